From an optimization exercise on the open Yosys and OpenROAD flow, aimed at small area; shortcuts taken in it are not production practice. At most, simulation tests tie the RTL to the original design; equivalence was not proved. Order is by start time. A run may have started before the one above it ended, and the first run may already hold edits. The series may have gaps, and a smaller design here may also do less where the tests do not look. The RTL of run 7 was laid out without a check of its function.

File: flow/run.sh
#!/bin/bash
# synth_recipe.tcl (not shown) runs the flow's synth.tcl, then flattens the netlist and writes it again
# the make line also repeats each setting of config.mk as NAME=value (left out here)
make -C /OpenROAD-flow-scripts/flow DESIGN_CONFIG=/design/flow/config.mk WORK_HOME=/design/flow/orfs CLKGATE_MAP_FILE= SYNTH_SCRIPT=/design/flow/synth_recipe.tcl finish
File: flow/config.mk
export PLATFORM = sky130hd
export DESIGN_NAME = gm_curve_mc
export DESIGN_NICKNAME = gm_curve_mc
export VERILOG_FILES = /design/flow/design.v
export SDC_FILE = /design/flow/constraint.sdc
export NUM_CORES = 4
export LEC_CHECK = 0
export CAP_MARGIN = 20
export CORE_MARGIN = 2
export CORE_UTILIZATION = 40
export SLEW_MARGIN = 20
File: flow/constraint.sdc
create_clock -name core_clock -period 10.0 [get_ports {pclk}]
set_input_delay 2.0000 -clock core_clock [delete_from_list [all_inputs] [get_ports {pclk}]]
set_output_delay 2.0000 -clock core_clock [all_outputs]
set_load 0.01 [all_outputs]
File: flow/design.v
module gm_curve_mc #(
    parameter int  CH_NUM   = 3,
    parameter int  DATI_SZ  = 10,
    parameter int  DATO_SZ  = 10,
    parameter int  SEG_BITS = 4,
    localparam int CHW      = (CH_NUM > 1) ? $clog2(CH_NUM) : 1
) (
    input  logic                      pclk,
    input  logic                      prst,
    input  logic [CH_NUM*DATI_SZ-1:0] px_i,
    input  logic                      px_vld_i,
    input  logic                      frm_str,
    input  logic                      gm_en,
    input  logic [4:0]                gm_str,
    input  logic                      tbl_we,
    input  logic [CHW-1:0]            tbl_ch,
    input  logic [SEG_BITS:0]         tbl_addr,
    input  logic [DATO_SZ-1:0]        tbl_wdat,
    input  logic                      tbl_upd,
    output logic                      tbl_upd_pend,
    output logic [CH_NUM*DATO_SZ-1:0] px_o,
    output logic                      px_vld_o
);
    localparam int NSEG = 1 << SEG_BITS;
    localparam int DXW  = DATI_SZ - SEG_BITS;    
    localparam int DYW  = DATO_SZ + 1;           
    localparam int PW   = DATO_SZ + DXW + 2;     
    localparam logic [SEG_BITS:0]    ADDR_MAX = (SEG_BITS+1)'(NSEG);
    localparam logic [CHW:0]         CH_LIM   = (CHW+1)'(CH_NUM);
    localparam logic signed [PW-1:0] RND      = PW'(1 << (DXW - 1));
    localparam int BW = DATO_SZ + 6;
    function automatic logic [DATO_SZ-1:0] ident_knot(input integer k);
        integer v;
        v = (k << DATO_SZ) >> SEG_BITS;
        if (v > ((1 << DATO_SZ) - 1))
            v = (1 << DATO_SZ) - 1;
        ident_knot = v[DATO_SZ-1:0];
    endfunction
    localparam int NKNOT = CH_NUM * (NSEG + 1);
    logic [NKNOT*DATO_SZ-1:0] r_shadow;
    logic [NKNOT*DATO_SZ-1:0] r_act;
    logic               r_upd_pend;
    logic               r_gm_en_act;
    logic [4:0]         r_str_act;
    logic               w_swap;
    logic               w_wr_ok;
    assign w_swap  = frm_str & (r_upd_pend | tbl_upd);
    assign w_wr_ok = tbl_we && (tbl_addr <= ADDR_MAX) && ({1'b0, tbl_ch} < CH_LIM);
    for (genvar c = 0; c < CH_NUM; c++) begin : g_tc
        for (genvar k = 0; k <= NSEG; k++) begin : g_tk
            localparam int IDX = c * (NSEG + 1) + k;
            always_ff @(posedge pclk) begin
                if (prst) begin
                    r_shadow[IDX*DATO_SZ +: DATO_SZ] <= ident_knot(k);
                    r_act[IDX*DATO_SZ +: DATO_SZ]    <= ident_knot(k);
                end else begin
                    if (w_swap)
                        r_act[IDX*DATO_SZ +: DATO_SZ] <= r_shadow[IDX*DATO_SZ +: DATO_SZ];
                    if (w_wr_ok && ({1'b0, tbl_ch} == (CHW+1)'(c)) && (tbl_addr == (SEG_BITS+1)'(k)))
                        r_shadow[IDX*DATO_SZ +: DATO_SZ] <= tbl_wdat;
                end
            end
        end
    end
    always_ff @(posedge pclk) begin
        if (prst) begin
            r_upd_pend  <= 1'b0;
            r_gm_en_act <= 1'b0;
            r_str_act   <= 5'd0;
        end else begin
            if (w_swap)
                r_upd_pend <= 1'b0;
            else if (tbl_upd)
                r_upd_pend <= 1'b1;
            if (frm_str) begin
                r_gm_en_act <= gm_en;
                r_str_act   <= (gm_str > 5'd16) ? 5'd16 : gm_str;
            end
        end
    end
    assign tbl_upd_pend = r_upd_pend;
    logic                      r_s1_vld, r_s2_vld, r_out_vld;
    logic                      r_s1_en, r_s2_en;
    logic                      r_s3_vld, r_s3_en;
    logic [4:0]                r_s1_str, r_s2_str, r_s3_str;
    always_ff @(posedge pclk) begin
        if (prst) begin
            r_s1_vld  <= 1'b0;
            r_s2_vld  <= 1'b0;
            r_out_vld <= 1'b0;
            r_s1_en   <= 1'b0;
            r_s2_en   <= 1'b0;
            r_s3_vld <= 1'b0;
            r_s3_en  <= 1'b0;
            r_s1_str <= 5'd0;
            r_s2_str <= 5'd0;
            r_s3_str <= 5'd0;
        end else begin
            r_s1_vld <= px_vld_i;
            r_s2_vld <= r_s1_vld;
            if (px_vld_i) begin
                r_s1_en <= r_gm_en_act;
                r_s1_str <= r_str_act;
            end
            if (r_s1_vld) begin
                r_s2_en <= r_s1_en;
                r_s2_str <= r_s1_str;
            end
            r_s3_vld  <= r_s2_vld;
            r_out_vld <= r_s3_vld;
            if (r_s2_vld) begin
                r_s3_en  <= r_s2_en;
                r_s3_str <= r_s2_str;
            end
        end
    end
    for (genvar c = 0; c < CH_NUM; c++) begin : g_ch
        logic [DATI_SZ-1:0]    w_x;
        logic [SEG_BITS:0]     w_k0;
        logic [SEG_BITS:0]     w_k1;
        logic [DATO_SZ-1:0]    w_y0;
        logic [DATO_SZ-1:0]    w_y1;
        logic signed [DYW-1:0] w_dy;
        logic [DXW-1:0]        w_dx;
        logic [DATO_SZ-1:0]    w_lin;
        logic signed [PW-1:0]  w_dx_s;
        logic signed [PW-1:0]  w_dy_s;
        logic signed [PW-1:0]  w_prod;
        logic signed [PW-1:0]  w_sh;
        logic signed [PW-1:0]  w_sum;
        logic [DATO_SZ-1:0]    w_crv;
        logic                  w_unused_hi;
        logic [DATO_SZ-1:0]    r_s1_y0;
        logic signed [DYW-1:0] r_s1_dy;
        logic [DXW-1:0]        r_s1_dx;
        logic [DATO_SZ-1:0]    r_s1_lin;
        logic [DATO_SZ-1:0]    r_s2_y0;
        logic signed [PW-1:0]  r_s2_prod;
        logic [DATO_SZ-1:0]    r_s2_lin;
        logic [DATO_SZ-1:0]    r_out;
        assign w_x  = px_i[c*DATI_SZ +: DATI_SZ];
        assign w_k0 = {1'b0, w_x[DATI_SZ-1 -: SEG_BITS]};
        assign w_k1 = w_k0 + (SEG_BITS+1)'(1);
        assign w_dx = w_x[DXW-1:0];
        assign w_y0 = r_act[(c*(NSEG+1) + int'(w_k0))*DATO_SZ +: DATO_SZ];
        assign w_y1 = r_act[(c*(NSEG+1) + int'(w_k1))*DATO_SZ +: DATO_SZ];
        assign w_dy = $signed({1'b0, w_y1}) - $signed({1'b0, w_y0});
        if (DATI_SZ >= DATO_SZ) begin : g_msb
            assign w_lin = w_x[DATI_SZ-1 -: DATO_SZ];
        end else begin : g_shl
            assign w_lin = {w_x, {(DATO_SZ-DATI_SZ){1'b0}}};
        end
        assign w_dx_s = $signed({{(PW-DXW){1'b0}}, r_s1_dx});
        assign w_dy_s = $signed({{(PW-DYW){r_s1_dy[DYW-1]}}, r_s1_dy});
        assign w_prod = w_dx_s * w_dy_s + RND;
        assign w_sh        = r_s2_prod >>> DXW;
        assign w_sum       = $signed({{(PW-DATO_SZ){1'b0}}, r_s2_y0}) + w_sh;
        assign w_crv       = w_sum[DATO_SZ-1:0];
        assign w_unused_hi = ^w_sum[PW-1:DATO_SZ];
        logic [DATO_SZ-1:0] r_s3_crv;
        logic [DATO_SZ-1:0] r_s3_lin;
        logic [DATO_SZ-1:0] w_bl;
        logic [BW-1:0]      w_mix;
        logic               w_unused_mix;
        assign w_mix = BW'(r_s3_crv) * BW'(r_s3_str)
                     + BW'(r_s3_lin) * BW'(5'd16 - r_s3_str) + BW'(8);
        assign w_bl         = w_mix[DATO_SZ+3:4];
        assign w_unused_mix = ^{w_mix[BW-1:DATO_SZ+4], w_mix[3:0]};
        always_ff @(posedge pclk) begin
            if (prst) begin
                r_s1_y0   <= '0;
                r_s1_dy   <= '0;
                r_s1_dx   <= '0;
                r_s1_lin  <= '0;
                r_s2_y0   <= '0;
                r_s2_prod <= '0;
                r_s2_lin  <= '0;
                r_out     <= '0;
                r_s3_crv  <= '0;
                r_s3_lin  <= '0;
            end else begin
                if (px_vld_i) begin
                    r_s1_y0  <= w_y0;
                    r_s1_dy  <= w_dy;
                    r_s1_dx  <= w_dx;
                    r_s1_lin <= w_lin;
                end
                if (r_s1_vld) begin
                    r_s2_y0   <= r_s1_y0;
                    r_s2_prod <= w_prod;
                    r_s2_lin  <= r_s1_lin;
                end
                if (r_s2_vld) begin
                    r_s3_crv <= w_crv;
                    r_s3_lin <= r_s2_lin;
                end
                if (r_s3_vld)
                    r_out <= r_s3_en ? w_bl : r_s3_lin;
            end
        end
        assign px_o[c*DATO_SZ +: DATO_SZ] = r_out;
    end
    assign px_vld_o = r_out_vld;
endmodule
==> impl_metrics.tcl, run 1 <==
set metrics [dict create \
    numPortBuffers 90 \
    cts_tree "built" \
    postCtsResizedCells 0 \
    critPathCaptureType "flip-flop" \
    synth_ff_type "dfxtp_1" \
    synth_xor_area_share_pct 1.569 \
    grt_pass1_wl_um 302600 \
    cts_sinks 1322 \
    num_rows 158 \
    synth_comb_area_leader "simple AND/OR/NAND/NOR gates" \
    coreArea_mm2 0.1848 \
    rsz0062_at_grt "no" \
    critPathArrivalTime_ns 8.04 \
    max_slew_margin_pct 25.49 \
    reg2regPathDepth 23 \
    tightest_slew_ns 1.114 \
    fin_nets 8888 \
    numCtsBuffers 147 \
    cp_data_required_time_ns 10.63 \
    cts_max_level 4 \
    synth_edf_count 0 \
    criticalPathCategory "flip-flop to flip-flop" \
    yosys.area_share.simple_pct 18.36 \
    die_h_um 434.6 \
    yosys_warnings 1 \
    grt_max_degree 189 \
    antenna_found_initial 2 \
    io_pins 91 \
    synthMuxAreaShare_pct 15.57 \
    cpPeakStageDelay_ns 0.66 \
    yosysSeqAreaShare_pct 35.68 \
    cts_setup_buffers 0 \
    synth_compound_area_share_pct 7.313 \
    synth-adder-area-share_pct 15.62 \
    finalCritPeriodShare_pct 74.04 \
    drc 0 \
    drv_cap 0 \
    fmax_ghz 0.1351 \
    grt_pass1_vias 53380 \
    clk_pin_slew_worst_paths_ns 0.06 \
    outcome "finished clean" \
    fin_crit_ns 7.404 \
    track_usage_pct 19.98 \
    die_area_mm2 0.1889 \
    skew_ns 0.03399 \
    hpwlAfterDp_um 126200 \
    dr.pass1.iters 5 \
    cts_hold_buf 0 \
    worstSetupStartpointType "flip-flop" \
    viasPerCell 5.133 \
    synthDistinctLibCells 73 \
    finalSetupViolations 0 \
    path_cells "buf_4, nor4_2, nand2b_1, inv_1, and2_1, fa_1, inv_1, fa_1, inv_1, fa_1, fa_1, fa_1, inv_1, fa_1, inv_1, ha_1, inv_1, o21ai_0, a31oi_1, o21bai_1, a21o_1, xnor2_1, o21ai_0" \
    syn_area_per_cell_um2 8.835 \
    wl_um 189100 \
    wire_per_inst_um 17.61 \
    clockBufferDepth 3 \
    setup-tns-final_ns 0 \
    start_util_pct 40.13 \
    synthArstFlopShare_pct 0 \
    hold_viol 0 \
    dr.first_iter.drc_count 3782 \
    crit_path_max_fanout 61 \
    area_growth_pct 9.901 \
    ys_ff_latch 1322 \
    die_x_um 434.6 \
    root_buffer "clkbuf_16" \
    diodes 0 \
    clock_latency_ns 0.79 \
    hp-class "flip-flop to flip-flop" \
    drive_above_1_share_pct 6.951 \
    netlist_area_mm2 0.07417 \
    report.final.slew_viol_count 0 \
    crit_slowest_cell "inv_1" \
    place_congestion 0.8553 \
    overflow 0 \
    hold_path_depth 2 \
    postRouteAntennaNets 0 \
    synth_cells 8395 \
    num_vias 55120 \
]
==> path summary, 6_finish.rpt <==
check	slack, ns	end	startpoint
min	0.43	r_act[394]	r_shadow[394]
max reg2reg	2.60	g_ch[1].r_out[9]	r_s3_str[0]
min reg2reg	0.43	r_act[394]	r_shadow[394]
max	2.60	g_ch[1].r_out[9]	r_s3_str[0]
==> critical path, delay by kind of cell, from the launching register on <==
kind | cells | cell delay, ns
adder cells (fa/ha/maj) | 7 | 3.05
buffers and inverters | 7 | 1.50
XOR/XNOR | 1 | 0.10
flip-flops | 1 | 0.32
AND/OR/NAND/NOR | 3 | 1.02
AO/OA/AOI/OAI | 5 | 1.23
==> sequential cells by signal, indices dropped and copies added (netlist names), 5 cells and up <==
signal and cells:
r_s1_str 5, g_ch.r_s3_crv 30, g_ch.r_s2_prod 30, g_ch.r_s1_y0 30
r_str_act 5, r_s3_str 5, g_ch.r_s3_lin 30, r_shadow 510
g_ch.r_s2_lin 30, g_ch.r_s1_dx 15, r_act 510, g_ch.r_s1_dy 33
g_ch.r_s1_lin 15, r_s2_str 5, g_ch.r_out 30, g_ch.r_s2_y0 30
==> per-layer routing <==
metal | global-route usage [%] | routed length, um
met1 | 27.85 | 89050
met2 | 32.50 | 87490
met4 | 5.094 | 4006
met3 | 2.775 | 8469
met5 | 0 | 33
==> kinds of logic after synthesis <==
| group | Yosys count |
|---|---|
| mux | 1038 |
| compound gates | 967 |
| buf+inv | 1147 |
| xor+xnor | 132 |
| simple gates | 3106 |
| fa+ha+maj | 683 |
| flops | 1322 |
==> layout make-up <==
cell class / instances / area, um2
repair buffers: 153 / 1443
clock inverters: 47 / 564.3
clock buffers: 214 / 4307
flip-flops and latches: 1322 / 26480
multi-input cells: 5926 / 43380
inverters: 596 / 2245
well taps: 2480 / 3103
fillers: 17960 / 103300
==> stage by stage <==
stage / area [um2] / std cells / utilization (%) / setup slack, ns / hold WS [ns]
3_3_place_gp: 76560 / 10470 / 41.42 / 2.798 / 0.4350
3_5_place_dp: 76590 / 10480 / 41.43 / 2.673 / 0.4408
2_1_floorplan: 74170 / 8395 / - / 3.242 / 0.4291
4_1_cts: 81460 / 10740 / 44.07 / 2.638 / 0.4291
5_1_grt: 81510 / 10740 / 44.10 / 2.149 / 0.4555
6_report: 81510 / 10740 / 44.10 / 2.596 / 0.4311
==> Yosys cell counts (37+ instances only) <==
library cell / count / area [um2]
nand2_1: 1486 / 5578
o21ai_0: 73 / 365.4
mux4_2: 82 / 1847
and2_1: 355 / 2221
inv_1: 594 / 2230
clkbuf_1: 456 / 1712
a21oi_1: 688 / 3443
mux2i_1: 848 / 8488
nor2_1: 864 / 3243
a211oi_1: 37 / 277.8
fa_1: 405 / 8108
xnor2_1: 106 / 928.4
nand3_1: 183 / 915.9
nor2b_1: 43 / 269.0
dfxtp_1: 1322 / 26470
ha_1: 278 / 3478
buf_1: 64 / 240.2
nor3_1: 45 / 225.2
mux2_2: 108 / 1216
==> cells in the final DEF, fill, tap and decap left out, types with 20 or more instances in the layout <==
master	synthesis	final
o21ai_0	73	73
xnor2_1	106	105
nor2b_1	43	42
fa_1	405	405
and2_1	355	355
mux2i_1	848	848
nor2_1	864	864
a31oi_1	20	20
inv_1	594	594
clkbuf_16	0	152
nor3_1	45	45
xor2_1	25	25
buf_4	1	58
clkbuf_1	456	35
nand3_1	183	183
mux2_2	108	108
o21a_1	35	35
a21oi_1	688	688
a211oi_1	37	37
clkdlybuf4s50_1	0	69
a21boi_0	20	20
mux4_2	82	82
nand2_1	1486	1486
ha_1	278	277
clkbuf_8	0	27
dfxtp_1	1322	1318
nor2_4	27	27
Power of run 1 is not shown: the default activity estimate is doubtful for this run.
==> run 2, diff against run 1 <==
==> flow/design.v (replaced) <==
module gm_curve_mc #(
    parameter int  CH_NUM   = 3,
    parameter int  DATI_SZ  = 10,
    parameter int  DATO_SZ  = 10,
    parameter int  SEG_BITS = 4,
    localparam int CHW      = (CH_NUM > 1) ? $clog2(CH_NUM) : 1
) (
    input  logic                      pclk,
    input  logic                      prst,
    input  logic [CH_NUM*DATI_SZ-1:0] px_i,
    input  logic                      px_vld_i,
    input  logic                      frm_str,
    input  logic                      gm_en,
    input  logic [4:0]                gm_str,
    input  logic                      tbl_we,
    input  logic [CHW-1:0]            tbl_ch,
    input  logic [SEG_BITS:0]         tbl_addr,
    input  logic [DATO_SZ-1:0]        tbl_wdat,
    input  logic                      tbl_upd,
    output logic                      tbl_upd_pend,
    output logic [CH_NUM*DATO_SZ-1:0] px_o,
    output logic                      px_vld_o
);
    localparam int NSEG = 1 << SEG_BITS;
    localparam int NE   = NSEG / 2 + 1;          
    localparam int NO   = NSEG / 2;              
    localparam int DXW  = DATI_SZ - SEG_BITS;    
    localparam logic [SEG_BITS:0] ADDR_MAX = (SEG_BITS+1)'(NSEG);
    localparam logic [CHW:0]      CH_LIM   = (CHW+1)'(CH_NUM);
    function automatic logic [DATO_SZ-1:0] ident_knot(input integer k);
        integer v;
        v = (k << DATO_SZ) >> SEG_BITS;
        if (v > ((1 << DATO_SZ) - 1))
            v = (1 << DATO_SZ) - 1;
        ident_knot = v[DATO_SZ-1:0];
    endfunction
    logic       r_upd_pend;
    logic       r_act_id;       
    logic [3:0] r_sl;           
    logic       r_s16;          
    logic       w_swap;
    logic       w_wr_ok;
    logic [4:0] w_str;
    assign w_swap  = frm_str & (r_upd_pend | tbl_upd);
    assign w_wr_ok = tbl_we && (tbl_addr <= ADDR_MAX) && ({1'b0, tbl_ch} < CH_LIM);
    assign w_str = !gm_en ? 5'd0 : (gm_str > 5'd16) ? 5'd16 : gm_str;
    always_ff @(posedge pclk) begin
        if (prst) begin
            r_upd_pend <= 1'b0;
            r_act_id   <= 1'b1;
            r_sl       <= 4'd0;
            r_s16      <= 1'b0;
        end else begin
            if (w_swap)
                r_upd_pend <= 1'b0;
            else if (tbl_upd)
                r_upd_pend <= 1'b1;
            if (w_swap)
                r_act_id <= 1'b0;
            if (frm_str) begin
                r_sl  <= w_str[4] ? 4'hf : w_str[3:0];
                r_s16 <= w_str[4];
            end
        end
    end
    assign tbl_upd_pend = r_upd_pend;
    logic [3:0] r_s1_sl;        
    logic       r_s1_s16;
    logic       r_s1_vld;
    logic [DATO_SZ-1:0] w_wd0, w_wd1;
    assign w_wd0 = tbl_wdat & {DATO_SZ{~prst}};
    assign w_wd1 = tbl_wdat | {DATO_SZ{prst}};
    logic w_ld_act;
    assign w_ld_act = w_swap & ~prst;
    for (genvar c = 0; c < CH_NUM; c++) begin : g_ch
        logic [NE*DATO_SZ-1:0] r_act_e;
        logic [NO*DATO_SZ-1:0] r_act_o;
        for (genvar k = 0; k <= NSEG; k++) begin : g_tk
            localparam logic [DATO_SZ-1:0] ID = ident_knot(k);
            logic               w_sel;
            logic [DATO_SZ-1:0] w_d;
            logic [DATO_SZ-1:0] r_sh;
            assign w_sel = prst | (w_wr_ok && ({1'b0, tbl_ch} == (CHW+1)'(c))
                                          && (tbl_addr == (SEG_BITS+1)'(k)));
            assign w_d   = (w_wd1 & ID) | (w_wd0 & ~ID);
            always_ff @(posedge pclk) begin
                if (w_sel)
                    r_sh <= w_d;
            end
            if (k % 2 == 0) begin : g_e
                always_ff @(posedge pclk) begin
                    if (w_ld_act)
                        r_act_e[(k/2)*DATO_SZ +: DATO_SZ] <= r_sh;
                end
            end else begin : g_o
                always_ff @(posedge pclk) begin
                    if (w_ld_act)
                        r_act_o[(k/2)*DATO_SZ +: DATO_SZ] <= r_sh;
                end
            end
        end
        logic [DATI_SZ-1:0]    w_x;
        logic [SEG_BITS-1:0]   w_k;
        logic [DXW-1:0]        w_dx;
        logic [SEG_BITS-2:0]   w_jo;      
        logic [SEG_BITS-1:0]   w_je;      
        logic [DATO_SZ-1:0]    w_o, w_e, w_ot, w_et, w_oi, w_ei;
        logic [DATO_SZ-1:0]    w_crv;
        assign w_x  = px_i[c*DATI_SZ +: DATI_SZ];
        assign w_k  = w_x[DATI_SZ-1 -: SEG_BITS];
        assign w_dx = w_x[DXW-1:0];
        assign w_jo = w_k[SEG_BITS-1:1];
        assign w_je = {1'b0, w_jo} + {{(SEG_BITS-1){1'b0}}, w_k[0]};
        always_comb begin
            w_ot = '0;
            for (int i = 0; i < NO; i++)
                w_ot = w_ot | (r_act_o[i*DATO_SZ +: DATO_SZ] & {DATO_SZ{w_jo == (SEG_BITS-1)'(i)}});
            w_et = '0;
            for (int i = 0; i < NE; i++)
                w_et = w_et | (r_act_e[i*DATO_SZ +: DATO_SZ] & {DATO_SZ{w_je == SEG_BITS'(i)}});
        end
        assign w_oi = ident_knot(2 * int'(w_jo) + 1);
        assign w_ei = ident_knot(2 * int'(w_je));
        assign w_o  = r_act_id ? w_oi : w_ot;
        assign w_e  = r_act_id ? w_ei : w_et;
        logic [DXW-1:0]     w_sel;
        logic [DATO_SZ-1:0] w_m0, w_m1, w_m2, w_m3, w_m4, w_m5, w_y0;
        assign w_sel = w_dx ^ {DXW{w_k[0]}};
        assign w_m0  = w_sel[0] ? w_o : w_e;
        assign w_m1  = w_sel[1] ? w_o : w_e;
        assign w_m2  = w_sel[2] ? w_o : w_e;
        assign w_m3  = w_sel[3] ? w_o : w_e;
        assign w_m4  = w_sel[4] ? w_o : w_e;
        assign w_m5  = w_sel[5] ? w_o : w_e;
        assign w_y0  = w_k[0] ? w_o : w_e;
        logic a_s0, a_c1, a_x2, a_s3, a_c4, a_s5, a_c6, a_x7, a_s8, a_c9, a_x10, a_s11, a_c12, a_s13, a_c14, a_x15, a_s16, a_c17, a_x18, a_s19, a_c20, a_x21, a_s22, a_c23, a_s24, a_c25, a_x26, a_s27, a_c28, a_x29, a_s30, a_c31, a_x32, a_s33, a_c34, a_x35, a_s36, a_c37, a_s38, a_c39, a_x40, a_s41, a_c42, a_x43, a_s44, a_c45, a_x46, a_s47, a_c48, a_x49, a_s50, a_c51, a_x52, a_s53, a_c54, a_x55, a_s56, a_c57, a_x58, a_s59, a_c60, a_x61, a_s62, a_c63, a_x64, a_s65, a_c66, a_x67, a_s68, a_c69, a_x70, a_s71, a_c72, a_x73, a_s74, a_c75, a_x76, a_s77, a_c78, a_x79, a_s80, a_c81, a_x82, a_s83, a_c84, a_x85, a_s86, a_c87, a_x88, a_s89, a_c90, a_x91, a_s92, a_c93, a_x94, a_s95, a_c96, a_x97, a_s98, a_c99, a_x100, a_s101, a_c102, a_x103, a_s104, a_c105, a_x106, a_s107, a_c108, a_x109, a_s110, a_c111, a_x112, a_s113, a_c114, a_x115, a_s116, a_c117, a_x118, a_s119, a_c120, a_x121, a_s122, a_c123, a_x124, a_s125, a_c126, a_x127, a_s128, a_c129, a_x130, a_s131, a_c132, a_x133, a_s134, a_c135, a_x136, a_s137, a_c138, a_x139, a_s140, a_c141, a_x142, a_s143, a_c144, a_x145, a_s146, a_c147, a_x148, a_s149, a_c150, a_x151, a_s152, a_c153, a_x154, a_s155, a_c156, a_x157, a_s158, a_c159, a_x160, a_s161, a_c162, a_x163, a_s164, a_c165, a_x166, a_s167, a_c168, a_x169, a_s170, a_c171, a_x172, a_s173, a_c174;
        assign a_s0 = w_m0[0] ^ w_y0[0];
        assign a_c1 = w_m0[0] & w_y0[0];
        assign a_x2 = w_m0[1] ^ w_m1[0];
        assign a_s3 = a_x2 ^ w_y0[1];
        assign a_c4 = (w_m0[1] & w_m1[0]) | (a_x2 & w_y0[1]);
        assign a_s5 = a_c1 ^ a_s3;
        assign a_c6 = a_c1 & a_s3;
        assign a_x7 = w_m0[2] ^ w_m1[1];
        assign a_s8 = a_x7 ^ w_m2[0];
        assign a_c9 = (w_m0[2] & w_m1[1]) | (a_x7 & w_m2[0]);
        assign a_x10 = w_y0[2] ^ a_c4;
        assign a_s11 = a_x10 ^ a_s8;
        assign a_c12 = (w_y0[2] & a_c4) | (a_x10 & a_s8);
        assign a_s13 = a_c6 ^ a_s11;
        assign a_c14 = a_c6 & a_s11;
        assign a_x15 = w_m0[3] ^ w_m1[2];
        assign a_s16 = a_x15 ^ w_m2[1];
        assign a_c17 = (w_m0[3] & w_m1[2]) | (a_x15 & w_m2[1]);
        assign a_x18 = w_m3[0] ^ w_y0[3];
        assign a_s19 = a_x18 ^ a_c9;
        assign a_c20 = (w_m3[0] & w_y0[3]) | (a_x18 & a_c9);
        assign a_x21 = a_s16 ^ a_c12;
        assign a_s22 = a_x21 ^ a_s19;
        assign a_c23 = (a_s16 & a_c12) | (a_x21 & a_s19);
        assign a_s24 = a_c14 ^ a_s22;
        assign a_c25 = a_c14 & a_s22;
        assign a_x26 = w_m0[4] ^ w_m1[3];
        assign a_s27 = a_x26 ^ w_m2[2];
        assign a_c28 = (w_m0[4] & w_m1[3]) | (a_x26 & w_m2[2]);
        assign a_x29 = w_m3[1] ^ w_m4[0];
        assign a_s30 = a_x29 ^ w_y0[4];
        assign a_c31 = (w_m3[1] & w_m4[0]) | (a_x29 & w_y0[4]);
        assign a_x32 = a_c17 ^ a_s27;
        assign a_s33 = a_x32 ^ a_s30;
        assign a_c34 = (a_c17 & a_s27) | (a_x32 & a_s30);
        assign a_x35 = a_c20 ^ a_s33;
        assign a_s36 = a_x35 ^ a_c23;
        assign a_c37 = (a_c20 & a_s33) | (a_x35 & a_c23);
        assign a_s38 = a_c25 ^ a_s36;
        assign a_c39 = a_c25 & a_s36;
        assign a_x40 = 1'b1 ^ w_m0[5];
        assign a_s41 = a_x40 ^ w_m1[4];
        assign a_c42 = (1'b1 & w_m0[5]) | (a_x40 & w_m1[4]);
        assign a_x43 = w_m2[3] ^ w_m3[2];
        assign a_s44 = a_x43 ^ w_m4[1];
        assign a_c45 = (w_m2[3] & w_m3[2]) | (a_x43 & w_m4[1]);
        assign a_x46 = w_m5[0] ^ w_y0[5];
        assign a_s47 = a_x46 ^ a_c28;
        assign a_c48 = (w_m5[0] & w_y0[5]) | (a_x46 & a_c28);
        assign a_x49 = a_c31 ^ a_s41;
        assign a_s50 = a_x49 ^ a_s44;
        assign a_c51 = (a_c31 & a_s41) | (a_x49 & a_s44);
        assign a_x52 = a_c34 ^ a_s47;
        assign a_s53 = a_x52 ^ a_s50;
        assign a_c54 = (a_c34 & a_s47) | (a_x52 & a_s50);
        assign a_x55 = a_s53 ^ a_c37;
        assign a_s56 = a_x55 ^ a_c39;
        assign a_c57 = (a_s53 & a_c37) | (a_x55 & a_c39);
        assign a_x58 = w_m0[6] ^ w_m1[5];
        assign a_s59 = a_x58 ^ w_m2[4];
        assign a_c60 = (w_m0[6] & w_m1[5]) | (a_x58 & w_m2[4]);
        assign a_x61 = w_m3[3] ^ w_m4[2];
        assign a_s62 = a_x61 ^ w_m5[1];
        assign a_c63 = (w_m3[3] & w_m4[2]) | (a_x61 & w_m5[1]);
        assign a_x64 = w_y0[6] ^ a_c42;
        assign a_s65 = a_x64 ^ a_c45;
        assign a_c66 = (w_y0[6] & a_c42) | (a_x64 & a_c45);
        assign a_x67 = a_s59 ^ a_s62;
        assign a_s68 = a_x67 ^ a_c48;
        assign a_c69 = (a_s59 & a_s62) | (a_x67 & a_c48);
        assign a_x70 = a_c51 ^ a_s65;
        assign a_s71 = a_x70 ^ a_s68;
        assign a_c72 = (a_c51 & a_s65) | (a_x70 & a_s68);
        assign a_x73 = a_c54 ^ a_s71;
        assign a_s74 = a_x73 ^ a_c57;
        assign a_c75 = (a_c54 & a_s71) | (a_x73 & a_c57);
        assign a_x76 = w_m0[7] ^ w_m1[6];
        assign a_s77 = a_x76 ^ w_m2[5];
        assign a_c78 = (w_m0[7] & w_m1[6]) | (a_x76 & w_m2[5]);
        assign a_x79 = w_m3[4] ^ w_m4[3];
        assign a_s80 = a_x79 ^ w_m5[2];
        assign a_c81 = (w_m3[4] & w_m4[3]) | (a_x79 & w_m5[2]);
        assign a_x82 = w_y0[7] ^ a_c60;
        assign a_s83 = a_x82 ^ a_c63;
        assign a_c84 = (w_y0[7] & a_c60) | (a_x82 & a_c63);
        assign a_x85 = a_s77 ^ a_s80;
        assign a_s86 = a_x85 ^ a_c66;
        assign a_c87 = (a_s77 & a_s80) | (a_x85 & a_c66);
        assign a_x88 = a_s83 ^ a_c69;
        assign a_s89 = a_x88 ^ a_s86;
        assign a_c90 = (a_s83 & a_c69) | (a_x88 & a_s86);
        assign a_x91 = a_c72 ^ a_s89;
        assign a_s92 = a_x91 ^ a_c75;
        assign a_c93 = (a_c72 & a_s89) | (a_x91 & a_c75);
        assign a_x94 = w_m0[8] ^ w_m1[7];
        assign a_s95 = a_x94 ^ w_m2[6];
        assign a_c96 = (w_m0[8] & w_m1[7]) | (a_x94 & w_m2[6]);
        assign a_x97 = w_m3[5] ^ w_m4[4];
        assign a_s98 = a_x97 ^ w_m5[3];
        assign a_c99 = (w_m3[5] & w_m4[4]) | (a_x97 & w_m5[3]);
        assign a_x100 = w_y0[8] ^ a_c78;
        assign a_s101 = a_x100 ^ a_c81;
        assign a_c102 = (w_y0[8] & a_c78) | (a_x100 & a_c81);
        assign a_x103 = a_s95 ^ a_s98;
        assign a_s104 = a_x103 ^ a_c84;
        assign a_c105 = (a_s95 & a_s98) | (a_x103 & a_c84);
        assign a_x106 = a_s101 ^ a_c87;
        assign a_s107 = a_x106 ^ a_s104;
        assign a_c108 = (a_s101 & a_c87) | (a_x106 & a_s104);
        assign a_x109 = a_c90 ^ a_s107;
        assign a_s110 = a_x109 ^ a_c93;
        assign a_c111 = (a_c90 & a_s107) | (a_x109 & a_c93);
        assign a_x112 = w_m0[9] ^ w_m1[8];
        assign a_s113 = a_x112 ^ w_m2[7];
        assign a_c114 = (w_m0[9] & w_m1[8]) | (a_x112 & w_m2[7]);
        assign a_x115 = w_m3[6] ^ w_m4[5];
        assign a_s116 = a_x115 ^ w_m5[4];
        assign a_c117 = (w_m3[6] & w_m4[5]) | (a_x115 & w_m5[4]);
        assign a_x118 = w_y0[9] ^ a_c96;
        assign a_s119 = a_x118 ^ a_c99;
        assign a_c120 = (w_y0[9] & a_c96) | (a_x118 & a_c99);
        assign a_x121 = a_s113 ^ a_s116;
        assign a_s122 = a_x121 ^ a_c102;
        assign a_c123 = (a_s113 & a_s116) | (a_x121 & a_c102);
        assign a_x124 = a_s119 ^ a_c105;
        assign a_s125 = a_x124 ^ a_s122;
        assign a_c126 = (a_s119 & a_c105) | (a_x124 & a_s122);
        assign a_x127 = a_c108 ^ a_s125;
        assign a_s128 = a_x127 ^ a_c111;
        assign a_c129 = (a_c108 & a_s125) | (a_x127 & a_c111);
        assign a_x130 = w_m1[9] ^ w_m2[8];
        assign a_s131 = a_x130 ^ w_m3[7];
        assign a_c132 = (w_m1[9] & w_m2[8]) | (a_x130 & w_m3[7]);
        assign a_x133 = w_m4[6] ^ w_m5[5];
        assign a_s134 = a_x133 ^ a_c114;
        assign a_c135 = (w_m4[6] & w_m5[5]) | (a_x133 & a_c114);
        assign a_x136 = a_c117 ^ a_s131;
        assign a_s137 = a_x136 ^ a_c120;
        assign a_c138 = (a_c117 & a_s131) | (a_x136 & a_c120);
        assign a_x139 = a_s134 ^ a_c123;
        assign a_s140 = a_x139 ^ a_s137;
        assign a_c141 = (a_s134 & a_c123) | (a_x139 & a_s137);
        assign a_x142 = a_c126 ^ a_s140;
        assign a_s143 = a_x142 ^ a_c129;
        assign a_c144 = (a_c126 & a_s140) | (a_x142 & a_c129);
        assign a_x145 = w_m2[9] ^ w_m3[8];
        assign a_s146 = a_x145 ^ w_m4[7];
        assign a_c147 = (w_m2[9] & w_m3[8]) | (a_x145 & w_m4[7]);
        assign a_x148 = w_m5[6] ^ a_c132;
        assign a_s149 = a_x148 ^ a_s146;
        assign a_c150 = (w_m5[6] & a_c132) | (a_x148 & a_s146);
        assign a_x151 = a_c135 ^ a_s149;
        assign a_s152 = a_x151 ^ a_c138;
        assign a_c153 = (a_c135 & a_s149) | (a_x151 & a_c138);
        assign a_x154 = a_c141 ^ a_s152;
        assign a_s155 = a_x154 ^ a_c144;
        assign a_c156 = (a_c141 & a_s152) | (a_x154 & a_c144);
        assign a_x157 = w_m3[9] ^ w_m4[8];
        assign a_s158 = a_x157 ^ w_m5[7];
        assign a_c159 = (w_m3[9] & w_m4[8]) | (a_x157 & w_m5[7]);
        assign a_x160 = a_c147 ^ a_s158;
        assign a_s161 = a_x160 ^ a_c150;
        assign a_c162 = (a_c147 & a_s158) | (a_x160 & a_c150);
        assign a_x163 = a_s161 ^ a_c153;
        assign a_s164 = a_x163 ^ a_c156;
        assign a_c165 = (a_s161 & a_c153) | (a_x163 & a_c156);
        assign a_x166 = w_m4[9] ^ w_m5[8];
        assign a_s167 = a_x166 ^ a_c159;
        assign a_c168 = (w_m4[9] & w_m5[8]) | (a_x166 & a_c159);
        assign a_x169 = a_s167 ^ a_c162;
        assign a_s170 = a_x169 ^ a_c165;
        assign a_c171 = (a_s167 & a_c162) | (a_x169 & a_c165);
        assign a_x172 = w_m5[9] ^ a_c168;
        assign a_s173 = a_x172 ^ a_c171;
        assign a_c174 = (w_m5[9] & a_c168) | (a_x172 & a_c171);
        assign w_crv = {a_c174, a_s173, a_s170, a_s164, a_s155, a_s143, a_s128, a_s110, a_s92, a_s74};
        logic [DATO_SZ-1:0]    r_crv;
        logic [DATI_SZ-1:0]    r_x;
        always_ff @(posedge pclk) begin
            r_crv <= w_crv;
            r_x   <= w_x;
        end
        logic [DATO_SZ-1:0] w_r0, w_r1, w_r2, w_r3, w_r4, w_out;
        assign w_r0 = r_s1_sl[0] ? r_crv : r_x;
        assign w_r1 = r_s1_sl[1] ? r_crv : r_x;
        assign w_r2 = r_s1_sl[2] ? r_crv : r_x;
        assign w_r3 = r_s1_sl[3] ? r_crv : r_x;
        assign w_r4 = r_s1_s16   ? r_crv : r_x;
        logic b_s0, b_c1, b_x2, b_s3, b_c4, b_s5, b_c6, b_x7, b_s8, b_c9, b_x10, b_s11, b_c12, b_s13, b_c14, b_x15, b_s16, b_c17, b_x18, b_s19, b_c20, b_x21, b_s22, b_c23, b_x24, b_s25, b_c26, b_x27, b_s28, b_c29, b_x30, b_s31, b_c32, b_x33, b_s34, b_c35, b_x36, b_s37, b_c38, b_x39, b_s40, b_c41, b_x42, b_s43, b_c44, b_x45, b_s46, b_c47, b_x48, b_s49, b_c50, b_x51, b_s52, b_c53, b_x54, b_s55, b_c56, b_x57, b_s58, b_c59, b_x60, b_s61, b_c62, b_x63, b_s64, b_c65, b_x66, b_s67, b_c68, b_x69, b_s70, b_c71, b_x72, b_s73, b_c74, b_x75, b_s76, b_c77, b_x78, b_s79, b_c80, b_x81, b_s82, b_c83, b_x84, b_s85, b_c86, b_x87, b_s88, b_c89, b_x90, b_s91, b_c92, b_x93, b_s94, b_c95, b_x96, b_s97, b_c98, b_x99, b_s100, b_c101, b_x102, b_s103, b_c104, b_x105, b_s106, b_c107, b_x108, b_s109, b_c110, b_x111, b_s112, b_c113, b_x114, b_s115, b_c116;
        assign b_s0 = w_r0[0] ^ w_r4[0];
        assign b_c1 = w_r0[0] & w_r4[0];
        assign b_x2 = w_r0[1] ^ w_r1[0];
        assign b_s3 = b_x2 ^ w_r4[1];
        assign b_c4 = (w_r0[1] & w_r1[0]) | (b_x2 & w_r4[1]);
        assign b_s5 = b_c1 ^ b_s3;
        assign b_c6 = b_c1 & b_s3;
        assign b_x7 = w_r0[2] ^ w_r1[1];
        assign b_s8 = b_x7 ^ w_r2[0];
        assign b_c9 = (w_r0[2] & w_r1[1]) | (b_x7 & w_r2[0]);
        assign b_x10 = w_r4[2] ^ b_c4;
        assign b_s11 = b_x10 ^ b_s8;
        assign b_c12 = (w_r4[2] & b_c4) | (b_x10 & b_s8);
        assign b_s13 = b_c6 ^ b_s11;
        assign b_c14 = b_c6 & b_s11;
        assign b_x15 = 1'b1 ^ w_r0[3];
        assign b_s16 = b_x15 ^ w_r1[2];
        assign b_c17 = (1'b1 & w_r0[3]) | (b_x15 & w_r1[2]);
        assign b_x18 = w_r2[1] ^ w_r3[0];
        assign b_s19 = b_x18 ^ w_r4[3];
        assign b_c20 = (w_r2[1] & w_r3[0]) | (b_x18 & w_r4[3]);
        assign b_x21 = b_c9 ^ b_s16;
        assign b_s22 = b_x21 ^ b_s19;
        assign b_c23 = (b_c9 & b_s16) | (b_x21 & b_s19);
        assign b_x24 = b_c12 ^ b_s22;
        assign b_s25 = b_x24 ^ b_c14;
        assign b_c26 = (b_c12 & b_s22) | (b_x24 & b_c14);
        assign b_x27 = w_r0[4] ^ w_r1[3];
        assign b_s28 = b_x27 ^ w_r2[2];
        assign b_c29 = (w_r0[4] & w_r1[3]) | (b_x27 & w_r2[2]);
        assign b_x30 = w_r3[1] ^ w_r4[4];
        assign b_s31 = b_x30 ^ b_c17;
        assign b_c32 = (w_r3[1] & w_r4[4]) | (b_x30 & b_c17);
        assign b_x33 = b_c20 ^ b_s28;
        assign b_s34 = b_x33 ^ b_c23;
        assign b_c35 = (b_c20 & b_s28) | (b_x33 & b_c23);
        assign b_x36 = b_s31 ^ b_s34;
        assign b_s37 = b_x36 ^ b_c26;
        assign b_c38 = (b_s31 & b_s34) | (b_x36 & b_c26);
        assign b_x39 = w_r0[5] ^ w_r1[4];
        assign b_s40 = b_x39 ^ w_r2[3];
        assign b_c41 = (w_r0[5] & w_r1[4]) | (b_x39 & w_r2[3]);
        assign b_x42 = w_r3[2] ^ w_r4[5];
        assign b_s43 = b_x42 ^ b_c29;
        assign b_c44 = (w_r3[2] & w_r4[5]) | (b_x42 & b_c29);
        assign b_x45 = b_s40 ^ b_c32;
        assign b_s46 = b_x45 ^ b_s43;
        assign b_c47 = (b_s40 & b_c32) | (b_x45 & b_s43);
        assign b_x48 = b_c35 ^ b_s46;
        assign b_s49 = b_x48 ^ b_c38;
        assign b_c50 = (b_c35 & b_s46) | (b_x48 & b_c38);
        assign b_x51 = w_r0[6] ^ w_r1[5];
        assign b_s52 = b_x51 ^ w_r2[4];
        assign b_c53 = (w_r0[6] & w_r1[5]) | (b_x51 & w_r2[4]);
        assign b_x54 = w_r3[3] ^ w_r4[6];
        assign b_s55 = b_x54 ^ b_c41;
        assign b_c56 = (w_r3[3] & w_r4[6]) | (b_x54 & b_c41);
        assign b_x57 = b_s52 ^ b_c44;
        assign b_s58 = b_x57 ^ b_s55;
        assign b_c59 = (b_s52 & b_c44) | (b_x57 & b_s55);
        assign b_x60 = b_c47 ^ b_s58;
        assign b_s61 = b_x60 ^ b_c50;
        assign b_c62 = (b_c47 & b_s58) | (b_x60 & b_c50);
        assign b_x63 = w_r0[7] ^ w_r1[6];
        assign b_s64 = b_x63 ^ w_r2[5];
        assign b_c65 = (w_r0[7] & w_r1[6]) | (b_x63 & w_r2[5]);
        assign b_x66 = w_r3[4] ^ w_r4[7];
        assign b_s67 = b_x66 ^ b_c53;
        assign b_c68 = (w_r3[4] & w_r4[7]) | (b_x66 & b_c53);
        assign b_x69 = b_s64 ^ b_c56;
        assign b_s70 = b_x69 ^ b_s67;
        assign b_c71 = (b_s64 & b_c56) | (b_x69 & b_s67);
        assign b_x72 = b_c59 ^ b_s70;
        assign b_s73 = b_x72 ^ b_c62;
        assign b_c74 = (b_c59 & b_s70) | (b_x72 & b_c62);
        assign b_x75 = w_r0[8] ^ w_r1[7];
        assign b_s76 = b_x75 ^ w_r2[6];
        assign b_c77 = (w_r0[8] & w_r1[7]) | (b_x75 & w_r2[6]);
        assign b_x78 = w_r3[5] ^ w_r4[8];
        assign b_s79 = b_x78 ^ b_c65;
        assign b_c80 = (w_r3[5] & w_r4[8]) | (b_x78 & b_c65);
        assign b_x81 = b_s76 ^ b_c68;
        assign b_s82 = b_x81 ^ b_s79;
        assign b_c83 = (b_s76 & b_c68) | (b_x81 & b_s79);
        assign b_x84 = b_c71 ^ b_s82;
        assign b_s85 = b_x84 ^ b_c74;
        assign b_c86 = (b_c71 & b_s82) | (b_x84 & b_c74);
        assign b_x87 = w_r0[9] ^ w_r1[8];
        assign b_s88 = b_x87 ^ w_r2[7];
        assign b_c89 = (w_r0[9] & w_r1[8]) | (b_x87 & w_r2[7]);
        assign b_x90 = w_r3[6] ^ w_r4[9];
        assign b_s91 = b_x90 ^ b_c77;
        assign b_c92 = (w_r3[6] & w_r4[9]) | (b_x90 & b_c77);
        assign b_x93 = b_s88 ^ b_c80;
        assign b_s94 = b_x93 ^ b_s91;
        assign b_c95 = (b_s88 & b_c80) | (b_x93 & b_s91);
        assign b_x96 = b_c83 ^ b_s94;
        assign b_s97 = b_x96 ^ b_c86;
        assign b_c98 = (b_c83 & b_s94) | (b_x96 & b_c86);
        assign b_x99 = w_r1[9] ^ w_r2[8];
        assign b_s100 = b_x99 ^ w_r3[7];
        assign b_c101 = (w_r1[9] & w_r2[8]) | (b_x99 & w_r3[7]);
        assign b_x102 = b_c89 ^ b_s100;
        assign b_s103 = b_x102 ^ b_c92;
        assign b_c104 = (b_c89 & b_s100) | (b_x102 & b_c92);
        assign b_x105 = b_c95 ^ b_s103;
        assign b_s106 = b_x105 ^ b_c98;
        assign b_c107 = (b_c95 & b_s103) | (b_x105 & b_c98);
        assign b_x108 = w_r2[9] ^ w_r3[8];
        assign b_s109 = b_x108 ^ b_c101;
        assign b_c110 = (w_r2[9] & w_r3[8]) | (b_x108 & b_c101);
        assign b_x111 = b_s109 ^ b_c104;
        assign b_s112 = b_x111 ^ b_c107;
        assign b_c113 = (b_s109 & b_c104) | (b_x111 & b_c107);
        assign b_x114 = w_r3[9] ^ b_c110;
        assign b_s115 = b_x114 ^ b_c113;
        assign b_c116 = (w_r3[9] & b_c110) | (b_x114 & b_c113);
        assign w_out = {b_c116, b_s115, b_s112, b_s106, b_s97, b_s85, b_s73, b_s61, b_s49, b_s37};
        assign px_o[c*DATO_SZ +: DATO_SZ] = w_out;
    end
    always_ff @(posedge pclk) begin
        r_s1_sl  <= r_sl;
        r_s1_s16 <= r_s16;
        if (prst)
            r_s1_vld <= 1'b0;
        else
            r_s1_vld <= px_vld_i;
    end
    assign px_vld_o = r_s1_vld;
endmodule
--- a/flow/config.mk
+++ b/flow/config.mk
@@ -10,2 +10,5 @@
 export CORE_UTILIZATION = 40
+export CTS_CLUSTER_DIAMETER = 100
+export CTS_CLUSTER_SIZE = 30
+export GPL_TIMING_DRIVEN = 0
 export SLEW_MARGIN = 20
==> impl_metrics.tcl, run 2 <==
set metrics [dict create \
    netlist_area_mm2 0.04762 \
    drive_above_1_share_pct 18.58 \
    place_congestion 0.8648 \
    largestRegisters "g_ch.g_tk.r_sh (510), g_ch.r_act_e (270), g_ch.r_act_o (240)" \
    reg2regPathDepth 24 \
    synthArstFlopShare_pct 0 \
    yosysSeqAreaShare_pct 67.39 \
    cts_max_level 2 \
    die_x_um 349.0 \
    synth_common_cells "1020 x edfxtp_1, 306 x mux2i_1, 264 x fa_1, 134 x inv_1, 88 x a21oi_1" \
    wire_per_inst_um 25.20 \
    netlist_top_cells_area "edfxtp_1 64%, fa_1 11%, mux2i_1 6.4%" \
    cp_data_required_time_ns 8.00 \
    report.final.slew_viol_count 0 \
    endpoint "px_o[18]" \
    synth_cells 2719 \
    drc 0 \
    hpwlAfterDp_um 80660 \
    synth_ff_type "edfxtp_1" \
    clock_latency_ns 0.66 \
    overflow 0 \
    max_slew_margin_pct 18.31 \
    cts_sinks 1093 \
    synth_top_cell_area_share_pct 64.32 \
    rsz0062_at_grt "no" \
    critPathArrivalTime_ns 7.75 \
    clockBufferDepth 3 \
    worstSetupStartpointType "flip-flop" \
    num_rows 126 \
    drv_cap 0 \
    cts_hold_buf 0 \
    coreArea_mm2 0.1181 \
    synth_edf_count 1020 \
    grt_pass1_wl_um 167900 \
    final_common_cell "edfxtp_1" \
    grt_max_degree 32 \
    fin_nets 3273 \
    dp_cells 4400 \
    ys_ff_latch 1093 \
    yosysMostFrequentCell "edfxtp_1" \
    hp-class "flip-flop to flip-flop" \
    top_register "g_ch.g_tk.r_sh" \
    finalSetupViolations 0 \
    num_vias 24420 \
    area_growth_pct 13.70 \
    numCtsBuffers 44 \
    finalCritPeriodShare_pct 97.51 \
    yosys_warnings 1 \
    crit_start "r_s1_s16" \
    fmax_ghz 0.1026 \
    die_area_mm2 0.1218 \
    cts_tree "built" \
    stdcell_count 4496 \
    criticalPathCategory "flip-flop to primary output" \
    outcome "finished clean" \
    synth_top_cell_by_area "edfxtp_1" \
    track_usage_pct 18.57 \
    dr.first_iter.drc_count 2452 \
    crit_path_max_fanout 10 \
    grt_pass1_vias 25620 \
    numPortBuffers 90 \
    syn_area_per_cell_um2 17.51 \
    r2r_slack_ns 0.46 \
    worstReg2RegEnd "g_ch[2].r_crv[8]" \
    dr.pass1.iters 5 \
    tightest_slew_ns 1.225 \
    synthDistinctLibCells 73 \
    start_util_pct 40.33 \
    wl_um 113300 \
    fin_crit_ns 9.751 \
    critPathCaptureType "primary output" \
    antenna_found_initial 13 \
    clk_pin_slew_worst_paths_ns 0.11 \
    root_buffer "clkbuf_16" \
    mostFrequentLayoutCells "1020 x edfxtp_1, 290 x mux2i_1, 233 x fa_1" \
    skew_ns 0.03804 \
    largest_reg_flops 510 \
    fin_hold_ws_ns 0.3465 \
    die_h_um 349.0 \
    hold_viol 0 \
    viasPerCell 5.430 \
    r2r_start "r_act_id" \
    postRouteAntennaNets 0 \
    io_pins 91 \
]
-- run 2: cell count changes in the layout (fill, tap and decap cells not counted), sizes merged, moves of 542 or more --
cell	before	now
a21oi	689	89
edfxtp	0	1020
nor2	910	70
dfxtp	1322	73
nand2	1486	76
mux2i	848	306
-- run 2: timing repair --
| action | CTS | global route |
|---|---|---|
| setup buffers | 18 | 7 |
| pin swaps | 17 | 15 |
| endpoints found under the setup margin | 20 | 12 |
| endpoints found under the hold margin | 0 | 0 |
| resized for setup | 217 | 69 |
-- run 2: worst min-delay path by stage --
| stage | startpoint | end | slack [ns] | depth (start not counted) |
|---|---|---|---|---|
| 6_report | r_sl[0] | r_s1_sl[0] | 0.35 | 0 |
| 5_1_grt | r_sl[0] | r_s1_sl[0] | 0.36 | 0 |
| 4_1_cts | r_sl[0] | r_s1_sl[0] | 0.35 | 0 |
| 3_5_place_dp | r_sl[0] | r_s1_sl[0] | 0.34 | 0 |
| 3_3_place_gp | r_sl[1] | r_s1_sl[1] | 0.34 | 0 |
| 2_1_floorplan | r_sl[3] | r_s1_sl[3] | 0.33 | 0 |
-- run 2: worst max-delay path, stage by stage, from the launching register on --
cell and delay [ns]:
dfxtp_4 0.39, buf_12 0.15, buf_12 0.16, mux2i_4 0.23, fa_1 0.46, fa_1 0.54, inv_1 0.04, ha_1 0.26
a31o_2 0.22, fa_1 0.46, fa_2 0.41, fa_2 0.40, fa_1 0.46, fa_2 0.41, fa_2 0.40, fa_1 0.46
fa_1 0.46, fa_1 0.55, buf_4 0.11, clkdlybuf4s50_1 0.53
-- run 2: final cells by class --
type                       instances  area, um2
multi-input combinational       1346      15170
antenna                           10      25.02
fill                           10060      63940
clock inverter                     8      106.4
clock buffer                      56       1189
tap                             1536       1922
sequential                      1093      32100
inverter                         136      515.5
timing repair buffer             170       2066
buffer                           141       1052
-- run 2: through the flow --
step | util (%) | TNS [ns] | area (um2) | worst slack [ns]
2_1_floorplan | - | -68.36 | 47740 | -0.1340
3_3_place_gp | 42.82 | -1843.43 | 50560 | -3.612
3_5_place_dp | 43.93 | -23.02 | 51870 | -1.923
4_1_cts | 45.58 | 0 | 53820 | 0.0008580
5_1_grt | 45.84 | 0 | 54130 | 0.008040
6_report | 45.85 | 0 | 54140 | 0.2487
-- run 2: metal layers --
metal / track usage [%] / up-vias / wire, um
met3: 2.746 / 158 / 7168
li1: - / 10640 / -
met2: 31.22 / 797 / 55760
met4: 6.017 / 8 / 3628
met1: 24.85 / 12810 / 46700
met5: 0 / - / 57
-- run 2: cells by family after synthesis --
logic type | share of synthesized area, %
buf+inv | 2.614
fa+ha+maj | 11.57
simple gates | 2.869
xor+xnor | 0.3311
mux | 9.696
compound gates | 5.526
flops | 67.39
Power of run 2 is not shown: the default activity estimate is doubtful for this run.
==> run 3, diff against run 2 <==
--- a/flow/config.mk
+++ b/flow/config.mk
@@ -9,3 +9,3 @@
 export CORE_MARGIN = 2
-export CORE_UTILIZATION = 40
+export CORE_UTILIZATION = 60
 export CTS_CLUSTER_DIAMETER = 100
==> impl_metrics.tcl, run 3 <==
set metrics [dict create \
    die_x_um 285.7 \
    die_area_mm2 0.08163 \
    yosysSeqAreaShare_pct 67.39 \
    drc 0 \
    dr.pass1.iters 5 \
    fin_hold_ws_ns 0.3564 \
    hold_viol 0 \
    synth_top_cell_area_share_pct 64.32 \
    crit_path_max_fanout 10 \
    track_usage_pct 27.50 \
    worstSetupStartpointType "input pin" \
    synth_cells 2719 \
    cts_tree "built" \
    final_cell_area_mm2 0.05365 \
    multi_input_area_mm2 0.01520 \
    grt_pass1_vias 25810 \
    endpoint "g_ch[2].r_crv[8]" \
    finalCritPeriodShare_pct 97.48 \
    cpPeakStageDelay_ns 0.58 \
    yosys_warnings 1 \
    largest_reg_flops 510 \
    cp_data_required_time_ns 10.58 \
    num_rows 103 \
    overflow 0 \
    ys_ff_latch 1093 \
    fin_nets 3278 \
    place_congestion 0.8818 \
    tightest_slew_ns 1.139 \
    grt_pass1_wl_um 164500 \
    start_util_pct 60.47 \
    coreArea_mm2 0.07874 \
    fin_crit_ns 9.748 \
    report.final.slew_viol_count 0 \
    crit_start "px_i[29]" \
    fillers 5237 \
    yosysMostFrequentCell "edfxtp_1" \
    antenna_found_initial 6 \
    drive_above_1_share_pct 18.50 \
    dr.first_iter.drc_count 2537 \
    top_register "g_ch.g_tk.r_sh" \
    synth_common_cells "1020 x edfxtp_1, 306 x mux2i_1, 264 x fa_1, 134 x inv_1, 88 x a21oi_1" \
    grt_max_degree 32 \
    skew_ns 0.05570 \
    numCtsBuffers 45 \
    mostFrequentLayoutCells "1020 x edfxtp_1, 291 x mux2i_1, 234 x fa_1" \
    reg2regPathDepth 24 \
    clk_pin_slew_worst_paths_ns 0.10 \
    criticalPathCategory "input pin to flip-flop" \
    place_area_mm2 0.05120 \
    die_h_um 285.7 \
    synthDistinctLibCells 73 \
    syn_area_per_cell_um2 17.51 \
    area_growth_pct 12.67 \
    synth_top_cell_by_area "edfxtp_1" \
    synthArstFlopShare_pct 0 \
    wire_per_inst_um 27.40 \
    crit_top_cell "fa_1" \
    netlist_top_cells_area "edfxtp_1 64%, fa_1 11%, mux2i_1 6.4%" \
    cp.depth 26 \
    synth_ff_type "edfxtp_1" \
    hp-class "flip-flop to flip-flop" \
    hpwlAfterDp_um 77160 \
    path_buf_inv 7 \
    cts_sinks 1093 \
    final_core_util_pct 68.13 \
    final_common_cell "edfxtp_1" \
    max_slew_margin_pct 24.09 \
    postRouteAntennaNets 0 \
    drv_cap 0 \
    synth_edf_count 1020 \
    critPathCaptureType "flip-flop" \
    clockBufferDepth 3 \
    finalSetupViolations 0 \
    crit_slowest_cell "clkdlybuf4s50_1" \
    largestRegisters "g_ch.g_tk.r_sh (510), g_ch.r_act_e (270), g_ch.r_act_o (240)" \
    r2r_slack_ns 0.61 \
    critPathArrivalTime_ns 10.33 \
    viasPerCell 6.185 \
    regArea_mm2 0.03210 \
    io_pins 91 \
    r2r_start "r_act_id" \
    numPortBuffers 90 \
    wl_um 110000 \
    fmax_ghz 0.1026 \
    root_buffer "clkbuf_16" \
    outcome "finished clean" \
    worstReg2RegEnd "g_ch[1].r_crv[8]" \
    clock_latency_ns 0.67 \
    critPathTopFamily "adder cells" \
    num_vias 24830 \
    cts_max_level 2 \
    netlist_area_mm2 0.04762 \
]
## run 3: kinds of logic (layout without fill, tap and decap cells)
group	Yosys count	in the layout	synth area share, %
AOI/OAI and AO/OA	373	373	5.526
xor gates and xnor gates	18	18	0.3311
adders and majority gates	282	282	11.57
buffers and inverters	280	523	2.614
DFF	1093	1093	67.39
muxes	394	394	9.696
other	0	3	0
and+or+nand+nor	279	279	2.869
## run 3: how the worst min path moves through the flow
stage,cells after the start,to,slack [ns],start
2_1_floorplan,0,r_s1_sl[3],0.33,r_sl[3]
6_report,0,r_s1_s16,0.36,r_s16
4_1_cts,0,r_s1_s16,0.36,r_s16
3_3_place_gp,0,r_s1_sl[3],0.34,r_sl[3]
3_5_place_dp,0,r_s1_sl[3],0.34,r_sl[3]
5_1_grt,0,r_s1_sl[2],0.37,r_sl[2]
## run 3: per-layer routing
layer / GRT usage (%) / vias up / wire (um)
li1: - / 10650 / -
met1: 41.05 / 13020 / 46400
met2: 44.19 / 1002 / 53070
met5: 0 / - / 0
met3: 2.703 / 160 / 7485
met4: 7.644 / 0 / 3039
## run 3: through the flow
stage | cells | setup WS (ns) | setup TNS, ns
global route | 4015 | -0.02843 | -0.02843
global placement | 3859 | -3.779 | -1925.79
CTS | 4002 | 0.0003002 | 0
detailed placement | 3909 | -2.135 | -24.68
finish | 4015 | 0.2522 | 0
floorplan | 2719 | -0.1340 | -68.36
## run 3: area by class of cell
cell class                      instances  area share, %
Antenna cell                            3        0.01399
Sequential cell                      1093          59.83
Timing Repair Buffer                  174          3.878
Multi-Input combinational cell       1346          28.34
Inverter                              136         0.9538
Clock buffer                           61          2.211
Clock inverter                         11         0.3661
Buffer                                141          1.959
Tap cell                             1050          2.449
## run 3: timing repair
item	CTS	global route
gates resized for setup	218	84
pin swaps	19	19
endpoints found under the hold margin	0	0
setup buffers	22	8
hold buffers	0	0
setup endpoints to repair	24	12
Power of run 3 is not shown: the default activity estimate is doubtful for this run.
==> run 4, diff against run 3 <==
==> flow/flow/run.sh (new file) <==
#!/bin/bash
# Layout flow: the standard layout (standard.sh), with the standard
# synthesis unchanged. Two settings differ after synthesis:
#   * the port buffers are sky130_fd_sc_hd__buf_2 cells (every input and
#     output still gets its own buffer, as in the standard flow);
#   * power recovery after global routing sizes down cells on paths with
#     positive slack.
# Each step's full output goes to a log file in this folder; ORFS's own
# per-step logs stay under orfs/logs/.
set -euo pipefail
cd "$(dirname "$0")/.."
bash standard.sh synth > synth.log 2>&1
bash standard.sh "BUFFER_PORTS_ARGS=-buffer_cell sky130_fd_sc_hd__buf_2" \
    RECOVER_POWER=100 finish > layout.log 2>&1
==> flow/standard.sh (new file) <==
#!/bin/bash
# synth_recipe.tcl (not shown) runs the flow's synth.tcl, then flattens the netlist and writes it again
# the make line also repeats each setting of config.mk as NAME=value (left out here)
make -C /OpenROAD-flow-scripts/flow DESIGN_CONFIG=/design/flow/config.mk WORK_HOME=/design/flow/orfs CLKGATE_MAP_FILE= SYNTH_SCRIPT=/design/flow/synth_recipe.tcl "${@:-finish}"
--- a/flow/config.mk
+++ b/flow/config.mk
@@ -9,3 +9,3 @@
 export CORE_MARGIN = 2
-export CORE_UTILIZATION = 60
+export CORE_UTILIZATION = 40
 export CTS_CLUSTER_DIAMETER = 100
removed: flow/run.sh
==> impl_metrics.tcl, run 4 <==
set metrics [dict create \
    num_vias 24620 \
    synth_edf_count 1020 \
    cts_sinks 1093 \
    antenna_found_initial 18 \
    min_to "r_s1_sl[0]" \
    dr.pass1.iters 6 \
    cts_max_level 2 \
    cts_hold_buf 0 \
    clock_latency_ns 0.64 \
    postRouteAntennaNets 0 \
    die_x_um 349.0 \
    clk_pin_slew_worst_paths_ns 0.10 \
    mostFrequentLayoutCells "1020 x edfxtp_1, 294 x mux2i_1, 244 x fa_1" \
    yosysMostFrequentCell "edfxtp_1" \
    root_buffer "clkbuf_16" \
    die_h_um 349.0 \
    post-place-ws_ns -1.424 \
    cts_tree "built" \
    syn_area_per_cell_um2 17.51 \
    coreArea_mm2 0.1181 \
    grt_pass1_wl_um 167100 \
    overflow 0 \
    crit_top_cell "fa_1" \
    synth_ff_type "edfxtp_1" \
    drive_above_1_share_pct 15.59 \
    final_common_cell "edfxtp_1" \
    fin_crit_ns 9.740 \
    r2r_slack_ns 0.54 \
    synthDistinctLibCells 73 \
    synth_common_cells "1020 x edfxtp_1, 306 x mux2i_1, 264 x fa_1, 134 x inv_1, 88 x a21oi_1" \
    cpPeakStageDelay_ns 0.55 \
    clockBufferDepth 3 \
    crit_slowest_cell "fa_1" \
    finalSetupViolations 0 \
    criticalPathCategory "input pin to flip-flop" \
    setup_ws_ns 0.2602 \
    hpwlAfterDp_um 80490 \
    wire_per_inst_um 24.99 \
    largest_reg_flops 510 \
    largestRegisters "g_ch.g_tk.r_sh (510), g_ch.r_act_e (270), g_ch.r_act_o (240)" \
    cp_data_required_time_ns 10.59 \
    crit_path_max_fanout 10 \
    synth_cells 2719 \
    final_core_util_pct 44.47 \
    worstSetupStartpointType "input pin" \
    finalCritPeriodShare_pct 97.40 \
    fmax_ghz 0.1027 \
    so_faults "max-capacitance violations, max-slew violations" \
    tightest_slew_ns 2.596 \
    viasPerCell 5.469 \
    place_congestion 0.8829 \
    hold_viol 0 \
    stdcell_count 4502 \
    netlist_top_cells_area "edfxtp_1 64%, fa_1 11%, mux2i_1 6.4%" \
    critPathCaptureType "flip-flop" \
    skew_ns 0.03037 \
    outcome "complete, but fails checks" \
    final_cell_area_mm2 0.05251 \
    numPortBuffers 90 \
    reg2regPathDepth 27 \
    max_slew_margin_pct -73.44 \
    synth_top_cell_by_area "edfxtp_1" \
    drc 0 \
    numCtsBuffers 45 \
    worstReg2RegEnd "g_ch[0].r_crv[8]" \
    io_pins 91 \
    drv_cap 22 \
    die_area_mm2 0.1218 \
    yosys_warnings 1 \
    track_usage_pct 18.45 \
    hold_path_depth 0 \
    wl_um 112500 \
    area_growth_pct 10.28 \
    synthArstFlopShare_pct 0 \
    yosysSeqAreaShare_pct 67.39 \
    dr.first_iter.drc_count 2702 \
    fillers 10180 \
    netlist_area_mm2 0.04762 \
    critPathArrivalTime_ns 10.33 \
    fin_nets 3280 \
    r2r_start "r_act_id" \
    dp_cells 4404 \
    top_register "g_ch.g_tk.r_sh" \
    grt_max_degree 32 \
    hp-class "flip-flop to flip-flop" \
    num_rows 126 \
    place_area_mm2 0.05150 \
    report.final.slew_viol_count 514 \
    ys_ff_latch 1093 \
    hold_start "r_sl[0]" \
    synth_top_cell_area_share_pct 64.32 \
    start_util_pct 40.33 \
    grt_pass1_vias 25630 \
]
==> run 4: cell count changes in the layout (fill, tap and decap cells not counted), sizes merged, moves of 2 or more <==
cell	change
clkinv	-3
clkbuf	+75
buf	+2
clkdlybuf4s50	-78
diode	+6
inv	+2
==> run 4: repair_timing <==
item / CTS / global route
pin swaps: 10 / 16
setup buffers: 11 / 14
cloned: 0 / 0
resized for setup: 130 / 65
endpoints found under the setup margin: 16 / 10
==> run 4: layout make-up <==
cell class	instances	area, um2	area share, %
diodes	9	22.52	0.04289
plain buffers	142	962.2	1.832
clock inverters	11	171.4	0.3264
inverters	136	511.7	0.9745
repair buffers	175	863.3	1.644
flip-flops and latches	1093	32100	61.12
multi-input cells	1346	14800	28.19
well taps	1536	1922	3.660
clock buffers	54	1160	2.209
==> run 4: how the worst max path moves through the flow <==
stage | start | endpoint | slack [ns] | depth (start not counted)
final | px_i[16] | g_ch[1].r_crv[8] | 0.26 | 28
after global routing | r_s1_sl[2] | px_o[8] | -0.01 | 19
after CTS | r_s1_sl[3] | px_o[8] | 0.0006 | 19
after detailed placement | px_i[29] | g_ch[2].r_crv[8] | -1.42 | 26
after global placement | prst | g_ch[0].r_act_e[61] | -3.09 | 3
after floorplan | prst | g_ch[0].r_act_e[0] | -0.13 | 2
==> run 4: cell families after synthesis <==
kind of cell,Yosys count,share of synthesized area (%)
multiplexers,394,9.696
buffers and inverters,280,2.614
flip-flops,1093,67.39
XOR/XNOR,18,0.3311
adder cells (fa/ha/maj),282,11.57
AO/OA/AOI/OAI,373,5.526
AND/OR/NAND/NOR,279,2.869
==> run 4: layer usage <==
| metal | routed length, um | GRT usage (%) | vias up |
|---|---|---|---|
| met3 | 7581 | 2.220 | 184 |
| met4 | 3460 | 5.190 | 8 |
| li1 | - | - | 10650 |
| met5 | 46 | 0 | - |
| met1 | 46210 | 25.02 | 12880 |
| met2 | 55200 | 31.39 | 907 |
==> run 4: worst max-delay path, delay by kind of cell <==
kind / cells / cell delay [ns]
AOI/OAI and AO/OA: 6 / 1.46
adders and majority gates: 15 / 6.13
buffers and inverters: 5 / 0.50
and+or+nand+nor: 2 / 0.23
==> run 4: stage by stage <==
step | hold WS [ns] | setup TNS (ns)
2_1_floorplan | 0.3306 | -68.36
3_3_place_gp | 0.3372 | -1559.15
3_5_place_dp | 0.3466 | -13.33
4_1_cts | 0.3604 | 0
5_1_grt | 0.3654 | -0.01861
6_report | 0.3576 | 0
Power of run 4 is not shown: the default activity estimate is doubtful for this run.
==> run 5, diff against run 4 <==
==> flow/design.v (replaced) <==
module gm_curve_mc #(
    parameter int  CH_NUM   = 3,
    parameter int  DATI_SZ  = 10,
    parameter int  DATO_SZ  = 10,
    parameter int  SEG_BITS = 4,
    localparam int CHW      = (CH_NUM > 1) ? $clog2(CH_NUM) : 1
) (
    input  logic                      pclk,
    input  logic                      prst,
    input  logic [CH_NUM*DATI_SZ-1:0] px_i,
    input  logic                      px_vld_i,
    input  logic                      frm_str,
    input  logic                      gm_en,
    input  logic [4:0]                gm_str,
    input  logic                      tbl_we,
    input  logic [CHW-1:0]            tbl_ch,
    input  logic [SEG_BITS:0]         tbl_addr,
    input  logic [DATO_SZ-1:0]        tbl_wdat,
    input  logic                      tbl_upd,
    output logic                      tbl_upd_pend,
    output logic [CH_NUM*DATO_SZ-1:0] px_o,
    output logic                      px_vld_o
);
    localparam int NSEG = 1 << SEG_BITS;
    localparam int NE   = NSEG / 2 + 1;          
    localparam int NO   = NSEG / 2;              
    localparam int DXW  = DATI_SZ - SEG_BITS;    
    localparam logic [SEG_BITS:0] ADDR_MAX = (SEG_BITS+1)'(NSEG);
    localparam logic [CHW:0]      CH_LIM   = (CHW+1)'(CH_NUM);
    function automatic logic [DATO_SZ-1:0] ident_knot(input integer k);
        integer v;
        v = (k << DATO_SZ) >> SEG_BITS;
        if (v > ((1 << DATO_SZ) - 1))
            v = (1 << DATO_SZ) - 1;
        ident_knot = v[DATO_SZ-1:0];
    endfunction
    logic       r_upd_pend;
    logic       r_act_id;       
    logic [3:0] r_sl;           
    logic       r_s16;          
    logic       w_swap;
    logic       w_wr_ok;
    logic [4:0] w_str;
    assign w_swap  = frm_str & (r_upd_pend | tbl_upd);
    assign w_wr_ok = tbl_we && (tbl_addr <= ADDR_MAX) && ({1'b0, tbl_ch} < CH_LIM);
    assign w_str = !gm_en ? 5'd0 : (gm_str > 5'd16) ? 5'd16 : gm_str;
    always_ff @(posedge pclk) begin
        if (prst) begin
            r_upd_pend <= 1'b0;
            r_act_id   <= 1'b1;
            r_sl       <= 4'd0;
            r_s16      <= 1'b0;
        end else begin
            if (w_swap)
                r_upd_pend <= 1'b0;
            else if (tbl_upd)
                r_upd_pend <= 1'b1;
            if (w_swap)
                r_act_id <= 1'b0;
            if (frm_str) begin
                r_sl  <= w_str[4] ? 4'hf : w_str[3:0];
                r_s16 <= w_str[4];
            end
        end
    end
    assign tbl_upd_pend = r_upd_pend;
    logic [3:0] r_s1_sl;        
    logic       r_s1_s16;
    logic       r_s1_vld;
    logic [DATO_SZ-1:0] w_wd0, w_wd1;
    assign w_wd0 = tbl_wdat & {DATO_SZ{~prst}};
    assign w_wd1 = tbl_wdat | {DATO_SZ{prst}};
    logic w_ld_act;
    assign w_ld_act = w_swap & ~prst;
    for (genvar c = 0; c < CH_NUM; c++) begin : g_ch
        logic [NE*DATO_SZ-1:0] r_act_e;
        logic [NO*DATO_SZ-1:0] r_act_o;
        for (genvar k = 0; k <= NSEG; k++) begin : g_tk
            localparam logic [DATO_SZ-1:0] ID = ident_knot(k);
            logic               w_sel;
            logic [DATO_SZ-1:0] w_d;
            logic [DATO_SZ-1:0] r_sh;
            assign w_sel = prst | (w_wr_ok && ({1'b0, tbl_ch} == (CHW+1)'(c))
                                          && (tbl_addr == (SEG_BITS+1)'(k)));
            assign w_d   = (w_wd1 & ID) | (w_wd0 & ~ID);
            always_ff @(posedge pclk) begin
                if (w_sel)
                    r_sh <= w_d;
            end
            if (k % 2 == 0) begin : g_e
                always_ff @(posedge pclk) begin
                    if (w_ld_act)
                        r_act_e[(k/2)*DATO_SZ +: DATO_SZ] <= r_sh;
                end
            end else begin : g_o
                always_ff @(posedge pclk) begin
                    if (w_ld_act)
                        r_act_o[(k/2)*DATO_SZ +: DATO_SZ] <= r_sh;
                end
            end
        end
        logic [DATI_SZ-1:0]    w_x;
        logic [SEG_BITS-1:0]   w_k;
        logic [DXW-1:0]        w_dx;
        logic [SEG_BITS-2:0]   w_jo;      
        logic [SEG_BITS-1:0]   w_je;      
        logic [DATO_SZ-1:0]    w_o, w_e, w_oi, w_ei;
        assign w_x  = px_i[c*DATI_SZ +: DATI_SZ];
        assign w_k  = w_x[DATI_SZ-1 -: SEG_BITS];
        assign w_dx = w_x[DXW-1:0];
        assign w_jo = w_k[SEG_BITS-1:1];
        assign w_je = {1'b0, w_jo} + {{(SEG_BITS-1){1'b0}}, w_k[0]};
        logic [NO:0] w_hot_o;
        logic [NE:0] w_hot_e;
        assign w_oi = ident_knot(2 * int'(w_jo) + 1);
        assign w_ei = ident_knot(2 * int'(w_je));
        for (genvar i = 0; i < NO; i++) begin : g_ho
            assign w_hot_o[i] = ~r_act_id & (w_jo == (SEG_BITS-1)'(i));
        end
        for (genvar i = 0; i < NE; i++) begin : g_he
            assign w_hot_e[i] = ~r_act_id & (w_je == SEG_BITS'(i));
        end
        assign w_hot_o[NO] = r_act_id;
        assign w_hot_e[NE] = r_act_id;
        gm_curve_mc_aosel #(.N(NO+1), .W(DATO_SZ)) u_sel_o (
            .d({w_oi, r_act_o}), .sel(w_hot_o), .y(w_o));
        gm_curve_mc_aosel #(.N(NE+1), .W(DATO_SZ)) u_sel_e (
            .d({w_ei, r_act_e}), .sel(w_hot_e), .y(w_e));
        logic [DXW-1:0]     w_sel;
        logic [DATO_SZ-1:0] w_nm0, w_nm1, w_nm2, w_nm3, w_nm4, w_nm5, w_ny0;
        logic [DATO_SZ-1:0] w_ncrv;
        assign w_sel = w_dx ^ {DXW{w_k[0]}};
        assign w_nm0 = ~(w_sel[0] ? w_o : w_e);
        assign w_nm1 = ~(w_sel[1] ? w_o : w_e);
        assign w_nm2 = ~(w_sel[2] ? w_o : w_e);
        assign w_nm3 = ~(w_sel[3] ? w_o : w_e);
        assign w_nm4 = ~(w_sel[4] ? w_o : w_e);
        assign w_nm5 = ~(w_sel[5] ? w_o : w_e);
        assign w_ny0 = ~(w_k[0] ? w_o : w_e);
        logic a_s0, a_c1, a_s2, a_c3, a_s4, a_c5, a_s6, a_c7, a_s8, a_c9, a_s10, a_c11, a_s12, a_c13, a_s14, a_c15, a_s16, a_c17, a_s18, a_c19, a_s20, a_c21, a_s22, a_c23, a_s24, a_c25, a_s26, a_c27, a_s28, a_c29, a_s30, a_c31, a_s32, a_c33, a_s34, a_c35, a_s36, a_c37, a_s38, a_c39, a_s40, a_c41, a_s42, a_c43, a_s44, a_c45, a_s46, a_c47, a_s48, a_c49, a_s50, a_c51, a_s52, a_c53, a_s54, a_c55, a_s56, a_c57, a_s58, a_c59, a_s60, a_c61, a_s62, a_c63, a_s64, a_c65, a_s66, a_c67, a_s68, a_c69, a_s70, a_c71, a_s72, a_c73, a_s74, a_c75, a_s76, a_c77, a_s78, a_c79, a_s80, a_c81, a_s82, a_c83, a_s84, a_c85, a_s86, a_c87, a_s88, a_c89, a_s90, a_c91, a_s92, a_c93, a_s94, a_c95, a_s96, a_c97, a_s98, a_c99, a_s100, a_c101, a_s102, a_c103, a_s104, a_c105, a_s106, a_c107, a_s108, a_c109, a_s110, a_c111, a_s112, a_c113, a_s114, a_c115, a_s116, a_c117, a_s118, a_c119;
        assign a_s0 = ~(w_nm0[0] ^ w_ny0[0]);
        assign a_c1 = w_nm0[0] | w_ny0[0];
        gm_curve_mc_fa u_a_s2 (.a(w_nm0[1]), .b(w_nm1[0]), .c(w_ny0[1]), .s(a_s2), .co(a_c3));
        assign a_s4 = ~(a_c1 ^ a_s2);
        assign a_c5 = a_c1 | a_s2;
        gm_curve_mc_fa u_a_s6 (.a(w_nm0[2]), .b(w_nm1[1]), .c(w_nm2[0]), .s(a_s6), .co(a_c7));
        gm_curve_mc_fa u_a_s8 (.a(w_ny0[2]), .b(a_c3), .c(a_s6), .s(a_s8), .co(a_c9));
        assign a_s10 = ~(a_c5 ^ a_s8);
        assign a_c11 = a_c5 | a_s8;
        gm_curve_mc_fa u_a_s12 (.a(w_nm0[3]), .b(w_nm1[2]), .c(w_nm2[1]), .s(a_s12), .co(a_c13));
        gm_curve_mc_fa u_a_s14 (.a(w_nm3[0]), .b(w_ny0[3]), .c(a_c7), .s(a_s14), .co(a_c15));
        gm_curve_mc_fa u_a_s16 (.a(a_s12), .b(a_c9), .c(a_s14), .s(a_s16), .co(a_c17));
        assign a_s18 = ~(a_c11 ^ a_s16);
        assign a_c19 = a_c11 | a_s16;
        gm_curve_mc_fa u_a_s20 (.a(w_nm0[4]), .b(w_nm1[3]), .c(w_nm2[2]), .s(a_s20), .co(a_c21));
        gm_curve_mc_fa u_a_s22 (.a(w_nm3[1]), .b(w_nm4[0]), .c(w_ny0[4]), .s(a_s22), .co(a_c23));
        gm_curve_mc_fa u_a_s24 (.a(a_c13), .b(a_s20), .c(a_s22), .s(a_s24), .co(a_c25));
        gm_curve_mc_fa u_a_s26 (.a(a_c15), .b(a_s24), .c(a_c17), .s(a_s26), .co(a_c27));
        assign a_s28 = ~(a_c19 ^ a_s26);
        assign a_c29 = a_c19 | a_s26;
        assign a_s30 = w_nm0[5] ^ w_nm1[4];
        assign a_c31 = w_nm0[5] & w_nm1[4];
        gm_curve_mc_fa u_a_s32 (.a(w_nm2[3]), .b(w_nm3[2]), .c(w_nm4[1]), .s(a_s32), .co(a_c33));
        gm_curve_mc_fa u_a_s34 (.a(w_nm5[0]), .b(w_ny0[5]), .c(a_c21), .s(a_s34), .co(a_c35));
        gm_curve_mc_fa u_a_s36 (.a(a_c23), .b(a_s30), .c(a_s32), .s(a_s36), .co(a_c37));
        gm_curve_mc_fa u_a_s38 (.a(a_c25), .b(a_s34), .c(a_s36), .s(a_s38), .co(a_c39));
        gm_curve_mc_fa u_a_s40 (.a(a_s38), .b(a_c27), .c(a_c29), .s(a_s40), .co(a_c41));
        gm_curve_mc_fa u_a_s42 (.a(w_nm0[6]), .b(w_nm1[5]), .c(w_nm2[4]), .s(a_s42), .co(a_c43));
        gm_curve_mc_fa u_a_s44 (.a(w_nm3[3]), .b(w_nm4[2]), .c(w_nm5[1]), .s(a_s44), .co(a_c45));
        gm_curve_mc_fa u_a_s46 (.a(w_ny0[6]), .b(a_c31), .c(a_c33), .s(a_s46), .co(a_c47));
        gm_curve_mc_fa u_a_s48 (.a(a_s42), .b(a_s44), .c(a_c35), .s(a_s48), .co(a_c49));
        gm_curve_mc_fa u_a_s50 (.a(a_c37), .b(a_s46), .c(a_s48), .s(a_s50), .co(a_c51));
        gm_curve_mc_fa u_a_s52 (.a(a_c39), .b(a_s50), .c(a_c41), .s(a_s52), .co(a_c53));
        gm_curve_mc_fa u_a_s54 (.a(w_nm0[7]), .b(w_nm1[6]), .c(w_nm2[5]), .s(a_s54), .co(a_c55));
        gm_curve_mc_fa u_a_s56 (.a(w_nm3[4]), .b(w_nm4[3]), .c(w_nm5[2]), .s(a_s56), .co(a_c57));
        gm_curve_mc_fa u_a_s58 (.a(w_ny0[7]), .b(a_c43), .c(a_c45), .s(a_s58), .co(a_c59));
        gm_curve_mc_fa u_a_s60 (.a(a_s54), .b(a_s56), .c(a_c47), .s(a_s60), .co(a_c61));
        gm_curve_mc_fa u_a_s62 (.a(a_s58), .b(a_c49), .c(a_s60), .s(a_s62), .co(a_c63));
        gm_curve_mc_fa u_a_s64 (.a(a_c51), .b(a_s62), .c(a_c53), .s(a_s64), .co(a_c65));
        gm_curve_mc_fa u_a_s66 (.a(w_nm0[8]), .b(w_nm1[7]), .c(w_nm2[6]), .s(a_s66), .co(a_c67));
        gm_curve_mc_fa u_a_s68 (.a(w_nm3[5]), .b(w_nm4[4]), .c(w_nm5[3]), .s(a_s68), .co(a_c69));
        gm_curve_mc_fa u_a_s70 (.a(w_ny0[8]), .b(a_c55), .c(a_c57), .s(a_s70), .co(a_c71));
        gm_curve_mc_fa u_a_s72 (.a(a_s66), .b(a_s68), .c(a_c59), .s(a_s72), .co(a_c73));
        gm_curve_mc_fa u_a_s74 (.a(a_s70), .b(a_c61), .c(a_s72), .s(a_s74), .co(a_c75));
        gm_curve_mc_fa u_a_s76 (.a(a_c63), .b(a_s74), .c(a_c65), .s(a_s76), .co(a_c77));
        gm_curve_mc_fa u_a_s78 (.a(w_nm0[9]), .b(w_nm1[8]), .c(w_nm2[7]), .s(a_s78), .co(a_c79));
        gm_curve_mc_fa u_a_s80 (.a(w_nm3[6]), .b(w_nm4[5]), .c(w_nm5[4]), .s(a_s80), .co(a_c81));
        gm_curve_mc_fa u_a_s82 (.a(w_ny0[9]), .b(a_c67), .c(a_c69), .s(a_s82), .co(a_c83));
        gm_curve_mc_fa u_a_s84 (.a(a_s78), .b(a_s80), .c(a_c71), .s(a_s84), .co(a_c85));
        gm_curve_mc_fa u_a_s86 (.a(a_s82), .b(a_c73), .c(a_s84), .s(a_s86), .co(a_c87));
        gm_curve_mc_fa u_a_s88 (.a(a_c75), .b(a_s86), .c(a_c77), .s(a_s88), .co(a_c89));
        gm_curve_mc_fa u_a_s90 (.a(w_nm1[9]), .b(w_nm2[8]), .c(w_nm3[7]), .s(a_s90), .co(a_c91));
        gm_curve_mc_fa u_a_s92 (.a(w_nm4[6]), .b(w_nm5[5]), .c(a_c79), .s(a_s92), .co(a_c93));
        gm_curve_mc_fa u_a_s94 (.a(a_c81), .b(a_s90), .c(a_c83), .s(a_s94), .co(a_c95));
        gm_curve_mc_fa u_a_s96 (.a(a_s92), .b(a_c85), .c(a_s94), .s(a_s96), .co(a_c97));
        gm_curve_mc_fa u_a_s98 (.a(a_c87), .b(a_s96), .c(a_c89), .s(a_s98), .co(a_c99));
        gm_curve_mc_fa u_a_s100 (.a(w_nm2[9]), .b(w_nm3[8]), .c(w_nm4[7]), .s(a_s100), .co(a_c101));
        gm_curve_mc_fa u_a_s102 (.a(w_nm5[6]), .b(a_c91), .c(a_s100), .s(a_s102), .co(a_c103));
        gm_curve_mc_fa u_a_s104 (.a(a_c93), .b(a_s102), .c(a_c95), .s(a_s104), .co(a_c105));
        gm_curve_mc_fa u_a_s106 (.a(a_c97), .b(a_s104), .c(a_c99), .s(a_s106), .co(a_c107));
        gm_curve_mc_fa u_a_s108 (.a(w_nm3[9]), .b(w_nm4[8]), .c(w_nm5[7]), .s(a_s108), .co(a_c109));
        gm_curve_mc_fa u_a_s110 (.a(a_c101), .b(a_s108), .c(a_c103), .s(a_s110), .co(a_c111));
        gm_curve_mc_fa u_a_s112 (.a(a_s110), .b(a_c105), .c(a_c107), .s(a_s112), .co(a_c113));
        gm_curve_mc_fa u_a_s114 (.a(w_nm4[9]), .b(w_nm5[8]), .c(a_c109), .s(a_s114), .co(a_c115));
        gm_curve_mc_fa u_a_s116 (.a(a_s114), .b(a_c111), .c(a_c113), .s(a_s116), .co(a_c117));
        gm_curve_mc_fa u_a_s118 (.a(w_nm5[9]), .b(a_c115), .c(a_c117), .s(a_s118), .co(a_c119));
        assign w_ncrv = {a_c119, a_s118, a_s116, a_s112, a_s106, a_s98, a_s88, a_s76, a_s64, a_s52};
        logic [DATO_SZ-1:0]    r_ncrv;
        logic [DATI_SZ-1:0]    r_nx;
        always_ff @(posedge pclk) begin
            r_ncrv <= w_ncrv;
            r_nx   <= ~w_x;
        end
        logic [DATO_SZ-1:0] w_r0, w_r1, w_r2, w_r3, w_r4, w_out;
        assign w_r0 = ~(r_s1_sl[0] ? r_ncrv : r_nx);
        assign w_r1 = ~(r_s1_sl[1] ? r_ncrv : r_nx);
        assign w_r2 = ~(r_s1_sl[2] ? r_ncrv : r_nx);
        assign w_r3 = ~(r_s1_sl[3] ? r_ncrv : r_nx);
        assign w_r4 = ~(r_s1_s16   ? r_ncrv : r_nx);
        logic b_s0, b_c1, b_s2, b_c3, b_s4, b_c5, b_s6, b_c7, b_s8, b_c9, b_s10, b_c11, b_s12, b_c13, b_s14, b_c15, b_s16, b_c17, b_s18, b_c19, b_s20, b_c21, b_s22, b_c23, b_s24, b_c25, b_s26, b_c27, b_s28, b_c29, b_s30, b_c31, b_s32, b_c33, b_s34, b_c35, b_s36, b_c37, b_s38, b_c39, b_s40, b_c41, b_s42, b_c43, b_s44, b_c45, b_s46, b_c47, b_s48, b_c49, b_s50, b_c51, b_s52, b_c53, b_s54, b_c55, b_s56, b_c57, b_s58, b_c59, b_s60, b_c61, b_s62, b_c63, b_s64, b_c65, b_s66, b_c67, b_s68, b_c69, b_s70, b_c71, b_s72, b_c73, b_s74, b_c75, b_s76, b_c77, b_s78, b_c79;
        assign b_s0 = w_r0[0] ^ w_r4[0];
        assign b_c1 = w_r0[0] & w_r4[0];
        gm_curve_mc_fa u_b_s2 (.a(w_r0[1]), .b(w_r1[0]), .c(w_r4[1]), .s(b_s2), .co(b_c3));
        assign b_s4 = b_c1 ^ b_s2;
        assign b_c5 = b_c1 & b_s2;
        gm_curve_mc_fa u_b_s6 (.a(w_r0[2]), .b(w_r1[1]), .c(w_r2[0]), .s(b_s6), .co(b_c7));
        gm_curve_mc_fa u_b_s8 (.a(w_r4[2]), .b(b_c3), .c(b_s6), .s(b_s8), .co(b_c9));
        assign b_s10 = b_c5 ^ b_s8;
        assign b_c11 = b_c5 & b_s8;
        assign b_s12 = ~(w_r0[3] ^ w_r1[2]);
        assign b_c13 = w_r0[3] | w_r1[2];
        gm_curve_mc_fa u_b_s14 (.a(w_r2[1]), .b(w_r3[0]), .c(w_r4[3]), .s(b_s14), .co(b_c15));
        gm_curve_mc_fa u_b_s16 (.a(b_c7), .b(b_s12), .c(b_s14), .s(b_s16), .co(b_c17));
        gm_curve_mc_fa u_b_s18 (.a(b_c9), .b(b_s16), .c(b_c11), .s(b_s18), .co(b_c19));
        gm_curve_mc_fa u_b_s20 (.a(w_r0[4]), .b(w_r1[3]), .c(w_r2[2]), .s(b_s20), .co(b_c21));
        gm_curve_mc_fa u_b_s22 (.a(w_r3[1]), .b(w_r4[4]), .c(b_c13), .s(b_s22), .co(b_c23));
        gm_curve_mc_fa u_b_s24 (.a(b_c15), .b(b_s20), .c(b_c17), .s(b_s24), .co(b_c25));
        gm_curve_mc_fa u_b_s26 (.a(b_s22), .b(b_s24), .c(b_c19), .s(b_s26), .co(b_c27));
        gm_curve_mc_fa u_b_s28 (.a(w_r0[5]), .b(w_r1[4]), .c(w_r2[3]), .s(b_s28), .co(b_c29));
        gm_curve_mc_fa u_b_s30 (.a(w_r3[2]), .b(w_r4[5]), .c(b_c21), .s(b_s30), .co(b_c31));
        gm_curve_mc_fa u_b_s32 (.a(b_s28), .b(b_c23), .c(b_s30), .s(b_s32), .co(b_c33));
        gm_curve_mc_fa u_b_s34 (.a(b_c25), .b(b_s32), .c(b_c27), .s(b_s34), .co(b_c35));
        gm_curve_mc_fa u_b_s36 (.a(w_r0[6]), .b(w_r1[5]), .c(w_r2[4]), .s(b_s36), .co(b_c37));
        gm_curve_mc_fa u_b_s38 (.a(w_r3[3]), .b(w_r4[6]), .c(b_c29), .s(b_s38), .co(b_c39));
        gm_curve_mc_fa u_b_s40 (.a(b_s36), .b(b_c31), .c(b_s38), .s(b_s40), .co(b_c41));
        gm_curve_mc_fa u_b_s42 (.a(b_c33), .b(b_s40), .c(b_c35), .s(b_s42), .co(b_c43));
        gm_curve_mc_fa u_b_s44 (.a(w_r0[7]), .b(w_r1[6]), .c(w_r2[5]), .s(b_s44), .co(b_c45));
        gm_curve_mc_fa u_b_s46 (.a(w_r3[4]), .b(w_r4[7]), .c(b_c37), .s(b_s46), .co(b_c47));
        gm_curve_mc_fa u_b_s48 (.a(b_s44), .b(b_c39), .c(b_s46), .s(b_s48), .co(b_c49));
        gm_curve_mc_fa u_b_s50 (.a(b_c41), .b(b_s48), .c(b_c43), .s(b_s50), .co(b_c51));
        gm_curve_mc_fa u_b_s52 (.a(w_r0[8]), .b(w_r1[7]), .c(w_r2[6]), .s(b_s52), .co(b_c53));
        gm_curve_mc_fa u_b_s54 (.a(w_r3[5]), .b(w_r4[8]), .c(b_c45), .s(b_s54), .co(b_c55));
        gm_curve_mc_fa u_b_s56 (.a(b_s52), .b(b_c47), .c(b_s54), .s(b_s56), .co(b_c57));
        gm_curve_mc_fa u_b_s58 (.a(b_c49), .b(b_s56), .c(b_c51), .s(b_s58), .co(b_c59));
        gm_curve_mc_fa u_b_s60 (.a(w_r0[9]), .b(w_r1[8]), .c(w_r2[7]), .s(b_s60), .co(b_c61));
        gm_curve_mc_fa u_b_s62 (.a(w_r3[6]), .b(w_r4[9]), .c(b_c53), .s(b_s62), .co(b_c63));
        gm_curve_mc_fa u_b_s64 (.a(b_s60), .b(b_c55), .c(b_s62), .s(b_s64), .co(b_c65));
        gm_curve_mc_fa u_b_s66 (.a(b_c57), .b(b_s64), .c(b_c59), .s(b_s66), .co(b_c67));
        gm_curve_mc_fa u_b_s68 (.a(w_r1[9]), .b(w_r2[8]), .c(w_r3[7]), .s(b_s68), .co(b_c69));
        gm_curve_mc_fa u_b_s70 (.a(b_c61), .b(b_s68), .c(b_c63), .s(b_s70), .co(b_c71));
        gm_curve_mc_fa u_b_s72 (.a(b_c65), .b(b_s70), .c(b_c67), .s(b_s72), .co(b_c73));
        gm_curve_mc_fa u_b_s74 (.a(w_r2[9]), .b(w_r3[8]), .c(b_c69), .s(b_s74), .co(b_c75));
        gm_curve_mc_fa u_b_s76 (.a(b_s74), .b(b_c71), .c(b_c73), .s(b_s76), .co(b_c77));
        gm_curve_mc_fa u_b_s78 (.a(w_r3[9]), .b(b_c75), .c(b_c77), .s(b_s78), .co(b_c79));
        assign w_out = {b_c79, b_s78, b_s76, b_s72, b_s66, b_s58, b_s50, b_s42, b_s34, b_s26};
        assign px_o[c*DATO_SZ +: DATO_SZ] = w_out;
    end
    always_ff @(posedge pclk) begin
        r_s1_sl  <= r_sl;
        r_s1_s16 <= r_s16;
        if (prst)
            r_s1_vld <= 1'b0;
        else
            r_s1_vld <= px_vld_i;
    end
    assign px_vld_o = r_s1_vld;
endmodule
module gm_curve_mc_fa (
    input  logic a,
    input  logic b,
    input  logic c,
    output logic s,
    output logic co
);
    assign s  = a ^ b ^ c;
    assign co = (a & b) | (a & c) | (b & c);
endmodule
module gm_curve_mc_aosel #(
    parameter int N = 2,
    parameter int W = 1
) (
    input  logic [N*W-1:0] d,
    input  logic [N-1:0]   sel,
    output logic [W-1:0]   y
);
    always_comb begin
        y = '0;
        for (int i = 0; i < N; i++)
            y = y | (d[i*W +: W] & {W{sel[i]}});
    end
endmodule
==> flow/run.sh (new file) <==
#!/bin/bash
# synth_recipe.tcl (not shown) runs the flow's synth.tcl, then flattens the netlist and writes it again
# the make line also repeats each setting of config.mk as NAME=value (left out here)
make -C /OpenROAD-flow-scripts/flow DESIGN_CONFIG=/design/flow/config.mk WORK_HOME=/design/flow/orfs CLKGATE_MAP_FILE= SYNTH_SCRIPT=/design/flow/synth_recipe.tcl finish
--- a/flow/config.mk
+++ b/flow/config.mk
@@ -9,6 +9,8 @@
 export CORE_MARGIN = 2
-export CORE_UTILIZATION = 40
-export CTS_CLUSTER_DIAMETER = 100
-export CTS_CLUSTER_SIZE = 30
+export CORE_UTILIZATION = 60
+export CTS_BUF_LIST = sky130_fd_sc_hd__clkbuf_8
+export CTS_CLUSTER_DIAMETER = 60
+export CTS_CLUSTER_SIZE = 20
 export GPL_TIMING_DRIVEN = 0
 export SLEW_MARGIN = 20
+export SYNTH_HIERARCHICAL = 1
removed: flow/flow/run.sh
removed: flow/standard.sh
==> impl_metrics.tcl, run 5 <==
set metrics [dict create \
    final_cell_area_mm2 0.05225 \
    grt_pass1_wl_um 155500 \
    synth_common_cells "1020 x edfxtp_1, 348 x mux2i_1, 270 x fa_1, 120 x a22oi_1, 73 x dfxtp_1" \
    yosysMostFrequentCell "edfxtp_1" \
    crit_path_max_fanout 10 \
    clockBufferDepth 3 \
    synth_edf_count 1020 \
    synth_top_cell_by_area "edfxtp_1" \
    antenna_found_initial 13 \
    die_area_mm2 0.08064 \
    cp_data_required_time_ns 10.64 \
    worstSetupStartpointType "input pin" \
    synth_cells 2492 \
    dp_cells 3671 \
    fmax_ghz 0.1016 \
    drive_above_1_share_pct 16.36 \
    criticalPathCategory "input pin to flip-flop" \
    num_vias 23460 \
    dr.first_iter.drc_count 2411 \
    hold_viol 0 \
    grt_pass1_vias 24450 \
    yosys_warnings 9 \
    drv_cap 0 \
    skew_ns 0.05381 \
    numCtsBuffers 77 \
    synth_top_cell_area_share_pct 65.13 \
    critPathCaptureType "flip-flop" \
    viasPerCell 6.121 \
    coreArea_mm2 0.07747 \
    area_growth_pct 11.09 \
    fillers 5206 \
    fin_crit_ns 9.839 \
    ys_ff_latch 1093 \
    crit_top_cell "fa_1" \
    root_buffer "clkbuf_8" \
    synthDistinctLibCells 42 \
    syn_area_per_cell_um2 18.87 \
    top_register "g_ch.g_tk.r_sh" \
    report.final.slew_viol_count 0 \
    netlist_top_cells_area "edfxtp_1 65%, fa_1 11%, mux2i_1 7.4%" \
    place_congestion 0.8865 \
    final_core_util_pct 67.44 \
    hpwlAfterDp_um 73210 \
    wl_um 105600 \
    die_h_um 284.0 \
    overflow 0 \
    numPortBuffers 88 \
    tightest_slew_ns 1.029 \
    clk_pin_slew_worst_paths_ns 0.10 \
    start_util_pct 60.71 \
    dr.pass1.iters 6 \
    io_pins 91 \
    finalCritPeriodShare_pct 98.39 \
    crit_slowest_cell "fa_2" \
    synth_ff_type "edfxtp_1" \
    cts_tree "built" \
    cts_max_level 3 \
    finalSetupViolations 0 \
    netlist_area_mm2 0.04703 \
    largestRegisters "g_ch.g_tk.r_sh (510), g_ch.r_act_e (270), g_ch.r_act_o (240)" \
    place_area_mm2 0.05016 \
    yosysSeqAreaShare_pct 68.24 \
    cpPeakStageDelay_ns 0.61 \
    wire_per_inst_um 27.54 \
    clock_latency_ns 0.75 \
    hp-class "flip-flop to flip-flop" \
    multi_input_area_mm2 0.01437 \
    mostFrequentLayoutCells "1020 x edfxtp_1, 342 x mux2i_1, 269 x fa_1" \
    drc 0 \
    setup_ws_ns 0.1610 \
    cts_sinks 1093 \
    postRouteAntennaNets 0 \
    synthArstFlopShare_pct 0 \
    fin_nets 3084 \
    die_x_um 284.0 \
    track_usage_pct 26.45 \
    final_common_cell "edfxtp_1" \
    grt_max_degree 32 \
    post-place-ws_ns -1.735 \
    num_rows 102 \
    largest_reg_flops 510 \
    max_slew_margin_pct 31.26 \
    outcome "finished clean" \
    stdcell_count 3833 \
    critPathArrivalTime_ns 10.48 \
    regArea_mm2 0.03209 \
    cts_hold_buf 0 \
    r2r_slack_ns 0.31 \
]
-- run 5: logic make-up after synthesis --
group / count (synthesis) / share of synthesized area (%)
mux: 354 / 7.550
other cells: 2 / 0.01597
fa+ha+maj: 282 / 11.81
simple gates: 225 / 2.538
buf+inv: 171 / 2.070
flops: 1093 / 68.24
xor+xnor: 18 / 1.054
compound gates: 347 / 6.723
-- run 5: what timing repair did --
action,in CTS,in global routing
pin swaps,15,4
gates resized for setup,50,74
setup buffers,28,4
endpoints found under the setup margin,16,8
cloned,0,0
-- run 5: cell type report --
cell class                 instances  area share [%]
buffer                           130           1.724
sequential                      1093           61.42
antenna                            5         0.02395
timing repair buffer             154           3.537
multi-input combinational       1247           27.51
clock buffer                      77           2.028
tap                             1040           2.491
clock inverter                    47          0.9699
inverter                          40          0.2946
-- run 5: path summary, 6_finish.rpt --
check,from,endpoint,depth (start not counted)
worst max-delay path,px_i[27],g_ch[2].r_ncrv[8],26
worst min-delay path,r_sl[2],r_s1_sl[2],0
worst max register to register,r_act_id,g_ch[2].r_ncrv[8],24
worst min register to register,r_sl[2],r_s1_sl[2],0
-- run 5: worst max-delay path, delay by kind of cell --
family                   cells  cell delay [ns]
adder cells (fa/ha/maj)     16             6.57
AND/OR/NAND/NOR              5             1.13
buffers and inverters        3             0.59
multiplexers                 1             0.09
AO/OA/AOI/OAI                1             0.08
-- run 5: through the flow --
stage	setup TNS [ns]	hold slack, ns
finish	0	0.3509
global route	-0.02689	0.3588
CTS	0	0.3518
detailed placement	-17.63	0.3405
global placement	-1745.11	0.3361
floorplan	-125.50	0.3306
-- run 5: layer usage --
layer | routed length (um) | track usage, %
met1 | 43630 | 36.96
met2 | 51600 | 43.07
met3 | 7021 | 3.641
met4 | 3326 | 9.815
met5 | 0 | 0
-- run 5: per-module statistics from Yosys (local to each module, per instance), a selection --
module | cells inside | flops+latches
gm_curve_mc_fa | 1 | 0
gm_curve_mc | 1835 | 1093
Power of run 5 is not shown: the default activity estimate is doubtful for this run.
==> run 6, diff against run 5 <==
--- a/flow/config.mk
+++ b/flow/config.mk
@@ -10,5 +10,4 @@
 export CORE_UTILIZATION = 60
-export CTS_BUF_LIST = sky130_fd_sc_hd__clkbuf_8
-export CTS_CLUSTER_DIAMETER = 60
-export CTS_CLUSTER_SIZE = 20
+export CTS_CLUSTER_DIAMETER = 100
+export CTS_CLUSTER_SIZE = 30
 export GPL_TIMING_DRIVEN = 0
==> impl_metrics.tcl, run 6 <==
set metrics [dict create \
    wl_um 104800 \
    clockBufferDepth 3 \
    numCtsBuffers 47 \
    yosysMostFrequentCell "edfxtp_1" \
    synth_cells 2492 \
    syn_area_per_cell_um2 18.87 \
    grt_pass1_wl_um 154500 \
    wire_per_inst_um 27.65 \
    max_slew_margin_pct 25.13 \
    place_congestion 0.8865 \
    critPathArrivalTime_ns 10.39 \
    clk_pin_slew_worst_paths_ns 0.10 \
    synthDistinctLibCells 42 \
    io_pins 91 \
    drive_above_1_share_pct 15.19 \
    clock_latency_ns 0.65 \
    die_h_um 284.0 \
    netlist_area_mm2 0.04703 \
    outcome "finished clean" \
    skew_ns 0.05450 \
    mostFrequentLayoutCells "1020 x edfxtp_1, 341 x mux2i_1, 269 x fa_1" \
    crit_top_cell "fa_1" \
    hold_viol 0 \
    criticalPathCategory "input pin to flip-flop" \
    drc 0 \
    num_vias 23390 \
    crit_slowest_cell "fa_2" \
    synth_top_cell_by_area "edfxtp_1" \
    largest_reg_flops 510 \
    grt_max_degree 32 \
    cts_max_level 2 \
    largestRegisters "g_ch.g_tk.r_sh (510), g_ch.r_act_e (270), g_ch.r_act_o (240)" \
    cts_tree "built" \
    coreArea_mm2 0.07747 \
    dr.first_iter.drc_count 2071 \
    crit_path_max_fanout 7 \
    die_area_mm2 0.08064 \
    cpPeakStageDelay_ns 0.60 \
    synth_edf_count 1020 \
    numPortBuffers 88 \
    fillers 5175 \
    dr.pass1.iters 9 \
    die_x_um 284.0 \
    drv_cap 0 \
    cts_hold_buf 0 \
    hp-class "flip-flop to flip-flop" \
    ys_ff_latch 1093 \
    fin_hold_ws_ns 0.3574 \
    synth_ff_type "edfxtp_1" \
    yosys_warnings 9 \
    cp_data_required_time_ns 10.56 \
    finalSetupViolations 0 \
    finalCritPeriodShare_pct 98.29 \
    start_util_pct 60.71 \
    hpwlAfterDp_um 73210 \
    track_usage_pct 26.13 \
    cts_sinks 1093 \
    final_common_cell "edfxtp_1" \
    num_rows 102 \
    critPathCaptureType "flip-flop" \
    yosysSeqAreaShare_pct 68.24 \
    overflow 0 \
    worstSetupStartpointType "input pin" \
    fin_crit_ns 9.829 \
    root_buffer "clkbuf_16" \
    grt_pass1_vias 24100 \
    viasPerCell 6.172 \
    fmax_ghz 0.1017 \
    synth_top_cell_area_share_pct 65.13 \
    area_growth_pct 11.24 \
    postRouteAntennaNets 0 \
    fin_nets 3060 \
    antenna_found_initial 9 \
    synthArstFlopShare_pct 0 \
    report.final.slew_viol_count 0 \
    setup-tns-final_ns 0 \
    top_register "g_ch.g_tk.r_sh" \
    tightest_slew_ns 1.121 \
    synth_common_cells "1020 x edfxtp_1, 348 x mux2i_1, 270 x fa_1, 120 x a22oi_1, 73 x dfxtp_1" \
    netlist_top_cells_area "edfxtp_1 65%, fa_1 11%, mux2i_1 7.4%" \
]
[run 6: area by class of cell]
cell class / instances / area, um2 / area share, %
diodes: 4 / 10.01 / 0.01913
multi-input cells: 1247 / 14440 / 27.60
well taps: 1040 / 1301 / 2.487
clock buffers: 63 / 1246 / 2.382
plain buffers: 130 / 907.1 / 1.734
flip-flops and latches: 1093 / 32090 / 61.34
inverters: 40 / 160.2 / 0.3061
clock inverters: 13 / 269.0 / 0.5142
repair buffers: 160 / 1889 / 3.611
[run 6: final timing paths]
| check | to | slack, ns | from | cells after the start |
|---|---|---|---|---|
| worst min register to register | r_s1_sl[0] | 0.36 | r_sl[0] | 0 |
| worst min-delay path | r_s1_sl[0] | 0.36 | r_sl[0] | 0 |
| worst max-delay path | g_ch[2].r_ncrv[8] | 0.17 | px_i[27] | 27 |
| worst max register to register | g_ch[2].r_ncrv[8] | 0.31 | r_act_id | 24 |
[run 6: cell families (layout without fill, tap and decap cells)]
kind of cell               after synthesis  count (layout)  synth area share [%]
AOI/OAI and AO/OA                      347             347                 6.723
xor gates and xnor gates                18              18                 1.054
adders and majority gates              282             282                 11.81
buffers and inverters                  171             406                 2.070
DFF                                   1093            1093                 68.24
muxes                                  354             354                 7.550
other                                    2              25               0.01597
and+or+nand+nor                        225             225                 2.538
[run 6: what timing repair did]
action,in CTS,in global routing
pin swaps,15,5
cloned,0,0
gates resized for setup,73,68
setup buffers,34,5
endpoints found under the setup margin,17,8
[run 6: stage by stage]
stage	setup WS (ns)	area [um2]	instances	util [%]
4_1_cts	0.0002078	52090	3780	67.24
2_1_floorplan	-0.2460	47130	2511	-
6_report	0.1712	52320	3790	67.53
3_3_place_gp	-3.443	49310	3639	63.65
5_1_grt	-0.006482	52310	3789	67.53
3_5_place_dp	-1.735	50160	3671	64.75
[run 6: modules after synthesis, one instance, submodules excluded, excerpt]
module          flops+latches  cells
gm_curve_mc              1093   1835
gm_curve_mc_fa              0      1
[run 6: worst max-delay path: cells and delay by family]
family	cells	cell delay, ns
and+or+nand+nor	4	0.69
buffers and inverters	3	0.65
AOI/OAI and AO/OA	3	0.53
adders and majority gates	16	6.41
muxes	1	0.09
[run 6: metal layers]
layer / vias up / share of wire [%] / track usage [%]
met3: 132 / 6.6 / 3.416
met5: - / 0 / 0
li1: 10120 / - / -
met2: 877 / 49 / 43.34
met4: 0 / 2.5 / 7.103
met1: 12260 / 42 / 37.03
Power of run 6 is not shown: the default activity estimate is doubtful for this run.
==> run 7, diff against run 6 <==
--- a/flow/design.v
+++ b/flow/design.v
@@ -112,3 +112,4 @@
         assign w_je = {1'b0, w_jo} + {{(SEG_BITS-1){1'b0}}, w_k[0]};
-        logic [NO:0] w_hot_o;
+        logic [NO-1:0] w_hot_o;
+        logic [DATO_SZ-1:0] w_ot;
         logic [NE:0] w_hot_e;
@@ -122,6 +123,6 @@
         end
-        assign w_hot_o[NO] = r_act_id;
         assign w_hot_e[NE] = r_act_id;
-        gm_curve_mc_aosel #(.N(NO+1), .W(DATO_SZ)) u_sel_o (
-            .d({w_oi, r_act_o}), .sel(w_hot_o), .y(w_o));
+        gm_curve_mc_aosel #(.N(NO), .W(DATO_SZ)) u_sel_o (
+            .d(r_act_o), .sel(w_hot_o), .y(w_ot));
+        assign w_o = w_ot | (w_oi & {DATO_SZ{r_act_id}});
         gm_curve_mc_aosel #(.N(NE+1), .W(DATO_SZ)) u_sel_e (
==> flow/flow/run.sh (new file) <==
#!/bin/bash
# Layout flow: the standard layout (standard.sh) with the standard
# synthesis unchanged. One setting differs after synthesis: the port buffers
# are sky130_fd_sc_hd__buf_2 cells (every input and output still gets its own
# buffer, as in the standard flow).
# Each step's full output goes to a log file in this folder; ORFS's own
# per-step logs stay under orfs/logs/.
set -euo pipefail
cd "$(dirname "$0")/.."
bash standard.sh synth > synth.log 2>&1
bash standard.sh "BUFFER_PORTS_ARGS=-buffer_cell sky130_fd_sc_hd__buf_2" \
    finish > layout.log 2>&1
==> flow/standard.sh (new file) <==
#!/bin/bash
# synth_recipe.tcl (not shown) runs the flow's synth.tcl, then flattens the netlist and writes it again
# the make line also repeats each setting of config.mk as NAME=value (left out here)
make -C /OpenROAD-flow-scripts/flow DESIGN_CONFIG=/design/flow/config.mk WORK_HOME=/design/flow/orfs CLKGATE_MAP_FILE= SYNTH_SCRIPT=/design/flow/synth_recipe.tcl "${@:-finish}"
removed: flow/run.sh
==> impl_metrics.tcl, run 7 <==
set metrics [dict create \
    synthArstFlopShare_pct 0 \
    yosysSeqAreaShare_pct 68.26 \
    synth_common_cells "1020 x edfxtp_1, 270 x fa_1, 264 x mux2i_1, 210 x a22oi_1, 104 x nand2_1" \
    final_core_util_pct 66.43 \
    yosysMostFrequentCell "edfxtp_1" \
    max_slew_margin_pct 30.63 \
    worstSetupStartpointType "input pin" \
    mostFrequentLayoutCells "1020 x edfxtp_1, 267 x fa_1, 259 x mux2i_1" \
    rsz0062_at_grt "yes" \
    place_congestion 0.8442 \
    netlist_area_mm2 0.04701 \
    setup-tns-final_ns 0 \
    track_usage_pct 26.12 \
    outcome "finished clean" \
    fmax_ghz 0.1021 \
    start_util_pct 60.69 \
    synth_cells 2604 \
    fillers 5306 \
    fin_hold_ws_ns 0.3591 \
    clockBufferDepth 3 \
    cts_hold_buf 0 \
    yosys_warnings 9 \
    dr.first_iter.drc_count 2189 \
    worstReg2RegEnd "g_ch[2].r_ncrv[8]" \
    drive_above_1_share_pct 16.47 \
    cts_tree "built" \
    postRouteAntennaNets 0 \
    overflow 0 \
    critPathCaptureType "flip-flop" \
    area_growth_pct 9.459 \
    drc 0 \
    die_x_um 283.9 \
    reg2regPathDepth 26 \
    cts_max_level 2 \
    skew_ns 0.03172 \
    synth_edf_count 1020 \
    root_buffer "clkbuf_16" \
    finalSetupViolations 0 \
    synth_ff_type "edfxtp_1" \
    synth_top_cell_area_share_pct 65.15 \
    r2r_slack_ns 0.45 \
    num_rows 102 \
    synthDistinctLibCells 41 \
    report.final.slew_viol_count 0 \
    gr-max-usage-layer "met2" \
    crit_path_max_fanout 7 \
    die_area_mm2 0.08061 \
    grt_pass1_vias 24210 \
    wire_per_inst_um 26.94 \
    fin_crit_ns 9.794 \
    grt_max_degree 32 \
    r2r_start "r_act_id" \
    coreArea_mm2 0.07747 \
    final_common_cell "edfxtp_1" \
    die_h_um 283.9 \
    largestRegisters "g_ch.g_tk.r_sh (510), g_ch.r_act_e (270), g_ch.r_act_o (240)" \
    cp_data_required_time_ns 10.55 \
    drv_cap 0 \
    hpwlAfterDp_um 73740 \
    dr.pass1.iters 6 \
    cts_sinks 1093 \
    criticalPathCategory "input pin to flip-flop" \
    top_register "g_ch.g_tk.r_sh" \
    hp-class "flip-flop to flip-flop" \
    crit_start "px_i[26]" \
    numCtsBuffers 45 \
    endpoint "g_ch[2].r_ncrv[8]" \
    fin_nets 3150 \
    critPathArrivalTime_ns 10.35 \
    io_pins 91 \
    hold_viol 0 \
    viasPerCell 6.095 \
    num_vias 23630 \
    ys_ff_latch 1093 \
    antenna_found_initial 6 \
    grtUsageMet1_pct 37.14 \
    grtUsageMet2_pct 43.12 \
    clock_latency_ns 0.65 \
    wl_um 104400 \
    numPortBuffers 85 \
    tightest_slew_ns 1.041 \
    largest_reg_flops 510 \
    synth_top_cell_by_area "edfxtp_1" \
    grt_pass1_wl_um 154900 \
    clk_pin_slew_worst_paths_ns 0.10 \
    syn_area_per_cell_um2 18.05 \
    finalCritPeriodShare_pct 97.94 \
    netlist_top_cells_area "edfxtp_1 65%, fa_1 11%, mux2i_1 5.6%" \
    gr-usage-met3_pct 3.095 \
]
[run 7: final cells by class]
class | instances | area [um2] | area share [%]
Multi-Input combinational cell | 1321 | 13870 | 26.95
Antenna cell | 6 | 15.01 | 0.02918
Inverter | 40 | 153.9 | 0.2991
Buffer | 150 | 1204 | 2.339
Sequential cell | 1093 | 32090 | 62.36
Timing Repair Buffer | 158 | 1475 | 2.867
Tap cell | 1040 | 1301 | 2.529
Clock inverter | 9 | 151.4 | 0.2942
Clock buffer | 59 | 1200 | 2.332
[run 7: kinds of logic (layout without fill, tap and decap cells)]
logic type	after synthesis	in the layout	synth area share (%)
DFF	1093	1093	68.26
AOI/OAI and AO/OA	439	439	6.986
and+or+nand+nor	312	312	3.313
adders and majority gates	282	282	11.82
muxes	270	270	5.765
buffers and inverters	190	416	2.805
xor gates and xnor gates	18	18	1.054
other	0	6	0
[run 7: critical path: stages]
cell and delay (ns):
buf_2 0.16, ha_2 0.23, ha_4 0.18, mux2i_4 0.27, nor4_1 0.08, clkbuf_8 0.22
a22o_1 0.23, a221oi_2 0.29, nand4_1 0.13, buf_4 0.18, mux2i_1 0.17, fa_1 0.49
fa_2 0.36, fa_1 0.42, fa_1 0.46, nor4_2 0.14, nand2_1 0.10, fa_1 0.41
fa_1 0.41, fa_1 0.40, fa_1 0.39, fa_1 0.40, fa_1 0.39, fa_1 0.39
fa_1 0.39, fa_1 0.40, fa_2 0.63
[run 7: per-module statistics from Yosys (local to each module, per instance), a selection]
module,cells,times used
gm_curve_mc,1950,1
gm_curve_mc_fa,1,270
[run 7: through the flow]
| stage | area, um2 | instances | worst slack, ns |
|---|---|---|---|
| 2_1_floorplan | 47040 | 2604 | -0.2673 |
| 3_3_place_gp | 48770 | 3729 | -3.068 |
| 3_5_place_dp | 49620 | 3762 | -1.127 |
| 4_1_cts | 51180 | 3857 | 0.003372 |
| 5_1_grt | 51450 | 3873 | -0.03443 |
| 6_report | 51460 | 3876 | 0.2063 |
[run 7: repair_timing]
item | CTS | global route
pin swaps | 12 | 7
resized for setup | 6 | 49
gates cloned | 0 | 0
setup endpoints to repair | 7 | 7
setup buffers | 27 | 12
[run 7: worst min-delay path by stage]
| stage | startpoint | slack (ns) | cells after the start | end |
|---|---|---|---|---|
| 2_1_floorplan | r_sl[3] | 0.33 | 0 | r_s1_sl[3] |
| 3_3_place_gp | r_sl[0] | 0.33 | 0 | r_s1_sl[0] |
| 3_5_place_dp | r_sl[0] | 0.34 | 0 | r_s1_sl[0] |
| 4_1_cts | r_sl[2] | 0.36 | 0 | r_s1_sl[2] |
| 5_1_grt | r_sl[2] | 0.37 | 0 | r_s1_sl[2] |
| 6_report | r_sl[0] | 0.36 | 0 | r_s1_sl[0] |
[run 7: routing by layer]
| layer | part of all wire, % | wire length [um] |
|---|---|---|
| met1 | 42 | 43780 |
| met2 | 49 | 51600 |
| met3 | 6.0 | 6234 |
| met4 | 2.7 | 2790 |
| met5 | 0.013 | 14 |
Power of run 7 is not shown: the default activity estimate is doubtful for this run.
==> run 8, diff against run 7 <==
--- a/flow/design.v
+++ b/flow/design.v
@@ -112,4 +112,3 @@
         assign w_je = {1'b0, w_jo} + {{(SEG_BITS-1){1'b0}}, w_k[0]};
-        logic [NO-1:0] w_hot_o;
-        logic [DATO_SZ-1:0] w_ot;
+        logic [NO:0] w_hot_o;
         logic [NE:0] w_hot_e;
@@ -123,6 +122,6 @@
         end
+        assign w_hot_o[NO] = r_act_id;
         assign w_hot_e[NE] = r_act_id;
-        gm_curve_mc_aosel #(.N(NO), .W(DATO_SZ)) u_sel_o (
-            .d(r_act_o), .sel(w_hot_o), .y(w_ot));
-        assign w_o = w_ot | (w_oi & {DATO_SZ{r_act_id}});
+        gm_curve_mc_aosel #(.N(NO+1), .W(DATO_SZ)) u_sel_o (
+            .d({w_oi, r_act_o}), .sel(w_hot_o), .y(w_o));
         gm_curve_mc_aosel #(.N(NE+1), .W(DATO_SZ)) u_sel_e (
@@ -132,3 +131,5 @@
         logic [DATO_SZ-1:0] w_ncrv;
-        assign w_sel = w_dx ^ {DXW{w_k[0]}};
+        for (genvar i = 0; i < DXW; i++) begin : g_sel
+            gm_curve_mc_xor2 u (.a(w_dx[i]), .b(w_k[0]), .y(w_sel[i]));
+        end
         assign w_nm0 = ~(w_sel[0] ? w_o : w_e);
@@ -296,7 +297,41 @@
 );
-    always_comb begin
-        y = '0;
-        for (int i = 0; i < N; i++)
-            y = y | (d[i*W +: W] & {W{sel[i]}});
+    localparam int NG = (N + 2) / 3;             
+    for (genvar b = 0; b < W; b++) begin : g_b
+        logic [NG-1:0] w_g;                      
+        for (genvar g = 0; g < NG; g++) begin : g_g
+            if (N - 3*g >= 3) begin : g3
+                gm_curve_mc_aoi3 u (
+                    .a0(d[(3*g)*W + b]),   .b0(sel[3*g]),
+                    .a1(d[(3*g+1)*W + b]), .b1(sel[3*g+1]),
+                    .a2(d[(3*g+2)*W + b]), .b2(sel[3*g+2]),
+                    .y(w_g[g]));
+            end else if (N - 3*g == 2) begin : g2
+                gm_curve_mc_aoi2 u (
+                    .a0(d[(3*g)*W + b]),   .b0(sel[3*g]),
+                    .a1(d[(3*g+1)*W + b]), .b1(sel[3*g+1]),
+                    .y(w_g[g]));
+            end else begin : g1
+                assign w_g[g] = ~(d[(3*g)*W + b] & sel[3*g]);
+            end
+        end
+        assign y[b] = ~&w_g;
     end
 endmodule
+module gm_curve_mc_aoi3 (
+    input  logic a0, b0, a1, b1, a2, b2,
+    output logic y
+);
+    assign y = ~((a0 & b0) | (a1 & b1) | (a2 & b2));
+endmodule
+module gm_curve_mc_aoi2 (
+    input  logic a0, b0, a1, b1,
+    output logic y
+);
+    assign y = ~((a0 & b0) | (a1 & b1));
+endmodule
+module gm_curve_mc_xor2 (
+    input  logic a, b,
+    output logic y
+);
+    assign y = a ^ b;
+endmodule
==> flow/run.sh (new file) <==
#!/bin/bash
# synth_recipe.tcl (not shown) runs the flow's synth.tcl, then flattens the netlist and writes it again
# the make line also repeats each setting of config.mk as NAME=value (left out here)
make -C /OpenROAD-flow-scripts/flow DESIGN_CONFIG=/design/flow/config.mk WORK_HOME=/design/flow/orfs CLKGATE_MAP_FILE= SYNTH_SCRIPT=/design/flow/synth_recipe.tcl finish
removed: flow/flow/run.sh
removed: flow/standard.sh
==> impl_metrics.tcl, run 8 <==
set metrics [dict create \
    clock_latency_ns 0.62 \
    clockBufferDepth 3 \
    finalCritPeriodShare_pct 98.70 \
    synth_common_cells "1020 x edfxtp_1, 345 x mux2i_1, 270 x fa_1, 180 x a222oi_1, 73 x dfxtp_1" \
    final_core_util_pct 67.69 \
    drc 0 \
    numCtsBuffers 44 \
    netlist_area_mm2 0.04571 \
    start_util_pct 60.39 \
    synth_top_cell_area_share_pct 67.00 \
    yosysMostFrequentCell "edfxtp_1" \
    cts_sinks 1093 \
    hold_viol 0 \
    hold_path_depth 0 \
    hp-class "flip-flop to flip-flop" \
    synth_edf_count 1020 \
    synthArstFlopShare_pct 0 \
    num_rows 101 \
    wire_per_inst_um 27.24 \
    drive_above_1_share_pct 14.44 \
    mostFrequentLayoutCells "1020 x edfxtp_1, 336 x mux2i_1, 255 x fa_1" \
    regArea_mm2 0.03209 \
    report.final.slew_viol_count 0 \
    num_vias 23010 \
    largest_reg_flops 510 \
    hpwlAfterDp_um 68500 \
    critPathArrivalTime_ns 10.36 \
    cts_max_level 2 \
    dr.first_iter.drc_count 2847 \
    grt_max_degree 32 \
    io_pins 91 \
    root_buffer "clkbuf_16" \
    criticalPathCategory "input pin to flip-flop" \
    fin_crit_ns 9.870 \
    coreArea_mm2 0.07570 \
    synthDistinctLibCells 42 \
    overflow 0 \
    cts_tree "built" \
    top_register "g_ch.g_tk.r_sh" \
    area_growth_pct 12.08 \
    r2r_start "r_act_id" \
    outcome "finished clean" \
    synth_top_cell_by_area "edfxtp_1" \
    ys_ff_latch 1093 \
    synth_ff_type "edfxtp_1" \
    drv_cap 0 \
    netlist_top_cells_area "edfxtp_1 67%, fa_1 12%, mux2i_1 7.6%" \
    setup-tns-final_ns 0 \
    finalSetupViolations 0 \
    grt_pass1_wl_um 147000 \
    track_usage_pct 25.50 \
    fmax_ghz 0.1013 \
    worstReg2RegEnd "g_ch[1].r_ncrv[8]" \
    die_area_mm2 0.07841 \
    viasPerCell 6.311 \
    tightest_slew_ns 1.009 \
    rsz0062_at_grt "no" \
    postRouteAntennaNets 0 \
    multi_input_area_mm2 0.01371 \
    grt_pass1_vias 23710 \
    final_common_cell "edfxtp_1" \
    hold_start "r_s16" \
    dr.pass1.iters 10 \
    cp_data_required_time_ns 10.49 \
    cts_hold_buf 0 \
    place_congestion 0.8785 \
    max_slew_margin_pct 32.60 \
    numPortBuffers 88 \
    skew_ns 0.03988 \
    fillers 4964 \
    place_area_mm2 0.04894 \
    syn_area_per_cell_um2 19.12 \
    die_h_um 280.0 \
    r2r_slack_ns 0.48 \
    die_x_um 280.0 \
    reg2regPathDepth 22 \
    clk_pin_slew_worst_paths_ns 0.10 \
    synth_cells 2391 \
    crit_path_max_fanout 10 \
    yosys_warnings 7 \
    yosysSeqAreaShare_pct 70.20 \
    wl_um 99300 \
    worstSetupStartpointType "input pin" \
    diodes 0 \
    antenna_found_initial 1 \
    min_to "r_s1_s16" \
    final_cell_area_mm2 0.05124 \
    critPathCaptureType "flip-flop" \
    fin_nets 2987 \
    largestRegisters "g_ch.g_tk.r_sh (510), g_ch.r_act_e (270), g_ch.r_act_o (240)" \
]
==> run 8: cell types whose count changed after synthesis, moves of 33 or more <==
cell / change
nand2_1: -53
o21ai_0: -79
nand3_1: +33
a222oi_1: +180
buf_6: -34
mux2i_1: +81
a22oi_1: -210
==> run 8: cells by family after synthesis <==
group	Yosys count	synth area share (%)
AOI/OAI and AO/OA	259	5.173
xor gates and xnor gates	18	0.3449
adders and majority gates	282	12.15
buffers and inverters	131	1.522
DFF	1093	70.20
muxes	351	7.702
other	2	0.01643
and+or+nand+nor	255	2.890
==> run 8: repair_timing <==
item,CTS,global route
gates resized for setup,147,38
setup buffers,57,7
endpoints found under the setup margin,18,9
pin swaps,41,16
==> run 8: metrics by stage <==
step	cells	hold WS [ns]	setup WS, ns
after floorplan	2410	0.3306	-0.2460
after global placement	3476	0.3459	-3.387
after detailed placement	3515	0.3447	-2.434
after CTS	3639	0.3627	0.005523
after global routing	3645	0.3732	0.0006857
final	3645	0.3613	0.1304
==> run 8: per-layer routing <==
layer / wire length [um] / vias to the layer above / global-route usage, %
met5: 0 / - / 0
met4: 1822 / 0 / 5.279
met3: 7865 / 107 / 2.840
met2: 48310 / 905 / 41.96
met1: 41310 / 12020 / 37.62
li1: - / 9971 / -
==> run 8: worst max path at each step <==
stage               cells past startpoint  slack (ns)     start                  to
floorplan                               3       -0.25      prst  g_ch[0].r_act_e[0]
CTS                                    25       0.006  px_i[18]   g_ch[1].r_ncrv[8]
global route                           25      0.0007  px_i[29]   g_ch[2].r_ncrv[8]
finish                                 24        0.13  px_i[19]   g_ch[1].r_ncrv[8]
global placement                        3       -3.39   frm_str  g_ch[2].r_act_e[2]
detailed placement                     24       -2.43  px_i[26]   g_ch[2].r_ncrv[8]
==> run 8: final cells by class <==
type | instances | share of cell area [%]
sequential | 1093 | 62.63
clock inverter | 9 | 0.2686
multi-input combinational | 1186 | 26.76
buffer | 90 | 1.116
tap | 978 | 2.388
clock buffer | 58 | 2.251
timing repair buffer | 191 | 4.264
inverter | 40 | 0.3150
==> run 8: Yosys stat by module, one instance, submodules excluded, a selection <==
module	copies in the design	flip-flops and latches	cells inside	area, um2
gm_curve_mc_fa	270	0	1	20.02
gm_curve_mc_aoi3	180	0	1	10.01
gm_curve_mc	1	1093	1830	37860
gm_curve_mc_xor2	18	0	1	8.758
==> run 8: worst max-delay path, cell delays in order <==
cell and delay [ns]:
clkdlybuf4s18_2 0.40, clkinvlp_4 0.20, buf_4 0.17, nand2_1 0.14
nor3_4 0.10, a222oi_1 0.49, nand3_1 0.47, mux2i_1 0.35
fa_1 0.45, fa_2 0.36, fa_1 0.42, fa_1 0.42
or4_1 0.40, a21o_1 0.18, fa_1 0.39, fa_2 0.36
fa_2 0.35, fa_1 0.40, fa_2 0.36, fa_2 0.35
fa_1 0.38, fa_1 0.39, fa_1 0.39, fa_1 0.43
Power of run 8 is not shown: the default activity estimate is doubtful for this run.
==> run 9, diff against run 8 <==
==> flow/flow/run.sh (new file) <==
#!/bin/bash
# Layout flow: the standard layout (standard.sh) with the standard
# synthesis unchanged. Two settings differ after synthesis:
#   * the port buffers are sky130_fd_sc_hd__buf_2 cells (every input and
#     output still gets its own buffer, as in the standard flow);
#   * the largest buffers (buf_8, buf_12, buf_16) are not used by the
#     placement and timing repair; the platform's own don't-use list still
#     applies (its config.mk appends to this variable).
# Each step's full output goes to a log file in this folder; ORFS's own
# per-step logs stay under orfs/logs/.
set -euo pipefail
cd "$(dirname "$0")/.."
bash standard.sh synth > synth.log 2>&1
DONT_USE_CELLS="sky130_fd_sc_hd__buf_8 sky130_fd_sc_hd__buf_12 sky130_fd_sc_hd__buf_16" \
    bash standard.sh "BUFFER_PORTS_ARGS=-buffer_cell sky130_fd_sc_hd__buf_2" \
    finish > layout.log 2>&1
==> flow/standard.sh (new file) <==
#!/bin/bash
# synth_recipe.tcl (not shown) runs the flow's synth.tcl, then flattens the netlist and writes it again
# the make line also repeats each setting of config.mk as NAME=value (left out here)
make -C /OpenROAD-flow-scripts/flow DESIGN_CONFIG=/design/flow/config.mk WORK_HOME=/design/flow/orfs CLKGATE_MAP_FILE= SYNTH_SCRIPT=/design/flow/synth_recipe.tcl "${@:-finish}"
removed: flow/run.sh
==> impl_metrics.tcl, run 9 <==
set metrics [dict create \
    outcome "finished clean" \
    cts_tree "built" \
    largest_reg_flops 510 \
    die_h_um 280.0 \
    synthArstFlopShare_pct 0 \
    io_pins 91 \
    start_util_pct 60.39 \
    hpwlAfterDp_um 69190 \
    numCtsBuffers 44 \
    r2r_start "r_act_id" \
    yosysSeqAreaShare_pct 70.20 \
    min_to "r_s1_s16" \
    grtUsageMet2_pct 42.43 \
    synth_common_cells "1020 x edfxtp_1, 345 x mux2i_1, 270 x fa_1, 180 x a222oi_1, 73 x dfxtp_1" \
    critPathTopFamily "adder cells" \
    path_buf_inv 2 \
    hp-class "flip-flop to flip-flop" \
    area_growth_pct 11.12 \
    grt_pass1_wl_um 148000 \
    worstSetupStartpointType "input pin" \
    final_core_util_pct 67.11 \
    critPathArrivalTime_ns 10.27 \
    wire_per_inst_um 27.38 \
    fin_hold_ws_ns 0.3657 \
    overflow 0 \
    track_usage_pct 25.77 \
    cts_hold_buf 0 \
    place_congestion 0.8665 \
    fin_nets 2985 \
    grt_pass1_vias 23710 \
    die_area_mm2 0.07841 \
    r2r_slack_ns 0.60 \
    drive_above_1_share_pct 17.30 \
    crit_top_cell "fa_1" \
    synthDistinctLibCells 42 \
    crit_start "px_i[16]" \
    crit_slowest_cell "a222oi_1" \
    cts_max_level 2 \
    root_buffer "clkbuf_16" \
    cp_data_required_time_ns 10.50 \
    skew_ns 0.03373 \
    final_cell_area_mm2 0.05080 \
    hold_start "r_s16" \
    largestRegisters "g_ch.g_tk.r_sh (510), g_ch.r_act_e (270), g_ch.r_act_o (240)" \
    synth_ff_type "edfxtp_1" \
    grtUsageMet1_pct 38.28 \
    finalSetupViolations 0 \
    synth_cells 2391 \
    finalCritPeriodShare_pct 97.71 \
    syn_area_per_cell_um2 19.12 \
    drc 0 \
    die_x_um 280.0 \
    yosys_warnings 7 \
    ys_ff_latch 1093 \
    max_slew_margin_pct 24.94 \
    wl_um 99750 \
    fin_crit_ns 9.771 \
    setup-tns-final_ns 0 \
    yosysMostFrequentCell "edfxtp_1" \
    synth_edf_count 1020 \
    synth_top_cell_by_area "edfxtp_1" \
    crit_path_max_fanout 10 \
    clock_latency_ns 0.64 \
    top_register "g_ch.g_tk.r_sh" \
    criticalPathCategory "input pin to flip-flop" \
    tightest_slew_ns 1.124 \
    final_common_cell "edfxtp_1" \
    cpPeakStageDelay_ns 0.73 \
    report.final.slew_viol_count 0 \
    dr.pass1.iters 8 \
    dr.first_iter.drc_count 3018 \
    mostFrequentLayoutCells "1020 x edfxtp_1, 335 x mux2i_1, 254 x fa_1" \
    num_rows 101 \
    postRouteAntennaNets 0 \
    clockBufferDepth 3 \
    gr-max-usage-layer "met2" \
    netlist_top_cells_area "edfxtp_1 67%, fa_1 12%, mux2i_1 7.6%" \
    hold_path_depth 0 \
    drv_cap 0 \
    diodes 0 \
    coreArea_mm2 0.07570 \
    num_vias 22980 \
    reg2regPathDepth 23 \
    synth_top_cell_area_share_pct 67.00 \
    netlist_area_mm2 0.04571 \
    antenna_found_initial 2 \
    fmax_ghz 0.1023 \
    numPortBuffers 88 \
    critPathCaptureType "flip-flop" \
    rsz0062_at_grt "yes" \
    grt_max_degree 32 \
    cts_sinks 1093 \
    place_area_mm2 0.04848 \
    worstReg2RegEnd "g_ch[2].r_ncrv[8]" \
    gr-usage-met3_pct 2.606 \
    clk_pin_slew_worst_paths_ns 0.10 \
    viasPerCell 6.308 \
    hold_viol 0 \
]
==> run 9: kinds of logic (layout without fill, tap and decap cells) <==
| kind of cell | count (synthesis) | count (layout) | share of synthesized area (%) |
|---|---|---|---|
| buf+inv | 131 | 384 | 1.522 |
| mux | 351 | 351 | 7.702 |
| simple gates | 255 | 257 | 2.890 |
| xor+xnor | 18 | 18 | 0.3449 |
| flops | 1093 | 1093 | 70.20 |
| fa+ha+maj | 282 | 282 | 12.15 |
| compound gates | 259 | 259 | 5.173 |
| other cells | 2 | 21 | 0.01643 |
==> run 9: final cells by class <==
cell class	instances	area [um2]
plain buffers	89	548.0
clock buffers	59	1179
clock inverters	8	128.9
fillers	5031	24900
inverters	40	161.4
multi-input cells	1188	13730
flip-flops and latches	1093	32090
well taps	978	1224
repair buffers	188	1738
==> run 9: repair_timing <==
item / 4_1_cts / 5_1_grt
gates cloned: 2 / 0
pin swaps: 32 / 26
gates resized for setup: 86 / 44
endpoints found under the setup margin: 12 / 7
setup buffers: 51 / 10
==> run 9: stage by stage <==
stage | instances | setup WS (ns)
after floorplan | 2410 | -0.2460
after global placement | 3476 | -2.908
after detailed placement | 3515 | -1.783
after CTS | 3635 | 0.004710
after global routing | 3643 | -0.005241
final | 3643 | 0.2292
==> run 9: worst reg2reg max path, delay by kind of cell (launching register included) <==
| family | cells | cell delay, ns |
|---|---|---|
| AO/OA/AOI/OAI | 2 | 0.85 |
| adder cells (fa/ha/maj) | 14 | 5.47 |
| buffers and inverters | 3 | 1.18 |
| flip-flops | 1 | 0.61 |
| multiplexers | 1 | 0.27 |
| AND/OR/NAND/NOR | 3 | 0.88 |
==> run 9: modules after synthesis (local to each module, per instance), excerpt <==
| module | cells | flip-flops and latches | area (um2) |
|---|---|---|---|
| gm_curve_mc_xor2 | 1 | 0 | 8.758 |
| gm_curve_mc_aoi3 | 1 | 0 | 10.01 |
| gm_curve_mc | 1830 | 1093 | 37860 |
| gm_curve_mc_fa | 1 | 0 | 20.02 |
==> run 9: routing by layer <==
metal	up-vias	wire length, um
met5	-	0
met4	0	1743
met3	105	7129
met2	896	48630
met1	12010	42250
li1	9972	-
==> run 9: how the worst max path moves through the flow <==
stage / to / slack (ns) / cells past startpoint
final: g_ch[1].r_ncrv[8] / 0.23 / 25
after global routing: g_ch[0].r_ncrv[8] / -0.005 / 25
after CTS: g_ch[1].r_ncrv[8] / 0.005 / 25
after detailed placement: g_ch[0].r_ncrv[8] / -1.78 / 24
after global placement: g_ch[2].r_act_e[14] / -2.91 / 3
after floorplan: g_ch[0].r_act_e[0] / -0.25 / 3
Power of run 9 is not shown: the default activity estimate is doubtful for this run.
==> run 10, diff against run 9 <==
==> flow/flow/run.sh (replaced) <==
#!/bin/bash
# Layout flow: the standard layout (standard.sh) with the standard
# synthesis unchanged. One setting differs after synthesis: the port buffers
# are sky130_fd_sc_hd__buf_2 cells (every input and output still gets its own
# buffer, as in the standard flow).
# Each step's full output goes to a log file in this folder; ORFS's own
# per-step logs stay under orfs/logs/.
set -euo pipefail
cd "$(dirname "$0")/.."
bash standard.sh synth > synth.log 2>&1
bash standard.sh "BUFFER_PORTS_ARGS=-buffer_cell sky130_fd_sc_hd__buf_2" \
    finish > layout.log 2>&1
==> impl_metrics.tcl, run 10 <==
set metrics [dict create \
    grt_pass1_wl_um 148000 \
    hp-class "flip-flop to flip-flop" \
    antenna_found_initial 2 \
    synth_top_cell_by_area "edfxtp_1" \
    report.final.slew_viol_count 0 \
    synth_top_cell_area_share_pct 67.00 \
    cts_max_level 2 \
    largest_reg_flops 510 \
    fin_crit_ns 9.771 \
    dp_cells 3515 \
    crit_slowest_cell "a222oi_1" \
    max_slew_margin_pct 24.94 \
    yosys_warnings 7 \
    numCtsBuffers 44 \
    crit_start "px_i[16]" \
    worstSetupStartpointType "input pin" \
    critPathCaptureType "flip-flop" \
    num_rows 101 \
    cts_tree "built" \
    numPortBuffers 88 \
    crit_path_max_fanout 10 \
    hold_start "r_s16" \
    post-place-ws_ns -1.783 \
    fin_nets 2985 \
    overflow 0 \
    rsz0062_at_grt "yes" \
    synthDistinctLibCells 42 \
    start_util_pct 60.39 \
    die_h_um 280.0 \
    yosysMostFrequentCell "edfxtp_1" \
    coreArea_mm2 0.07570 \
    die_area_mm2 0.07841 \
    drc 0 \
    stdcell_count 3643 \
    cts_sinks 1093 \
    synth_common_cells "1020 x edfxtp_1, 345 x mux2i_1, 270 x fa_1, 180 x a222oi_1, 73 x dfxtp_1" \
    die_x_um 280.0 \
    clk_pin_slew_worst_paths_ns 0.10 \
    wire_per_inst_um 27.38 \
    tightest_slew_ns 1.124 \
    finalSetupViolations 0 \
    final_core_util_pct 67.11 \
    outcome "finished clean" \
    track_usage_pct 25.77 \
    hpwlAfterDp_um 69190 \
    postRouteAntennaNets 0 \
    wl_um 99750 \
    diodes 0 \
    synth_edf_count 1020 \
    grt_pass1_vias 23710 \
    largestRegisters "g_ch.g_tk.r_sh (510), g_ch.r_act_e (270), g_ch.r_act_o (240)" \
    clockBufferDepth 3 \
    critPathArrivalTime_ns 10.27 \
    finalCritPeriodShare_pct 97.71 \
    top_register "g_ch.g_tk.r_sh" \
    final_common_cell "edfxtp_1" \
    setup_ws_ns 0.2292 \
    num_vias 22980 \
    cp_data_required_time_ns 10.50 \
    crit_top_cell "fa_1" \
    ys_ff_latch 1093 \
    area_growth_pct 11.12 \
    clock_latency_ns 0.64 \
    dr.pass1.iters 8 \
    mostFrequentLayoutCells "1020 x edfxtp_1, 335 x mux2i_1, 254 x fa_1" \
    criticalPathCategory "input pin to flip-flop" \
    hold_viol 0 \
    r2r_start "r_act_id" \
    drive_above_1_share_pct 17.30 \
    cpPeakStageDelay_ns 0.73 \
    dr.first_iter.drc_count 3018 \
    viasPerCell 6.308 \
    netlist_area_mm2 0.04571 \
    io_pins 91 \
    yosysSeqAreaShare_pct 70.20 \
    netlist_top_cells_area "edfxtp_1 67%, fa_1 12%, mux2i_1 7.6%" \
    drv_cap 0 \
    place_congestion 0.8665 \
    synth_ff_type "edfxtp_1" \
    synth_cells 2391 \
    grt_max_degree 32 \
    synthArstFlopShare_pct 0 \
    fmax_ghz 0.1023 \
    root_buffer "clkbuf_16" \
    skew_ns 0.03373 \
    syn_area_per_cell_um2 19.12 \
]
-- run 10: cell type report --
cell class                 instances  area (um2)
tap                              978        1224
inverter                          40       161.4
buffer                            89       548.0
sequential                      1093       32090
timing repair buffer             188        1738
fill                            5031       24900
multi-input combinational       1188       13730
clock buffer                      59        1179
clock inverter                     8       128.9
-- run 10: worst paths after layout --
kind,endpoint,slack (ns),cells past startpoint
worst max-delay path,g_ch[1].r_ncrv[8],0.23,25
worst min-delay path,r_s1_s16,0.37,0
worst max register to register,g_ch[2].r_ncrv[8],0.60,23
worst min register to register,r_s1_s16,0.37,0
-- run 10: what timing repair did --
action	CTS	global route
hold buffers	0	0
setup endpoints to repair	12	7
resized for setup	86	44
gates cloned	2	0
pin swaps	32	26
setup buffers	51	10
-- run 10: Yosys stat by module, one instance, submodules excluded, excerpt --
| module | flip-flops and latches | cells inside |
|---|---|---|
| gm_curve_mc | 1093 | 1830 |
| gm_curve_mc_fa | 0 | 1 |
| gm_curve_mc_aoi3 | 0 | 1 |
| gm_curve_mc_xor2 | 0 | 1 |
-- run 10: critical path, delay by kind of cell --
| kind | cells | cell delay, ns |
|---|---|---|
| AO/OA/AOI/OAI | 2 | 0.91 |
| adder cells (fa/ha/maj) | 16 | 5.80 |
| multiplexers | 2 | 0.45 |
| AND/OR/NAND/NOR | 3 | 0.76 |
| buffers and inverters | 2 | 0.34 |
-- run 10: cell families after synthesis --
family,share of synthesized area (%)
XOR/XNOR,0.3449
buffers and inverters,1.522
flip-flops,70.20
adder cells (fa/ha/maj),12.15
other,0.01643
AO/OA/AOI/OAI,5.173
AND/OR/NAND/NOR,2.890
multiplexers,7.702
-- run 10: stage by stage --
stage / instance area (um2) / hold WS, ns / TNS [ns]
global route: 50800 / 0.3717 / -0.005241
global placement: 47530 / 0.3457 / -1467.92
CTS: 50570 / 0.3670 / 0
detailed placement: 48480 / 0.3519 / -19.41
floorplan: 45860 / 0.3306 / -125.50
finish: 50800 / 0.3657 / 0
-- run 10: layer usage --
layer	vias up	global-route usage (%)	part of all wire, %
li1	9972	-	-
met5	-	0	0
met1	12010	38.28	42
met4	0	5.046	1.7
met2	896	42.43	49
met3	105	2.606	7.1
Power of run 10 is not shown: the default activity estimate is doubtful for this run.
==> run 11, diff against run 10 <==
--- a/flow/config.mk
+++ b/flow/config.mk
@@ -10,4 +10,4 @@
 export CORE_UTILIZATION = 60
-export CTS_CLUSTER_DIAMETER = 100
-export CTS_CLUSTER_SIZE = 30
+export CTS_CLUSTER_DIAMETER = 80
+export CTS_CLUSTER_SIZE = 36
 export GPL_TIMING_DRIVEN = 0
==> impl_metrics.tcl, run 11 <==
set metrics [dict create \
    report.final.slew_viol_count 0 \
    endpoint "g_ch[2].r_ncrv[8]" \
    crit_start "px_i[26]" \
    hold_viol 0 \
    cts_tree "built" \
    synthArstFlopShare_pct 0 \
    hpwlAfterDp_um 69190 \
    yosysSeqAreaShare_pct 70.20 \
    mostFrequentLayoutCells "1020 x edfxtp_1, 335 x mux2i_1, 254 x fa_1" \
    r2r_start "r_act_id" \
    netlist_top_cells_area "edfxtp_1 67%, fa_1 12%, mux2i_1 7.6%" \
    dr.first_iter.drc_count 2832 \
    final_core_util_pct 67.19 \
    reg2regPathDepth 23 \
    num_rows 101 \
    dr.pass1.iters 11 \
    finalCritPeriodShare_pct 98.33 \
    synth_top_cell_area_share_pct 67.00 \
    yosys_warnings 7 \
    coreArea_mm2 0.07570 \
    largest_reg_flops 510 \
    wl_um 100000 \
    outcome "finished clean" \
    num_vias 23010 \
    cts_max_level 2 \
    skew_ns 0.04551 \
    critPathCaptureType "flip-flop" \
    largestRegisters "g_ch.g_tk.r_sh (510), g_ch.r_act_e (270), g_ch.r_act_o (240)" \
    numPortBuffers 88 \
    fin_nets 2985 \
    tightest_slew_ns 1.142 \
    synth_edf_count 1020 \
    top_register "g_ch.g_tk.r_sh" \
    worstSetupStartpointType "input pin" \
    overflow 0 \
    grt_pass1_vias 23530 \
    root_buffer "clkbuf_16" \
    synthDistinctLibCells 42 \
    fmax_ghz 0.1017 \
    grt_max_degree 38 \
    clk_pin_slew_worst_paths_ns 0.11 \
    synth_common_cells "1020 x edfxtp_1, 345 x mux2i_1, 270 x fa_1, 180 x a222oi_1, 73 x dfxtp_1" \
    place_congestion 0.8665 \
    viasPerCell 6.318 \
    drive_above_1_share_pct 17.45 \
    fin_hold_ws_ns 0.3660 \
    synth_top_cell_by_area "edfxtp_1" \
    antenna_found_initial 2 \
    postRouteAntennaNets 0 \
    die_area_mm2 0.07841 \
    wire_per_inst_um 27.46 \
    post-place-ws_ns -1.783 \
    finalSetupViolations 0 \
    r2r_slack_ns 0.45 \
    worstReg2RegEnd "g_ch[2].r_ncrv[8]" \
    die_h_um 280.0 \
    fin_crit_ns 9.833 \
    criticalPathCategory "input pin to flip-flop" \
    cp_data_required_time_ns 10.50 \
    netlist_area_mm2 0.04571 \
    grt_pass1_wl_um 147500 \
    max_slew_margin_pct 23.74 \
    track_usage_pct 25.71 \
    diodes 0 \
    final_common_cell "edfxtp_1" \
    numCtsBuffers 41 \
    setup-tns-final_ns 0 \
    clockBufferDepth 3 \
    ys_ff_latch 1093 \
    io_pins 91 \
    clock_latency_ns 0.63 \
    cts_sinks 1093 \
    setup_ws_ns 0.1670 \
    drc 0 \
    crit_path_max_fanout 10 \
    synth_cells 2391 \
    critPathArrivalTime_ns 10.34 \
    cts_hold_buf 0 \
    syn_area_per_cell_um2 19.12 \
    drv_cap 0 \
    yosysMostFrequentCell "edfxtp_1" \
    area_growth_pct 11.25 \
    synth_ff_type "edfxtp_1" \
    start_util_pct 60.39 \
    die_x_um 280.0 \
    hp-class "flip-flop to flip-flop" \
]
-- run 11: cell types whose count changed in the layout (fill, tap and decap cells not counted), moves of 3 or more --
cell / previous run / this run
clkinv_16: 1 / 4
clkbuf_1: 23 / 12
nand3_1: 33 / 36
nand3_2: 4 / 1
-- run 11: layout make-up --
| cell class | instances | area, um2 |
|---|---|---|
| flip-flops and latches | 1093 | 32090 |
| fillers | 5040 | 24840 |
| multi-input cells | 1188 | 13690 |
| repair buffers | 191 | 1780 |
| well taps | 978 | 1224 |
| clock buffers | 46 | 1087 |
| plain buffers | 89 | 548.0 |
| clock inverters | 17 | 272.8 |
| inverters | 40 | 161.4 |
-- run 11: critical path, stage by stage --
cell,delay (ns)
buf_8,0.16
ha_4,0.18
ha_4,0.17
mux2i_4,0.34
nor2_4,0.11
a222oi_1,0.70
nand4_1,0.18
buf_4,0.20
mux2i_1,0.19
fa_1,0.47
fa_1,0.40
fa_2,0.37
fa_1,0.42
or4_1,0.42
a21o_1,0.19
fa_1,0.39
fa_2,0.36
fa_2,0.34
fa_1,0.39
fa_1,0.39
fa_1,0.39
fa_2,0.35
fa_1,0.38
fa_1,0.38
fa_1,0.44
-- run 11: worst min-delay path by stage --
stage,endpoint,cells after the start,slack [ns],startpoint
after global routing,r_s1_sl[3],0,0.38,r_sl[3]
after global placement,r_s1_sl[1],0,0.35,r_sl[1]
after floorplan,r_s1_sl[3],0,0.33,r_sl[3]
after detailed placement,r_s1_s16,0,0.35,r_s16
after CTS,r_s1_s16,0,0.37,r_s16
final,r_s1_s16,0,0.37,r_s16
-- run 11: Yosys stat by module (local to each module, per instance), a selection --
module            flip-flops and latches  copies in the design  cells  cell area (um2)
gm_curve_mc_xor2                       0                    18      1            8.758
gm_curve_mc                         1093                     1   1830            37860
gm_curve_mc_fa                         0                   270      1            20.02
gm_curve_mc_aoi3                       0                   180      1            10.01
-- run 11: cells by family (layout without fill, tap and decap cells) --
| family | after synthesis | in the layout | synth area share, % |
|---|---|---|---|
| other cells | 2 | 21 | 0.01643 |
| compound gates | 259 | 259 | 5.173 |
| simple gates | 255 | 257 | 2.890 |
| buf+inv | 131 | 383 | 1.522 |
| mux | 351 | 351 | 7.702 |
| xor+xnor | 18 | 18 | 0.3449 |
| flops | 1093 | 1093 | 70.20 |
| fa+ha+maj | 282 | 282 | 12.15 |
-- run 11: layer usage --
layer	track usage, %	vias to the layer above	wire (um)
met4	5.156	0	1801
met2	42.31	882	48730
met1	38.25	12080	42500
met3	2.490	90	6991
met5	0	-	0
li1	-	9955	-
-- run 11: metrics by stage --
stage | cell area, um2 | cells
after CTS | 50550 | 3625
after global placement | 47530 | 3476
after global routing | 50860 | 3642
after floorplan | 45860 | 2410
final | 50860 | 3642
after detailed placement | 48480 | 3515
-- run 11: what timing repair did --
item	in CTS	in global routing
endpoints found under the setup margin	12	7
resized for setup	81	44
gates cloned	1	1
setup buffers	46	17
pin swaps	31	25
Power of run 11 is not shown: the default activity estimate is doubtful for this run.
==> run 12, diff against run 11 <==
==> flow/flow/run.sh (replaced) <==
#!/bin/bash
# Layout flow: the standard layout (standard.sh) with the standard
# synthesis unchanged. Two settings differ after synthesis:
#   * the port buffers are sky130_fd_sc_hd__buf_2 cells (every input and
#     output still gets its own buffer, as in the standard flow);
#   * placement and timing repair do not use the largest buffers (buf_8,
#     buf_12, buf_16); DONT_USE_CELLS repeats the platform's own list and
#     adds those three.
# Each step's full output goes to a log file in this folder; ORFS's own
# per-step logs stay under orfs/logs/.
set -euo pipefail
cd "$(dirname "$0")/.."
PLATFORM_DONT_USE="sky130_fd_sc_hd__probe_p_8 sky130_fd_sc_hd__probec_p_8 sky130_fd_sc_hd__lpflow_bleeder_1 sky130_fd_sc_hd__lpflow_clkbufkapwr_1 sky130_fd_sc_hd__lpflow_clkbufkapwr_16 sky130_fd_sc_hd__lpflow_clkbufkapwr_2 sky130_fd_sc_hd__lpflow_clkbufkapwr_4 sky130_fd_sc_hd__lpflow_clkbufkapwr_8 sky130_fd_sc_hd__lpflow_clkinvkapwr_1 sky130_fd_sc_hd__lpflow_clkinvkapwr_16 sky130_fd_sc_hd__lpflow_clkinvkapwr_2 sky130_fd_sc_hd__lpflow_clkinvkapwr_4 sky130_fd_sc_hd__lpflow_clkinvkapwr_8 sky130_fd_sc_hd__lpflow_decapkapwr_12 sky130_fd_sc_hd__lpflow_decapkapwr_3 sky130_fd_sc_hd__lpflow_decapkapwr_4 sky130_fd_sc_hd__lpflow_decapkapwr_6 sky130_fd_sc_hd__lpflow_decapkapwr_8 sky130_fd_sc_hd__lpflow_inputiso0n_1 sky130_fd_sc_hd__lpflow_inputiso0p_1 sky130_fd_sc_hd__lpflow_inputiso1n_1 sky130_fd_sc_hd__lpflow_inputiso1p_1 sky130_fd_sc_hd__lpflow_inputisolatch_1 sky130_fd_sc_hd__lpflow_isobufsrc_1 sky130_fd_sc_hd__lpflow_isobufsrc_16 sky130_fd_sc_hd__lpflow_isobufsrc_2 sky130_fd_sc_hd__lpflow_isobufsrc_4 sky130_fd_sc_hd__lpflow_isobufsrc_8 sky130_fd_sc_hd__lpflow_isobufsrckapwr_16 sky130_fd_sc_hd__lpflow_lsbuf_lh_hl_isowell_tap_1 sky130_fd_sc_hd__lpflow_lsbuf_lh_hl_isowell_tap_2 sky130_fd_sc_hd__lpflow_lsbuf_lh_hl_isowell_tap_4 sky130_fd_sc_hd__lpflow_lsbuf_lh_isowell_4 sky130_fd_sc_hd__lpflow_lsbuf_lh_isowell_tap_1 sky130_fd_sc_hd__lpflow_lsbuf_lh_isowell_tap_2 sky130_fd_sc_hd__lpflow_lsbuf_lh_isowell_tap_4 # # Define fill cells"
bash standard.sh synth > synth.log 2>&1
bash standard.sh "BUFFER_PORTS_ARGS=-buffer_cell sky130_fd_sc_hd__buf_2" \
    "DONT_USE_CELLS=$PLATFORM_DONT_USE sky130_fd_sc_hd__buf_8 sky130_fd_sc_hd__buf_12 sky130_fd_sc_hd__buf_16" \
    finish > layout.log 2>&1
--- a/flow/config.mk
+++ b/flow/config.mk
@@ -10,4 +10,4 @@
 export CORE_UTILIZATION = 60
-export CTS_CLUSTER_DIAMETER = 80
-export CTS_CLUSTER_SIZE = 36
+export CTS_CLUSTER_DIAMETER = 100
+export CTS_CLUSTER_SIZE = 30
 export GPL_TIMING_DRIVEN = 0
==> impl_metrics.tcl, run 12 <==
set metrics [dict create \
    drc 0 \
    largestRegisters "g_ch.g_tk.r_sh (510), g_ch.r_act_e (270), g_ch.r_act_o (240)" \
    viasPerCell 6.301 \
    worstReg2RegEnd "g_ch[2].r_ncrv[8]" \
    synth_ff_type "edfxtp_1" \
    hold_viol 0 \
    r2r_slack_ns 0.38 \
    cts_tree "built" \
    critPathArrivalTime_ns 10.35 \
    root_buffer "clkbuf_16" \
    dr.first_iter.drc_count 2785 \
    fin_hold_ws_ns 0.3615 \
    synth_common_cells "1020 x edfxtp_1, 345 x mux2i_1, 270 x fa_1, 180 x a222oi_1, 73 x dfxtp_1" \
    clock_latency_ns 0.64 \
    setup_ws_ns 0.1469 \
    antenna_found_initial 7 \
    mostFrequentLayoutCells "1020 x edfxtp_1, 337 x mux2i_1, 251 x fa_1" \
    synth_edf_count 1020 \
    hpwlAfterDp_um 69410 \
    ys_ff_latch 1093 \
    synth_top_cell_by_area "edfxtp_1" \
    postRouteAntennaNets 0 \
    wl_um 100100 \
    dr.pass1.iters 9 \
    criticalPathCategory "input pin to flip-flop" \
    netlist_top_cells_area "edfxtp_1 67%, fa_1 12%, mux2i_1 7.6%" \
    hp-class "flip-flop to flip-flop" \
    die_h_um 280.0 \
    yosysSeqAreaShare_pct 70.20 \
    overflow 0 \
    worstSetupStartpointType "input pin" \
    crit_path_max_fanout 8 \
    top_register "g_ch.g_tk.r_sh" \
    yosys_warnings 7 \
    wire_per_inst_um 27.33 \
    skew_ns 0.03762 \
    critPathCaptureType "flip-flop" \
    post-place-ws_ns -1.857 \
    grt_max_degree 32 \
    start_util_pct 60.39 \
    numCtsBuffers 44 \
    grt_pass1_wl_um 149000 \
    num_rows 101 \
    cts_sinks 1093 \
    r2r_start "r_act_id" \
    synthArstFlopShare_pct 0 \
    report.final.slew_viol_count 0 \
    die_x_um 280.0 \
    clk_pin_slew_worst_paths_ns 0.09 \
    diodes 0 \
    drv_cap 0 \
    max_slew_margin_pct 26.81 \
    regArea_mm2 0.03209 \
    cts_max_level 2 \
    numPortBuffers 88 \
    io_pins 91 \
    drive_above_1_share_pct 17.84 \
    crit_start "px_i[27]" \
    synth_cells 2391 \
    finalSetupViolations 0 \
    endpoint "g_ch[2].r_ncrv[8]" \
    outcome "finished clean" \
    largest_reg_flops 510 \
    fin_crit_ns 9.853 \
    synthDistinctLibCells 42 \
    track_usage_pct 25.89 \
    grt_pass1_vias 23870 \
    reg2regPathDepth 23 \
    setup-tns-final_ns 0 \
    fmax_ghz 0.1015 \
    finalCritPeriodShare_pct 98.53 \
    place_congestion 0.8647 \
    fillers 5187 \
    cp_data_required_time_ns 10.50 \
    multi_input_area_mm2 0.01369 \
    final_common_cell "edfxtp_1" \
    yosysMostFrequentCell "edfxtp_1" \
    syn_area_per_cell_um2 19.12 \
    num_vias 23080 \
    synth_top_cell_area_share_pct 67.00 \
    area_growth_pct 10.14 \
    clockBufferDepth 3 \
    fin_nets 3004 \
    die_area_mm2 0.07841 \
    netlist_area_mm2 0.04571 \
    tightest_slew_ns 1.096 \
    coreArea_mm2 0.07570 \
    hold_start "r_s16" \
]
-- run 12: cell count changes in the layout (fill, tap and decap cells not counted), moves of 11 or more --
cell,previous run,this run
clkbuf_1,12,23
buf_2,121,196
buf_6,10,47
buf_4,98,42
buf_16,13,0
buf_12,19,0
-- run 12: what timing repair did --
item | in CTS | in global routing
setup endpoints to repair | 13 | 6
hold endpoints to repair | 0 | 0
hold buffers | 0 | 0
setup buffers | 59 | 22
resized for setup | 98 | 31
pin swaps | 38 | 27
-- run 12: through the flow --
stage	area (um2)	utilization (%)	instances
after floorplan	45860	-	2410
after global placement	47520	62.78	3476
after detailed placement	48120	63.57	3516
after CTS	50120	66.21	3641
after global routing	50350	66.51	3663
final	50350	66.51	3663
-- run 12: kinds of logic (layout without fill, tap and decap cells) --
kind of cell	count (synthesis)	after routing	share of synthesized area, %
AOI/OAI and AO/OA	259	259	5.173
buffers and inverters	131	406	1.522
other	2	21	0.01643
adders and majority gates	282	282	12.15
xor gates and xnor gates	18	18	0.3449
and+or+nand+nor	255	255	2.890
muxes	351	351	7.702
DFF	1093	1093	70.20
-- run 12: modules after synthesis, one instance, submodules excluded, excerpt --
| module | flops+latches | copies in the design | cells inside | cell area, um2 |
|---|---|---|---|---|
| gm_curve_mc | 1093 | 1 | 1830 | 37860 |
| gm_curve_mc_fa | 0 | 270 | 1 | 20.02 |
| gm_curve_mc_aoi3 | 0 | 180 | 1 | 10.01 |
| gm_curve_mc_xor2 | 0 | 18 | 1 | 8.758 |
-- run 12: layout make-up --
class | count | share of cell area [%]
Clock inverter | 9 | 0.2783
Multi-Input combinational cell | 1186 | 27.19
Timing Repair Buffer | 210 | 2.662
Buffer | 88 | 1.071
Tap cell | 978 | 2.430
Sequential cell | 1093 | 63.74
Clock buffer | 59 | 2.319
Inverter | 40 | 0.3131
-- run 12: routing by layer --
layer	share of wire, %	up-vias	global-route usage [%]
li1	-	10020	-
met1	42	12010	38.51
met3	7.7	117	2.881
met5	0	-	0
met4	1.8	0	4.977
met2	49	932	42.46
-- run 12: worst min path at each step --
| stage | end | depth (start not counted) |
|---|---|---|
| floorplan | r_s1_sl[3] | 0 |
| global placement | r_s1_sl[1] | 0 |
| detailed placement | r_s1_s16 | 0 |
| CTS | r_s1_s16 | 0 |
| global route | r_s1_sl[3] | 0 |
| finish | r_s1_s16 | 0 |
-- run 12: worst max-delay path: stages --
cell	delay (ns)
buf_6	0.14
ha_4	0.19
ha_4	0.18
mux2i_4	0.32
nor2_4	0.11
a222oi_1	0.80
nand4_1	0.20
buf_6	0.19
mux2i_2	0.17
fa_1	0.47
fa_2	0.36
fa_2	0.37
fa_1	0.41
or4_1	0.41
a21o_1	0.19
fa_1	0.39
fa_2	0.35
fa_2	0.34
fa_1	0.39
fa_1	0.40
fa_2	0.35
fa_1	0.38
fa_1	0.39
fa_1	0.39
fa_1	0.43
Power of run 12 is not shown: the default activity estimate is doubtful for this run.
==> run 13, diff against run 12 <==
--- a/flow/flow/run.sh
+++ b/flow/flow/run.sh
@@ -5,5 +5,5 @@
 #     output still gets its own buffer, as in the standard flow);
-#   * placement and timing repair do not use the largest buffers (buf_8,
+#   * placement and timing repair do not use the largest buffers (buf_6, buf_8,
 #     buf_12, buf_16); DONT_USE_CELLS repeats the platform's own list and
-#     adds those three.
+#     adds those four.
 # Each step's full output goes to a log file in this folder; ORFS's own
@@ -15,3 +15,3 @@
 bash standard.sh "BUFFER_PORTS_ARGS=-buffer_cell sky130_fd_sc_hd__buf_2" \
-    "DONT_USE_CELLS=$PLATFORM_DONT_USE sky130_fd_sc_hd__buf_8 sky130_fd_sc_hd__buf_12 sky130_fd_sc_hd__buf_16" \
+    "DONT_USE_CELLS=$PLATFORM_DONT_USE sky130_fd_sc_hd__buf_6 sky130_fd_sc_hd__buf_8 sky130_fd_sc_hd__buf_12 sky130_fd_sc_hd__buf_16" \
     finish > layout.log 2>&1
==> impl_metrics.tcl, run 13 <==
set metrics [dict create \
    outcome "finished clean" \
    routed-wl-met2_um 48480 \
    netlist_top_cells_area "edfxtp_1 67%, fa_1 12%, mux2i_1 7.6%" \
    final_common_cell "edfxtp_1" \
    io_pins 91 \
    grt_pass1_vias 23790 \
    track_usage_pct 25.83 \
    numPortBuffers 88 \
    ys_ff_latch 1093 \
    numCtsBuffers 44 \
    dr.first_iter.drc_count 3018 \
    clk_pin_slew_worst_paths_ns 0.10 \
    yosysMostFrequentCell "edfxtp_1" \
    num_vias 23040 \
    finalSetupViolations 0 \
    skew_ns 0.05257 \
    stdcell_count 3651 \
    drv_cap 0 \
    num_rows 101 \
    yosys_warnings 7 \
    critPathTopFamily "adder cells" \
    synth_ff_type "edfxtp_1" \
    final_core_util_pct 67.37 \
    netlist_area_mm2 0.04571 \
    crit_slowest_cell "a222oi_1" \
    grt_max_degree 32 \
    start_util_pct 60.39 \
    post-place-ws_ns -1.808 \
    tightest_slew_ns 1.110 \
    crit_top_cell "fa_2" \
    largest_reg_flops 510 \
    path_buf_inv 1 \
    drive_above_1_share_pct 15.46 \
    cts_max_level 2 \
    met1_length_um 41770 \
    dp_cells 3512 \
    fillers 5020 \
    max_slew_margin_pct 25.87 \
    rsz0062_at_grt "yes" \
    finalCritPeriodShare_pct 98.34 \
    fin_nets 2984 \
    place_congestion 0.8570 \
    top_layer "met4" \
    synth_edf_count 1020 \
    criticalPathCategory "input pin to flip-flop" \
    critPathArrivalTime_ns 10.32 \
    coreArea_mm2 0.07570 \
    postRouteAntennaNets 0 \
    critPathCaptureType "flip-flop" \
    cpPeakStageDelay_ns 0.72 \
    fin_crit_ns 9.834 \
    wl_um 100000 \
    die_area_mm2 0.07841 \
    drc 0 \
    die_h_um 280.0 \
    antenna_found_initial 1 \
    root_buffer "clkbuf_16" \
    synthArstFlopShare_pct 0 \
    clockBufferDepth 3 \
    synthDistinctLibCells 42 \
    mostFrequentLayoutCells "1020 x edfxtp_1, 339 x mux2i_1, 239 x fa_1" \
    synth_top_cell_area_share_pct 67.00 \
    syn_area_per_cell_um2 19.12 \
    synth_cells 2391 \
    dr.pass1.iters 8 \
    overflow 0 \
    cp_data_required_time_ns 10.48 \
    setup_ws_ns 0.1660 \
    fmax_ghz 0.1017 \
    fin_hold_ws_ns 0.3605 \
    top_register "g_ch.g_tk.r_sh" \
    hp-class "flip-flop to flip-flop" \
    hold_viol 0 \
    viasPerCell 6.309 \
    largestRegisters "g_ch.g_tk.r_sh (510), g_ch.r_act_e (270), g_ch.r_act_o (240)" \
    cts_sinks 1093 \
    die_x_um 280.0 \
    synth_common_cells "1020 x edfxtp_1, 345 x mux2i_1, 270 x fa_1, 180 x a222oi_1, 73 x dfxtp_1" \
    hpwlAfterDp_um 69010 \
    clock_latency_ns 0.64 \
    cts_tree "built" \
    regArea_mm2 0.03209 \
    wl_met3_um 7913 \
    yosysSeqAreaShare_pct 70.20 \
    worstSetupStartpointType "input pin" \
    multi_input_area_mm2 0.01367 \
    synth_top_cell_by_area "edfxtp_1" \
    report.final.slew_viol_count 0 \
    wire_per_inst_um 27.39 \
    area_growth_pct 11.55 \
    grt_pass1_wl_um 148400 \
    crit_path_max_fanout 7 \
    path_cells "clkbuf_16, ha_4, ha_4, mux2i_4, nor2_4, a222oi_1, nand4_1, mux2i_1, fa_1, fa_2, fa_2, fa_1, or4_1, a21o_1, fa_2, fa_2, fa_2, fa_2, fa_2, fa_2, fa_2, fa_2, fa_2, fa_1" \
]
==> run 13: changes by cell type in the layout (fill, tap and decap cells not counted), moves of 12 or more <==
| cell | before | now |
|---|---|---|
| buf_2 | 196 | 122 |
| dlygate4sd1_1 | 0 | 45 |
| buf_6 | 47 | 3 |
| bufbuf_8 | 0 | 22 |
| bufbuf_16 | 0 | 15 |
| fa_1 | 251 | 239 |
| fa_2 | 19 | 31 |
==> run 13: Yosys stat by module, one instance, submodules excluded, a selection <==
| module | flip-flops and latches | cell area [um2] |
|---|---|---|
| gm_curve_mc | 1093 | 37860 |
| gm_curve_mc_aoi3 | 0 | 10.01 |
| gm_curve_mc_fa | 0 | 20.02 |
| gm_curve_mc_xor2 | 0 | 8.758 |
==> run 13: worst paths after layout <==
path | cells after the start | slack [ns] | end | startpoint
worst min-delay path | 0 | 0.36 | r_s1_s16 | r_s16
worst max-delay path | 24 | 0.17 | g_ch[1].r_ncrv[8] | px_i[16]
worst max register to register | 24 | 0.31 | g_ch[0].r_ncrv[8] | r_act_id
worst min register to register | 0 | 0.36 | r_s1_s16 | r_s16
==> run 13: layer usage <==
layer / up-vias / GRT usage, %
li1: 9971 / -
met1: 12010 / 38.41
met2: 953 / 41.96
met3: 105 / 3.048
met4: 0 / 5.553
met5: - / 0
==> run 13: cell type report <==
type,count,area share [%]
Antenna cell,2,0.009814
Clock buffer,66,2.363
Clock inverter,8,0.2601
Multi-Input combinational cell,1187,26.81
Inverter,40,0.3165
Timing Repair Buffer,189,3.864
Buffer,88,1.048
Sequential cell,1093,62.93
Tap cell,978,2.400
==> run 13: kinds of logic (layout without fill, tap and decap cells) <==
family	after synthesis	in the layout	synth area share (%)
fa+ha+maj	282	282	12.15
flops	1093	1093	70.20
simple gates	255	256	2.890
buf+inv	131	391	1.522
compound gates	259	259	5.173
xor+xnor	18	18	0.3449
mux	351	351	7.702
other cells	2	23	0.01643
==> run 13: repair_timing <==
action                     CTS  global route
pin swaps                   34            26
cloned                       1             0
gates resized for setup     87            35
hold buffers                 0             0
setup buffers               57             8
setup endpoints to repair   13             6
==> run 13: through the flow <==
stage,setup TNS (ns),instance area (um2)
after detailed placement,-19.19,48500
final,0,51000
after CTS,0,50770
after global routing,-0.03628,50990
after floorplan,-140.66,45850
after global placement,-1448.15,47520
==> run 13: worst reg2reg max path, delay by kind of cell, from the launching register on <==
family	cells	cell delay, ns
muxes	1	0.34
and+or+nand+nor	5	1.38
adders and majority gates	14	5.26
DFF	1	0.58
AOI/OAI and AO/OA	2	0.88
buffers and inverters	2	1.10
Power of run 13 is not shown: the default activity estimate is doubtful for this run.
==> run 14, diff against run 13 <==
--- a/flow/flow/run.sh
+++ b/flow/flow/run.sh
@@ -5,5 +5,5 @@
 #     output still gets its own buffer, as in the standard flow);
-#   * placement and timing repair do not use the largest buffers (buf_6, buf_8,
+#   * placement and timing repair do not use the largest buffers (buf_8,
 #     buf_12, buf_16); DONT_USE_CELLS repeats the platform's own list and
-#     adds those four.
+#     adds those three.
 # Each step's full output goes to a log file in this folder; ORFS's own
@@ -15,3 +15,3 @@
 bash standard.sh "BUFFER_PORTS_ARGS=-buffer_cell sky130_fd_sc_hd__buf_2" \
-    "DONT_USE_CELLS=$PLATFORM_DONT_USE sky130_fd_sc_hd__buf_6 sky130_fd_sc_hd__buf_8 sky130_fd_sc_hd__buf_12 sky130_fd_sc_hd__buf_16" \
+    "DONT_USE_CELLS=$PLATFORM_DONT_USE sky130_fd_sc_hd__buf_8 sky130_fd_sc_hd__buf_12 sky130_fd_sc_hd__buf_16" \
     finish > layout.log 2>&1
--- a/flow/config.mk
+++ b/flow/config.mk
@@ -9,3 +9,3 @@
 export CORE_MARGIN = 2
-export CORE_UTILIZATION = 60
+export CORE_UTILIZATION = 70
 export CTS_CLUSTER_DIAMETER = 100
==> impl_metrics.tcl, run 14 <==
set metrics [dict create \
    drc 0 \
    fin_crit_ns 9.824 \
    hold_start "r_sl[1]" \
    syn_area_per_cell_um2 19.12 \
    cts_tree "built" \
    synthArstFlopShare_pct 0 \
    grt_pass1_wl_um 146800 \
    setup-tns-final_ns 0 \
    synth_top_cell_area_share_pct 67.00 \
    io_pins 91 \
    tightest_slew_ns 1.126 \
    numCtsBuffers 43 \
    clockBufferDepth 3 \
    crit_path_max_fanout 9 \
    clock_latency_ns 0.65 \
    hold_viol 0 \
    outcome "finished clean" \
    top_layer "met4" \
    ys_ff_latch 1093 \
    fmax_ghz 0.1018 \
    synth_ff_type "edfxtp_1" \
    clk_pin_slew_worst_paths_ns 0.10 \
    synth_common_cells "1020 x edfxtp_1, 345 x mux2i_1, 270 x fa_1, 180 x a222oi_1, 73 x dfxtp_1" \
    min_to "r_s1_sl[1]" \
    cts_max_level 2 \
    critPathTopFamily "adder cells" \
    synth_edf_count 1020 \
    die_h_um 259.6 \
    netlist_area_mm2 0.04571 \
    dr.first_iter.drc_count 3625 \
    cpPeakStageDelay_ns 0.59 \
    root_buffer "clkbuf_16" \
    path_buf_inv 4 \
    cts_sinks 1093 \
    mostFrequentLayoutCells "1020 x edfxtp_1, 334 x mux2i_1, 251 x fa_1" \
    overflow 0 \
    worstReg2RegEnd "g_ch[1].r_ncrv[8]" \
    synth_cells 2391 \
    track_usage_pct 29.87 \
    numPortBuffers 88 \
    postRouteAntennaNets 0 \
    criticalPathCategory "input pin to flip-flop" \
    cts_hold_buf 0 \
    final_core_util_pct 77.86 \
    cp_data_required_time_ns 10.50 \
    finalSetupViolations 0 \
    report.final.slew_viol_count 0 \
    die_area_mm2 0.06737 \
    drv_cap 0 \
    synth_top_cell_by_area "edfxtp_1" \
    wire_per_inst_um 28.06 \
    crit_slowest_cell "a222oi_1" \
    fin_nets 3000 \
    wl_um 99220 \
    crit_top_cell "fa_1" \
    top_register "g_ch.g_tk.r_sh" \
    fillers 3504 \
    coreArea_mm2 0.06446 \
    max_slew_margin_pct 24.78 \
    finalCritPeriodShare_pct 98.24 \
    grt_max_degree 33 \
    place_congestion 0.8820 \
    skew_ns 0.04853 \
    start_util_pct 70.91 \
    wl_met3_um 9970 \
    r2r_slack_ns 0.40 \
    hp-class "flip-flop to flip-flop" \
    hpwlAfterDp_um 67070 \
    die_x_um 259.6 \
    met1_length_um 38340 \
    multi_input_area_mm2 0.01370 \
    hold_path_depth 0 \
    regArea_mm2 0.03209 \
    drive_above_1_share_pct 17.66 \
    worstSetupStartpointType "input pin" \
    critPathCaptureType "flip-flop" \
    antenna_found_initial 2 \
    largestRegisters "g_ch.g_tk.r_sh (510), g_ch.r_act_e (270), g_ch.r_act_o (240)" \
    yosysMostFrequentCell "edfxtp_1" \
    critPathArrivalTime_ns 10.32 \
    reg2regPathDepth 23 \
    largest_reg_flops 510 \
    yosysSeqAreaShare_pct 70.20 \
    synthDistinctLibCells 42 \
    yosys_warnings 7 \
    area_growth_pct 9.796 \
    netlist_top_cells_area "edfxtp_1 67%, fa_1 12%, mux2i_1 7.6%" \
    routed-wl-met2_um 48300 \
    final_common_cell "edfxtp_1" \
    r2r_start "r_act_id" \
    grt_pass1_vias 23750 \
    num_vias 23560 \
    num_rows 93 \
    viasPerCell 6.663 \
    dr.pass1.iters 10 \
]
run 14: cell counts after synthesis:
Identical to the previous run, type by type.
run 14: kinds of logic after synthesis:
group	count (synthesis)	share of synthesized area [%]
AOI/OAI and AO/OA	259	5.173
xor gates and xnor gates	18	0.3449
adders and majority gates	282	12.15
buffers and inverters	131	1.522
DFF	1093	70.20
muxes	351	7.702
other	2	0.01643
and+or+nand+nor	255	2.890
run 14: layer usage:
layer / GRT usage [%] / vias up
met2: 48.44 / 1277
met5: 0 / -
met4: 7.775 / 0
li1: - / 9993
met3: 4.062 / 138
met1: 43.99 / 12150
run 14: worst max-delay path by stage:
stage,slack [ns],cells past startpoint,to,from
final,0.18,25,g_ch[1].r_ncrv[8],px_i[19]
after global routing,-0.02,26,g_ch[1].r_ncrv[8],px_i[19]
after CTS,0.003,25,g_ch[2].r_ncrv[8],px_i[27]
after detailed placement,-1.86,24,g_ch[2].r_ncrv[8],px_i[26]
after global placement,-2.66,3,g_ch[2].r_act_e[3],frm_str
after floorplan,-0.25,3,g_ch[0].r_act_e[0],prst
run 14: final cells by class:
type,instances,area share [%]
flip-flops and latches,1093,63.94
multi-input cells,1186,27.30
clock buffers,57,2.249
plain buffers,89,1.084
repair buffers,206,2.715
inverters,40,0.3141
well taps,855,2.131
diodes,2,0.009971
clock inverters,8,0.2568
run 14: stage by stage:
stage / worst slack, ns / hold WS [ns] / instance area (um2) / std cells
after detailed placement: -1.861 / 0.3500 / 47970 / 3391
final: 0.1756 / 0.3634 / 50190 / 3536
after global placement: -2.665 / 0.3469 / 47370 / 3353
after CTS: 0.002637 / 0.3652 / 49940 / 3522
after floorplan: -0.2464 / 0.3306 / 45860 / 2410
after global routing: -0.02306 / 0.3713 / 50190 / 3534
run 14: modules after synthesis, one instance, submodules excluded, a selection:
module	cells	copies in the design
gm_curve_mc_aoi3	1	180
gm_curve_mc_xor2	1	18
gm_curve_mc	1830	1
gm_curve_mc_fa	1	270
run 14: what timing repair did:
item | 4_1_cts | 5_1_grt
gates resized for setup | 88 | 48
setup endpoints to repair | 13 | 6
pin swaps | 42 | 26
setup buffers | 68 | 12
Power of run 14 is not shown: the default activity estimate is doubtful for this run.
==> run 15, diff against run 14 <==
--- a/flow/config.mk
+++ b/flow/config.mk
@@ -9,5 +9,5 @@
 export CORE_MARGIN = 2
-export CORE_UTILIZATION = 70
-export CTS_CLUSTER_DIAMETER = 100
-export CTS_CLUSTER_SIZE = 30
+export CORE_UTILIZATION = 60
+export CTS_CLUSTER_DIAMETER = 120
+export CTS_CLUSTER_SIZE = 25
 export GPL_TIMING_DRIVEN = 0
==> impl_metrics.tcl, run 15 <==
set metrics [dict create \
    fin_nets 3018 \
    netlist_top_cells_area "edfxtp_1 67%, fa_1 12%, mux2i_1 7.6%" \
    critPathArrivalTime_ns 10.31 \
    largest_reg_flops 510 \
    netlist_area_mm2 0.04571 \
    io_pins 91 \
    dr.pass1.iters 9 \
    worstReg2RegEnd "g_ch[2].r_ncrv[8]" \
    wire_per_inst_um 27.23 \
    r2r_slack_ns 0.39 \
    numCtsBuffers 49 \
    fmax_ghz 0.1020 \
    synth_top_cell_by_area "edfxtp_1" \
    synth_top_cell_area_share_pct 67.00 \
    fin_crit_ns 9.804 \
    criticalPathCategory "input pin to flip-flop" \
    grt_max_degree 32 \
    yosysSeqAreaShare_pct 70.20 \
    reg2regPathDepth 23 \
    drv_cap 0 \
    start_util_pct 60.39 \
    post-place-ws_ns -1.857 \
    max_slew_margin_pct 24.85 \
    report.final.slew_viol_count 0 \
    clock_latency_ns 0.62 \
    cts_sinks 1093 \
    overflow 0 \
    clockBufferDepth 3 \
    ys_ff_latch 1093 \
    num_rows 101 \
    largestRegisters "g_ch.g_tk.r_sh (510), g_ch.r_act_e (270), g_ch.r_act_o (240)" \
    die_h_um 280.0 \
    crit_path_max_fanout 7 \
    tightest_slew_ns 1.125 \
    viasPerCell 6.288 \
    mostFrequentLayoutCells "1020 x edfxtp_1, 336 x mux2i_1, 252 x fa_1" \
    critPathCaptureType "flip-flop" \
    die_area_mm2 0.07841 \
    synth_cells 2391 \
    hold_path_depth 0 \
    antenna_found_initial 4 \
    top_register "g_ch.g_tk.r_sh" \
    yosysMostFrequentCell "edfxtp_1" \
    hold_start "r_s16" \
    finalSetupViolations 0 \
    place_congestion 0.8647 \
    hold_viol 0 \
    final_common_cell "edfxtp_1" \
    synth_common_cells "1020 x edfxtp_1, 345 x mux2i_1, 270 x fa_1, 180 x a222oi_1, 73 x dfxtp_1" \
    drive_above_1_share_pct 18.02 \
    cts_tree "built" \
    num_vias 23180 \
    syn_area_per_cell_um2 19.12 \
    die_x_um 280.0 \
    cts_hold_buf 0 \
    track_usage_pct 25.92 \
    r2r_start "r_act_id" \
    worstSetupStartpointType "input pin" \
    finalCritPeriodShare_pct 98.04 \
    final_core_util_pct 66.74 \
    cp_data_required_time_ns 10.50 \
    yosys_warnings 7 \
    clk_pin_slew_worst_paths_ns 0.09 \
    grt_pass1_vias 24120 \
    coreArea_mm2 0.07570 \
    diodes 0 \
    rsz0062_at_grt "no" \
    setup_ws_ns 0.1957 \
    postRouteAntennaNets 0 \
    grt_pass1_wl_um 149000 \
    drc 0 \
    root_buffer "clkbuf_16" \
    cts_max_level 2 \
    synthDistinctLibCells 42 \
    skew_ns 0.01424 \
    outcome "finished clean" \
    min_to "r_s1_s16" \
    fin_hold_ws_ns 0.3634 \
    hp-class "flip-flop to flip-flop" \
    area_growth_pct 10.50 \
    numPortBuffers 88 \
    synth_edf_count 1020 \
    hpwlAfterDp_um 69410 \
    dr.first_iter.drc_count 2832 \
    setup-tns-final_ns 0 \
    synth_ff_type "edfxtp_1" \
    wl_um 100400 \
    synthArstFlopShare_pct 0 \
]
## run 15: cell counts after synthesis
Identical to the previous run, type by type.
## run 15: through the flow
stage,cells,instance area (um2)
floorplan,2410,45860
global placement,3476,47520
detailed placement,3516,48120
CTS,3661,50240
global route,3686,50520
finish,3686,50520
## run 15: worst max path at each step
stage	startpoint	slack, ns	depth (start not counted)	end
2_1_floorplan	prst	-0.25	3	g_ch[0].r_act_e[0]
3_3_place_gp	frm_str	-2.94	3	g_ch[2].r_act_e[10]
3_5_place_dp	px_i[6]	-1.86	24	g_ch[0].r_ncrv[8]
4_1_cts	px_i[17]	0.02	24	g_ch[1].r_ncrv[8]
5_1_grt	px_i[17]	0.02	25	g_ch[1].r_ncrv[8]
6_report	px_i[17]	0.20	25	g_ch[1].r_ncrv[8]
## run 15: kinds of logic after synthesis
family | synth area share (%)
flops | 70.20
mux | 7.702
fa+ha+maj | 12.15
compound gates | 5.173
simple gates | 2.890
buf+inv | 1.522
xor+xnor | 0.3449
other cells | 0.01643
## run 15: metal layers
metal  vias up  part of all wire, %  GRT usage (%)  wire length [um]
met5         -                    0              0                 0
met4         0                  2.0          5.622              2021
met3       121                  7.8          3.422              7822
met2       950                   48          42.21             48570
met1     12060                   42          38.16             41970
li1      10050                    -              -                 -
## run 15: worst max-delay path, stage by stage
cell	delay, ns
buf_6	0.14
ha_4	0.19
ha_4	0.17
mux2i_4	0.33
nor2_4	0.12
a222oi_1	0.70
nand4_1	0.21
buf_6	0.19
mux2i_2	0.17
fa_1	0.47
fa_2	0.37
fa_2	0.37
fa_1	0.43
or4_1	0.40
a21o_1	0.18
fa_1	0.40
fa_2	0.36
fa_2	0.35
fa_1	0.39
fa_1	0.40
fa_1	0.39
fa_1	0.38
fa_1	0.40
fa_2	0.35
fa_1	0.42
## run 15: what timing repair did
item | 4_1_cts | 5_1_grt
gates resized for setup | 94 | 34
setup buffers | 64 | 25
endpoints found under the setup margin | 13 | 6
pin swaps | 36 | 26
## run 15: cell type report
class | instances | area (um2)
sequential | 1093 | 32090
tap | 978 | 1224
inverter | 40 | 157.7
fill | 5163 | 25180
clock inverter | 3 | 43.79
clock buffer | 79 | 1381
timing repair buffer | 218 | 1383
multi-input combinational | 1186 | 13690
buffer | 89 | 544.3
## run 15: Yosys stat by module (local to each module, per instance), a selection
module            flip-flops and latches  cell area, um2  times used
gm_curve_mc_aoi3                       0           10.01         180
gm_curve_mc                         1093           37860           1
gm_curve_mc_xor2                       0           8.758          18
gm_curve_mc_fa                         0           20.02         270
Power of run 15 is not shown: the default activity estimate is doubtful for this run.
==> run 16, diff against run 15 <==
--- a/flow/design.v
+++ b/flow/design.v
@@ -116,7 +116,11 @@
         assign w_ei = ident_knot(2 * int'(w_je));
+        logic [NO-1:0] w_dec;
         for (genvar i = 0; i < NO; i++) begin : g_ho
-            assign w_hot_o[i] = ~r_act_id & (w_jo == (SEG_BITS-1)'(i));
+            assign w_dec[i]   = ~r_act_id & (w_jo == (SEG_BITS-1)'(i));
+            assign w_hot_o[i] = w_dec[i];
         end
-        for (genvar i = 0; i < NE; i++) begin : g_he
-            assign w_hot_e[i] = ~r_act_id & (w_je == SEG_BITS'(i));
+        assign w_hot_e[0]  = w_dec[0] & ~w_k[0];
+        assign w_hot_e[NO] = w_dec[NO-1] & w_k[0];
+        for (genvar i = 1; i < NO; i++) begin : g_he
+            assign w_hot_e[i] = w_k[0] ? w_dec[i-1] : w_dec[i];
         end
--- a/flow/config.mk
+++ b/flow/config.mk
@@ -10,4 +10,4 @@
 export CORE_UTILIZATION = 60
-export CTS_CLUSTER_DIAMETER = 120
-export CTS_CLUSTER_SIZE = 25
+export CTS_CLUSTER_DIAMETER = 100
+export CTS_CLUSTER_SIZE = 30
 export GPL_TIMING_DRIVEN = 0
==> impl_metrics.tcl, run 16 <==
set metrics [dict create \
    numCtsBuffers 46 \
    viasPerCell 6.244 \
    report.final.slew_viol_count 0 \
    outcome "finished clean" \
    yosysSeqAreaShare_pct 70.12 \
    synth_cells 2399 \
    cts_hold_buf 0 \
    largest_reg_flops 510 \
    drive_above_1_share_pct 17.06 \
    post-place-ws_ns -1.562 \
    dr.pass1.iters 9 \
    synth_top_cell_area_share_pct 66.93 \
    die_area_mm2 0.07850 \
    synth_ff_type "edfxtp_1" \
    mostFrequentLayoutCells "1020 x edfxtp_1, 340 x mux2i_1, 264 x fa_1" \
    worstSetupStartpointType "input pin" \
    worstReg2RegEnd "g_ch[0].r_ncrv[8]" \
    min_to "r_s1_sl[2]" \
    finalSetupViolations 0 \
    yosys_warnings 7 \
    tightest_slew_ns 1.033 \
    clk_pin_slew_worst_paths_ns 0.10 \
    r2r_start "r_act_id" \
    fin_crit_ns 9.807 \
    hold_start "r_sl[2]" \
    top_register "g_ch.g_tk.r_sh" \
    die_h_um 280.2 \
    cts_max_level 2 \
    wl_um 100500 \
    num_rows 101 \
    clock_latency_ns 0.65 \
    die_x_um 280.2 \
    r2r_slack_ns 0.45 \
    synthArstFlopShare_pct 0 \
    cts_sinks 1093 \
    grt_pass1_wl_um 147700 \
    cts_tree "built" \
    synth_top_cell_by_area "edfxtp_1" \
    postRouteAntennaNets 0 \
    hp-class "flip-flop to flip-flop" \
    critPathCaptureType "flip-flop" \
    fin_nets 2999 \
    coreArea_mm2 0.07570 \
    root_buffer "clkbuf_16" \
    synth_common_cells "1020 x edfxtp_1, 342 x mux2i_1, 270 x fa_1, 180 x a222oi_1, 73 x dfxtp_1" \
    drc 0 \
    netlist_area_mm2 0.04576 \
    start_util_pct 60.46 \
    crit_path_max_fanout 10 \
    hold_path_depth 0 \
    drv_cap 0 \
    num_vias 22910 \
    fmax_ghz 0.1020 \
    cp_data_required_time_ns 10.51 \
    hold_viol 0 \
    grt_pass1_vias 23730 \
    stdcell_count 3669 \
    yosysMostFrequentCell "edfxtp_1" \
    critPathArrivalTime_ns 10.32 \
    criticalPathCategory "input pin to flip-flop" \
    final_cell_area_mm2 0.05033 \
    place_area_mm2 0.04821 \
    largestRegisters "g_ch.g_tk.r_sh (510), g_ch.r_act_e (270), g_ch.r_act_o (240)" \
    setup_ws_ns 0.1926 \
    setup-tns-final_ns 0 \
    hpwlAfterDp_um 70990 \
    track_usage_pct 25.93 \
    finalCritPeriodShare_pct 98.07 \
    place_congestion 0.8335 \
    dr.first_iter.drc_count 2844 \
    max_slew_margin_pct 31.00 \
    synth_edf_count 1020 \
    reg2regPathDepth 25 \
    syn_area_per_cell_um2 19.08 \
    skew_ns 0.04330 \
    numPortBuffers 88 \
    dp_cells 3534 \
    fillers 5116 \
    synthDistinctLibCells 41 \
    final_common_cell "edfxtp_1" \
    netlist_top_cells_area "edfxtp_1 67%, fa_1 12%, mux2i_1 7.5%" \
    wire_per_inst_um 27.39 \
    clockBufferDepth 3 \
    io_pins 91 \
    area_growth_pct 9.979 \
    grt_max_degree 32 \
    ys_ff_latch 1093 \
    overflow 0 \
    antenna_found_initial 8 \
]
[run 16: changes by cell type in the layout (fill, tap and decap cells not counted), sizes merged, moves of 5 or more]
cell | before | now
buf | 293 | 272
clkbuf | 93 | 84
diode | 0 | 6
nor4 | 10 | 4
or3 | 0 | 7
xnor2 | 0 | 5
[run 16: worst max-delay path, stage by stage]
cell,delay (ns)
clkbuf_4,0.18
buf_6,0.15
nand2b_4,0.14
mux2_4,0.18
nor2_2,0.11
a222oi_1,0.79
nand4_1,0.22
buf_6,0.19
mux2i_2,0.18
fa_1,0.46
fa_2,0.38
fa_1,0.41
fa_1,0.43
or4_1,0.42
a21o_1,0.20
fa_1,0.39
fa_1,0.40
fa_1,0.40
fa_2,0.36
fa_2,0.34
fa_1,0.38
fa_1,0.39
fa_1,0.39
fa_1,0.39
fa_1,0.43
[run 16: repair_timing]
action / CTS / global route
setup endpoints to repair: 9 / 6
pin swaps: 19 / 19
setup buffers: 33 / 29
gates resized for setup: 46 / 50
[run 16: worst max path at each step]
stage | from | to | slack, ns | depth (start not counted)
after detailed placement | px_i[6] | g_ch[0].r_ncrv[8] | -1.56 | 24
after global placement | frm_str | g_ch[2].r_act_e[15] | -2.89 | 3
after CTS | px_i[17] | g_ch[1].r_ncrv[8] | 0.02 | 26
final | px_i[8] | g_ch[0].r_ncrv[8] | 0.19 | 25
after floorplan | prst | g_ch[0].r_act_e[0] | -0.25 | 3
after global routing | px_i[19] | g_ch[1].r_ncrv[8] | -0.01 | 26
[run 16: area by class of cell]
type | count | area, um2 | area share, %
sequential | 1093 | 32090 | 63.76
multi-input combinational | 1186 | 13500 | 26.82
timing repair buffer | 200 | 1316 | 2.615
clock buffer | 65 | 1244 | 2.471
tap | 978 | 1224 | 2.431
buffer | 91 | 589.3 | 1.171
clock inverter | 10 | 186.4 | 0.3704
inverter | 40 | 165.2 | 0.3281
antenna | 6 | 15.01 | 0.02983
[run 16: Yosys stat by module (local to each module, per instance), excerpt]
module,cells,times used,cell area [um2],flops+latches
gm_curve_mc_xor2,1,18,8.758,0
gm_curve_mc_fa,1,270,20.02,0
gm_curve_mc_aoi3,1,180,10.01,0
gm_curve_mc,1838,1,37910,1093
[run 16: metrics by stage]
stage	utilization, %	hold slack [ns]
2_1_floorplan	-	0.3306
3_3_place_gp	62.78	0.3373
3_5_place_dp	63.69	0.3374
4_1_cts	65.97	0.3568
5_1_grt	66.48	0.3614
6_report	66.49	0.3575
[run 16: logic make-up (layout without fill, tap and decap cells)]
logic type	Yosys count	in the layout	share of synthesized area, %
AO/OA/AOI/OAI	260	260	5.189
flip-flops	1093	1093	70.12
multiplexers	349	349	7.653
AND/OR/NAND/NOR	250	250	2.811
buffers and inverters	139	406	1.610
other	2	27	0.01641
XOR/XNOR	24	24	0.4593
adder cells (fa/ha/maj)	282	282	12.14
[run 16: metal layers]
metal	up-vias	track usage (%)	wire (um)
met5	-	0	26
met4	4	6.143	2160
met3	133	4.205	8404
met2	846	42.23	48790
met1	11950	37.35	41110
li1	9973	-	-
Power of run 16 is not shown: the default activity estimate is doubtful for this run.

port drivers added, routing unchanged:
In the flow no input, the clock included, has a driving cell. The finished layouts below were timed again as built, in two steps. Step 1 assumes that a clkbuf_16 drives the clock port and a buf_2 every other input. Step 2 moves the port delays by t, midway between the first and last clock arrival at a register: inputs arrive t later, outputs are due t later. That takes back most of the time a late clock gives input paths. a / b / c = ideal ports / drivers / drivers and shift; a / b = the first two.
run	t (ns)	setup WS [ns]	latest minus earliest clock arrival (ns)
run 1	0.861	2.596 / 2.596 / 2.596	0.040 / 0.039
run 2	0.708	0.249 / 0.183 / -0.460	0.039 / 0.038
run 3	0.707	0.252 / 0.200 / -0.445	0.061 / 0.061
run 4	0.699	0.260 / 0.240 / -0.417	0.039 / 0.039
run 5	0.789	0.161 / 0.187 / -0.589	0.055 / 0.054
run 6	0.691	0.171 / 0.185 / -0.506	0.056 / 0.056
run 7	0.701	0.206 / 0.200 / -0.501	0.032 / 0.032
run 8	0.672	0.130 / 0.167 / -0.506	0.041 / 0.041
run 9	0.683	0.229 / 0.231 / -0.453	0.047 / 0.047
run 10	0.683	0.229 / 0.231 / -0.453	0.047 / 0.047
run 11	0.675	0.167 / 0.181 / -0.495	0.047 / 0.047
run 12	0.688	0.147 / 0.145 / -0.543	0.039 / 0.039
run 13	0.681	0.166 / 0.166 / -0.515	0.053 / 0.053
run 14	0.697	0.176 / 0.203 / -0.494	0.051 / 0.052
run 15	0.680	0.196 / 0.216 / -0.464	0.022 / 0.021
run 16	0.691	0.193 / 0.210 / -0.481	0.046 / 0.046
The setup slack of run 5, which loses most, moves by +0.026 ns with the drivers and by -0.750 ns with both steps.
